What follows belongs to an exercise in optimizing a design on an open flow for small area; a production flow would make more cautious choices. Where RTL was checked, it was by simulation tests only, not by an equivalence proof against the original. The runs stand in the order in which they began. Some may have run side by side, so a run need not build on the results above it, and the first need not be the original design. The series may have gaps, and a smaller design here may also do less where the tests do not look. The RTL of runs 1 and 3 to 5 was laid out without a check of its function. No activity file was given, so power comes from the tool's default toggle rates.

==> design.v <==
localparam int NUM_CODES   = 4;    
localparam int CODE_DIGITS = 20;   
localparam int MIN_CODE_LEN = 4;
localparam int MAX_CODE_LEN = 12;
localparam int DEBOUNCE_CYCLES   = 4;    
localparam int BEEP_CYCLES       = 5;    
localparam int WRONG_CYCLES      = 10;   
localparam int LOCKOUT_CYCLES    = 30;
localparam int AUTO_LOCK_CYCLES  = 20;   
localparam int OPEN_ALARM_CYCLES = 15;   
localparam int MAX_TRIES = 5;   
localparam int LIMIT_A = (DEBOUNCE_CYCLES > BEEP_CYCLES) ? DEBOUNCE_CYCLES : BEEP_CYCLES;
localparam int LIMIT_B = (WRONG_CYCLES > LOCKOUT_CYCLES) ? WRONG_CYCLES : LOCKOUT_CYCLES;
localparam int LIMIT_C = (AUTO_LOCK_CYCLES > OPEN_ALARM_CYCLES) ?
                         AUTO_LOCK_CYCLES : OPEN_ALARM_CYCLES;
localparam int LIMIT_AB = (LIMIT_A > LIMIT_B) ? LIMIT_A : LIMIT_B;
localparam int LONGEST_LIMIT = (LIMIT_AB > LIMIT_C) ? LIMIT_AB : LIMIT_C;
localparam int TIMER_W = $clog2(LONGEST_LIMIT + 1);
localparam int TRIES_W = $clog2(MAX_TRIES + 1);
localparam logic [3:0] DIGIT_MARK  = 4'hA;   
localparam logic [3:0] DIGIT_BLANK = 4'hB;
localparam logic [3:0] DIGIT_ERROR = 4'hE;   
localparam logic [3:0] DIGIT_EMPTY = 4'hF;   
localparam int DISPLAY_DIGITS = 6;
localparam logic [23:0] DISPLAY_BLANK = {DISPLAY_DIGITS{DIGIT_BLANK}};
localparam logic [3:0] reset_st = 4'd0;
localparam logic [3:0] locked = 4'd1;
localparam logic [3:0] ajar = 4'd2;
localparam logic [3:0] open_door = 4'd3;
localparam logic [3:0] open_alarm = 4'd4;
localparam logic [3:0] check_code = 4'd5;
localparam logic [3:0] wrong_code = 4'd6;
localparam logic [3:0] lockout = 4'd7;
localparam logic [3:0] entry_beep = 4'd8;
localparam logic [3:0] debounce_unlock = 4'd9;
localparam logic [3:0] debounce_lock = 4'd10;
`timescale 1ns/1ps
module code_store (
  input  logic                                  clk,
  input  logic                                  rst,
  input  logic                                  code_load,
  input  logic [319:0]    code_in,    
  output logic [319:0]    codes,
  output logic [15:0]                code_len    
);
localparam int NUM_CODES   = 4;    
localparam int CODE_DIGITS = 20;   
localparam int MIN_CODE_LEN = 4;
localparam int MAX_CODE_LEN = 12;
localparam int DEBOUNCE_CYCLES   = 4;    
localparam int BEEP_CYCLES       = 5;    
localparam int WRONG_CYCLES      = 10;   
localparam int LOCKOUT_CYCLES    = 30;
localparam int AUTO_LOCK_CYCLES  = 20;   
localparam int OPEN_ALARM_CYCLES = 15;   
localparam int MAX_TRIES = 5;   
localparam int LIMIT_A = (DEBOUNCE_CYCLES > BEEP_CYCLES) ? DEBOUNCE_CYCLES : BEEP_CYCLES;
localparam int LIMIT_B = (WRONG_CYCLES > LOCKOUT_CYCLES) ? WRONG_CYCLES : LOCKOUT_CYCLES;
localparam int LIMIT_C = (AUTO_LOCK_CYCLES > OPEN_ALARM_CYCLES) ?
                         AUTO_LOCK_CYCLES : OPEN_ALARM_CYCLES;
localparam int LIMIT_AB = (LIMIT_A > LIMIT_B) ? LIMIT_A : LIMIT_B;
localparam int LONGEST_LIMIT = (LIMIT_AB > LIMIT_C) ? LIMIT_AB : LIMIT_C;
localparam int TIMER_W = $clog2(LONGEST_LIMIT + 1);
localparam int TRIES_W = $clog2(MAX_TRIES + 1);
localparam logic [3:0] DIGIT_MARK  = 4'hA;   
localparam logic [3:0] DIGIT_BLANK = 4'hB;
localparam logic [3:0] DIGIT_ERROR = 4'hE;   
localparam logic [3:0] DIGIT_EMPTY = 4'hF;   
localparam int DISPLAY_DIGITS = 6;
localparam logic [23:0] DISPLAY_BLANK = {DISPLAY_DIGITS{DIGIT_BLANK}};
localparam logic [3:0] reset_st = 4'd0;
localparam logic [3:0] locked = 4'd1;
localparam logic [3:0] ajar = 4'd2;
localparam logic [3:0] open_door = 4'd3;
localparam logic [3:0] open_alarm = 4'd4;
localparam logic [3:0] check_code = 4'd5;
localparam logic [3:0] wrong_code = 4'd6;
localparam logic [3:0] lockout = 4'd7;
localparam logic [3:0] entry_beep = 4'd8;
localparam logic [3:0] debounce_unlock = 4'd9;
localparam logic [3:0] debounce_lock = 4'd10;
  function automatic logic [3:0] valid_length(input logic [79:0] code);
    int n;
    n = CODE_DIGITS;
    for (int i = CODE_DIGITS - 1; i >= 0; i--) begin
      if (code[4*i +: 4] == DIGIT_EMPTY) begin
        n = i;
      end
    end
    if (n < MIN_CODE_LEN || n > MAX_CODE_LEN) begin
      valid_length = 4'd0;
    end
    else begin
      valid_length = n[3:0];
    end
  endfunction
  always_ff @(posedge clk) begin
    if (code_load) begin
      codes <= code_in;
    end
  end
  always_ff @(posedge clk or posedge rst) begin
    if (rst) begin
      code_len <= '0;   
    end
    else if (code_load) begin
      for (int s = 0; s < NUM_CODES; s++) begin
        code_len[4*s +: 4] <= valid_length(code_in[4*CODE_DIGITS*s +: 4*CODE_DIGITS]);
      end
    end
  end
endmodule
`timescale 1ns/1ps
module code_matcher (
  input  logic [79:0]           entry_value,
  input  logic [319:0] codes,
  input  logic [15:0]             code_len,
  output logic                               code_match
);
localparam int NUM_CODES   = 4;    
localparam int CODE_DIGITS = 20;   
localparam int MIN_CODE_LEN = 4;
localparam int MAX_CODE_LEN = 12;
localparam int DEBOUNCE_CYCLES   = 4;    
localparam int BEEP_CYCLES       = 5;    
localparam int WRONG_CYCLES      = 10;   
localparam int LOCKOUT_CYCLES    = 30;
localparam int AUTO_LOCK_CYCLES  = 20;   
localparam int OPEN_ALARM_CYCLES = 15;   
localparam int MAX_TRIES = 5;   
localparam int LIMIT_A = (DEBOUNCE_CYCLES > BEEP_CYCLES) ? DEBOUNCE_CYCLES : BEEP_CYCLES;
localparam int LIMIT_B = (WRONG_CYCLES > LOCKOUT_CYCLES) ? WRONG_CYCLES : LOCKOUT_CYCLES;
localparam int LIMIT_C = (AUTO_LOCK_CYCLES > OPEN_ALARM_CYCLES) ?
                         AUTO_LOCK_CYCLES : OPEN_ALARM_CYCLES;
localparam int LIMIT_AB = (LIMIT_A > LIMIT_B) ? LIMIT_A : LIMIT_B;
localparam int LONGEST_LIMIT = (LIMIT_AB > LIMIT_C) ? LIMIT_AB : LIMIT_C;
localparam int TIMER_W = $clog2(LONGEST_LIMIT + 1);
localparam int TRIES_W = $clog2(MAX_TRIES + 1);
localparam logic [3:0] DIGIT_MARK  = 4'hA;   
localparam logic [3:0] DIGIT_BLANK = 4'hB;
localparam logic [3:0] DIGIT_ERROR = 4'hE;   
localparam logic [3:0] DIGIT_EMPTY = 4'hF;   
localparam int DISPLAY_DIGITS = 6;
localparam logic [23:0] DISPLAY_BLANK = {DISPLAY_DIGITS{DIGIT_BLANK}};
localparam logic [3:0] reset_st = 4'd0;
localparam logic [3:0] locked = 4'd1;
localparam logic [3:0] ajar = 4'd2;
localparam logic [3:0] open_door = 4'd3;
localparam logic [3:0] open_alarm = 4'd4;
localparam logic [3:0] check_code = 4'd5;
localparam logic [3:0] wrong_code = 4'd6;
localparam logic [3:0] lockout = 4'd7;
localparam logic [3:0] entry_beep = 4'd8;
localparam logic [3:0] debounce_unlock = 4'd9;
localparam logic [3:0] debounce_lock = 4'd10;
  logic [NUM_CODES*(CODE_DIGITS-MIN_CODE_LEN+1)-1:0] shift_hit;
  for (genvar s = 0; s < NUM_CODES; s++) begin : g_slot
    for (genvar k = 0; k <= CODE_DIGITS - MIN_CODE_LEN; k++) begin : g_shift
      logic [MAX_CODE_LEN-1:0] digit_ok;
      for (genvar j = 0; j < MAX_CODE_LEN; j++) begin : g_digit
        if (k + j < CODE_DIGITS) begin : g_in_range
          assign digit_ok[j] = (code_len[4*s +: 4] <= 4'(j)) ||
                               (entry_value[4*(k+j) +: 4] == codes[4*(CODE_DIGITS*s+j) +: 4]);
        end
        else begin : g_past_end
          assign digit_ok[j] = code_len[4*s +: 4] <= 4'(j);
        end
      end
      assign shift_hit[s*(CODE_DIGITS-MIN_CODE_LEN+1)+k] = (code_len[4*s +: 4] != 4'd0) && (&digit_ok);
    end
  end
  assign code_match = |shift_hit;
endmodule
`timescale 1ns/1ps
module door_fsm (
  input  logic                     clk,
  input  logic                     rst,
  input  logic                     door_open,
  input  logic                     inside_button,
  input  logic                     entry_valid,
  input  logic [79:0] entry_value,
  input  logic                     code_match,
  output logic                     bolt,
  output logic                     beep,
  output logic                     keypad_en,
  output logic [23:0] display
);
localparam int NUM_CODES   = 4;    
localparam int CODE_DIGITS = 20;   
localparam int MIN_CODE_LEN = 4;
localparam int MAX_CODE_LEN = 12;
localparam int DEBOUNCE_CYCLES   = 4;    
localparam int BEEP_CYCLES       = 5;    
localparam int WRONG_CYCLES      = 10;   
localparam int LOCKOUT_CYCLES    = 30;
localparam int AUTO_LOCK_CYCLES  = 20;   
localparam int OPEN_ALARM_CYCLES = 15;   
localparam int MAX_TRIES = 5;   
localparam int LIMIT_A = (DEBOUNCE_CYCLES > BEEP_CYCLES) ? DEBOUNCE_CYCLES : BEEP_CYCLES;
localparam int LIMIT_B = (WRONG_CYCLES > LOCKOUT_CYCLES) ? WRONG_CYCLES : LOCKOUT_CYCLES;
localparam int LIMIT_C = (AUTO_LOCK_CYCLES > OPEN_ALARM_CYCLES) ?
                         AUTO_LOCK_CYCLES : OPEN_ALARM_CYCLES;
localparam int LIMIT_AB = (LIMIT_A > LIMIT_B) ? LIMIT_A : LIMIT_B;
localparam int LONGEST_LIMIT = (LIMIT_AB > LIMIT_C) ? LIMIT_AB : LIMIT_C;
localparam int TIMER_W = $clog2(LONGEST_LIMIT + 1);
localparam int TRIES_W = $clog2(MAX_TRIES + 1);
localparam logic [3:0] DIGIT_MARK  = 4'hA;   
localparam logic [3:0] DIGIT_BLANK = 4'hB;
localparam logic [3:0] DIGIT_ERROR = 4'hE;   
localparam logic [3:0] DIGIT_EMPTY = 4'hF;   
localparam int DISPLAY_DIGITS = 6;
localparam logic [23:0] DISPLAY_BLANK = {DISPLAY_DIGITS{DIGIT_BLANK}};
localparam logic [3:0] reset_st = 4'd0;
localparam logic [3:0] locked = 4'd1;
localparam logic [3:0] ajar = 4'd2;
localparam logic [3:0] open_door = 4'd3;
localparam logic [3:0] open_alarm = 4'd4;
localparam logic [3:0] check_code = 4'd5;
localparam logic [3:0] wrong_code = 4'd6;
localparam logic [3:0] lockout = 4'd7;
localparam logic [3:0] entry_beep = 4'd8;
localparam logic [3:0] debounce_unlock = 4'd9;
localparam logic [3:0] debounce_lock = 4'd10;
  logic [3:0]         state;   
  logic [TIMER_W-1:0] timer;   
  logic [TRIES_W-1:0] tries;
  logic               entry_error;
  logic               entry_confirm;
  assign entry_error   = entry_valid && (entry_value[3:0] == DIGIT_ERROR);
  assign entry_confirm = entry_valid && (entry_value[3:0] != DIGIT_ERROR);
  function automatic logic [23:0] mark_display(input logic [TRIES_W-1:0] count);
    logic [23:0] disp;
    disp = DISPLAY_BLANK;
    for (int i = 0; i < DISPLAY_DIGITS; i++) begin
      if (i < count) begin
        disp[4*i +: 4] = DIGIT_MARK;
      end
    end
    mark_display = disp;
  endfunction
  always_ff @(posedge clk or posedge rst) begin
    if (rst) begin
      state <= reset_st;
      timer <= '0;
      tries <= '0;
    end
    else begin
      case (state)
        reset_st: begin
          if (!door_open) begin
            state <= locked;
            tries <= '0;
          end
        end
        locked: begin
          if (entry_error) begin
            state <= entry_beep;
            timer <= '0;
          end
          else if (inside_button) begin
            state <= debounce_unlock;
            timer <= '0;
          end
          else if (entry_confirm) begin
            state <= check_code;
            tries <= tries + 1'b1;
          end
        end
        check_code: begin
          timer <= '0;
          state <= code_match ? ajar : wrong_code;
        end
        wrong_code: begin
          if (timer < TIMER_W'(WRONG_CYCLES)) begin
            timer <= timer + 1'b1;
          end
          else if (tries >= TRIES_W'(MAX_TRIES)) begin
            state <= lockout;
            timer <= '0;
          end
          else begin
            state <= locked;
          end
        end
        lockout: begin
          if (timer < TIMER_W'(LOCKOUT_CYCLES)) begin
            timer <= timer + 1'b1;
          end
          else begin
            state <= locked;
            tries <= '0;
          end
        end
        entry_beep: begin
          if (timer < TIMER_W'(BEEP_CYCLES)) begin
            timer <= timer + 1'b1;
          end
          else begin
            state <= locked;
          end
        end
        debounce_unlock: begin
          if (timer >= TIMER_W'(DEBOUNCE_CYCLES)) begin
            state <= ajar;
            timer <= '0;
          end
          else if (!inside_button) begin
            state <= locked;   
          end
          else begin
            timer <= timer + 1'b1;
          end
        end
        debounce_lock: begin
          if (timer >= TIMER_W'(DEBOUNCE_CYCLES)) begin
            state <= locked;
          end
          else if (!inside_button) begin
            state <= ajar;
            timer <= '0;   
          end
          else begin
            timer <= timer + 1'b1;
          end
        end
        ajar: begin
          if (inside_button) begin
            state <= debounce_lock;
            timer <= '0;
          end
          else if (door_open) begin
            state <= open_door;
            timer <= '0;
          end
          else if (timer >= TIMER_W'(AUTO_LOCK_CYCLES)) begin
            state <= locked;
          end
          else begin
            timer <= timer + 1'b1;
          end
        end
        open_door: begin
          if (!door_open) begin
            state <= ajar;
            timer <= '0;
          end
          else if (timer >= TIMER_W'(OPEN_ALARM_CYCLES)) begin
            state <= open_alarm;
          end
          else begin
            timer <= timer + 1'b1;
          end
        end
        open_alarm: begin
          if (!door_open) begin
            state <= ajar;
            timer <= '0;
          end
        end
        default: state <= reset_st;
      endcase
    end
  end
  always_comb begin
    bolt      = 1'b1;
    beep      = 1'b0;
    keypad_en = 1'b0;
    display   = DISPLAY_BLANK;
    case (state)
      locked:                       keypad_en = 1'b1;
      ajar, open_door, debounce_lock: bolt = 1'b0;
      open_alarm: begin
        bolt = 1'b0;
        beep = 1'b1;
      end
      entry_beep:                   beep = 1'b1;
      wrong_code:                   display = mark_display(tries);
      lockout:                      display = mark_display(TRIES_W'(MAX_TRIES));
      check_code, debounce_unlock:  bolt = 1'b1;   
      default:                      bolt = 1'b0;   
    endcase
  end
endmodule
`timescale 1ns/1ps
module door_lock_top (
  input  logic                               clk,
  input  logic                               rst,
  input  logic                               door_open,
  input  logic                               inside_button,
  input  logic                               code_load,
  input  logic [319:0] code_in,       
  input  logic [79:0]           entry_value,   
  input  logic                               entry_valid,
  output logic                               bolt,
  output logic                               beep,
  output logic                               keypad_en,
  output logic [23:0]        display        
);
localparam int NUM_CODES   = 4;    
localparam int CODE_DIGITS = 20;   
localparam int MIN_CODE_LEN = 4;
localparam int MAX_CODE_LEN = 12;
localparam int DEBOUNCE_CYCLES   = 4;    
localparam int BEEP_CYCLES       = 5;    
localparam int WRONG_CYCLES      = 10;   
localparam int LOCKOUT_CYCLES    = 30;
localparam int AUTO_LOCK_CYCLES  = 20;   
localparam int OPEN_ALARM_CYCLES = 15;   
localparam int MAX_TRIES = 5;   
localparam int LIMIT_A = (DEBOUNCE_CYCLES > BEEP_CYCLES) ? DEBOUNCE_CYCLES : BEEP_CYCLES;
localparam int LIMIT_B = (WRONG_CYCLES > LOCKOUT_CYCLES) ? WRONG_CYCLES : LOCKOUT_CYCLES;
localparam int LIMIT_C = (AUTO_LOCK_CYCLES > OPEN_ALARM_CYCLES) ?
                         AUTO_LOCK_CYCLES : OPEN_ALARM_CYCLES;
localparam int LIMIT_AB = (LIMIT_A > LIMIT_B) ? LIMIT_A : LIMIT_B;
localparam int LONGEST_LIMIT = (LIMIT_AB > LIMIT_C) ? LIMIT_AB : LIMIT_C;
localparam int TIMER_W = $clog2(LONGEST_LIMIT + 1);
localparam int TRIES_W = $clog2(MAX_TRIES + 1);
localparam logic [3:0] DIGIT_MARK  = 4'hA;   
localparam logic [3:0] DIGIT_BLANK = 4'hB;
localparam logic [3:0] DIGIT_ERROR = 4'hE;   
localparam logic [3:0] DIGIT_EMPTY = 4'hF;   
localparam int DISPLAY_DIGITS = 6;
localparam logic [23:0] DISPLAY_BLANK = {DISPLAY_DIGITS{DIGIT_BLANK}};
localparam logic [3:0] reset_st = 4'd0;
localparam logic [3:0] locked = 4'd1;
localparam logic [3:0] ajar = 4'd2;
localparam logic [3:0] open_door = 4'd3;
localparam logic [3:0] open_alarm = 4'd4;
localparam logic [3:0] check_code = 4'd5;
localparam logic [3:0] wrong_code = 4'd6;
localparam logic [3:0] lockout = 4'd7;
localparam logic [3:0] entry_beep = 4'd8;
localparam logic [3:0] debounce_unlock = 4'd9;
localparam logic [3:0] debounce_lock = 4'd10;
  logic [319:0] codes;
  logic [15:0]             code_len;
  logic                               code_match;
  code_store code_store_i (
    .clk       (clk),
    .rst       (rst),
    .code_load (code_load),
    .code_in   (code_in),
    .codes     (codes),
    .code_len  (code_len)
  );
  code_matcher code_matcher_i (
    .entry_value (entry_value),
    .codes       (codes),
    .code_len    (code_len),
    .code_match  (code_match)
  );
  door_fsm door_fsm_i (
    .clk           (clk),
    .rst           (rst),
    .door_open     (door_open),
    .inside_button (inside_button),
    .entry_valid   (entry_valid),
    .entry_value   (entry_value),
    .code_match    (code_match),
    .bolt          (bolt),
    .beep          (beep),
    .keypad_en     (keypad_en),
    .display       (display)
  );
endmodule
==> run.sh <==
#!/bin/bash
# synth_recipe.tcl (not shown) runs the flow's synth.tcl, then flattens the netlist and writes it again
# the make line also repeats each setting of config.mk as NAME=value (left out here)
make -C /OpenROAD-flow-scripts/flow DESIGN_CONFIG=/design/flow/config.mk WORK_HOME=/design/flow/orfs CLKGATE_MAP_FILE= SYNTH_SCRIPT=/design/flow/synth_recipe.tcl finish
==> config.mk <==
export PLATFORM = sky130hd
export DESIGN_NAME = door_lock_top
export DESIGN_NICKNAME = door_lock_top
export VERILOG_FILES = /design/flow/design.v
export SDC_FILE = /design/flow/constraint.sdc
export NUM_CORES = 4
export LEC_CHECK = 0
export CAP_MARGIN = 20
export CORE_MARGIN = 2
export CORE_UTILIZATION = 40
export SLEW_MARGIN = 20
==> constraint.sdc <==
create_clock -name core_clock -period 10.0 [get_ports {clk}]
set_input_delay 2.0000 -clock core_clock [delete_from_list [all_inputs] [get_ports {clk}]]
set_output_delay 2.0000 -clock core_clock [all_outputs]
set_load 0.01 [all_outputs]
==> run notes, run 1 <==
Status: no timing/DRC/antenna violations
Power Density: 120 nW/µm²
Vias: 45,500
Share of the synthesized area in the top cell type: 31.5%
Worst setup EP type: flip-flop
Root Driver: clkbuf_16
Post-synthesis simple-gate area fraction: 11.9%
Minimum clock period after layout: 5960 ps
Ys async rst share: 12.7%
Most frequent cell after synthesis: xor2_1
# rows: 123
CTS buffer count: 25
Post-synthesis mux area share: 0%
Hold Buf Count CTS: 0
DRC: 0
MaxCap Viol Count: 0
Crit path DAT: 6450 ps
Final #Nets: 5,644
Syn avg cell area: 8.58 µm²
Register area share after synthesis: 14.3%
Post_cts resized: 0
Avg WL per Cell: 33.3 µm
Post-synth cell types: 85
Ys flop type: edfxtp_1
Final Skew: 20.4 ps
Routability-driven placement congestion ratio: 1.07
Drt first pass iters: 9
Max Fclk: 0.168 GHz
Kind of cell adding the most delay to the critical path: compound AO/OA/AOI/OAI gates
Reg2Reg Setup Slack: 5190 ps
Slowest cell on crit path: nor4_1
Gr usage total: 37.0%
Final WL: 225 mm
Total core area: 112,000 µm²
Worst reg-to-reg path cell count: 10
Largest net degree at the start of global routing: 79
FF+latch count, synth: 220
Worst-skew pair later-pin latency: 590 ps
Vias in the first global route: 44,200
Post-synth EDFFs: 192
Clock transition at the registers of the reported paths: 70 ps
DIE AREA: 116,000 µm²
Starting Density: 40.3%
GRT Residual Overflow: 0
Crit path max fanout: 19
Design area: 49,000 µm²
H-tree depth: 1
Crit share post-route: 59.6%
Critical path origin: entry_value[65]
Final Hold Vio Count: 0
# port buffers: 414
Final ANT Viol Nets: 0
Post-synthesis cell count: 5,281
Io pins: 433
Buf+Inv Stages, Crit Path: 3
Maximum VDD drop: 0.112 mV
RSZ-0062 raised after global routing: no
Largest family of logic cells by synthesized area: XOR/XNOR gates
Post-synthesis compound-gate area fraction: 11.1%
Die Y: 340 µm
Postcts setup bufs: 0
Adder-cell share of the synthesized area: 0.0829%
Synth top cells by count: xor2_1 (1,628), xnor2_1 (1,060), nor4_1 (374)
DIE WIDTH: 340 µm
Slew margin rel.: 14.5%
Top post-synthesis cells by area: xor2_1 (31%), xnor2_1 (21%), edfxtp_1 (13%)
Vias per cell: 6.73
First-pass GRT wire length: 317 mm
Synthesis warning total: 2
RR Startpoint: code_store_i.code_len[3]
CTS tree: built
Startpoint types: primary input
CTS Buffer Depth: 3
Placed cell area: 48,000 µm²
Worst hold path class: reg2reg
Sink Count: 220
Required @ worst endpoint: 10,500 ps
Critical Setup Path Class: in2reg
Max-slew violations: 0
Final Setup Violations: 0
Worst-path cell chain: buf_4, buf_4, buf_4, xor2_1, nor4_1, o22ai_1, nor4_1, nand4bb_1, nor4_1, o221ai_1, o31ai_1
Static Leak: 0.0170 µW
Post-DP HPWL: 145 mm
Initial DRC count: 7,377
Setup TNS Final: 0 ps
Crit. path cell count: 11
XOR/XNOR Fraction of Synth Area: 52.0%
P&R area growth vs syn: 8.16%
Leading area contributor after synthesis: xor2_1
R2R Path End: door_fsm_i.state[2]
Fill cells: 11,200
Initial antenna violation count: 9
Post-Syn Area: 45,300 µm²
Worst setup path endpoint: door_fsm_i.state[2]
Tightest Pin Transition: 1280 ps
Fin worst setup slack: 4040 ps
Pre-CTS WS: 4210 ps
CP peak stage delay: 860 ps
Fraction of layout cells with a size suffix above 1: 6.70%
-- layout by cell type (no fill, tap or decap), types with 8 or more instances in the layout --
master           instances
xnor2_1               1060
nor4_1                 369
and4_1                  22
a221oi_1                 8
nand2b_1                11
o21ai_0                109
buf_4                  240
a31oi_1                 27
dfrtp_1                 28
o22ai_1                120
o2111ai_1               20
xor2_1                1628
o41ai_1                 69
conb_1                  18
a2111oi_0               12
clkbuf_16               25
a21o_1                   8
o221ai_1                17
and2_1                  10
inv_1                   17
clkdlybuf4s50_1        353
edfxtp_1               192
nor3_1                  41
buf_2                   24
a21oi_1                109
nand4_1                214
nand3_1                 36
o211ai_1                 8
a41o_1                   9
nor2_1                  76
a41oi_1                115
a211oi_1                 8
nand2_1                 91
or2_2                   10
-- final cells by class --
| type | count | area, µm² | share of cell area (%) |
|---|---|---|---|
| Inverter | 20 | 75.1 | 0.153 |
| Multi-Input combinational cell | 4344 | 34100 | 69.7 |
| Tap cell | 1500 | 1880 | 3.83 |
| Clock inverter | 19 | 231 | 0.473 |
| Antenna cell | 5 | 12.5 | 0.0255 |
| Timing Repair Buffer | 624 | 5560 | 11.4 |
| Sequential cell | 220 | 6470 | 13.2 |
| Clock buffer | 27 | 643 | 1.31 |
-- metal layers --
metal	share of wire (%)	track usage, %
met1	35	44.6
met2	40	53.1
met3	15	13.3
met4	9.9	29.2
met5	0.024	0
-- where the power goes --
| group | leakage [µW] | internal [µW] | switching (µW) |
|---|---|---|---|
| clock network | 0.000427 | 575 | 416 |
| registers | 0.00225 | 1100 | 302 |
| logic | 0.0143 | 1320 | 2160 |
| total | 0.0170 | 2990 | 2870 |
-- worst min-delay path by stage --
stage | from | to | slack [ps] | cells past startpoint
6_report | door_fsm_i.tries[2] | door_fsm_i.tries[2] | 570 | 1
5_1_grt | door_fsm_i.timer[0] | door_fsm_i.timer[0] | 610 | 1
4_1_cts | door_fsm_i.tries[2] | door_fsm_i.tries[2] | 560 | 1
3_5_place_dp | door_fsm_i.tries[2] | door_fsm_i.tries[2] | 550 | 1
3_3_place_gp | door_fsm_i.tries[2] | door_fsm_i.tries[2] | 540 | 1
2_1_floorplan | door_fsm_i.tries[2] | door_fsm_i.tries[2] | 500 | 1
-- through the flow --
stage	util, %	total power [µW]	std cells	hold slack (ps)
floorplan	-	3580	5297	500
global placement	42.7	4610	6702	540
detailed placement	42.7	4660	6704	554
CTS	43.5	5670	6750	562
global route	43.6	6030	6759	608
finish	43.6	5860	6759	573
-- logic make-up after synthesis --
group                    after synthesis
AO/OA/AOI/OAI                        708
XOR/XNOR                            2689
adder cells (fa/ha/maj)                3
buffers and inverters                733
flip-flops                           220
other                                  2
AND/OR/NAND/NOR                      926
-- registers in the layout, summed over array words and instances, names as in the netlist --
| name | flops |
|---|---|
| code_store_i.codes | 192 |
| door_fsm_i.timer | 5 |
| door_fsm_i.tries | 3 |
| code_store_i.code_len | 16 |
| door_fsm_i.state | 4 |
==> inputs of run 2 (changes only) <==
--- a/design.v
+++ b/design.v
@@ -38,8 +38,10 @@
 module code_store (
-  input  logic                                  clk,
-  input  logic                                  rst,
-  input  logic                                  code_load,
-  input  logic [319:0]    code_in,    
-  output logic [319:0]    codes,
-  output logic [15:0]                code_len    
+  input  logic          clk,
+  input  logic          rst,
+  input  logic          code_load,
+  input  logic [319:0]  code_in,      
+  input  logic          check,        
+  output logic [95:0]   mcode,        
+  output logic [1:0]    mf12,         
+  output logic          loaded        
 );
@@ -81,20 +83,14 @@
 localparam logic [3:0] debounce_lock = 4'd10;
-  function automatic logic [3:0] valid_length(input logic [79:0] code);
-    int n;
-    n = CODE_DIGITS;
-    for (int i = CODE_DIGITS - 1; i >= 0; i--) begin
-      if (code[4*i +: 4] == DIGIT_EMPTY) begin
-        n = i;
-      end
-    end
-    if (n < MIN_CODE_LEN || n > MAX_CODE_LEN) begin
-      valid_length = 4'd0;
-    end
-    else begin
-      valid_length = n[3:0];
-    end
-  endfunction
+  logic [191:0] codes;
+  logic [3:0]   f12;
+  logic [3:0] f12_in;
+  for (genvar s = 0; s < NUM_CODES; s++) begin : g_f12
+    assign f12_in[s] = (code_in[80*s+48 +: 4] == DIGIT_EMPTY);
+  end
   always_ff @(posedge clk) begin
     if (code_load) begin
-      codes <= code_in;
+      for (int s = 0; s < NUM_CODES; s++) begin
+        codes[48*s +: 48] <= code_in[80*s +: 48];
+      end
+      f12 <= f12_in;
     end
@@ -103,10 +99,18 @@
     if (rst) begin
-      code_len <= '0;   
+      loaded <= 1'b0;   
     end
     else if (code_load) begin
-      for (int s = 0; s < NUM_CODES; s++) begin
-        code_len[4*s +: 4] <= valid_length(code_in[4*CODE_DIGITS*s +: 4*CODE_DIGITS]);
-      end
+      loaded <= 1'b1;
     end
   end
+  logic sel_odd, sel_new, sel_old;
+  assign sel_odd = check;
+  assign sel_new = !check && code_load;
+  assign sel_old = !check && !code_load;
+  for (genvar m = 0; m < 2; m++) begin : g_m
+    assign mcode[48*m +: 48] = ({48{sel_odd}} & codes[48*(2*m+1) +: 48]) |
+                               ({48{sel_new}} & code_in[80*(2*m) +: 48]) |
+                               ({48{sel_old}} & codes[48*(2*m) +: 48]);
+    assign mf12[m] = (sel_odd & f12[2*m+1]) | (sel_new & f12_in[2*m]) | (sel_old & f12[2*m]);
+  end
 endmodule
@@ -114,6 +118,6 @@
 module code_matcher (
-  input  logic [79:0]           entry_value,
-  input  logic [319:0] codes,
-  input  logic [15:0]             code_len,
-  output logic                               code_match
+  input  logic [79:0] entry_value,
+  input  logic [47:0] code,         
+  input  logic        f12,          
+  output logic        code_match
 );
@@ -155,19 +159,33 @@
 localparam logic [3:0] debounce_lock = 4'd10;
-  logic [NUM_CODES*(CODE_DIGITS-MIN_CODE_LEN+1)-1:0] shift_hit;
-  for (genvar s = 0; s < NUM_CODES; s++) begin : g_slot
-    for (genvar k = 0; k <= CODE_DIGITS - MIN_CODE_LEN; k++) begin : g_shift
-      logic [MAX_CODE_LEN-1:0] digit_ok;
-      for (genvar j = 0; j < MAX_CODE_LEN; j++) begin : g_digit
-        if (k + j < CODE_DIGITS) begin : g_in_range
-          assign digit_ok[j] = (code_len[4*s +: 4] <= 4'(j)) ||
-                               (entry_value[4*(k+j) +: 4] == codes[4*(CODE_DIGITS*s+j) +: 4]);
-        end
-        else begin : g_past_end
-          assign digit_ok[j] = code_len[4*s +: 4] <= 4'(j);
-        end
+  localparam int NSHIFT = CODE_DIGITS - MIN_CODE_LEN + 1;
+  logic [MAX_CODE_LEN-1:0] is_empty;
+  logic [MAX_CODE_LEN-1:0] past_len;   
+  logic                    valid;
+  for (genvar j = 0; j < MAX_CODE_LEN; j++) begin : g_empty
+    assign is_empty[j] = (code[4*j +: 4] == DIGIT_EMPTY);
+    if (j < MIN_CODE_LEN) begin : g_low
+      assign past_len[j] = 1'b0;
+    end
+    else if (j == MIN_CODE_LEN) begin : g_first
+      assign past_len[j] = is_empty[j];
+    end
+    else begin : g_next
+      assign past_len[j] = past_len[j-1] | is_empty[j];
+    end
+  end
+  assign valid = !(|is_empty[MIN_CODE_LEN-1:0]) && (past_len[MAX_CODE_LEN-1] || f12);
+  logic [NSHIFT-1:0] shift_hit;
+  for (genvar k = 0; k < NSHIFT; k++) begin : g_shift
+    logic [MAX_CODE_LEN-1:0] digit_ok;
+    for (genvar j = 0; j < MAX_CODE_LEN; j++) begin : g_digit
+      if (k + j < CODE_DIGITS) begin : g_in_range
+        assign digit_ok[j] = past_len[j] || (entry_value[4*(k+j) +: 4] == code[4*j +: 4]);
+      end
+      else begin : g_past_end
+        assign digit_ok[j] = past_len[j];
       end
-      assign shift_hit[s*(CODE_DIGITS-MIN_CODE_LEN+1)+k] = (code_len[4*s +: 4] != 4'd0) && (&digit_ok);
     end
+    assign shift_hit[k] = &digit_ok;
   end
-  assign code_match = |shift_hit;
+  assign code_match = valid && (|shift_hit);
 endmodule
@@ -182,2 +200,3 @@
   input  logic                     code_match,
+  output logic                     check,        
   output logic                     bolt,
@@ -228,2 +247,3 @@
   logic               entry_confirm;
+  assign check = (state == check_code);
   assign entry_error   = entry_valid && (entry_value[3:0] == DIGIT_ERROR);
@@ -434,5 +454,9 @@
 localparam logic [3:0] debounce_lock = 4'd10;
-  logic [319:0] codes;
-  logic [15:0]             code_len;
-  logic                               code_match;
+  logic [95:0] mcode;
+  logic [1:0]  mf12;
+  logic        loaded;
+  logic        check;
+  logic [1:0]  slot_hit;
+  logic        pulse_hit;    
+  logic        code_match;
   code_store code_store_i (
@@ -442,11 +466,19 @@
     .code_in   (code_in),
-    .codes     (codes),
-    .code_len  (code_len)
-  );
-  code_matcher code_matcher_i (
-    .entry_value (entry_value),
-    .codes       (codes),
-    .code_len    (code_len),
-    .code_match  (code_match)
+    .check     (check),
+    .mcode     (mcode),
+    .mf12      (mf12),
+    .loaded    (loaded)
   );
+  for (genvar m = 0; m < 2; m++) begin : g_match
+    code_matcher code_matcher_i (
+      .entry_value (entry_value),
+      .code        (mcode[48*m +: 48]),
+      .f12         (mf12[m]),
+      .code_match  (slot_hit[m])
+    );
+  end
+  always_ff @(posedge clk) begin
+    pulse_hit <= |slot_hit;
+  end
+  assign code_match = loaded && (pulse_hit || (|slot_hit));
   door_fsm door_fsm_i (
@@ -459,2 +491,3 @@
     .code_match    (code_match),
+    .check         (check),
     .bolt          (bolt),
==> run 2 against run 1 <==
Still clean on timing, DRC and antenna. Worst hold slack lost 140 ps. Non-clock buffer count down 171. Via count decreased by 47%. Clock skew down 6.4 ps. Wire length fell by 53%. Critical endpoint unchanged. Highest routed layer is now met4.
==> run notes, run 2 <==
Worst-skew pair later-pin latency: 560 ps
P&R area growth vs syn: 16.0%
Most frequent cell after synthesis: xnor2_1
Hold Slack: 435 ps
Io pins: 433
Required @ worst endpoint: 10,400 ps
Final WL: 106 mm
Vias: 24,000
Overall power: 5300 µW
Post-synth cell types: 85
DRC: 0
Hold path start: pulse_hit
Status: no timing/DRC/antenna violations
Fraction of layout cells with a size suffix above 1: 11.9%
Worst setup EP type: flip-flop
Post-DP HPWL: 70.9 mm
Synth top cells by count: xnor2_1 (788), xor2_1 (556), nor4_1 (201)
Initial DRC count: 2,838
Root Driver: clkbuf_16
Setup TNS Final: 0 ps
Pre-CTS WS: 2850 ps
Fin worst setup slack: 3290 ps
RR Startpoint: door_fsm_i.state[3]
Max Fclk: 0.149 GHz
Clock transition at the registers of the reported paths: 60 ps
# port buffers: 302
Design area: 31,700 µm²
Power Density: 167 nW/µm²
Top Registers: code_store_i.codes x192, door_fsm_i.timer x5
Starting Density: 40.6%
Avg WL per Cell: 26.9 µm
Vias per cell: 6.08
Worst reg-to-reg path cell count: 14
Slew margin rel.: 17.2%
Fill cells: 6,215
Ys async rst share: 6.19%
Max-slew violations: 0
Worst hold path class: reg2reg
H-tree depth: 1
First-pass GRT wire length: 158 mm
Routability-driven placement congestion ratio: 0.960
Synthesis warning total: 3
Startpoint types: primary input
Post_cts resized: 0
Final Setup Violations: 0
Total core area: 67,400 µm²
Drt first pass iters: 5
CTS buffer count: 24
GRT Residual Overflow: 0
Largest register FFs: 192
Largest Register: code_store_i.codes
Syn avg cell area: 9.32 µm²
Sink Count: 210
Initial antenna violation count: 3
Placed cell area: 31,000 µm²
Tightest Pin Transition: 1240 ps
Final ANT Viol Nets: 0
Share of the synthesized area in the top cell type: 25.2%
MaxCap Viol Count: 0
Post-Syn Area: 27,300 µm²
Largest net degree at the start of global routing: 97
Post-synth EDFFs: 196
Final #Nets: 3,471
DIE AREA: 70,500 µm²
Hold Buf Count CTS: 0
Reg2Reg Setup Slack: 3690 ps
Top post-synthesis cells by area: xnor2_1 (25%), edfxtp_1 (22%), xor2_1 (18%)
Most frequent cells in the layout: xnor2_1 (788), xor2_1 (556), clkdlybuf4s50_1 (299)
# rows: 95
FF+latch count, synth: 210
Vias in the first global route: 24,400
R2R Path End: door_fsm_i.state[2]
Postcts setup bufs: 0
Commonest non-fill, non-tap cell in the layout: xnor2_1
Post-synthesis cell count: 2,933
Final Skew: 13.9 ps
DIE WIDTH: 265 µm
Minimum clock period after layout: 6710 ps
Crit path max fanout: 96
Worst hold path cell count: 1
Leading area contributor after synthesis: xnor2_1
Critical Setup Path Class: in2reg
Hold endpoint: door_fsm_i.state[2]
Die Y: 265 µm
Crit share post-route: 67.1%
Register area share after synthesis: 22.8%
Maximum VDD drop: 0.139 mV
RSZ-0062 raised after global routing: no
Final Hold Vio Count: 0
CTS Buffer Depth: 3
Gr usage total: 29.3%
CTS tree: built
Static Leak: 0.0105 µW
Crit path DAT: 7110 ps
Ys flop type: edfxtp_1
## run 2: cell type report
class                           instances  area (µm²)  share of cell area (%)
Sequential cell                       210        6230                    19.7
Antenna cell                            2        5.00                  0.0158
Multi-Input combinational cell       2350       19400                    61.2
Tap cell                              873        1090                    3.44
Timing Repair Buffer                  453        4150                    13.1
Clock buffer                           30         644                    2.03
Inverter                               21        78.8                   0.249
Clock inverter                         12        85.1                   0.268
## run 2: cells by family after synthesis
kind of cell | count (synthesis) | share of synthesized area [%]
mux | 200 | 8.03
fa+ha+maj | 5 | 0.229
compound gates | 262 | 6.86
flops | 210 | 22.8
buf+inv | 389 | 7.39
other cells | 2 | 0.0275
simple gates | 521 | 11.6
xor+xnor | 1344 | 43.1
## run 2: how the worst max path moves through the flow
stage	from	cells past startpoint	endpoint	slack, ps
floorplan	code_load	15	door_fsm_i.state[2]	4910
global placement	code_load	14	door_fsm_i.state[2]	2910
detailed placement	code_load	14	door_fsm_i.state[2]	2850
CTS	code_load	14	door_fsm_i.state[2]	3430
global route	code_load	14	door_fsm_i.state[2]	3060
finish	code_load	14	door_fsm_i.state[2]	3290
## run 2: where the power goes
part	switching, µW	internal, µW	leakage [µW]	total (µW)
sequential	56.9	1050	0.00209	1100
combinational	1970	1380	0.00801	3360
clock	362	479	0.000364	841
total	2390	2910	0.0105	5300
## run 2: through the flow
| step | cells | utilization (%) |
|---|---|---|
| final | 3951 | 47.0 |
| after detailed placement | 3907 | 46.0 |
| after CTS | 3949 | 47.0 |
| after floorplan | 2949 | - |
| after global routing | 3951 | 47.0 |
| after global placement | 3907 | 46.0 |
## run 2: worst max-delay path, cell delays in order
cell and delay (ps):
buf_8 430, buf_4 570, buf_4 530, and4_1 280, a22oi_1 70, a21oi_1 510, or3_1 420, a41oi_1 130
a2111oi_1 910, nand3_1 130, and3_1 220, nand4_1 170, o2bb2ai_1 350, o31ai_2 90
## run 2: per-layer routing
metal / up-vias / GRT usage, % / wire, µm
li1: 10400 / - / -
met1: 11700 / 38.0 / 42500
met2: 1542 / 47.3 / 48100
met3: 377 / 5.09 / 10400
met4: 0 / 14.1 / 5330
met5: - / 0 / 0
==> inputs of run 3 (changes only) <==
--- a/design.v
+++ b/design.v
@@ -44,2 +44,3 @@
   output logic [95:0]   mcode,        
+  output logic [95:0]   mcode_n,      
   output logic [1:0]    mf12,         
@@ -83,4 +84,2 @@
 localparam logic [3:0] debounce_lock = 4'd10;
-  logic [191:0] codes;
-  logic [3:0]   f12;
   logic [3:0] f12_in;
@@ -89,8 +88,20 @@
   end
+  logic [95:0] even_q, even_d;
+  logic [1:0]  even_f12_q, even_f12_d;
+  logic [95:0] odd_q;
+  logic [1:0]  odd_f12_q;
+  for (genvar m = 0; m < 2; m++) begin : g_m
+    assign even_d[48*m +: 48] = (code_in[160*m +: 48] & {48{code_load}}) |
+                                (even_q[48*m +: 48] & {48{!code_load}});
+    assign even_f12_d[m] = (f12_in[2*m] & code_load) | (even_f12_q[m] & !code_load);
+  end
+  always_ff @(posedge clk) begin
+    even_q     <= even_d;
+    even_f12_q <= even_f12_d;
+  end
   always_ff @(posedge clk) begin
     if (code_load) begin
-      for (int s = 0; s < NUM_CODES; s++) begin
-        codes[48*s +: 48] <= code_in[80*s +: 48];
-      end
-      f12 <= f12_in;
+      odd_q[47:0]  <= code_in[127:80];
+      odd_q[95:48] <= code_in[287:240];
+      odd_f12_q    <= {f12_in[3], f12_in[1]};
     end
@@ -105,12 +116,5 @@
   end
-  logic sel_odd, sel_new, sel_old;
-  assign sel_odd = check;
-  assign sel_new = !check && code_load;
-  assign sel_old = !check && !code_load;
-  for (genvar m = 0; m < 2; m++) begin : g_m
-    assign mcode[48*m +: 48] = ({48{sel_odd}} & codes[48*(2*m+1) +: 48]) |
-                               ({48{sel_new}} & code_in[80*(2*m) +: 48]) |
-                               ({48{sel_old}} & codes[48*(2*m) +: 48]);
-    assign mf12[m] = (sel_odd & f12[2*m+1]) | (sel_new & f12_in[2*m]) | (sel_old & f12[2*m]);
-  end
+  assign mcode   = (odd_q & {96{check}}) | (even_d & {96{!check}});
+  assign mcode_n = ~mcode;
+  assign mf12  = (odd_f12_q & {2{check}}) | (even_f12_d & {2{!check}});
 endmodule
@@ -119,3 +123,5 @@
   input  logic [79:0] entry_value,
+  input  logic [79:0] entry_n,      
   input  logic [47:0] code,         
+  input  logic [47:0] code_n,       
   input  logic        f12,          
@@ -181,3 +187,8 @@
       if (k + j < CODE_DIGITS) begin : g_in_range
-        assign digit_ok[j] = past_len[j] || (entry_value[4*(k+j) +: 4] == code[4*j +: 4]);
+        logic [3:0] bit_eq;
+        for (genvar b = 0; b < 4; b++) begin : g_bit
+          assign bit_eq[b] = !((entry_value[4*(k+j)+b] | code[4*j+b]) &
+                               (entry_n[4*(k+j)+b] | code_n[4*j+b]));
+        end
+        assign digit_ok[j] = past_len[j] || (&bit_eq);
       end
@@ -193,210 +204,139 @@
 module door_fsm (
-  input  logic                     clk,
-  input  logic                     rst,
-  input  logic                     door_open,
-  input  logic                     inside_button,
-  input  logic                     entry_valid,
+  input  logic        clk,
+  input  logic        rst,
+  input  logic        door_open,
+  input  logic        inside_button,
+  input  logic        entry_valid,
   input  logic [79:0] entry_value,
-  input  logic                     code_match,
-  output logic                     check,        
-  output logic                     bolt,
-  output logic                     beep,
-  output logic                     keypad_en,
+  input  logic        code_match,
+  output logic        check,        
+  output logic        bolt,
+  output logic        beep,
+  output logic        keypad_en,
   output logic [23:0] display
 );
-localparam int NUM_CODES   = 4;    
-localparam int CODE_DIGITS = 20;   
-localparam int MIN_CODE_LEN = 4;
-localparam int MAX_CODE_LEN = 12;
-localparam int DEBOUNCE_CYCLES   = 4;    
-localparam int BEEP_CYCLES       = 5;    
-localparam int WRONG_CYCLES      = 10;   
-localparam int LOCKOUT_CYCLES    = 30;
-localparam int AUTO_LOCK_CYCLES  = 20;   
-localparam int OPEN_ALARM_CYCLES = 15;   
-localparam int MAX_TRIES = 5;   
-localparam int LIMIT_A = (DEBOUNCE_CYCLES > BEEP_CYCLES) ? DEBOUNCE_CYCLES : BEEP_CYCLES;
-localparam int LIMIT_B = (WRONG_CYCLES > LOCKOUT_CYCLES) ? WRONG_CYCLES : LOCKOUT_CYCLES;
-localparam int LIMIT_C = (AUTO_LOCK_CYCLES > OPEN_ALARM_CYCLES) ?
-                         AUTO_LOCK_CYCLES : OPEN_ALARM_CYCLES;
-localparam int LIMIT_AB = (LIMIT_A > LIMIT_B) ? LIMIT_A : LIMIT_B;
-localparam int LONGEST_LIMIT = (LIMIT_AB > LIMIT_C) ? LIMIT_AB : LIMIT_C;
-localparam int TIMER_W = $clog2(LONGEST_LIMIT + 1);
-localparam int TRIES_W = $clog2(MAX_TRIES + 1);
-localparam logic [3:0] DIGIT_MARK  = 4'hA;   
-localparam logic [3:0] DIGIT_BLANK = 4'hB;
-localparam logic [3:0] DIGIT_ERROR = 4'hE;   
-localparam logic [3:0] DIGIT_EMPTY = 4'hF;   
-localparam int DISPLAY_DIGITS = 6;
-localparam logic [23:0] DISPLAY_BLANK = {DISPLAY_DIGITS{DIGIT_BLANK}};
-localparam logic [3:0] reset_st = 4'd0;
-localparam logic [3:0] locked = 4'd1;
-localparam logic [3:0] ajar = 4'd2;
-localparam logic [3:0] open_door = 4'd3;
-localparam logic [3:0] open_alarm = 4'd4;
-localparam logic [3:0] check_code = 4'd5;
-localparam logic [3:0] wrong_code = 4'd6;
-localparam logic [3:0] lockout = 4'd7;
-localparam logic [3:0] entry_beep = 4'd8;
-localparam logic [3:0] debounce_unlock = 4'd9;
-localparam logic [3:0] debounce_lock = 4'd10;
-  logic [3:0]         state;   
-  logic [TIMER_W-1:0] timer;   
-  logic [TRIES_W-1:0] tries;
-  logic               entry_error;
-  logic               entry_confirm;
-  assign check = (state == check_code);
-  assign entry_error   = entry_valid && (entry_value[3:0] == DIGIT_ERROR);
-  assign entry_confirm = entry_valid && (entry_value[3:0] != DIGIT_ERROR);
-  function automatic logic [23:0] mark_display(input logic [TRIES_W-1:0] count);
-    logic [23:0] disp;
-    disp = DISPLAY_BLANK;
-    for (int i = 0; i < DISPLAY_DIGITS; i++) begin
-      if (i < count) begin
-        disp[4*i +: 4] = DIGIT_MARK;
-      end
-    end
-    mark_display = disp;
+  localparam logic [4-1:0] S_RESET   = 4'd1;
+  localparam logic [4-1:0] S_LOCKED  = 4'd0;
+  localparam logic [4-1:0] S_AJAR    = 4'd2;
+  localparam logic [4-1:0] S_OPEN    = 4'd4;
+  localparam logic [4-1:0] S_ALARM   = 4'd5;
+  localparam logic [4-1:0] S_CHECK   = 4'd8;
+  localparam logic [4-1:0] S_WRONG   = 4'd9;
+  localparam logic [4-1:0] S_LOCKOUT = 4'd13;
+  localparam logic [4-1:0] S_BEEP    = 4'd15;
+  localparam logic [4-1:0] S_DEB_UN  = 4'd10;
+  localparam logic [4-1:0] S_DEB_LK  = 4'd7;
+  logic [4-1:0] state, state_n;
+  logic [4:0] timer, timer_n;
+  logic [2:0] tries, tries_n;
+  logic       tclr;    
+  logic entry_error;
+  assign entry_error = entry_valid && (entry_value[3:0] == 4'hE);
+  function automatic logic at(input logic [4:0] t, input int n);
+    at = (t == 5'(n));
   endfunction
-  always_ff @(posedge clk or posedge rst) begin
-    if (rst) begin
-      state <= reset_st;
-      timer <= '0;
-      tries <= '0;
-    end
-    else begin
-      case (state)
-        reset_st: begin
-          if (!door_open) begin
-            state <= locked;
-            tries <= '0;
-          end
-        end
-        locked: begin
-          if (entry_error) begin
-            state <= entry_beep;
-            timer <= '0;
-          end
-          else if (inside_button) begin
-            state <= debounce_unlock;
-            timer <= '0;
-          end
-          else if (entry_confirm) begin
-            state <= check_code;
-            tries <= tries + 1'b1;
-          end
-        end
-        check_code: begin
-          timer <= '0;
-          state <= code_match ? ajar : wrong_code;
-        end
-        wrong_code: begin
-          if (timer < TIMER_W'(WRONG_CYCLES)) begin
-            timer <= timer + 1'b1;
-          end
-          else if (tries >= TRIES_W'(MAX_TRIES)) begin
-            state <= lockout;
-            timer <= '0;
-          end
-          else begin
-            state <= locked;
-          end
+  always_comb begin
+    state_n = state;
+    tries_n = tries;
+    tclr    = 1'b0;
+    case (state)
+      S_RESET: begin
+        if (!door_open) begin
+          state_n = S_LOCKED;
+          tries_n = '0;
         end
-        lockout: begin
-          if (timer < TIMER_W'(LOCKOUT_CYCLES)) begin
-            timer <= timer + 1'b1;
-          end
-          else begin
-            state <= locked;
-            tries <= '0;
-          end
+      end
+      S_LOCKED: begin
+        tclr = 1'b1;
+        if (entry_error)        state_n = S_BEEP;
+        else if (inside_button) state_n = S_DEB_UN;
+        else if (entry_valid) begin
+          state_n = S_CHECK;
+          tries_n = tries + 3'd1;
         end
-        entry_beep: begin
-          if (timer < TIMER_W'(BEEP_CYCLES)) begin
-            timer <= timer + 1'b1;
-          end
-          else begin
-            state <= locked;
-          end
+      end
+      S_CHECK: begin
+        tclr = 1'b1;
+        state_n = code_match ? S_AJAR : S_WRONG;
+      end
+      S_WRONG: begin
+        if (at(timer, 10)) begin
+          tclr = 1'b1;
+          state_n = (tries >= 3'd5) ? S_LOCKOUT : S_LOCKED;
         end
-        debounce_unlock: begin
-          if (timer >= TIMER_W'(DEBOUNCE_CYCLES)) begin
-            state <= ajar;
-            timer <= '0;
-          end
-          else if (!inside_button) begin
-            state <= locked;   
-          end
-          else begin
-            timer <= timer + 1'b1;
-          end
+      end
+      S_LOCKOUT: begin
+        if (at(timer, 30)) begin
+          state_n = S_LOCKED;
+          tries_n = '0;
         end
-        debounce_lock: begin
-          if (timer >= TIMER_W'(DEBOUNCE_CYCLES)) begin
-            state <= locked;
-          end
-          else if (!inside_button) begin
-            state <= ajar;
-            timer <= '0;   
-          end
-          else begin
-            timer <= timer + 1'b1;
-          end
+      end
+      S_BEEP: begin
+        if (at(timer, 5)) state_n = S_LOCKED;
+      end
+      S_DEB_UN: begin
+        if (at(timer, 4)) begin
+          tclr = 1'b1;
+          state_n = S_AJAR;
         end
-        ajar: begin
-          if (inside_button) begin
-            state <= debounce_lock;
-            timer <= '0;
-          end
-          else if (door_open) begin
-            state <= open_door;
-            timer <= '0;
-          end
-          else if (timer >= TIMER_W'(AUTO_LOCK_CYCLES)) begin
-            state <= locked;
-          end
-          else begin
-            timer <= timer + 1'b1;
-          end
+        else if (!inside_button) state_n = S_LOCKED;
+      end
+      S_DEB_LK: begin
+        if (at(timer, 4)) state_n = S_LOCKED;
+        else if (!inside_button) begin
+          tclr = 1'b1;
+          state_n = S_AJAR;
         end
-        open_door: begin
-          if (!door_open) begin
-            state <= ajar;
-            timer <= '0;
-          end
-          else if (timer >= TIMER_W'(OPEN_ALARM_CYCLES)) begin
-            state <= open_alarm;
-          end
-          else begin
-            timer <= timer + 1'b1;
-          end
+      end
+      S_AJAR: begin
+        if (inside_button) begin
+          tclr = 1'b1;
+          state_n = S_DEB_LK;
+        end
+        else if (door_open) begin
+          tclr = 1'b1;
+          state_n = S_OPEN;
         end
-        open_alarm: begin
-          if (!door_open) begin
-            state <= ajar;
-            timer <= '0;
-          end
+        else if (at(timer, 20)) state_n = S_LOCKED;
+      end
+      S_OPEN: begin
+        if (!door_open) begin
+          tclr = 1'b1;
+          state_n = S_AJAR;
         end
-        default: state <= reset_st;
-      endcase
+        else if (at(timer, 15)) state_n = S_ALARM;
+      end
+      S_ALARM: begin
+        tclr = 1'b1;
+        if (!door_open) state_n = S_AJAR;
+      end
+      default: state_n = S_RESET;
+    endcase
+  end
+  assign timer_n = tclr ? 5'd0 : timer + 5'd1;
+  always_ff @(posedge clk or posedge rst) begin
+    if (rst) begin
+      state <= S_RESET;
+      timer <= '0;
+      tries <= '0;
+    end
+    else begin
+      state <= state_n;
+      timer <= timer_n;
+      tries <= tries_n;
     end
   end
-  always_comb begin
-    bolt      = 1'b1;
-    beep      = 1'b0;
-    keypad_en = 1'b0;
-    display   = DISPLAY_BLANK;
-    case (state)
-      locked:                       keypad_en = 1'b1;
-      ajar, open_door, debounce_lock: bolt = 1'b0;
-      open_alarm: begin
-        bolt = 1'b0;
-        beep = 1'b1;
-      end
-      entry_beep:                   beep = 1'b1;
-      wrong_code:                   display = mark_display(tries);
-      lockout:                      display = mark_display(TRIES_W'(MAX_TRIES));
-      check_code, debounce_unlock:  bolt = 1'b1;   
-      default:                      bolt = 1'b0;   
-    endcase
+  assign check = (state == S_CHECK);
+  logic wrong, lockout;
+  assign wrong   = (state == S_WRONG);
+  assign lockout = (state == S_LOCKOUT);
+  assign keypad_en = (state == S_LOCKED);
+  assign beep = (state == S_BEEP) || (state == S_ALARM);
+  assign bolt = (state == S_LOCKED) || (state == S_CHECK) || (state == S_DEB_UN) ||
+                wrong || lockout || (state == S_BEEP);
+  for (genvar i = 0; i < 6; i++) begin : g_disp
+    assign display[4*i+3] = 1'b1;
+    assign display[4*i+2] = 1'b0;
+    assign display[4*i+1] = 1'b1;
+    assign display[4*i]   = !((wrong && (tries > 3'(i))) || (lockout && (i < 5)));
   end
@@ -461,2 +401,5 @@
   logic        code_match;
+  logic [79:0] entry_n;
+  logic [95:0] mcode_n;
+  assign entry_n = ~entry_value;
   code_store code_store_i (
@@ -468,2 +411,3 @@
     .mcode     (mcode),
+    .mcode_n   (mcode_n),
     .mf12      (mf12),
@@ -474,3 +418,5 @@
       .entry_value (entry_value),
+      .entry_n     (entry_n),
       .code        (mcode[48*m +: 48]),
+      .code_n      (mcode_n[48*m +: 48]),
       .f12         (mf12[m]),
==> flow/run.sh (new file) <==
#!/bin/bash
# The standard layout, with the smallest buffer on the ports.
set -euo pipefail
export BUFFER_PORTS_ARGS="-buffer_cell sky130_fd_sc_hd__buf_1"
bash standard.sh finish > standard_flow.log 2>&1
==> standard.sh (new file) <==
#!/bin/bash
# synth_recipe.tcl (not shown) runs the flow's synth.tcl, then flattens the netlist and writes it again
# the make line also repeats each setting of config.mk as NAME=value (left out here)
make -C /OpenROAD-flow-scripts/flow DESIGN_CONFIG=/design/flow/config.mk WORK_HOME=/design/flow/orfs CLKGATE_MAP_FILE= SYNTH_SCRIPT=/design/flow/synth_recipe.tcl "${@:-finish}"
--- a/config.mk
+++ b/config.mk
@@ -8,4 +8,8 @@
 export CAP_MARGIN = 20
+export CELL_PAD_IN_SITES_DETAIL_PLACEMENT = 1
+export CELL_PAD_IN_SITES_GLOBAL_PLACEMENT = 2
 export CORE_MARGIN = 2
-export CORE_UTILIZATION = 40
+export CORE_UTILIZATION = 30
+export PLACE_DENSITY = 0.35
 export SLEW_MARGIN = 20
+export SYNTH_HIERARCHICAL = 1
removed: run.sh
==> run 3 against run 2 <==
Still clean. Final cell count rose by 8.9%. Critical path depth up 5. Clock-buffer cell count is 3 higher. Design area decreased by 16%. Total power grew 52%. Wire length rose by 87%. Register-to-register slack worse by 1200 ps. Largest cell class unchanged. Largest power group unchanged. Highest routed layer is now met5.
==> run notes, run 3 <==
Share of power burned in registers: 13.2%
Most frequent cells in the layout: o22ai_1 (1,349), nand4_1 (294), buf_1 (268)
Postcts setup bufs: 0
Minimum clock period after layout: 7650 ps
Ys async rst share: 6.19%
Max-slew violations: 0
CTS tree: built
Startpoint types: primary input
Final Skew: 54.7 ps
Worst-skew pair later-pin latency: 630 ps
Worst setup EP type: flip-flop
FF+latch count, synth: 210
Sw frac: 58.0%
CTS Buffer Depth: 3
Post-DP HPWL: 120 mm
Post-synth EDFFs: 98
Crit path DAT: 8210 ps
Vias in the first global route: 35,100
Status: no timing/DRC/antenna violations
Fill cells: 9,512
Static Leak: 0.00848 µW
Max Fclk: 0.131 GHz
Worst-path cell chain: clkbuf_4, buf_4, mux2_2, mux2i_2, buf_4, inv_1, o22ai_1, nand4_1, nor4_1, nand4_1, a31oi_1, o21ai_0, nand4b_1, o31a_1, o31a_1, inv_1, a21boi_0, o2111ai_1, mux2_4
H-tree depth: 1
CTS buffer count: 26
Top Registers: code_store_i.even_q x96, code_store_i.odd_q x96, door_fsm_i.timer x5
Post-synth cell types: 79
Gate power share: 74.6%
Top post-synthesis cells by area: o22ai_1 (35%), edfxtp_1 (12%), dfxtp_1 (8.3%)
Final Hold Vio Count: 0
Die Y: 286 µm
Io pins: 433
Placed cell area: 25,900 µm²
Synth top cells by count: o22ai_1 (1,349), clkbuf_1 (427), nand4_1 (294)
DRC: 0
Design area: 26,800 µm²
Maximum VDD drop: 0.151 mV
Leading area contributor after synthesis: o22ai_1
Psw: 4680 µW
# rows: 103
DIE AREA: 81,500 µm²
Total core area: 78,700 µm²
Clock power share: 12.3%
Tightest Pin Transition: 1300 ps
# port buffers: 296
Most frequent cell after synthesis: o22ai_1
Gr usage total: 46.3%
GRT Residual Overflow: 0
Routability-driven placement congestion ratio: 1.02
Vias: 35,700
Starting Density: 30.2%
Post-synthesis cell count: 3,212
Final WL: 199 mm
Crit share post-route: 76.5%
DIE WIDTH: 286 µm
Final Util: 34.0%
Ys flop type: dfxtp_1
P_int: 3380 µW
Required @ worst endpoint: 10,560 ps
Post_cts resized: 0
Slew margin rel.: 13.1%
Final ANT Viol Nets: 0
Setup TNS Final: 0 ps
Final Setup Violations: 0
Sink Count: 210
Syn avg cell area: 7.40 µm²
Critical Setup Path Class: in2reg
Largest net degree at the start of global routing: 55
First-pass GRT wire length: 275 mm
Hold Buf Count CTS: 0
Synthesis warning total: 10
Initial DRC count: 6,699
Share of the synthesized area in the top cell type: 35.5%
Crit path max fanout: 31
P&R area growth vs syn: 12.6%
Hold Slack: 473 ps
Worst hold path class: reg2reg
Multi-input logic area: 15,700 µm²
Initial antenna violation count: 17
Avg WL per Cell: 46.3 µm
RSZ-0062 raised after global routing: no
Slowest cell on crit path: nor4_1
Fraction of layout cells with a size suffix above 1: 15.4%
Commonest non-fill, non-tap cell in the layout: o22ai_1
MaxCap Viol Count: 0
Power Density: 301 nW/µm²
Buf+Inv Stages, Crit Path: 5
Root Driver: clkbuf_16
Drt first pass iters: 7
Post-Syn Area: 23,800 µm²
Vias per cell: 8.29
Overall power: 8060 µW
CP peak stage delay: 960 ps
Kind of cell adding the most delay to the critical path: compound AO/OA/AOI/OAI gates
Register area share after synthesis: 22.1%
Register area: 5250 µm²
Final #Nets: 3,643
Clock transition at the registers of the reported paths: 70 ps
## run 3: path summary, 6_finish.rpt
path	to	start	slack, ps	depth (start not counted)
max	door_fsm_i.state[0]	code_load	2350	19
min in group asynchronous	code_store_i.loaded	rst	1210	2
max in group asynchronous	door_fsm_i.timer[2]	rst	8190	2
max reg2reg	door_fsm_i.state[0]	door_fsm_i.state[3]	2460	19
min reg2reg	code_store_i.even_q[74]	code_store_i.even_q[74]	470	1
min	code_store_i.even_q[74]	code_store_i.even_q[74]	470	1
## run 3: stage by stage
step,cells,worst slack [ps]
after global routing,4299,2320
after floorplan,3234,4290
final,4303,2350
after detailed placement,4252,2170
after global placement,4252,2210
after CTS,4299,2820
## run 3: worst reg2reg max path, delay by kind of cell, from the launching register on
family | cells | cell delay, ps
compound gates | 7 | 1970
flops | 1 | 730
mux | 2 | 650
buf+inv | 4 | 1540
simple gates | 6 | 2580
## run 3: final cells by class
cell class	instances	share of cell area, %
Inverter	190	2.66
Tap cell	1050	4.91
Clock buffer	33	2.64
Sequential cell	210	19.6
Multi-Input combinational cell	2282	58.8
Antenna cell	4	0.0374
Timing Repair Buffer	520	10.7
Clock inverter	14	0.659
## run 3: power by group through the flow
stage,Sequential (µW),Clock [µW],Combinational (µW)
after floorplan,1040,0,3690
after global placement,1070,0,5510
after detailed placement,1080,0,5610
after CTS,1060,1020,5620
after global routing,1080,1050,6100
final,1060,990,6010
## run 3: per-layer routing
layer / GRT usage, % / vias to the layer above / wire [µm]
li1: - / 13200 / -
met1: 58.0 / 17200 / 73100
met2: 60.8 / 3956 / 73700
met3: 25.9 / 1292 / 35900
met4: 27.7 / 28 / 16000
met5: 1.28 / - / 307
## run 3: cells by family after synthesis
group / synth area share, %
adders and majority gates: 0.368
and+or+nand+nor: 13.4
other: 0.0316
buffers and inverters: 12.9
AOI/OAI and AO/OA: 41.7
muxes: 9.46
xor gates and xnor gates: 0.111
DFF: 22.1
## run 3: modules after synthesis (local to each module, per instance)
module | cells inside | flops+latches
door_lock_top | 83 | 1
door_fsm | 154 | 12
code_matcher | 1228 | 0
code_store | 519 | 197
==> inputs of run 4 (changes only) <==
--- a/design.v
+++ b/design.v
@@ -44,3 +44,2 @@
   output logic [95:0]   mcode,        
-  output logic [95:0]   mcode_n,      
   output logic [1:0]    mf12,         
@@ -117,3 +116,2 @@
   assign mcode   = (odd_q & {96{check}}) | (even_d & {96{!check}});
-  assign mcode_n = ~mcode;
   assign mf12  = (odd_f12_q & {2{check}}) | (even_f12_d & {2{!check}});
@@ -123,5 +121,3 @@
   input  logic [79:0] entry_value,
-  input  logic [79:0] entry_n,      
   input  logic [47:0] code,         
-  input  logic [47:0] code_n,       
   input  logic        f12,          
@@ -189,4 +185,3 @@
         for (genvar b = 0; b < 4; b++) begin : g_bit
-          assign bit_eq[b] = !((entry_value[4*(k+j)+b] | code[4*j+b]) &
-                               (entry_n[4*(k+j)+b] | code_n[4*j+b]));
+          assign bit_eq[b] = (entry_value[4*(k+j)+b] == code[4*j+b]);
         end
@@ -401,5 +396,2 @@
   logic        code_match;
-  logic [79:0] entry_n;
-  logic [95:0] mcode_n;
-  assign entry_n = ~entry_value;
   code_store code_store_i (
@@ -411,3 +403,2 @@
     .mcode     (mcode),
-    .mcode_n   (mcode_n),
     .mf12      (mf12),
@@ -418,5 +409,3 @@
       .entry_value (entry_value),
-      .entry_n     (entry_n),
       .code        (mcode[48*m +: 48]),
-      .code_n      (mcode_n[48*m +: 48]),
       .f12         (mf12[m]),
==> run 4 against run 3 <==
Worst setup slack better by 150 ps. Synthesized area up 13%. Clock skew down 47 ps. Design area up 6.1%. Combinational power down 6.7%. Sequential share of layout area down 1.1 points. Non-clock buffer count down 140. Largest cell class unchanged. Still clean on timing, DRC and antenna. Clock power down 4.4%. Synthesized cell count down 13%. Critical endpoint is now door_fsm_i.state[1].
==> run notes, run 4 <==
Status: no timing/DRC/antenna violations
Hold path start: code_store_i.even_f12_q[0]
Adder-cell share of the synthesized area: 0.325%
XOR/XNOR Fraction of Synth Area: 43.8%
DIE WIDTH: 304 µm
Top post-synthesis cells by area: xor2_1 (25%), xnor2_1 (19%), edfxtp_1 (11%)
Synthesis warning total: 10
DIE AREA: 92,100 µm²
Most frequent cell after synthesis: xor2_1
Initial DRC count: 922
Final ANT Viol Nets: 0
Fin worst setup slack: 2500 ps
Fraction of layout cells with a size suffix above 1: 14.7%
Overall power: 7610 µW
Register area share after synthesis: 19.5%
Clock transition at the registers of the reported paths: 60 ps
Final Hold Vio Count: 0
Starting Density: 30.4%
Avg WL per Cell: 30.4 µm
Crit share post-route: 75.0%
Final #Nets: 3,285
Fill cells: 10,200
Gr usage total: 26.3%
Post-DP HPWL: 86.0 mm
GRT Residual Overflow: 0
FF+latch count, synth: 210
Worst-skew pair later-pin latency: 540 ps
CTS Buffer Depth: 3
Final Setup Violations: 0
DRC: 0
Commonest non-fill, non-tap cell in the layout: xor2_1
Buf+Inv Stages, Crit Path: 3
Worst setup EP type: flip-flop
First-pass GRT wire length: 177 mm
Hold Buf Count CTS: 0
Worst hold path class: reg2reg
CTS tree: built
Top Registers: code_store_i.even_q x96, code_store_i.odd_q x96, door_fsm_i.timer x5
Drt first pass iters: 4
Post-synthesis simple-gate area fraction: 11.6%
Slowest cell on crit path: nor2_4
# port buffers: 296
Tightest Pin Transition: 1170 ps
Ant. Diodes: 0
Initial antenna violation count: 0
Required @ worst endpoint: 10,420 ps
# rows: 109
Ys flop type: dfxtp_1
Post_cts resized: 0
Reg2Reg Setup Slack: 2680 ps
Startpoint types: primary input
CTS buffer count: 24
Kind of cell adding the most delay to the critical path: simple AND/OR/NAND/NOR gates
Die Y: 304 µm
Crit path max fanout: 55
Static Leak: 0.00952 µW
Critical path origin: code_load
Most frequent cells in the layout: xor2_1 (757), xnor2_1 (590), buf_1 (247)
Pre-CTS WS: 2000 ps
Syn avg cell area: 9.59 µm²
Post-synthesis mux area share: 8.53%
Ys async rst share: 6.19%
Share of the synthesized area in the top cell type: 24.6%
Final WL: 123 mm
Total core area: 88,600 µm²
Root Driver: clkbuf_16
Post-synthesis cell count: 2,806
Crit. path cell count: 19
Leading area contributor after synthesis: xor2_1
P&R area growth vs syn: 5.52%
Io pins: 433
Crit path DAT: 7920 ps
Maximum VDD drop: 0.185 mV
MaxCap Viol Count: 0
R2R Path End: door_fsm_i.state[1]
Post-synthesis compound-gate area fraction: 5.87%
Post-synth cell types: 68
Slew margin rel.: 21.9%
Critical Setup Path Class: in2reg
Largest family of logic cells by synthesized area: XOR/XNOR gates
Post-synth EDFFs: 98
Vias: 21,600
Final Skew: 8.07 ps
RSZ-0062 raised after global routing: no
Vias per cell: 5.32
RR Startpoint: door_fsm_i.state[3]
Largest net degree at the start of global routing: 56
Routability-driven placement congestion ratio: 0.802
Setup TNS Final: 0 ps
Synth top cells by count: xor2_1 (757), xnor2_1 (590), mux2_2 (184)
Worst-path cell chain: clkbuf_4, buf_12, buf_12, mux2_2, mux2_2, nand4_4, nand4_4, nor2_4, o41ai_1, nand4_1, nor4_1, nor4_1, a31oi_1, o31a_1, nand3b_1, o21ai_0, nand2_1, nand4_1, mux2_4
Power Density: 268 nW/µm²
Sink Count: 210
Postcts setup bufs: 0
CP peak stage delay: 540 ps
H-tree depth: 1
Max Fclk: 0.133 GHz
Worst setup path endpoint: door_fsm_i.state[1]
Max-slew violations: 0
Vias in the first global route: 23,700
Post-Syn Area: 26,900 µm²
Minimum clock period after layout: 7500 ps
Worst reg-to-reg path cell count: 19
-- run 4: changes by cell type in the layout (fill, tap and decap cells not counted), sizes merged, moves of 42 or more --
cell and delta:
xor2 +756, nor4 +144, buf -161, nand4 -132, o41ai +42, xnor2 +588, o22ai -1320, mux2i -96
inv -174, mux2 +96
-- run 4: power by group --
| part | internal (µW) | switching, µW | leakage [µW] |
|---|---|---|---|
| Sequential | 994 | 65.1 | 0.00196 |
| Combinational | 2070 | 3540 | 0.00715 |
| Clock | 576 | 370 | 0.000409 |
| Total | 3640 | 3970 | 0.00952 |
-- run 4: routing by layer --
layer	global-route usage (%)	vias up	part of all wire [%]
li1	-	9739	-
met1	32.4	11200	43
met2	49.9	478	53
met3	2.23	127	2.7
met4	4.87	0	1.8
met5	0	-	0
-- run 4: Yosys stat by module, one instance, submodules excluded --
module | cells | flops+latches
code_matcher | 1113 | 0
door_fsm | 154 | 12
door_lock_top | 3 | 1
code_store | 423 | 197
-- run 4: stage by stage --
stage	utilization [%]	instances	cell area [µm²]	hold slack, ps
6_report	32.0	4054	28400	465
4_1_cts	32.0	4054	28400	473
3_3_place_gp	31.1	4011	27600	448
2_1_floorplan	-	2828	27000	430
3_5_place_dp	31.1	4011	27600	454
5_1_grt	32.0	4054	28400	486
-- run 4: worst min-delay path by stage --
stage | to | slack [ps] | cells after the start
6_report | code_store_i.even_f12_q[0] | 470 | 2
4_1_cts | code_store_i.even_q[78] | 470 | 1
5_1_grt | code_store_i.even_q[82] | 490 | 1
3_3_place_gp | code_store_i.even_f12_q[0] | 450 | 2
2_1_floorplan | code_store_i.even_f12_q[0] | 430 | 2
3_5_place_dp | code_store_i.even_f12_q[0] | 450 | 2
-- run 4: area by class of cell --
class	count	area, µm²	share of cell area, %
inverters	14	52.6	0.185
repair buffers	380	1830	6.44
clock inverters	11	168	0.590
well taps	1165	1460	5.13
multi-input cells	2242	19000	66.8
flip-flops and latches	210	5250	18.5
clock buffers	32	672	2.37
-- run 4: worst min-delay path, cell delays in order, from the launching register on --
cell and delay (ps):
dfxtp_1 290, inv_1 40, mux2i_1 70
-- run 4: kinds of logic after synthesis --
kind of cell / count (synthesis)
buffers and inverters: 376
other: 2
and+or+nand+nor: 463
AOI/OAI and AO/OA: 201
DFF: 210
xor gates and xnor gates: 1347
muxes: 200
adders and majority gates: 7
==> inputs of run 5 (changes only) <==
--- a/design.v
+++ b/design.v
@@ -44,2 +44,3 @@
   output logic [95:0]   mcode,        
+  output logic [95:0]   mcode_n,      
   output logic [1:0]    mf12,         
@@ -116,2 +117,3 @@
   assign mcode   = (odd_q & {96{check}}) | (even_d & {96{!check}});
+  assign mcode_n = ~mcode;
   assign mf12  = (odd_f12_q & {2{check}}) | (even_f12_d & {2{!check}});
@@ -121,3 +123,5 @@
   input  logic [79:0] entry_value,
+  input  logic [79:0] entry_n,      
   input  logic [47:0] code,         
+  input  logic [47:0] code_n,       
   input  logic        f12,          
@@ -185,3 +189,4 @@
         for (genvar b = 0; b < 4; b++) begin : g_bit
-          assign bit_eq[b] = (entry_value[4*(k+j)+b] == code[4*j+b]);
+          assign bit_eq[b] = !((entry_value[4*(k+j)+b] | code[4*j+b]) &
+                               (entry_n[4*(k+j)+b] | code_n[4*j+b]));
         end
@@ -396,2 +401,5 @@
   logic        code_match;
+  logic [79:0] entry_n;
+  logic [95:0] mcode_n;
+  assign entry_n = ~entry_value;
   code_store code_store_i (
@@ -403,2 +411,3 @@
     .mcode     (mcode),
+    .mcode_n   (mcode_n),
     .mf12      (mf12),
@@ -409,3 +418,5 @@
       .entry_value (entry_value),
+      .entry_n     (entry_n),
       .code        (mcode[48*m +: 48]),
+      .code_n      (mcode_n[48*m +: 48]),
       .f12         (mf12[m]),
==> flow/run.sh (replaced) <==
#!/bin/bash
# The standard layout, with the smallest buffer on the ports, and the
# buffers that synthesis added removed before placement.
set -euo pipefail
export BUFFER_PORTS_ARGS="-buffer_cell sky130_fd_sc_hd__buf_1"
export REMOVE_ABC_BUFFERS=1
bash standard.sh finish > standard_flow.log 2>&1
--- a/config.mk
+++ b/config.mk
@@ -7,3 +7,3 @@
 export LEC_CHECK = 0
-export CAP_MARGIN = 20
+export CAP_MARGIN = 0
 export CELL_PAD_IN_SITES_DETAIL_PLACEMENT = 1
@@ -12,4 +12,8 @@
 export CORE_UTILIZATION = 30
+export CTS_BUF_LIST = sky130_fd_sc_hd__clkbuf_8
+export CTS_CLUSTER_DIAMETER = 80
+export CTS_CLUSTER_SIZE = 24
+export GPL_TIMING_DRIVEN = 0
 export PLACE_DENSITY = 0.35
-export SLEW_MARGIN = 20
+export SLEW_MARGIN = 0
 export SYNTH_HIERARCHICAL = 1
==> run 5 against run 4 <==
The layout now fails its checks (capacitance limit, slew limit). Worst setup slack lost 1400 ps. Non-clock buffer count down 28. Clock skew grew 56 ps. Clock power fell by 32%. Final cell count is 1.6% higher. Worst hold slack better by 8.7 ps. Via count is 59% higher. Global-route usage grew 17 points. Sequential share of layout area up 1.9 points. Total power decreased by 0.97%. Critical path type unchanged. Critical endpoint is now door_fsm_i.state[0]. Largest cell class unchanged.
==> run notes, run 5 <==
Status: finished with violations
Required @ worst endpoint: 10,610 ps
Pre-CTS WS: 978 ps
Power Density: 292 nW/µm²
Most used cell, CP: buf_12
Critical Setup Path Class: in2reg
Io pins: 433
Worst-path cell chain: buf_2, buf_12, buf_12, buf_12, mux2_2, mux2i_4, inv_1, o22ai_1, nand4_1, nor4_1, nand3_1, a211oi_1, nor2_1, nand4_1, o31a_1, o31a_1, inv_1, a21boi_0, o2111ai_1, mux2_4
Minimum clock period after layout: 8930 ps
Clock transition at the registers of the reported paths: 120 ps
Crit share post-route: 89.3%
Routed wl met2: 73.0 mm
Maximum VDD drop: 0.173 mV
Crit path DAT: 9540 ps
Static Leak: 0.00769 µW
Buf+Inv Stages, Crit Path: 6
Final ANT Viol Nets: 0
Post-synthesis cell count: 3,212
Wire length on met1: 70.4 mm
Max-slew violations: 100
Fin worst setup slack: 1070 ps
CTS Buffer Depth: 3
Top post-synthesis cells by area: o22ai_1 (35%), edfxtp_1 (12%), dfxtp_1 (8.3%)
Synth top cells by count: o22ai_1 (1,349), clkbuf_1 (427), nand4_1 (294)
Starting Density: 30.2%
Gr usage total: 43.0%
Postcts setup bufs: 0
Max Fclk: 0.112 GHz
Slowest cell on crit path: nor4_1
Most frequent cells in the layout: o22ai_1 (1,349), nand4_1 (294), buf_1 (246)
Synthesis warning total: 10
Top Registers: code_store_i.even_q x96, code_store_i.odd_q x96, door_fsm_i.timer x5
Crit path max fanout: 43
Setup TNS Final: 0 ps
Final Skew: 64.4 ps
FF+latch count, synth: 210
Worst hold path class: reg2reg
Root Driver: clkbuf_8
GRT Residual Overflow: 0
Largest net degree at the start of global routing: 44
Die Y: 286 µm
Worst-skew pair later-pin latency: 670 ps
MaxCap Viol Count: 10
DRC: 0
Vias per cell: 8.33
H-tree depth: 1
Vias: 34,300
Sink Count: 210
Fraction of layout cells with a size suffix above 1: 12.2%
Post-synth EDFFs: 98
Slew margin rel.: -9.69%
Post-Syn Area: 23,800 µm²
Leading area contributor after synthesis: o22ai_1
Register area share after synthesis: 22.1%
DIE WIDTH: 286 µm
CP peak stage delay: 1080 ps
Post-DP HPWL: 108 mm
CTS buffer count: 18
Ys flop type: dfxtp_1
Final Hold Vio Count: 0
Total core area: 78,700 µm²
Share of the synthesized area in the top cell type: 35.5%
Initial DRC count: 6,708
Vias in the first global route: 34,200
P&R area growth vs syn: 8.53%
Final Setup Violations: 0
RSZ-0062 raised after global routing: no
Post_cts resized: 0
Syn avg cell area: 7.40 µm²
# port buffers: 296
Post-synth cell types: 79
# rows: 103
Final #Nets: 3,467
Max Used Layer: met5
Final Util: 32.8%
CTS tree: built
Tightest Pin Transition: 1650 ps
First-pass GRT wire length: 258 mm
Drt first pass iters: 8
Hold Buf Count CTS: 0
Kind of cell adding the most delay to the critical path: simple AND/OR/NAND/NOR gates
Routed wl met3: 30.1 mm
Startpoint types: primary input
Initial antenna violation count: 9
Ys async rst share: 6.19%
Worst setup EP type: flip-flop
Final WL: 186 mm
Failing Checks: capacitance limit, slew limit
DIE AREA: 81,500 µm²
Most frequent cell after synthesis: o22ai_1
Commonest non-fill, non-tap cell in the layout: o22ai_1
Routability-driven placement congestion ratio: 0.951
Avg WL per Cell: 45.1 µm
==> run 5: cell types whose count changed after synthesis, sizes merged, moves of 144 or more <==
| cell | delta |
|---|---|
| xnor2 | -588 |
| buf | -221 |
| xor2 | -756 |
| o22ai | +1320 |
| clkbuf | +411 |
| inv | +176 |
| nor4 | -144 |
==> run 5: worst paths after layout <==
kind	start	to	slack (ps)	cells after the start
worst min register to register	code_store_i.even_f12_q[0]	code_store_i.even_f12_q[0]	470	2
worst max-delay path	code_load	door_fsm_i.state[0]	1070	20
max in group asynchronous	rst	door_fsm_i.state[0]	8200	2
worst min-delay path	code_store_i.even_f12_q[0]	code_store_i.even_f12_q[0]	470	2
min in group asynchronous	rst	code_store_i.loaded	1200	2
worst max register to register	door_fsm_i.state[3]	door_fsm_i.state[0]	1510	18
==> run 5: report_power, final <==
group,internal [µW],switching [µW],total (µW)
Sequential,993,68.2,1060
Clock,272,367,640
Combinational,1760,4080,5840
==> run 5: kinds of logic after synthesis <==
logic type / Yosys count / synth area share [%]
AOI/OAI and AO/OA: 1543 / 41.7
buffers and inverters: 742 / 12.9
and+or+nand+nor: 505 / 13.4
DFF: 210 / 22.1
muxes: 200 / 9.46
adders and majority gates: 7 / 0.368
xor gates and xnor gates: 3 / 0.111
other: 2 / 0.0316
==> run 5: per-module statistics from Yosys, one instance, submodules excluded <==
module,cell area [µm²],cells inside
code_matcher,7230,1228
code_store,7670,519
door_lock_top,335,83
door_fsm,1300,154
==> run 5: per-stage QoR <==
stage	area (µm²)	hold WS, ps	std cells	power, µW
floorplan	21500	430	2682	4400
global placement	23900	444	4028	6310
detailed placement	25300	459	4081	6550
CTS	25700	481	4113	7220
global route	25800	501	4117	7690
finish	25800	474	4118	7540
==> run 5: final cells by class <==
| type | instances | area, µm² |
|---|---|---|
| clock inverter | 13 | 191 |
| multi-input combinational | 2282 | 16000 |
| sequential | 210 | 5250 |
| inverter | 190 | 713 |
| timing repair buffer | 352 | 2110 |
| clock buffer | 19 | 262 |
| fill | 9479 | 52900 |
| tap | 1050 | 1310 |
| antenna | 2 | 5.00 |
==> run 5: worst min-delay path, cell delays in order (launching register included) <==
cell     delay [ps]
dfxtp_1         320
inv_1            40
mux2i_1          70
==> run 5: metal layers <==
| layer | vias to the layer above | global-route usage, % |
|---|---|---|
| met4 | 12 | 24.3 |
| li1 | 12900 | - |
| met5 | - | 1.63 |
| met2 | 3535 | 59.3 |
| met1 | 16900 | 54.8 |
| met3 | 928 | 19.6 |
==> inputs of run 6 (changes only) <==
--- a/design.v
+++ b/design.v
@@ -329,5 +329,5 @@
   assign check = (state == S_CHECK);
-  logic wrong, lockout;
-  assign wrong   = (state == S_WRONG);
-  assign lockout = (state == S_LOCKOUT);
+  logic in_wrong, in_lockout;
+  assign in_wrong   = (state == S_WRONG);
+  assign in_lockout = (state == S_LOCKOUT);
   assign keypad_en = (state == S_LOCKED);
@@ -335,3 +335,3 @@
   assign bolt = (state == S_LOCKED) || (state == S_CHECK) || (state == S_DEB_UN) ||
-                wrong || lockout || (state == S_BEEP);
+                in_wrong || in_lockout || (state == S_BEEP);
   for (genvar i = 0; i < 6; i++) begin : g_disp
@@ -340,3 +340,3 @@
     assign display[4*i+1] = 1'b1;
-    assign display[4*i]   = !((wrong && (tries > 3'(i))) || (lockout && (i < 5)));
+    assign display[4*i]   = !((in_wrong && (tries > 3'(i))) || (in_lockout && (i < 5)));
   end
--- a/config.mk
+++ b/config.mk
@@ -7,3 +7,3 @@
 export LEC_CHECK = 0
-export CAP_MARGIN = 0
+export CAP_MARGIN = 20
 export CELL_PAD_IN_SITES_DETAIL_PLACEMENT = 1
@@ -13,7 +13,7 @@
 export CTS_BUF_LIST = sky130_fd_sc_hd__clkbuf_8
-export CTS_CLUSTER_DIAMETER = 80
-export CTS_CLUSTER_SIZE = 24
+export CTS_CLUSTER_DIAMETER = 60
+export CTS_CLUSTER_SIZE = 16
 export GPL_TIMING_DRIVEN = 0
 export PLACE_DENSITY = 0.35
-export SLEW_MARGIN = 0
+export SLEW_MARGIN = 20
 export SYNTH_HIERARCHICAL = 1
==> run 6 against run 5 <==
Largest cell class unchanged. The run now finishes clean. Maximum frequency decreased by 8.0%. Via count about the same. Sequential power hardly changed. Clock-buffer cell count grew 8. Combinational power is 28% lower. Largest power group unchanged. Wire length decreased by 1.7%. Synthesized cell count is 0.40% higher. Sequential share of layout area fell by 1.5 points.
==> run notes, run 6 <==
Status: no timing/DRC/antenna violations
Static Leak: 0.00857 µW
Share of power burned in registers: 17.6%
Die Y: 286 µm
Max-slew violations: 0
Post-Syn Area: 23,900 µm²
Starting Density: 30.3%
Largest net degree at the start of global routing: 36
Register area share after synthesis: 22.0%
Startpoint types: flip-flop
Synth top cells by count: o22ai_1 (1,350), clkbuf_1 (424), nand4_1 (293)
Crit share post-route: 97.1%
Final #Nets: 3,579
Total core area: 78,900 µm²
Post-synth cell types: 90
Top post-synthesis cells by area: o22ai_1 (35%), edfxtp_1 (12%), dfxtp_1 (8.3%)
Slowest cell on crit path: mux2i_2
Root Driver: clkbuf_8
Final ANT Viol Nets: 0
Clock transition at the registers of the reported paths: 80 ps
Worst setup EP type: flip-flop
CTS buffer count: 27
# rows: 103
Final Util: 35.4%
Ys async rst share: 6.19%
Drt first pass iters: 6
GRT Residual Overflow: 0
Final Setup Violations: 0
Commonest non-fill, non-tap cell in the layout: o22ai_1
Crit path DAT: 10,220 ps
CTS Buffer Depth: 3
Clock power share: 12.3%
Post-DP HPWL: 118 mm
DIE AREA: 81,900 µm²
Fraction of layout cells with a size suffix above 1: 15.9%
Post-synthesis cell count: 3,225
# port buffers: 302
Post-synth EDFFs: 98
DIE WIDTH: 286 µm
Tightest Pin Transition: 1330 ps
Initial DRC count: 4,828
Most used cell, CP: buf_4
CP peak stage delay: 920 ps
Pre-CTS WS: 545 ps
P_int: 2730 µW
Vias: 34,300
MaxCap Viol Count: 0
Top Registers: code_store_i.even_q x96, code_store_i.odd_q x96, door_fsm_i.timer x5
Synthesis warning total: 9
Final WL: 183 mm
H-tree depth: 1
Slew margin rel.: 10.6%
Io pins: 433
Vias per cell: 8.10
Initial antenna violation count: 3
CTS tree: built
Required @ worst endpoint: 10,510 ps
Fin worst setup slack: 293 ps
Share of the synthesized area in the top cell type: 35.4%
Vias in the first global route: 34,900
Final Hold Vio Count: 0
Worst-skew pair later-pin latency: 660 ps
Most frequent cell after synthesis: o22ai_1
Leading area contributor after synthesis: o22ai_1
Ys flop type: dfxtp_1
Power Density: 217 nW/µm²
Sink Count: 210
Sw frac: 54.9%
RSZ-0062 raised after global routing: no
Gate power share: 70.0%
DRC: 0
First-pass GRT wire length: 259 mm
Most frequent cells in the layout: o22ai_1 (1,350), nand4_1 (293), buf_1 (248)
Gr usage total: 42.6%
Routability-driven placement congestion ratio: 0.945
P&R area growth vs syn: 16.8%
Max Fclk: 0.103 GHz
Final Skew: 23.6 ps
Maximum VDD drop: 0.128 mV
Avg WL per Cell: 43.1 µm
Worst hold path class: reg2reg
Minimum clock period after layout: 9710 ps
Crit path max fanout: 20
FF+latch count, synth: 210
Critical Setup Path Class: reg2reg
Psw: 3310 µW
Postcts setup bufs: 0
Syn avg cell area: 7.40 µm²
[run 6: cell count changes after synthesis, moves of 3 or more]
cell,delta
mux2_4,-3
buf_4,-4
nand3_1,+4
a21oi_1,+6
ha_1,+3
nor2_1,+3
o21ai_1,+3
clkbuf_1,-3
nand2_1,-3
[run 6: repair_timing]
item | in CTS | in global routing
hold buffers | 0 | 0
endpoints found under the setup margin | 0 | 1
gates resized for setup | 0 | 1
[run 6: worst paths after layout]
path / to / start / slack [ps] / depth (start not counted)
setup / recovery: door_fsm_i.state[1] / door_fsm_i.state[3] / 290 / 30
setup reg to reg: door_fsm_i.state[1] / door_fsm_i.state[3] / 290 / 30
max in group asynchronous: door_fsm_i.state[0] / rst / 8220 / 2
hold / removal: code_store_i.loaded / code_store_i.loaded / 470 / 1
hold reg to reg: code_store_i.loaded / code_store_i.loaded / 470 / 1
min in group asynchronous: code_store_i.loaded / rst / 1240 / 2
[run 6: cell type report]
class	instances	area, µm²
fill	9438	51000
clock buffer	27	372
inverter	191	717
sequential	210	5250
multi-input combinational	2294	16200
antenna	6	15.0
clock inverter	23	241
timing repair buffer	439	3730
tap	1050	1310
[run 6: logic make-up (layout without fill, tap and decap cells)]
logic type / after synthesis / in the layout / synth area share (%)
multiplexers: 200 / 200 / 9.37
AND/OR/NAND/NOR: 512 / 512 / 13.6
other: 2 / 24 / 0.0315
buffers and inverters: 737 / 680 / 12.7
AO/OA/AOI/OAI: 1551 / 1551 / 41.6
flip-flops: 210 / 210 / 22.0
adder cells (fa/ha/maj): 10 / 10 / 0.524
XOR/XNOR: 3 / 3 / 0.110
[run 6: power by group through the flow]
stage / sequential (µW) / clock [µW] / combinational [µW]
floorplan: 1050 / 0 / 2360
global placement: 1080 / 0 / 3760
detailed placement: 1090 / 0 / 4000
CTS: 1070 / 776 / 4010
global route: 1080 / 806 / 4340
finish: 1070 / 743 / 4230
[run 6: critical path: cells and delay by family (launching register included)]
family	cells	cell delay [ps]
compound gates	7	1640
buf+inv	14	3160
mux	1	920
flops	1	780
simple gates	8	2990
[run 6: modules after synthesis (local to each module, per instance)]
module / times used / cell area [µm²] / cells
door_fsm: 1 / 1400 / 167
code_matcher: 2 / 7230 / 1228
code_store: 1 / 7670 / 519
door_lock_top: 1 / 335 / 83
[run 6: layer usage]
metal  track usage [%]  routed length, µm
met5             0.814                 62
met4              30.9              16800
met3              13.0              22200
met2              64.2              77500
met1              51.3              66000
[run 6: through the flow]
step	instances	cell area [µm²]	total power, µW	hold WS, ps	TNS (ps)
6_report	4240	27900	6040	472	0
4_1_cts	4233	27800	5850	479	0
2_1_floorplan	2695	21600	3420	430	-28690
5_1_grt	4235	27900	6220	502	0
3_3_place_gp	4047	24100	4840	442	-244020
3_5_place_dp	4183	27200	5090	464	0
==> inputs of run 7 (changes only) <==
==> flow/run.sh (replaced) <==
#!/bin/bash
# The standard layout, with the smallest buffer on the ports.
set -euo pipefail
export BUFFER_PORTS_ARGS="-buffer_cell sky130_fd_sc_hd__buf_1"
bash standard.sh finish > standard_flow.log 2>&1
--- a/config.mk
+++ b/config.mk
@@ -15,3 +15,2 @@
 export CTS_CLUSTER_SIZE = 16
-export GPL_TIMING_DRIVEN = 0
 export PLACE_DENSITY = 0.35
==> run 7 against run 6 <==
Sequential share of layout area up 0.88 points. Final cell count up 1.9%. Largest power group unchanged. Sequential power about the same. Non-clock buffer count up 86. Worst hold slack worse by 1.7 ps. Critical path depth down 13. Still clean on timing, DRC and antenna. Critical endpoint unchanged. Highest routed layer unchanged. First-iteration DRC count up 47%.
==> run notes, run 7 <==
Final Setup Violations: 0
XOR/XNOR Fraction of Synth Area: 0.110%
Final #Nets: 3,664
Max Fclk: 0.132 GHz
Worst-skew pair later-pin latency: 730 ps
H-tree depth: 1
Postcts setup bufs: 0
Hold endpoint: code_store_i.even_f12_q[1]
Startpoint types: primary input
Clock transition at the registers of the reported paths: 100 ps
Post-DP HPWL: 122 mm
Vias in the first global route: 35,300
Post-synth cell types: 90
Final WL: 202 mm
Status: no timing/DRC/antenna violations
Max-slew violations: 0
DIE WIDTH: 286 µm
Worst hold path class: reg2reg
Leading area contributor after synthesis: o22ai_1
Starting Density: 30.3%
Fraction of layout cells with a size suffix above 1: 15.8%
Reg2Reg Setup Slack: 2660 ps
Worst hold path cell count: 2
Routability-driven placement congestion ratio: 0.967
Die Y: 286 µm
Power Density: 227 nW/µm²
Maximum VDD drop: 0.125 mV
Vias per cell: 8.31
Setup TNS Final: 0 ps
Hold path start: code_store_i.even_f12_q[1]
Adder-cell share of the synthesized area: 0.524%
Post-Syn Area: 23,900 µm²
Ys flop type: dfxtp_1
RSZ-0062 raised after global routing: no
Commonest non-fill, non-tap cell in the layout: o22ai_1
First-pass GRT wire length: 278 mm
R2R Path End: door_fsm_i.state[1]
Static Leak: 0.00833 µW
Drt first pass iters: 9
Post-synthesis compound-gate area fraction: 41.6%
# port buffers: 302
Register area: 5250 µm²
Post-synthesis mux area share: 9.37%
Multi-input logic area: 15,800 µm²
Critical Setup Path Class: in2reg
Minimum clock period after layout: 7570 ps
Largest net degree at the start of global routing: 52
Syn avg cell area: 7.40 µm²
Tightest Pin Transition: 1290 ps
Slowest cell on crit path: mux2i_1
CP peak stage delay: 820 ps
Final Hold Vio Count: 0
Sink Count: 210
Most frequent cell after synthesis: o22ai_1
Post_cts resized: 0
Synth top cells by count: o22ai_1 (1,350), clkbuf_1 (424), nand4_1 (293)
Post-synthesis simple-gate area fraction: 13.6%
Share of the synthesized area in the top cell type: 35.4%
Register area share after synthesis: 22.0%
RR Startpoint: door_fsm_i.state[3]
Overall power: 6040 µW
DRC: 0
Gr usage total: 46.9%
Initial antenna violation count: 16
Post-synth EDFFs: 98
Worst setup EP type: flip-flop
Required @ worst endpoint: 10,610 ps
Worst-path cell chain: clkbuf_4, buf_4, mux2_2, mux2i_1, inv_1, nand4_1, nand4_4, o22ai_1, nor3_1, o21ai_1, nand3_1, o31a_1, o31a_1, a31oi_1, nor3_1, nor4bb_1, a2bb2oi_1
DIE AREA: 81,900 µm²
Avg WL per Cell: 46.8 µm
Hold Buf Count CTS: 0
Total core area: 78,900 µm²
CTS Buffer Depth: 3
Slew margin rel.: 13.9%
Crit share post-route: 75.7%
FF+latch count, synth: 210
Vias: 35,900
Io pins: 433
MaxCap Viol Count: 0
Final Skew: 59.2 ps
Worst reg-to-reg path cell count: 18
Synthesis warning total: 9
Post-synthesis cell count: 3,225
Fill cells: 9,645
# rows: 103
Top Registers: code_store_i.even_q x96, code_store_i.odd_q x96, door_fsm_i.timer x5
Top post-synthesis cells by area: o22ai_1 (35%), edfxtp_1 (12%), dfxtp_1 (8.3%)
Buf+Inv Stages, Crit Path: 3
Crit path DAT: 8180 ps
Final ANT Viol Nets: 0
Ys async rst share: 6.19%
Kind of cell adding the most delay to the critical path: compound AO/OA/AOI/OAI gates
Largest family of logic cells by synthesized area: compound AO/OA/AOI/OAI gates
GRT Residual Overflow: 0
CTS buffer count: 26
Crit path max fanout: 40
CTS tree: built
Initial DRC count: 7,109
Root Driver: clkbuf_8
Most frequent cells in the layout: o22ai_1 (1,350), nand4_1 (293), buf_1 (271)
P&R area growth vs syn: 11.6%
==> run 7: cell counts after synthesis <==
No cell type changed its count.
==> run 7: final cells by class <==
type	count	share of cell area (%)
Clock buffer	30	1.55
Clock inverter	18	0.864
Inverter	191	2.69
Multi-Input combinational cell	2294	59.5
Timing Repair Buffer	525	10.7
Antenna cell	4	0.0376
Sequential cell	210	19.7
Tap cell	1050	4.93
==> run 7: worst max-delay path by stage <==
stage / startpoint / endpoint / slack, ps / cells past startpoint
2_1_floorplan: code_load / door_fsm_i.state[1] / 4300 / 20
3_3_place_gp: code_load / door_fsm_i.state[1] / 2000 / 20
3_5_place_dp: code_load / door_fsm_i.state[1] / 1930 / 19
4_1_cts: code_load / door_fsm_i.state[1] / 2660 / 20
5_1_grt: code_load / door_fsm_i.state[1] / 2250 / 19
6_report: code_load / door_fsm_i.state[1] / 2430 / 17
==> run 7: per-module statistics from Yosys (local to each module, per instance) <==
module / flip-flops and latches / cells
door_fsm: 12 / 167
door_lock_top: 1 / 83
code_store: 197 / 519
code_matcher: 0 / 1228
==> run 7: routing by layer <==
metal / track usage [%] / up-vias / wire (µm)
li1: - / 13300 / -
met1: 58.9 / 17500 / 75800
met2: 62.0 / 3901 / 75300
met3: 25.9 / 1205 / 35800
met4: 27.2 / 18 / 15300
met5: 1.57 / - / 266
==> run 7: tightest hold or removal path, delay by kind of cell, from the launching register on <==
family                 cells  cell delay (ps)
DFF                        1              310
muxes                      1               70
buffers and inverters      1               40
==> run 7: power breakdown <==
| part | total (µW) | switching (µW) | internal, µW |
|---|---|---|---|
| Clock | 783 | 448 | 335 |
| Combinational | 4190 | 2950 | 1240 |
| Sequential | 1060 | 71.2 | 991 |
==> run 7: stage by stage <==
step	setup slack, ps	hold WS [ps]	instances	util [%]	instance area (µm²)
5_1_grt	2250	500	4319	33.8	26600
4_1_cts	2660	479	4318	33.7	26600
3_5_place_dp	1930	456	4270	32.9	26000
3_3_place_gp	2000	453	4270	32.9	26000
2_1_floorplan	4300	430	3241	-	23900
6_report	2430	470	4322	33.8	26600
==> run 7: cell families after synthesis <==
logic type / after synthesis
AND/OR/NAND/NOR: 512
adder cells (fa/ha/maj): 10
flip-flops: 210
buffers and inverters: 737
XOR/XNOR: 3
multiplexers: 200
AO/OA/AOI/OAI: 1551
other: 2
==> inputs of run 8 (changes only) <==
--- a/design.v
+++ b/design.v
@@ -210,3 +210,3 @@
   input  logic [79:0] entry_value,
-  input  logic        code_match,
+  input  logic        code_match,   
   output logic        check,        
@@ -218,12 +218,13 @@
   localparam logic [4-1:0] S_RESET   = 4'd1;
-  localparam logic [4-1:0] S_LOCKED  = 4'd0;
-  localparam logic [4-1:0] S_AJAR    = 4'd2;
-  localparam logic [4-1:0] S_OPEN    = 4'd4;
-  localparam logic [4-1:0] S_ALARM   = 4'd5;
-  localparam logic [4-1:0] S_CHECK   = 4'd8;
-  localparam logic [4-1:0] S_WRONG   = 4'd9;
-  localparam logic [4-1:0] S_LOCKOUT = 4'd13;
-  localparam logic [4-1:0] S_BEEP    = 4'd15;
-  localparam logic [4-1:0] S_DEB_UN  = 4'd10;
+  localparam logic [4-1:0] S_LOCKED  = 4'd11;
+  localparam logic [4-1:0] S_AJAR    = 4'd6;
+  localparam logic [4-1:0] S_OPEN    = 4'd2;
+  localparam logic [4-1:0] S_ALARM   = 4'd4;
+  localparam logic [4-1:0] S_CHECK   = 4'd12;
+  localparam logic [4-1:0] S_WRONG   = 4'd10;
+  localparam logic [4-1:0] S_LOCKOUT = 4'd5;
+  localparam logic [4-1:0] S_BEEP    = 4'd0;
+  localparam logic [4-1:0] S_DEB_UN  = 4'd8;
   localparam logic [4-1:0] S_DEB_LK  = 4'd7;
+  localparam logic [4-1:0] S_DECIDE  = 4'd3;
   logic [4-1:0] state, state_n;
@@ -259,3 +260,15 @@
         tclr = 1'b1;
-        state_n = code_match ? S_AJAR : S_WRONG;
+        state_n = S_DECIDE;
+      end
+      S_DECIDE: begin
+        if (!code_match)        state_n = S_WRONG;
+        else if (inside_button) begin
+          tclr = 1'b1;
+          state_n = S_DEB_LK;
+        end
+        else if (door_open) begin
+          tclr = 1'b1;
+          state_n = S_OPEN;
+        end
+        else                    state_n = S_AJAR;
       end
@@ -330,3 +343,3 @@
   logic in_wrong, in_lockout;
-  assign in_wrong   = (state == S_WRONG);
+  assign in_wrong   = (state == S_WRONG) || ((state == S_DECIDE) && !code_match);
   assign in_lockout = (state == S_LOCKOUT);
@@ -399,3 +412,3 @@
   logic [1:0]  slot_hit;
-  logic        pulse_hit;    
+  logic        pulse_hit;
   logic        code_match;
@@ -426,3 +439,3 @@
   always_ff @(posedge clk) begin
-    pulse_hit <= |slot_hit;
+    pulse_hit <= check ? code_match : (|slot_hit);
   end
@@ -436,3 +449,3 @@
     .entry_value   (entry_value),
-    .code_match    (code_match),
+    .code_match    (pulse_hit),
     .check         (check),
==> run 8 against run 7 <==
Still clean on timing, DRC and antenna. Clock-buffer cell count is 5 lower. Non-clock buffer count is 13 lower. Clock skew is 37 ps lower. Critical endpoint is now pulse_hit.
==> run notes, run 8 <==
Static Leak: 0.00827 µW
DIE AREA: 82,100 µm²
Final ANT Viol Nets: 0
CTS Buffer Depth: 3
Worst-path cell chain: clkbuf_4, buf_4, mux2_2, mux2i_2, buf_4, inv_1, and4_4, nor4_4, and2_1, o21ai_0, o2111ai_1, o31ai_1, nand4b_1, o31a_1, a211oi_1, a21oi_1
DRC: 0
Largest net degree at the start of global routing: 53
RSZ-0062 raised after global routing: no
Routability-driven placement congestion ratio: 1.01
Sink Count: 210
Most frequent cells in the layout: o22ai_1 (1,349), nand4_1 (293), buf_1 (273)
Commonest non-fill, non-tap cell in the layout: o22ai_1
Share of the synthesized area in the top cell type: 35.2%
Initial antenna violation count: 38
Power Density: 169 nW/µm²
Vias: 36,100
Minimum clock period after layout: 7100 ps
Cell Count Post-Placement: 4,268
Crit path DAT: 7650 ps
Fraction of layout cells with a size suffix above 1: 15.4%
Final #Nets: 3,662
Post-DP HPWL: 123 mm
Maximum VDD drop: 0.108 mV
Startpoint types: primary input
Vias per cell: 8.34
Post-Syn Area: 24,000 µm²
Root Driver: clkbuf_8
Hold Slack: 471 ps
Top Registers: code_store_i.even_q x96, code_store_i.odd_q x96, door_fsm_i.timer x5
Synth top cells by count: o22ai_1 (1,349), clkbuf_1 (424), nand4_1 (293)
Final Setup Violations: 0
Tightest Pin Transition: 1300 ps
Gr usage total: 47.1%
Final WL: 204 mm
Total core area: 79,000 µm²
Pre-CTS WS: 2460 ps
Initial DRC count: 7,150
DIE WIDTH: 287 µm
Required @ worst endpoint: 10,550 ps
H-tree depth: 1
# rows: 103
Post-synth cell types: 87
Final Util: 33.7%
Max-slew violations: 0
FF+latch count, synth: 210
Post-synth EDFFs: 98
Die Y: 287 µm
Synthesis warning total: 9
Slew margin rel.: 12.2%
Drt first pass iters: 8
Final Hold Vio Count: 0
Clock transition at the registers of the reported paths: 100 ps
Top post-synthesis cells by area: o22ai_1 (35%), edfxtp_1 (12%), dfxtp_1 (8.3%)
Fin worst setup slack: 2900 ps
Hold Buf Count CTS: 0
Kind of cell adding the most delay to the critical path: simple AND/OR/NAND/NOR gates
Most frequent cell after synthesis: o22ai_1
GRT Residual Overflow: 0
Crit path max fanout: 52
Post_cts resized: 0
Register area share after synthesis: 21.9%
Avg WL per Cell: 47.0 µm
Vias in the first global route: 35,300
First-pass GRT wire length: 278 mm
Postcts setup bufs: 0
CTS tree: built
Crit share post-route: 71.0%
MaxCap Viol Count: 0
Setup TNS Final: 0 ps
Worst setup EP type: flip-flop
Status: no timing/DRC/antenna violations
Most used cell, CP: buf_4
P&R area growth vs syn: 11.0%
Io pins: 433
Max Fclk: 0.141 GHz
CP peak stage delay: 870 ps
Slowest cell on crit path: nor4_4
CTS buffer count: 25
Final Skew: 21.8 ps
# port buffers: 302
Ys flop type: dfxtp_1
Worst hold path class: reg2reg
Critical Setup Path Class: in2reg
Starting Density: 30.3%
Buf+Inv Stages, Crit Path: 4
Post-synthesis cell count: 3,238
Syn avg cell area: 7.40 µm²
Leading area contributor after synthesis: o22ai_1
Ys async rst share: 6.19%
Worst-skew pair later-pin latency: 690 ps
Non-Filler Instances: 4,331
[run 8: final cells by class]
cell class / count / area [µm²]
Multi-Input combinational cell: 2306 / 15900
Timing Repair Buffer: 512 / 2760
Sequential cell: 210 / 5250
Clock buffer: 25 / 344
Fill cell: 9684 / 52400
Inverter: 191 / 717
Clock inverter: 21 / 223
Antenna cell: 16 / 40.0
Tap cell: 1050 / 1310
[run 8: worst paths after layout]
check	from	end	slack (ps)	cells past startpoint
max in group asynchronous	rst	door_fsm_i.state[0]	8240	2
min in group asynchronous	rst	code_store_i.loaded	1200	2
min	code_store_i.even_f12_q[1]	code_store_i.even_f12_q[1]	470	2
max	code_load	pulse_hit	2900	16
min reg2reg	code_store_i.even_f12_q[1]	code_store_i.even_f12_q[1]	470	2
max reg2reg	door_fsm_i.state[2]	pulse_hit	3110	15
[run 8: cell families after synthesis]
| logic type | synth area share (%) |
|---|---|
| buf+inv | 12.6 |
| simple gates | 13.6 |
| compound gates | 41.7 |
| flops | 21.9 |
| xor+xnor | 0.0731 |
| fa+ha+maj | 0.522 |
| mux | 9.55 |
| other cells | 0.0313 |
[run 8: power by group]
group | leakage [µW] | internal (µW) | switching, µW
clock | 0.000305 | 294 | 422
sequential | 0.00195 | 996 | 78.6
combinational | 0.00601 | 801 | 1910
[run 8: per-module statistics from Yosys (local to each module, per instance)]
module,flops+latches,copies in the design,cells inside
door_lock_top,1,1,84
code_matcher,0,2,1228
code_store,197,1,519
door_fsm,12,1,179
[run 8: routing by layer]
layer | part of all wire, % | track usage [%] | routed length [µm] | vias to the layer above
met4 | 8.1 | 27.9 | 16600 | 42
met2 | 37 | 61.5 | 74500 | 3996
met1 | 37 | 58.2 | 75600 | 17400
li1 | - | - | - | 13300
met5 | 0.14 | 1.40 | 278 | -
met3 | 18 | 27.8 | 36700 | 1329
[run 8: tightest hold or removal path: cells and delay by family (launching register included)]
family / cells / cell delay [ps]
flip-flops: 1 / 310
multiplexers: 1 / 70
buffers and inverters: 1 / 50
[run 8: through the flow]
step	cell area, µm²	total power [µW]
finish	26600	4500
global route	26600	4590
CTS	26500	4330
detailed placement	26000	3600
global placement	26000	3550
floorplan	24000	2660
==> inputs of run 9 (changes only) <==
==> flow/run.sh (replaced) <==
#!/bin/bash
# The standard layout, with the smallest buffer on the ports and a clock
# tree without dummy loads.
set -euo pipefail
export BUFFER_PORTS_ARGS="-buffer_cell sky130_fd_sc_hd__buf_1"
export CTS_ARGS="-sink_clustering_enable -repair_clock_nets -sink_clustering_size 16 -sink_clustering_max_diameter 60 -buf_list sky130_fd_sc_hd__clkbuf_8 -dont_use_dummy_load"
bash standard.sh finish > standard_flow.log 2>&1
==> run 9 against run 8 <==
Clock skew increased by 38 ps. Combinational power about the same. Synthesized cell count unchanged. Clock-buffer cell count unchanged. Wire length increased by 0.16%. Flip-flop and latch count unchanged. Still clean on timing, DRC and antenna. Synthesized area unchanged. Final cell count decreased by 0.42%. Global-route usage decreased by 0.063 points. Non-clock buffer count unchanged. Worst hold slack got worse by 1.4 ps.
==> run notes, run 9 <==
Worst hold path cell count: 2
FF+latch count, synth: 210
Worst-skew pair later-pin latency: 690 ps
Maximum VDD drop: 0.105 mV
Crit share post-route: 71.2%
Vias per cell: 8.42
Status: no timing/DRC/antenna violations
Gr usage total: 47.0%
Most frequent cells in the layout: o22ai_1 (1,349), nand4_1 (293), buf_1 (273)
Ys async rst share: 6.19%
Drt first pass iters: 8
Total core area: 79,000 µm²
Tightest Pin Transition: 1250 ps
CTS buffer count: 25
Fill cells: 9,671
Register area share after synthesis: 21.9%
GRT Residual Overflow: 0
Top Registers: code_store_i.even_q x96, code_store_i.odd_q x96, door_fsm_i.timer x5
Hold Buf Count CTS: 0
DRC: 0
Required @ worst endpoint: 10,490 ps
Final Skew: 59.9 ps
# rows: 103
Worst reg-to-reg path cell count: 15
H-tree depth: 1
Post-Syn Area: 24,000 µm²
Static Leak: 0.00814 µW
Ys flop type: dfxtp_1
Post-synth cell types: 87
R2R Path End: pulse_hit
Worst setup EP type: flip-flop
Routability-driven placement congestion ratio: 1.01
Io pins: 433
Wire length on met1: 75.0 mm
CTS Buffer Depth: 3
Max Fclk: 0.140 GHz
Post-synth EDFFs: 98
Final Hold Vio Count: 0
Clock transition at the registers of the reported paths: 100 ps
Final ANT Viol Nets: 0
Hold endpoint: code_store_i.even_f12_q[1]
Crit path DAT: 7620 ps
Final Setup Violations: 0
Post-synthesis cell count: 3,238
Startpoint types: primary input
Leading area contributor after synthesis: o22ai_1
Largest net degree at the start of global routing: 53
Slew margin rel.: 15.9%
Top post-synthesis cells by area: o22ai_1 (35%), edfxtp_1 (12%), dfxtp_1 (8.3%)
Slowest cell on crit path: nor4_4
Syn avg cell area: 7.40 µm²
Final WL: 204 mm
Setup TNS Final: 0 ps
Synth top cells by count: o22ai_1 (1,349), clkbuf_1 (424), nand4_1 (293)
Worst hold path class: reg2reg
Hold Slack: 469 ps
Fin worst setup slack: 2880 ps
Sink Count: 210
RSZ-0062 raised after global routing: no
Routed wl met3: 37.2 mm
Die Y: 287 µm
Synthesis warning total: 9
Routed wl met2: 74.4 mm
Crit path max fanout: 52
Root Driver: clkbuf_8
Post_cts resized: 0
Overall power: 4330 µW
Max Used Layer: met5
Vias in the first global route: 35,200
Power Density: 164 nW/µm²
Fraction of layout cells with a size suffix above 1: 15.0%
MaxCap Viol Count: 0
Share of the synthesized area in the top cell type: 35.2%
First-pass GRT wire length: 277 mm
Hold path start: code_store_i.even_f12_q[1]
Reg2Reg Setup Slack: 3100 ps
Max-slew violations: 0
Kind of cell adding the most delay to the critical path: buffers and inverters
Commonest non-fill, non-tap cell in the layout: o22ai_1
RR Startpoint: door_fsm_i.state[2]
CP peak stage delay: 850 ps
CTS tree: built
Worst-path cell chain: clkbuf_4, buf_4, mux2_2, mux2i_2, buf_4, inv_1, and4_4, nor4_4, nor3_1, nand4_1, o211ai_1, a311oi_1, nand4_1, o31a_1, a211oi_1, a21oi_1
Post-DP HPWL: 123 mm
Avg WL per Cell: 47.3 µm
DIE AREA: 82,100 µm²
Buf+Inv Stages, Crit Path: 4
Initial antenna violation count: 38
Starting Density: 30.3%
P&R area growth vs syn: 10.1%
Minimum clock period after layout: 7120 ps
Vias: 36,300
Critical Setup Path Class: in2reg
Pre-CTS WS: 2460 ps
# port buffers: 302
Initial DRC count: 6,963
Most frequent cell after synthesis: o22ai_1
Postcts setup bufs: 0
Final #Nets: 3,662
DIE WIDTH: 287 µm
==> run 9: worst register-to-register path, cell delays in order, from the launching register on <==
cell and delay, ps:
dfrtp_1 790, nand2b_1 270, nor2_4 600, buf_4 700, mux2i_2 1030, inv_2 390, and4_1 410, nor4_4 690
nand4_4 290, o22ai_1 400, nor3_1 160, o21ai_1 180, nand3_1 90, o31a_1 300, a211oi_1 360, a21oi_1 80
==> run 9: final cells by class <==
cell class	instances	area, µm²	area share [%]
Clock buffer	25	344	1.30
Inverter	191	717	2.72
Timing Repair Buffer	512	2760	10.5
Antenna cell	19	47.5	0.180
Tap cell	1050	1310	4.98
Multi-Input combinational cell	2306	15900	60.5
Sequential cell	210	5250	19.9
==> run 9: how the worst max path moves through the flow <==
stage                         start        end  slack [ps]  cells past startpoint
final                     code_load  pulse_hit        2880                     16
after CTS                 code_load  pulse_hit        3110                     16
after global placement    code_load  pulse_hit        2530                     16
after global routing      code_load  pulse_hit        2700                     16
after detailed placement  code_load  pulse_hit        2460                     16
after floorplan           code_load  pulse_hit        4900                     17
==> run 9: logic make-up after synthesis <==
| family | synth area share [%] |
|---|---|
| and+or+nand+nor | 13.6 |
| AOI/OAI and AO/OA | 41.7 |
| muxes | 9.55 |
| adders and majority gates | 0.522 |
| xor gates and xnor gates | 0.0731 |
| buffers and inverters | 12.6 |
| other | 0.0313 |
| DFF | 21.9 |
==> run 9: Yosys stat by module, one instance, submodules excluded <==
module / cells inside / copies in the design / flip-flops and latches / area (µm²)
code_store: 519 / 1 / 197 / 7670
door_lock_top: 84 / 1 / 1 / 337
door_fsm: 179 / 1 / 12 / 1490
code_matcher: 1228 / 2 / 0 / 7230
==> run 9: metrics by stage <==
| step | utilization [%] | cell area, µm² | instances |
|---|---|---|---|
| 3_5_place_dp | 32.9 | 26000 | 4268 |
| 3_3_place_gp | 32.9 | 26000 | 4268 |
| 6_report | 33.4 | 26400 | 4313 |
| 4_1_cts | 33.3 | 26300 | 4293 |
| 5_1_grt | 33.4 | 26300 | 4300 |
| 2_1_floorplan | - | 24000 | 3254 |
==> run 9: routing by layer <==
layer / up-vias / GRT usage, %
li1: 13300 / -
met1: 17400 / 58.0
met2: 4128 / 61.3
met3: 1395 / 27.9
met4: 50 / 28.4
met5: - / 1.45
==> run 9: power by group <==
group	total, µW	internal [µW]	switching (µW)
clock network	544	218	326
registers	1080	997	78.1
logic	2710	801	1910
==> inputs of run 10 (changes only) <==
--- a/design.v
+++ b/design.v
@@ -332,4 +332,2 @@
       state <= S_RESET;
-      timer <= '0;
-      tries <= '0;
     end
@@ -337,6 +335,8 @@
       state <= state_n;
-      timer <= timer_n;
-      tries <= tries_n;
     end
   end
+  always_ff @(posedge clk) begin
+    timer <= timer_n;
+    tries <= tries_n;
+  end
   assign check = (state == S_CHECK);
==> flow/run.sh (replaced) <==
#!/bin/bash
# The standard layout, with the smallest buffer on the ports and a clock
# tree without dummy loads.
set -euo pipefail
export BUFFER_PORTS_ARGS="-buffer_cell sky130_fd_sc_hd__buf_1"
export CTS_ARGS="-sink_clustering_enable -repair_clock_nets -sink_clustering_size 20 -sink_clustering_max_diameter 60 -buf_list sky130_fd_sc_hd__clkbuf_8 -dont_use_dummy_load"
bash standard.sh finish > standard_flow.log 2>&1
==> run 10 against run 9 <==
Critical endpoint unchanged. Sequential power hardly changed. Global-route usage decreased by 0.33 points. Synthesized area decreased by 0.29%. Core utilization barely moved. Critical path depth unchanged. Total power rose by 3.2%. Flip-flop and latch count unchanged.
==> run notes, run 10 <==
DIE WIDTH: 286 µm
Maximum VDD drop: 0.101 mV
Ys flop type: dfxtp_1
Hold endpoint: code_store_i.even_f12_q[0]
Worst reg-to-reg path cell count: 16
CTS tree: built
Post_cts resized: 0
Slew margin rel.: 13.8%
Final Skew: 41.7 ps
RR Startpoint: door_fsm_i.state[2]
H-tree depth: 1
Static Leak: 0.00814 µW
CTS Buffer Depth: 3
Worst setup EP type: flip-flop
Initial antenna violation count: 14
Hold path start: code_store_i.even_f12_q[0]
Sink Count: 210
Tightest Pin Transition: 1290 ps
Post-synth cell types: 83
Post-synthesis cell count: 3,239
Critical Setup Path Class: in2reg
Largest net degree at the start of global routing: 60
Die Y: 286 µm
Final ANT Viol Nets: 0
Starting Density: 30.3%
Reg2Reg Setup Slack: 3190 ps
Cell Count Post-Placement: 4,274
Leading area contributor after synthesis: o22ai_1
Worst hold path cell count: 2
Fill cells: 9,636
Max-slew violations: 0
Most frequent cell after synthesis: o22ai_1
Vias: 35,800
Final WL: 202 mm
Share of the synthesized area in the top cell type: 35.4%
DRC: 0
Power Density: 170 nW/µm²
Synth top cells by count: o22ai_1 (1,351), clkbuf_1 (428), nand4_1 (293)
Startpoint types: primary input
Final #Nets: 3,667
# port buffers: 302
Crit share post-route: 72.0%
Commonest non-fill, non-tap cell in the layout: o22ai_1
First-pass GRT wire length: 277 mm
Drt first pass iters: 9
Total core area: 78,900 µm²
Syn avg cell area: 7.38 µm²
Vias in the first global route: 35,100
Status: no timing/DRC/antenna violations
Design area: 26,300 µm²
Post-synth EDFFs: 101
Minimum clock period after layout: 7200 ps
GRT Residual Overflow: 0
# rows: 103
Register area: 5240 µm²
Final Hold Vio Count: 0
Post-Syn Area: 23,900 µm²
P&R area growth vs syn: 10.2%
R2R Path End: pulse_hit
MaxCap Viol Count: 0
Synthesis warning total: 9
Worst hold path class: reg2reg
FF+latch count, synth: 210
Multi-input logic area: 15,900 µm²
Most frequent cells in the layout: o22ai_1 (1,351), nand4_1 (293), buf_1 (277)
Max Fclk: 0.139 GHz
Post-DP HPWL: 121 mm
Hold Slack: 460 ps
Root Driver: clkbuf_8
Setup TNS Final: 0 ps
Vias per cell: 8.31
Top Registers: code_store_i.even_q x96, code_store_i.odd_q x96, door_fsm_i.timer x5
Initial DRC count: 6,933
Register area share after synthesis: 21.9%
Postcts setup bufs: 0
Placed cell area: 25,900 µm²
Clock transition at the registers of the reported paths: 80 ps
Gr usage total: 46.7%
Fraction of layout cells with a size suffix above 1: 14.9%
Crit path max fanout: 59
Io pins: 433
Non-Filler Instances: 4,308
Avg WL per Cell: 46.9 µm
Top post-synthesis cells by area: o22ai_1 (35%), edfxtp_1 (13%), dfxtp_1 (8.7%)
DIE AREA: 81,900 µm²
Ys async rst share: 2.38%
Hold Buf Count CTS: 0
Final Setup Violations: 0
Required @ worst endpoint: 10,540 ps
Routability-driven placement congestion ratio: 0.981
CTS buffer count: 24
Worst-skew pair later-pin latency: 610 ps
Crit path DAT: 7750 ps
RSZ-0062 raised after global routing: no
==> run 10: changes by cell type after synthesis, moves of 3 or more <==
cell	previous run	this run
a31oi_1	10	13
clkbuf_1	424	428
dfrtp_1	12	4
dfxtp_1	99	104
edfxtp_1	98	101
nand2b_1	6	2
o211ai_1	4	7
==> run 10: through the flow <==
step / power [µW] / utilization [%] / setup WS, ps
after global routing: 4570 / 33.4 / 2660
final: 4470 / 33.4 / 2800
after detailed placement: 3770 / 32.9 / 2590
after CTS: 4310 / 33.3 / 3250
after global placement: 3710 / 32.9 / 2640
after floorplan: 2780 / - / 4900
==> run 10: worst max path at each step <==
stage / startpoint / to / slack [ps] / depth (start not counted)
after floorplan: code_load / pulse_hit / 4900 / 17
after global placement: code_load / pulse_hit / 2640 / 15
after detailed placement: code_load / pulse_hit / 2590 / 16
after CTS: code_load / pulse_hit / 3250 / 16
after global routing: code_load / pulse_hit / 2660 / 16
final: code_load / pulse_hit / 2800 / 16
==> run 10: routing by layer <==
metal / track usage (%) / part of all wire [%]
met1: 58.0 / 37
met2: 61.4 / 37
met3: 24.9 / 17
met4: 30.5 / 8.5
met5: 2.27 / 0.21
==> run 10: critical path: stages <==
cell and delay [ps]:
clkbuf_4 700, buf_12 380, mux2_2 400, mux2i_2 170
buf_4 380, inv_1 530, o22ai_1 320, nand4_1 120
nor4_1 830, nand4_1 300, nor4_1 340, nor2_1 130
nand4_1 110, o31a_1 660, a211oi_1 90, a21oi_1 140
==> run 10: logic make-up (layout without fill, tap and decap cells) <==
family | Yosys count | count (layout) | synth area share (%)
AND/OR/NAND/NOR | 510 | 510 | 13.4
AO/OA/AOI/OAI | 1564 | 1564 | 41.9
flip-flops | 210 | 210 | 21.9
multiplexers | 201 | 201 | 9.44
adder cells (fa/ha/maj) | 10 | 10 | 0.524
other | 2 | 27 | 0.0314
XOR/XNOR | 2 | 2 | 0.0733
buffers and inverters | 740 | 734 | 12.7
==> run 10: where the power goes <==
part,internal [µW],switching (µW)
Clock,212,309
Combinational,856,2020
Sequential,1000,73.7
==> run 10: layout make-up <==
type | count | area share [%]
Antenna cell | 9 | 0.0855
Timing Repair Buffer | 519 | 10.8
Sequential cell | 210 | 19.9
Clock buffer | 24 | 1.25
Tap cell | 1050 | 4.99
Inverter | 191 | 2.73
Multi-Input combinational cell | 2305 | 60.3
==> run 10: Yosys stat by module, one instance, submodules excluded <==
module / cells / flops+latches
code_store: 519 / 197
code_matcher: 1228 / 0
door_fsm: 180 / 12
door_lock_top: 84 / 1
==> inputs of run 11 (changes only) <==
--- a/design.v
+++ b/design.v
@@ -42,3 +42,5 @@
   input  logic [319:0]  code_in,      
-  input  logic          check,        
+  input  logic          sel_odd,
+  input  logic          sel_new,
+  input  logic          sel_old,
   output logic [95:0]   mcode,        
@@ -88,20 +90,12 @@
   end
-  logic [95:0] even_q, even_d;
-  logic [1:0]  even_f12_q, even_f12_d;
-  logic [95:0] odd_q;
-  logic [1:0]  odd_f12_q;
-  for (genvar m = 0; m < 2; m++) begin : g_m
-    assign even_d[48*m +: 48] = (code_in[160*m +: 48] & {48{code_load}}) |
-                                (even_q[48*m +: 48] & {48{!code_load}});
-    assign even_f12_d[m] = (f12_in[2*m] & code_load) | (even_f12_q[m] & !code_load);
-  end
-  always_ff @(posedge clk) begin
-    even_q     <= even_d;
-    even_f12_q <= even_f12_d;
-  end
+  logic [95:0] even_q, odd_q;
+  logic [1:0]  even_f12_q, odd_f12_q;
   always_ff @(posedge clk) begin
     if (code_load) begin
-      odd_q[47:0]  <= code_in[127:80];
-      odd_q[95:48] <= code_in[287:240];
-      odd_f12_q    <= {f12_in[3], f12_in[1]};
+      even_q[47:0]  <= code_in[47:0];
+      even_q[95:48] <= code_in[207:160];
+      even_f12_q    <= {f12_in[2], f12_in[0]};
+      odd_q[47:0]   <= code_in[127:80];
+      odd_q[95:48]  <= code_in[287:240];
+      odd_f12_q     <= {f12_in[3], f12_in[1]};
     end
@@ -116,5 +110,10 @@
   end
-  assign mcode   = (odd_q & {96{check}}) | (even_d & {96{!check}});
-  assign mcode_n = ~mcode;
-  assign mf12  = (odd_f12_q & {2{check}}) | (even_f12_d & {2{!check}});
+  logic [95:0] even_in;
+  logic [1:0]  even_f12_in;
+  assign even_in     = {code_in[207:160], code_in[47:0]};
+  assign even_f12_in = {f12_in[2], f12_in[0]};
+  assign mcode_n = ~((odd_q & {96{sel_odd}}) | (even_in & {96{sel_new}}) | (even_q & {96{sel_old}}));
+  assign mcode   = ~mcode_n;
+  assign mf12    = (odd_f12_q & {2{sel_odd}}) | (even_f12_in & {2{sel_new}}) |
+                   (even_f12_q & {2{sel_old}});
 endmodule
@@ -422,3 +421,5 @@
     .code_in   (code_in),
-    .check     (check),
+    .sel_odd   (check),
+    .sel_new   (!check && code_load),
+    .sel_old   (!check && !code_load),
     .mcode     (mcode),
==> run 11 against run 10 <==
Core utilization shrank 0.34 points. Clock-buffer cell count shrank 1. Still clean. Via count grew 2.0%. Critical path depth grew 1. Critical endpoint unchanged. Flip-flop and latch count is the same. Die area shrank 0.67%. Maximum frequency shrank 5.9%. Synthesized cell count shrank 2.6%. Synthesized area shrank 0.68%. Final cell count shrank 2.0%. First-iteration DRC count grew 4.0%.
==> run notes, run 11 <==
Cell Count Post-Placement: 4,190
Top post-synthesis cells by area: o22ai_1 (36%), edfxtp_1 (25%), nand4_1 (7.7%)
Vias in the first global route: 35,800
Gr usage total: 48.3%
Maximum VDD drop: 0.0963 mV
# port buffers: 302
Buf+Inv Stages, Crit Path: 5
Post-DP HPWL: 125 mm
Slew margin rel.: 14.3%
Critical Setup Path Class: in2reg
Avg WL per Cell: 49.2 µm
Drt first pass iters: 9
FF+latch count, synth: 210
Pre-CTS WS: 2020 ps
Commonest non-fill, non-tap cell in the layout: o22ai_1
DRC: 0
Vias: 36,500
Synthesis warning total: 9
Post_cts resized: 0
Post-synth cell types: 82
Final #Nets: 3,581
Minimum clock period after layout: 7650 ps
Initial DRC count: 7,207
Crit share post-route: 76.5%
P&R area growth vs syn: 9.47%
Final Setup Violations: 0
RR Startpoint: door_fsm_i.state[2]
GRT Residual Overflow: 0
Worst setup EP type: flip-flop
Placed cell area: 25,600 µm²
Worst reg-to-reg path cell count: 18
Clock transition at the registers of the reported paths: 50 ps
Max-slew violations: 0
Synth top cells by count: o22ai_1 (1,351), clkbuf_1 (449), nand4_1 (291)
Fraction of layout cells with a size suffix above 1: 9.86%
Root Driver: clkbuf_8
Critical path origin: code_load
Kind of cell adding the most delay to the critical path: buffers and inverters
CTS tree: built
Die Y: 285 µm
Final Skew: 118 ps
Multi-input logic area: 14,500 µm²
Worst-path cell chain: clkbuf_4, buf_4, nor2_4, buf_4, a222oi_1, buf_4, inv_1, o22ai_1, nand4_1, nor4_1, nand4_1, nor4_1, nor2_1, nand4_1, o31a_1, a211oi_1, a21oi_1
Status: no timing/DRC/antenna violations
MaxCap Viol Count: 0
CP peak stage delay: 920 ps
Initial antenna violation count: 9
Post-synth EDFFs: 199
Hold Buf Count CTS: 0
Ys async rst share: 2.38%
Reg2Reg Setup Slack: 2390 ps
Non-Filler Instances: 4,223
Postcts setup bufs: 0
CTS Buffer Depth: 3
Power Density: 174 nW/µm²
Sink Count: 210
R2R Path End: pulse_hit
RSZ-0062 raised after global routing: no
First-pass GRT wire length: 285 mm
Post-Syn Area: 23,700 µm²
Syn avg cell area: 7.52 µm²
Routability-driven placement congestion ratio: 1.02
Slowest cell on crit path: nor4_1
Post-synthesis cell count: 3,154
Final Hold Vio Count: 0
Most frequent cells in the layout: o22ai_1 (1,351), nand4_1 (291), buf_1 (284)
Required @ worst endpoint: 10,510 ps
Final WL: 208 mm
Total core area: 78,600 µm²
Top Registers: code_store_i.even_q x96, code_store_i.odd_q x96, door_fsm_i.timer x5
Crit path DAT: 8170 ps
DIE WIDTH: 285 µm
Worst-skew pair later-pin latency: 700 ps
Tightest Pin Transition: 1270 ps
Fill cells: 9,516
Io pins: 433
Max Fclk: 0.131 GHz
Final ANT Viol Nets: 0
Starting Density: 30.2%
Setup TNS Final: 0 ps
Leading area contributor after synthesis: o22ai_1
CTS buffer count: 23
Fin worst setup slack: 2350 ps
Register area: 6220 µm²
H-tree depth: 1
DIE AREA: 81,400 µm²
Share of the synthesized area in the top cell type: 35.6%
Crit. path cell count: 17
Most frequent cell after synthesis: o22ai_1
Startpoint types: primary input
Ys flop type: edfxtp_1
Worst hold path class: reg2reg
Crit path max fanout: 42
# rows: 103
Design area: 26,000 µm²
Largest net degree at the start of global routing: 79
Vias per cell: 8.65
Worst setup path endpoint: pulse_hit
Register area share after synthesis: 26.2%
Static Leak: 0.00775 µW
==> run 11: cell families after synthesis <==
kind of cell    count (synthesis)  share of synthesized area (%)
mux                             5                          0.258
flops                         210                           26.2
other cells                     2                         0.0316
buf+inv                       749                           12.9
xor+xnor                        2                         0.0738
compound gates               1664                           46.4
fa+ha+maj                      10                          0.527
simple gates                  512                           13.6
==> run 11: modules after synthesis, one instance, submodules excluded <==
module | copies in the design | area (µm²)
door_lock_top | 1 | 349
code_store | 1 | 7500
door_fsm | 1 | 1420
code_matcher | 2 | 7230
==> run 11: power breakdown <==
part | internal, µW | leakage, µW | switching [µW]
sequential | 1060 | 0.00205 | 73.2
combinational | 805 | 0.00553 | 2050
clock | 203 | 0.000165 | 320
total | 2070 | 0.00775 | 2440
==> run 11: area by class of cell <==
cell class	count	share of cell area (%)
inverter	189	2.73
multi-input combinational	2211	55.9
clock buffer	23	1.22
timing repair buffer	530	11.0
sequential	210	24.0
tap	1050	5.06
antenna	10	0.0963
==> run 11: per-layer routing <==
layer  global-route usage (%)  vias up  share of wire, %
li1                         -    13400                 -
met1                     59.3    17900                36
met2                     66.7     4010                39
met3                     21.4     1284                15
met4                     34.3        8               8.9
met5                     1.34        -             0.039
==> run 11: how the worst min path moves through the flow <==
stage	start	to	slack, ps	depth (start not counted)
after floorplan	code_store_i.loaded	code_store_i.loaded	440	1
after global placement	door_fsm_i.timer[0]	door_fsm_i.timer[0]	470	1
after detailed placement	door_fsm_i.timer[0]	door_fsm_i.timer[0]	500	1
after CTS	door_fsm_i.timer[0]	door_fsm_i.timer[0]	510	1
after global routing	door_fsm_i.timer[0]	door_fsm_i.timer[0]	540	1
final	door_fsm_i.timer[0]	door_fsm_i.timer[0]	500	1
==> run 11: through the flow <==
stage	total power, µW	util [%]	hold WS, ps
after floorplan	2790	-	440
after global placement	3750	32.6	465
after detailed placement	3810	32.6	496
after CTS	4350	33.0	506
after global routing	4600	33.0	542
final	4510	33.0	498
==> inputs of run 12 (changes only) <==
--- a/design.v
+++ b/design.v
@@ -46,3 +46,2 @@
   output logic [95:0]   mcode,        
-  output logic [95:0]   mcode_n,      
   output logic [1:0]    mf12,         
@@ -114,4 +113,3 @@
   assign even_f12_in = {f12_in[2], f12_in[0]};
-  assign mcode_n = ~((odd_q & {96{sel_odd}}) | (even_in & {96{sel_new}}) | (even_q & {96{sel_old}}));
-  assign mcode   = ~mcode_n;
+  assign mcode = (odd_q & {96{sel_odd}}) | (even_in & {96{sel_new}}) | (even_q & {96{sel_old}});
   assign mf12    = (odd_f12_q & {2{sel_odd}}) | (even_f12_in & {2{sel_new}}) |
@@ -413,5 +411,3 @@
   logic        code_match;
-  logic [79:0] entry_n;
   logic [95:0] mcode_n;
-  assign entry_n = ~entry_value;
   code_store code_store_i (
@@ -425,3 +421,2 @@
     .mcode     (mcode),
-    .mcode_n   (mcode_n),
     .mf12      (mf12),
@@ -429,2 +424,5 @@
   );
+  logic [79:0] entry_n;
+  assign entry_n = ~entry_value;
+  inv_bank #(.W(96)) code_inv_i (.a(mcode), .y(mcode_n));
   for (genvar m = 0; m < 2; m++) begin : g_match
@@ -458 +456,9 @@
 endmodule
+module inv_bank #(
+  parameter int W = 1
+) (
+  input  logic [W-1:0] a,
+  output logic [W-1:0] y
+);
+  assign y = ~a;
+endmodule
==> flow/run.sh (replaced) <==
#!/bin/bash
# The standard layout, with the smallest buffer on the ports, a clock tree
# without dummy loads, and the synthesized inv_1 cells drawn as inv_2.
set -euo pipefail
export BUFFER_PORTS_ARGS="-buffer_cell sky130_fd_sc_hd__buf_1"
export CTS_ARGS="-sink_clustering_enable -repair_clock_nets -sink_clustering_size 20 -sink_clustering_max_diameter 60 -buf_list sky130_fd_sc_hd__clkbuf_8 -dont_use_dummy_load"
bash standard.sh synth > standard_synth.log 2>&1
openroad -no_init -exit flow/upsize_inv.tcl > upsize_inv.log 2>&1
bash standard.sh finish > standard_flow.log 2>&1
==> flow/upsize_inv.tcl (new file) <==
# Give every inv_1 from synthesis the inv_2 cell: the same area and
# function, with twice the drive, so fewer nets need repair buffers.
set f orfs/results/$::env(FLOW_PLATFORM)/door_lock_top/base/1_synth.odb
read_db $f
set m2 [[ord::get_db] findMaster sky130_fd_sc_hd__inv_2]
set n 0
foreach inst [[ord::get_db_block] getInsts] {
  if {[[$inst getMaster] getName] eq "sky130_fd_sc_hd__inv_1"} {
    $inst swapMaster $m2
    incr n
  }
}
puts "inv_1 cells given inv_2: $n"
write_db $f
==> run 12 against run 11 <==
Still clean on timing, DRC and antenna. Flip-flop and latch count unchanged. Sequential power is essentially flat. Global-route usage rose by 0.31 points. Critical path type unchanged.
==> run notes, run 12 <==
RSZ-0062 raised after global routing: no
FF+latch count, synth: 210
P_int: 2000 µW
Worst setup EP type: flip-flop
Vias: 37,300
Crit path DAT: 8250 ps
Design area: 25,600 µm²
MaxCap Viol Count: 0
Root Driver: clkbuf_8
Clock power share: 10.7%
DRC: 0
Final Skew: 37.0 ps
Share of the synthesized area in the top cell type: 35.1%
P&R area growth vs syn: 6.46%
Max-slew violations: 0
Tightest Pin Transition: 1320 ps
DIE AREA: 82,600 µm²
Syn avg cell area: 7.41 µm²
Post-synthesis cell count: 3,250
Routability-driven placement congestion ratio: 0.999
Status: no timing/DRC/antenna violations
Placed cell area: 25,300 µm²
First-pass GRT wire length: 288 mm
Fraction of layout cells with a size suffix above 1: 15.5%
Post-synthesis simple-gate area fraction: 13.4%
Fill cells: 9,650
Gr usage total: 48.7%
Final ANT Viol Nets: 0
Top post-synthesis cells by area: o22ai_1 (35%), edfxtp_1 (25%), nand4_1 (7.6%)
Clock transition at the registers of the reported paths: 80 ps
Crit path max fanout: 70
Wire length on met1: 76.9 mm
Leading area contributor after synthesis: o22ai_1
H-tree depth: 1
Register area share after synthesis: 25.8%
Routed wl met2: 78.0 mm
Gate power share: 64.1%
Maximum VDD drop: 0.109 mV
Die Y: 287 µm
# rows: 103
Total core area: 79,300 µm²
CTS Buffer Depth: 3
CTS buffer count: 20
Post-synthesis compound-gate area fraction: 45.7%
Max Used Layer: met5
Initial antenna violation count: 20
Post-synthesis mux area share: 0.254%
CTS tree: built
Most frequent cells in the layout: o22ai_1 (1,351), nand4_1 (291), buf_1 (291)
Sw frac: 55.6%
Ys flop type: edfxtp_1
Top Registers: code_store_i.even_q x96, code_store_i.odd_q x96, door_fsm_i.timer x5
Max Fclk: 0.130 GHz
Setup TNS Final: 0 ps
Required @ worst endpoint: 10,540 ps
Starting Density: 30.4%
Final Setup Violations: 0
Initial DRC count: 7,748
Largest net degree at the start of global routing: 72
Static Leak: 0.00745 µW
Slew margin rel.: 12.1%
Post-synth EDFFs: 199
Critical Setup Path Class: in2reg
Avg WL per Cell: 49.9 µm
Synthesis warning total: 9
Final #Nets: 3,583
Postcts setup bufs: 0
Worst hold path class: reg2reg
Post-synth cell types: 82
Post_cts resized: 0
Adder-cell share of the synthesized area: 0.519%
XOR/XNOR Fraction of Synth Area: 0.0727%
Worst-skew pair later-pin latency: 640 ps
Most frequent cell after synthesis: o22ai_1
Non-Filler Instances: 4,235
Ys async rst share: 2.38%
# port buffers: 302
Power Density: 175 nW/µm²
Vias per cell: 8.80
Largest family of logic cells by synthesized area: compound AO/OA/AOI/OAI gates
Drt first pass iters: 14
Startpoint types: primary input
Commonest non-fill, non-tap cell in the layout: o22ai_1
Routed wl met3: 38.4 mm
GRT Residual Overflow: 0
Minimum clock period after layout: 7710 ps
Final WL: 211 mm
Sink Count: 210
Vias in the first global route: 35,500
DIE WIDTH: 287 µm
Final Hold Vio Count: 0
Crit share post-route: 77.1%
Hold Buf Count CTS: 0
Psw: 2500 µW
Synth top cells by count: o22ai_1 (1,351), clkbuf_1 (449), nand4_1 (291)
Io pins: 433
Cell Count Post-Placement: 4,190
Post-Syn Area: 24,100 µm²
Share of power burned in registers: 25.2%
Post-DP HPWL: 127 mm
-- run 12: modules after synthesis, one instance, submodules excluded, excerpt --
module         cells  cell area [µm²]
code_store       432             7500
code_matcher    1228             7230
door_lock_top     86              349
door_fsm         180             1420
-- run 12: area by class of cell --
type	count	area (µm²)	area share, %
sequential	210	6220	24.3
tap	1050	1310	5.12
clock buffer	20	275	1.07
timing repair buffer	439	2180	8.48
multi-input combinational	2211	14500	56.7
inverter	285	1070	4.17
antenna	20	50.0	0.195
-- run 12: cell families (layout without fill, tap and decap cells) --
group                    Yosys count  count (layout)
other                              2              38
AO/OA/AOI/OAI                   1664            1664
multiplexers                       5               5
buffers and inverters            845             744
flip-flops                       210             210
adder cells (fa/ha/maj)           10              10
XOR/XNOR                           2               2
AND/OR/NAND/NOR                  512             512
-- run 12: routing by layer --
metal	vias to the layer above	GRT usage [%]
li1	13400	-
met1	18200	59.6
met2	4329	62.6
met3	1298	29.7
met4	20	30.7
met5	-	2.79
-- run 12: metrics by stage --
stage                     power [µW]  utilization (%)  hold WS (ps)  worst slack (ps)
after floorplan                 2850                -           455              4990
after global placement          3750             31.9           478              2370
after detailed placement        3800             31.9           492              2340
after CTS                       4280             32.2           510              2960
after global routing            4560             32.3           544              2460
final                           4490             32.4           504              2290
-- run 12: power by group through the flow --
stage                     clock network (µW)  registers (µW)  logic [µW]
after detailed placement                   0            1150        2640
after floorplan                            0            1110        1740
after global routing                     524            1150        2890
after global placement                     0            1140        2610
after CTS                                500            1130        2650
final                                    482            1130        2880
-- run 12: worst max-delay path: stages --
cell and delay, ps:
clkbuf_4 430, and2b_4 840, buf_4 470, a222oi_1 290
clkbuf_4 320, inv_2 450, inv_2 390, o22ai_1 230
nand4_1 120, nor4_1 1030, nand3_1 350, a211oi_1 320
nor2_1 90, nand4_1 120, o31a_1 330, a211oi_1 140
a21oi_1 150
-- run 12: final timing paths --
| kind | start | end | slack [ps] | cells after the start |
|---|---|---|---|---|
| max | code_load | pulse_hit | 2290 | 17 |
| min | code_store_i.loaded | code_store_i.loaded | 500 | 1 |
| max reg2reg | door_fsm_i.state[2] | pulse_hit | 2570 | 16 |
| min reg2reg | code_store_i.loaded | code_store_i.loaded | 500 | 1 |
| max in group asynchronous | rst | door_fsm_i.state[0] | 8510 | 2 |
| min in group asynchronous | rst | code_store_i.loaded | 1260 | 2 |
==> inputs of run 13 (changes only) <==
--- a/design.v
+++ b/design.v
@@ -114,4 +114,4 @@
   assign mcode = (odd_q & {96{sel_odd}}) | (even_in & {96{sel_new}}) | (even_q & {96{sel_old}});
-  assign mf12    = (odd_f12_q & {2{sel_odd}}) | (even_f12_in & {2{sel_new}}) |
-                   (even_f12_q & {2{sel_old}});
+  assign mf12  = (odd_f12_q & {2{sel_odd}}) | (even_f12_in & {2{sel_new}}) |
+                 (even_f12_q & {2{sel_old}});
 endmodule
--- a/flow/run.sh
+++ b/flow/run.sh
@@ -2,3 +2,3 @@
 # The standard layout, with the smallest buffer on the ports, a clock tree
-# without dummy loads, and the synthesized inv_1 cells drawn as inv_2.
+# without dummy loads, and synthesized cells in the stronger size of the same area.
 set -euo pipefail
@@ -7,3 +7,3 @@
 bash standard.sh synth > standard_synth.log 2>&1
-openroad -no_init -exit flow/upsize_inv.tcl > upsize_inv.log 2>&1
+openroad -no_init -exit flow/upsize.tcl > upsize.log 2>&1
 bash standard.sh finish > standard_flow.log 2>&1
==> flow/upsize.tcl (new file) <==
# Give synthesized cells the stronger size of the same cell that has the
# same area (inv_1 -> inv_2 and the like), so fewer nets need repair
# buffers. Registers are left alone.
set f orfs/results/$::env(FLOW_PLATFORM)/door_lock_top/base/1_synth.odb
read_db $f
set swaps {
  sky130_fd_sc_hd__inv_1     sky130_fd_sc_hd__inv_2
  sky130_fd_sc_hd__a21boi_0  sky130_fd_sc_hd__a21boi_1
  sky130_fd_sc_hd__and2_0    sky130_fd_sc_hd__and2_1
  sky130_fd_sc_hd__o21ai_0   sky130_fd_sc_hd__o21ai_1
  sky130_fd_sc_hd__o311ai_0  sky130_fd_sc_hd__o311ai_1
  sky130_fd_sc_hd__or2_0     sky130_fd_sc_hd__or2_2
  sky130_fd_sc_hd__or2_1     sky130_fd_sc_hd__or2_2
  sky130_fd_sc_hd__mux2_1    sky130_fd_sc_hd__mux2_2
  sky130_fd_sc_hd__a21bo_1   sky130_fd_sc_hd__a21bo_2
  sky130_fd_sc_hd__a31o_1    sky130_fd_sc_hd__a31o_2
  sky130_fd_sc_hd__and4bb_1  sky130_fd_sc_hd__and4bb_2
  sky130_fd_sc_hd__o211a_1   sky130_fd_sc_hd__o211a_2
  sky130_fd_sc_hd__o21ba_1   sky130_fd_sc_hd__o21ba_2
  sky130_fd_sc_hd__o221a_1   sky130_fd_sc_hd__o221a_2
  sky130_fd_sc_hd__or3b_1    sky130_fd_sc_hd__or3b_2
  sky130_fd_sc_hd__or4b_1    sky130_fd_sc_hd__or4b_2
}
set db [ord::get_db]
set n 0
foreach inst [[ord::get_db_block] getInsts] {
  set m [[$inst getMaster] getName]
  if {[dict exists $swaps $m]} {
    $inst swapMaster [$db findMaster [dict get $swaps $m]]
    incr n
  }
}
puts "cells given a stronger size of the same area: $n"
write_db $f
removed: flow/upsize_inv.tcl
==> run 13 against run 12 <==
Die area is the same. Critical path type unchanged. Largest cell class unchanged. Synthesized area is the same. Global-route usage grew 0.35 points. Maximum frequency shrank 1.2%.
==> run notes, run 13 <==
Final Skew: 48.2 ps
Worst setup EP type: flip-flop
Critical path origin: code_load
Startpoint types: primary input
Design area: 25,600 µm²
Vias: 37,400
Psw: 2550 µW
Worst hold path class: reg2reg
Gate power share: 63.9%
Slew margin rel.: 10.1%
DRC: 0
Post-Syn Area: 24,100 µm²
P_int: 2000 µW
Final #Nets: 3,579
Post-DP HPWL: 128 mm
H-tree depth: 1
Sw frac: 56.0%
Reg2Reg Setup Slack: 2700 ps
Clock power share: 11.2%
CTS Buffer Depth: 3
Synth top cells by count: o22ai_1 (1,351), clkbuf_1 (449), nand4_1 (291)
FF+latch count, synth: 210
Most frequent cell after synthesis: o22ai_1
Share of power burned in registers: 24.9%
Worst setup path endpoint: pulse_hit
Setup TNS Final: 0 ps
Worst-skew pair later-pin latency: 680 ps
Leading area contributor after synthesis: o22ai_1
Post-synth EDFFs: 199
Static Leak: 0.00741 µW
Placed cell area: 25,200 µm²
Most frequent cells in the layout: o22ai_1 (1,351), nand4_1 (291), buf_1 (290)
Max Fclk: 0.128 GHz
Crit path max fanout: 54
Worst hold path cell count: 1
CTS tree: built
RSZ-0062 raised after global routing: no
Maximum VDD drop: 0.112 mV
Routability-driven placement congestion ratio: 1.01
Vias per cell: 8.83
Gr usage total: 49.0%
GRT Residual Overflow: 0
Syn avg cell area: 7.41 µm²
P&R area growth vs syn: 6.40%
# port buffers: 302
Top Registers: code_store_i.even_q x96, code_store_i.odd_q x96, door_fsm_i.timer x5
Avg WL per Cell: 50.3 µm
Clock transition at the registers of the reported paths: 60 ps
Initial antenna violation count: 21
# rows: 103
Share of the synthesized area in the top cell type: 35.1%
Initial DRC count: 8,182
Postcts setup bufs: 0
R2R Path End: pulse_hit
Largest net degree at the start of global routing: 169
Crit share post-route: 78.0%
Power Density: 178 nW/µm²
Top post-synthesis cells by area: o22ai_1 (35%), edfxtp_1 (25%), nand4_1 (7.6%)
Die Y: 287 µm
Ys flop type: edfxtp_1
First-pass GRT wire length: 290 mm
CTS buffer count: 21
Fraction of layout cells with a size suffix above 1: 15.5%
RR Startpoint: door_fsm_i.state[2]
Overall power: 4550 µW
Drt first pass iters: 9
Tightest Pin Transition: 1340 ps
Worst reg-to-reg path cell count: 17
Commonest non-fill, non-tap cell in the layout: o22ai_1
DIE AREA: 82,600 µm²
Post-synth cell types: 82
Final Util: 32.3%
Total core area: 79,300 µm²
Ys async rst share: 2.38%
Final WL: 213 mm
Synthesis warning total: 9
Post-synthesis cell count: 3,250
Status: no timing/DRC/antenna violations
Final Setup Violations: 0
Post_cts resized: 0
Required @ worst endpoint: 10,560 ps
DIE WIDTH: 287 µm
Max-slew violations: 0
Hold Buf Count CTS: 0
Minimum clock period after layout: 7800 ps
MaxCap Viol Count: 0
Final ANT Viol Nets: 0
Root Driver: clkbuf_8
Starting Density: 30.4%
Vias in the first global route: 35,900
Io pins: 433
Crit path DAT: 8360 ps
Final Hold Vio Count: 0
Hold Slack: 497 ps
Sink Count: 210
Register area share after synthesis: 25.8%
Critical Setup Path Class: in2reg
[run 13: cell counts after synthesis]
Identical to the previous run, type by type.
[run 13: how the worst min path moves through the flow]
stage	from	to	slack, ps
6_report	code_store_i.loaded	code_store_i.loaded	500
5_1_grt	code_store_i.loaded	code_store_i.loaded	540
4_1_cts	code_store_i.loaded	code_store_i.loaded	500
3_5_place_dp	code_store_i.loaded	code_store_i.loaded	480
3_3_place_gp	code_store_i.loaded	code_store_i.loaded	480
2_1_floorplan	door_fsm_i.timer[0]	door_fsm_i.timer[0]	460
[run 13: layout make-up]
type	count	area [µm²]
multi-input combinational	2211	14500
fill	9702	53600
antenna	20	50.0
clock buffer	21	289
inverter	285	1070
sequential	210	6220
timing repair buffer	434	2140
tap	1050	1310
[run 13: cell families (layout without fill, tap and decap cells)]
kind of cell / after synthesis / after routing / synth area share [%]
buffers and inverters: 845 / 740 / 14.2
muxes: 5 / 5 / 0.254
adders and majority gates: 10 / 10 / 0.519
xor gates and xnor gates: 2 / 2 / 0.0727
AOI/OAI and AO/OA: 1664 / 1664 / 45.7
DFF: 210 / 210 / 25.8
and+or+nand+nor: 512 / 512 / 13.4
other: 2 / 38 / 0.0312
[run 13: power by group through the flow]
stage	sequential (µW)	combinational, µW	clock, µW
final	1130	2910	509
after global routing	1150	2910	550
after CTS	1130	2670	518
after floorplan	1110	1740	0
after detailed placement	1150	2660	0
after global placement	1150	2620	0
[run 13: metal layers]
metal | routed length, µm | global-route usage, % | vias up
li1 | - | - | 13400
met1 | 78300 | 60.8 | 18200
met2 | 75800 | 61.5 | 4360
met3 | 39200 | 30.3 | 1394
met4 | 18400 | 30.4 | 41
met5 | 1010 | 7.50 | -
[run 13: through the flow]
| step | worst slack (ps) | instances |
|---|---|---|
| floorplan | 4990 | 3266 |
| global placement | 2230 | 4180 |
| detailed placement | 2290 | 4185 |
| CTS | 2920 | 4206 |
| global route | 2380 | 4217 |
| finish | 2200 | 4231 |
[run 13: worst max-delay path, stage by stage]
cell	delay, ps
clkbuf_4	490
and2b_4	690
buf_4	610
a222oi_1	400
inv_2	520
inv_2	380
o22ai_1	220
nand4_1	110
nor4_1	1070
nand4_1	440
nor4_1	370
nor2_1	120
nand4_1	110
o31a_1	470
a211oi_1	100
a21oi_1	140
[run 13: Yosys stat by module (local to each module, per instance), a selection]
module | cells | copies in the design
code_store | 432 | 1
door_lock_top | 86 | 1
door_fsm | 180 | 1
code_matcher | 1228 | 2
==> inputs of run 14 (changes only) <==
--- a/flow/run.sh
+++ b/flow/run.sh
@@ -5,3 +5,3 @@
 export BUFFER_PORTS_ARGS="-buffer_cell sky130_fd_sc_hd__buf_1"
-export CTS_ARGS="-sink_clustering_enable -repair_clock_nets -sink_clustering_size 20 -sink_clustering_max_diameter 60 -buf_list sky130_fd_sc_hd__clkbuf_8 -dont_use_dummy_load"
+export CTS_ARGS="-sink_clustering_enable -repair_clock_nets -sink_clustering_size 16 -sink_clustering_max_diameter 60 -buf_list sky130_fd_sc_hd__clkbuf_8 -dont_use_dummy_load"
 bash standard.sh synth > standard_synth.log 2>&1
==> run 14 against run 13 <==
Worst hold slack barely moved. First-iteration DRC count fell by 1.3%. Non-clock buffer count rose by 1. Total power fell by 0.16%. Final cell count barely moved. Maximum frequency rose by 1.4%. Critical endpoint unchanged. Combinational power barely moved. Critical path depth did not move.
==> run notes, run 14 <==
Status: no timing/DRC/antenna violations
Power Density: 177 nW/µm²
Multi-input logic area: 14,500 µm²
Clock power share: 11.1%
Final #Nets: 3,580
Setup TNS Final: 0 ps
Required @ worst endpoint: 10,560 ps
DIE AREA: 82,600 µm²
RSZ-0062 raised after global routing: no
Initial DRC count: 8,077
Syn avg cell area: 7.41 µm²
Drt first pass iters: 13
Final WL: 213 mm
Crit path max fanout: 54
First-pass GRT wire length: 290 mm
Ys flop type: edfxtp_1
Vias per cell: 8.81
Top Registers: code_store_i.even_q x96, code_store_i.odd_q x96, door_fsm_i.timer x5
Vias in the first global route: 36,000
DRC: 0
Root Driver: clkbuf_8
Startpoint types: primary input
FF+latch count, synth: 210
Vias: 37,300
Top post-synthesis cells by area: o22ai_1 (35%), edfxtp_1 (25%), nand4_1 (7.6%)
Slowest cell on crit path: nor4_1
Commonest non-fill, non-tap cell in the layout: o22ai_1
Die Y: 287 µm
GRT Residual Overflow: 0
Worst setup EP type: flip-flop
Max-slew violations: 0
Final Util: 32.3%
Synthesis warning total: 9
Register area: 6220 µm²
Post-Syn Area: 24,100 µm²
Fill cells: 9,710
Final ANT Viol Nets: 0
P_int: 2010 µW
Hold Buf Count CTS: 0
# rows: 103
Final Hold Vio Count: 0
Most used cell, CP: nand4_1
Final Setup Violations: 0
Max Fclk: 0.130 GHz
Static Leak: 0.00742 µW
Kind of cell adding the most delay to the critical path: simple AND/OR/NAND/NOR gates
Sw frac: 55.9%
Crit path DAT: 8250 ps
Worst-path cell chain: clkbuf_4, and2b_4, buf_4, a222oi_1, inv_2, inv_2, o22ai_1, nand4_1, nor4_1, nand4_1, nor4_1, nor2_1, nand4_1, o31a_1, a211oi_1, a21oi_1
CTS Buffer Depth: 3
Ys async rst share: 2.38%
Post-synth EDFFs: 199
Starting Density: 30.4%
Gr usage total: 49.1%
Sink Count: 210
Post-synth cell types: 82
Clock transition at the registers of the reported paths: 60 ps
Minimum clock period after layout: 7690 ps
Share of power burned in registers: 24.9%
MaxCap Viol Count: 0
Largest net degree at the start of global routing: 169
Buf+Inv Stages, Crit Path: 4
Avg WL per Cell: 50.3 µm
DIE WIDTH: 287 µm
CTS tree: built
Gate power share: 64.0%
H-tree depth: 1
Crit share post-route: 76.9%
Slew margin rel.: 8.07%
Leading area contributor after synthesis: o22ai_1
Io pins: 433
Post-synthesis cell count: 3,250
Critical Setup Path Class: in2reg
Fraction of layout cells with a size suffix above 1: 15.6%
Initial antenna violation count: 17
Worst-skew pair later-pin latency: 650 ps
Synth top cells by count: o22ai_1 (1,351), clkbuf_1 (449), nand4_1 (291)
Share of the synthesized area in the top cell type: 35.1%
Register area share after synthesis: 25.8%
# port buffers: 302
Post_cts resized: 0
Postcts setup bufs: 0
CP peak stage delay: 1100 ps
P&R area growth vs syn: 6.37%
Routability-driven placement congestion ratio: 1.01
Placed cell area: 25,200 µm²
Design area: 25,600 µm²
Total core area: 79,300 µm²
Most frequent cell after synthesis: o22ai_1
Most frequent cells in the layout: o22ai_1 (1,351), nand4_1 (291), buf_1 (290)
Psw: 2540 µW
Maximum VDD drop: 0.120 mV
Post-DP HPWL: 128 mm
Tightest Pin Transition: 1370 ps
Worst hold path class: reg2reg
Final Skew: 27.4 ps
CTS buffer count: 21
run 14: changes by cell type in the layout (fill, tap and decap cells not counted):
cell     change
diode_2      -5
buf_2        +1
run 14: power groups by stage:
stage          Sequential [µW]  Clock [µW]  Combinational (µW)
2_1_floorplan             1110           0                1740
3_3_place_gp              1150           0                2620
3_5_place_dp              1150           0                2660
4_1_cts                   1130         519                2670
5_1_grt                   1150         550                2910
6_report                  1130         504                2910
run 14: metal layers:
| metal | part of all wire, % | global-route usage [%] | vias to the layer above | wire (µm) |
|---|---|---|---|---|
| met3 | 18 | 31.6 | 1419 | 38900 |
| met4 | 8.9 | 31.0 | 22 | 19000 |
| met2 | 36 | 61.7 | 4277 | 76200 |
| met5 | 0.14 | 2.21 | - | 307 |
| met1 | 37 | 60.3 | 18200 | 78300 |
| li1 | - | - | 13400 | - |
run 14: final timing paths:
path	depth (start not counted)	endpoint	start	slack, ps
max	16	pulse_hit	code_load	2310
min	1	code_store_i.loaded	code_store_i.loaded	500
max reg2reg	17	pulse_hit	door_fsm_i.state[2]	2760
min reg2reg	1	code_store_i.loaded	code_store_i.loaded	500
max in group asynchronous	2	door_fsm_i.state[0]	rst	8520
min in group asynchronous	2	door_fsm_i.state[3]	rst	1280
run 14: worst register-to-register path, delay by kind of cell, from the launching register on:
kind                   cells  cell delay (ps)
DFF                        1              700
buffers and inverters      4             2120
AOI/OAI and AO/OA          5             1310
and+or+nand+nor            8             3040
run 14: Yosys stat by module (local to each module, per instance), a selection:
module | cells inside | flops+latches
door_fsm | 180 | 12
code_store | 432 | 197
code_matcher | 1228 | 0
door_lock_top | 86 | 1
run 14: cells by family after synthesis:
logic type      Yosys count  synth area share, %
compound gates         1664                 45.7
buf+inv                 845                 14.2
simple gates            512                 13.4
flops                   210                 25.8
fa+ha+maj                10                0.519
mux                       5                0.254
other cells               2               0.0312
xor+xnor                  2               0.0727
run 14: area by class of cell:
class                           count  area share, %
Multi-Input combinational cell   2211           56.8
Sequential cell                   210           24.3
Timing Repair Buffer              435           8.38
Tap cell                         1050           5.13
Inverter                          285           4.17
Clock buffer                       21           1.13
Antenna cell                       15          0.146
run 14: stage by stage:
stage                     setup slack, ps  instances  total power (µW)  hold WS (ps)
after floorplan                      4990       3266              2850           455
after global placement               2230       4180              3770           477
after detailed placement             2290       4185              3810           483
after CTS                            2930       4206              4320           497
after global routing                 2370       4218              4610           541
final                                2310       4227              4540           496

[afterwards: timing with drivers on the ports]
How much do the figures lean on ideal ports? The routed layouts below were timed once more, with nothing changed but the port constraints. Step 1, drivers: a clkbuf_16 drives clk and a buf_2 each remaining input, both assumed. Step 2, shift: input delay + t, output delay - t, t = (earliest + latest rising clock arrival at the registers) / 2. This alone moves slack from input paths to output paths. a / b / c = no drivers / after step 1 / after step 2; a / b = the first two.
| run | t (ns) | setup slack, ns | worst setup path after step 2 | worst data-port slew with drivers (ns) | pins driven straight from the clock port |
|---|---|---|---|---|---|
| run 1 | 0.650 | 4.044 / 4.088 / 3.438 | input to register | 0.10 | 1 |
| run 2 | 0.615 | 3.292 / 3.309 / 2.694 | input to register | 0.10 | 1 |
| run 3 | 0.670 | 2.348 / 2.375 / 1.704 | input to register | 0.07 | 1 |
| run 4 | 0.591 | 2.499 / 2.536 / 1.945 | input to register | 0.09 | 1 |
| run 5 | 0.710 | 1.068 / 1.117 / 0.407 | input to register | 0.06 | 1 |
| run 6 | 0.710 | 0.293 / 0.293 / 0.293 | register to register | 0.06 | 1 |
| run 7 | 0.773 | 2.430 / 2.474 / 1.701 | input to register | 0.10 | 1 |
| run 8 | 0.749 | 2.899 / 2.938 / 2.189 | input to register | 0.09 | 1 |
| run 9 | 0.724 | 2.877 / 2.919 / 2.196 | input to register | 0.08 | 1 |
| run 10 | 0.667 | 2.795 / 2.838 / 2.171 | input to register | 0.09 | 1 |
| run 11 | 0.699 | 2.346 / 2.387 / 1.688 | input to register | 0.09 | 1 |
| run 12 | 0.685 | 2.293 / 2.346 / 1.661 | input to register | 0.09 | 1 |
| run 13 | 0.714 | 2.199 / 2.248 / 1.534 | input to register | 0.10 | 1 |
| run 14 | 0.702 | 2.309 / 2.356 / 1.654 | input to register | 0.10 | 1 |
For run 7, which loses most, drivers alone change the setup slack by +0.044 ns; drivers and shift together by -0.729 ns.
